What follows belongs to an exercise in optimizing a design on an open flow for a short achievable clock period and few clock cycles per item; a production flow would make more cautious choices.
Where RTL was checked, it was by simulation tests only, not by an equivalence proof against the original.
Order is by start time. A run may have started before the one above it ended, and the first run may already hold edits.
Not every run is shown, and edits may drop behaviour that the tests do not exercise.
No functional check of the RTL was part of runs 2, 5 and 6.

### flow/config.mk
export PLATFORM = sky130hd
export DESIGN_NAME = hsid_main
export DESIGN_NICKNAME = hsid_main
export VERILOG_FILES = /design/flow/design.v
export SDC_FILE = /design/flow/constraint.sdc
export NUM_CORES = 4
export LEC_CHECK = 0
export CAP_MARGIN = 20
export CORE_MARGIN = 2
export CORE_UTILIZATION = 40
export SLEW_MARGIN = 20
### flow/constraint.sdc
create_clock -name core_clock -period 13.5 [get_ports {clk}]
set_input_delay 2.7000 -clock core_clock [delete_from_list [all_inputs] [get_ports {clk}]]
set_output_delay 2.7000 -clock core_clock [all_outputs]
set_load 0.01 [all_outputs]
### flow/design.v
package hsid_pkg;
  localparam int WORD_WIDTH       = 32;    
  localparam int DATA_WIDTH       = 16;    
  localparam int ACC_WIDTH        = 48;    
  localparam int HSI_BANDS_MAX    = 255;   
  localparam int ELEMENTS_MAX     = 128;   
  localparam int BUFFER_LENGTH    = 4;     
  localparam int LIBRARY_SIZE_MAX = 4095;  
  typedef logic [WORD_WIDTH-1:0]   word_t;    
  typedef logic [DATA_WIDTH-1:0]   sample_t;  
  typedef logic [2*DATA_WIDTH-1:0] square_t;  
  typedef logic [ACC_WIDTH-1:0]    acc_t;     
  typedef logic [$clog2(HSI_BANDS_MAX+1)-1:0]    bands_t;          
  typedef logic [$clog2(ELEMENTS_MAX+1)-1:0]     element_count_t;  
  typedef logic [$clog2(LIBRARY_SIZE_MAX+1)-1:0] lib_ref_t;        
  typedef enum logic [2:0] {
    IDLE,          
    READ_MEASURE,  
    COMPUTE_MSE,   
    WAIT_RESULTS,  
    FINISH         
  } hsid_state_t;
  typedef struct packed {
    word_t    value;     
    lib_ref_t vctr_ref;  
  } mse_result_t;
  typedef struct packed {
    mse_result_t min;  
    mse_result_t max;  
  } mse_extremes_t;
endpackage
`timescale 1ns/10ps
module hsid_fifo #(
  parameter int DEPTH = hsid_pkg::BUFFER_LENGTH  
) (
  input  logic                     clk,
  input  logic                     reset,
  input  logic                     clear,                  
  input  logic                     loop_en,                
  input  logic                     wr_en,
  input  logic                     rd_en,
  input  hsid_pkg::word_t          data_in,
  input  hsid_pkg::element_count_t almost_full_threshold,  
  output hsid_pkg::word_t          data_out,               
  output logic                     full,
  output logic                     almost_full,
  output logic                     empty
);
  hsid_pkg::word_t          mem [DEPTH];           
  logic [$clog2(DEPTH)-1:0] wr_ptr;                
  logic [$clog2(DEPTH)-1:0] rd_ptr;                
  hsid_pkg::element_count_t count;                 
  logic                     do_read;
  logic                     do_loop;
  logic                     do_write;
  hsid_pkg::word_t          wr_word;
  assign do_read  = rd_en && !empty;
  assign do_loop  = loop_en && do_read;            
  assign do_write = do_loop || (wr_en && !full);
  assign wr_word  = do_loop ? mem[rd_ptr] : data_in;
  assign full        = count == hsid_pkg::element_count_t'(DEPTH);
  assign empty       = count == '0;
  assign almost_full = count >= almost_full_threshold;
  always_ff @(posedge clk) begin
    if (reset || clear) begin
      wr_ptr <= '0;
      rd_ptr <= '0;
      count  <= '0;
    end else begin
      if (do_write) wr_ptr <= (int'(wr_ptr) == DEPTH - 1) ? '0 : wr_ptr + 1'b1;  
      if (do_read) rd_ptr <= (int'(rd_ptr) == DEPTH - 1) ? '0 : rd_ptr + 1'b1;
      if (do_write && !do_read) count <= count + 1'b1;
      else if (do_read && !do_write) count <= count - 1'b1;
    end
  end
  always_ff @(posedge clk) begin
    if (do_write) mem[wr_ptr] <= wr_word;
    if (do_read) data_out <= mem[rd_ptr];         
  end
endmodule
`timescale 1ns/10ps
module hsid_main_fsm #(
  parameter int HSI_BANDS_LIMIT = hsid_pkg::HSI_BANDS_MAX  
) (
  input  logic                  clk,
  input  logic                  reset,
  input  logic                  start,
  input  hsid_pkg::bands_t      hsi_bands,
  input  hsid_pkg::lib_ref_t    library_size,
  input  logic                  hsi_vctr_in_valid,
  input  logic                  measure_almost_full,
  input  logic                  ref_empty,
  input  logic                  ref_full,
  input  logic                  compare_valid,      
  output hsid_pkg::hsid_state_t state,
  output logic                  measure_wr_en,
  output logic                  ref_wr_en,
  output logic                  both_rd_en,         
  output logic                  element_valid,      
  output logic                  element_start,
  output logic                  element_last,
  output hsid_pkg::lib_ref_t    vctr_ref,
  output logic                  ready,
  output logic                  idle,
  output logic                  done
);
  hsid_pkg::bands_t         bands_r;                    
  hsid_pkg::lib_ref_t       lib_size_r;
  hsid_pkg::element_count_t element_threshold;          
  hsid_pkg::element_count_t elem_last_idx;
  hsid_pkg::element_count_t in_word_cnt;                
  hsid_pkg::lib_ref_t       in_vctr_cnt;                
  logic                     in_done;                    
  hsid_pkg::element_count_t rd_word_cnt;                
  hsid_pkg::lib_ref_t       rd_vctr_cnt;                
  hsid_pkg::lib_ref_t       res_cnt;                    
  logic                     take;
  logic                     in_word_last;
  logic                     rd_word_last;
  assign element_threshold = hsid_pkg::element_count_t'(({1'b0, bands_r} + 9'd1) >> 1);
  assign elem_last_idx     = element_threshold - hsid_pkg::element_count_t'(1);
  assign idle  = state == hsid_pkg::IDLE;
  assign done  = state == hsid_pkg::FINISH;
  assign ready = (state == hsid_pkg::READ_MEASURE) ||
                 (state == hsid_pkg::COMPUTE_MSE && !ref_full && !in_done);
  assign take  = hsi_vctr_in_valid && ready;
  assign in_word_last  = in_word_cnt == elem_last_idx;
  assign rd_word_last  = rd_word_cnt == elem_last_idx;
  assign measure_wr_en = take && state == hsid_pkg::READ_MEASURE && !measure_almost_full;
  assign ref_wr_en     = take && state == hsid_pkg::COMPUTE_MSE;
  assign both_rd_en    = state == hsid_pkg::COMPUTE_MSE && !ref_empty &&
                         (!rd_word_last || res_cnt == rd_vctr_cnt);
  always_ff @(posedge clk) begin
    if (reset) begin
      state         <= hsid_pkg::IDLE;
      in_word_cnt   <= '0;
      in_vctr_cnt   <= '0;
      in_done       <= 1'b0;
      rd_word_cnt   <= '0;
      rd_vctr_cnt   <= '0;
      res_cnt       <= '0;
      element_valid <= 1'b0;
      element_start <= 1'b0;
      element_last  <= 1'b0;
    end else begin
      element_valid <= both_rd_en;
      element_start <= both_rd_en && rd_word_cnt == '0;
      element_last  <= both_rd_en && rd_word_last;
      if (compare_valid) res_cnt <= res_cnt + 1'b1;
      case (state)
        hsid_pkg::IDLE: if (start) begin
          in_word_cnt <= '0;
          in_vctr_cnt <= '0;
          in_done     <= 1'b0;
          rd_word_cnt <= '0;
          rd_vctr_cnt <= '0;
          res_cnt     <= '0;
          state       <= hsid_pkg::READ_MEASURE;
        end
        hsid_pkg::READ_MEASURE: if (take) begin
          in_word_cnt <= in_word_last ? '0 : in_word_cnt + 1'b1;
          if (in_word_last) state <= hsid_pkg::COMPUTE_MSE;  
        end
        hsid_pkg::COMPUTE_MSE: begin
          if (take) begin
            in_word_cnt <= in_word_last ? '0 : in_word_cnt + 1'b1;
            if (in_word_last) in_vctr_cnt <= in_vctr_cnt + 1'b1;
            if (in_word_last && in_vctr_cnt == lib_size_r - 1'b1) in_done <= 1'b1;
          end
          if (both_rd_en) begin
            rd_word_cnt <= rd_word_last ? '0 : rd_word_cnt + 1'b1;
            if (rd_word_last) rd_vctr_cnt <= rd_vctr_cnt + 1'b1;
            if (rd_word_last && rd_vctr_cnt == lib_size_r - 1'b1) begin
              state <= hsid_pkg::WAIT_RESULTS;             
            end
          end
        end
        hsid_pkg::WAIT_RESULTS: if (res_cnt == lib_size_r) state <= hsid_pkg::FINISH;
        hsid_pkg::FINISH: state <= hsid_pkg::IDLE;
        default: state <= hsid_pkg::IDLE;
      endcase
    end
  end
  always_ff @(posedge clk) begin
    if (idle && start) begin
      bands_r    <= (int'(hsi_bands) > HSI_BANDS_LIMIT) ?
                    hsid_pkg::bands_t'(HSI_BANDS_LIMIT) : hsi_bands;
      lib_size_r <= library_size;
    end
    if (both_rd_en) vctr_ref <= rd_vctr_cnt;           
  end
endmodule
`timescale 1ns/10ps
module hsid_mse (
  input  logic                  clk,
  input  logic                  reset,
  input  logic                  element_valid,
  input  logic                  element_start,  
  input  logic                  element_last,   
  input  hsid_pkg::bands_t      hsi_bands,      
  input  hsid_pkg::lib_ref_t    vctr_ref,
  input  hsid_pkg::word_t       element_a,      
  input  hsid_pkg::word_t       element_b,      
  output logic                  mse_valid,
  output hsid_pkg::mse_result_t mse
);
  hsid_pkg::sample_t a_lo, a_hi, b_lo, b_hi;
  hsid_pkg::sample_t diff_lo, diff_hi;
  hsid_pkg::square_t sq_lo, sq_hi;
  hsid_pkg::acc_t    sum;                         
  hsid_pkg::acc_t    sum_next;
  logic              mask_hi;
  logic              div_busy;
  logic              div_last;
  logic [$clog2(hsid_pkg::ACC_WIDTH)-1:0] div_cnt;  
  hsid_pkg::acc_t    div_quo, div_quo_next;       
  hsid_pkg::bands_t  div_rem, div_rem_next;       
  hsid_pkg::bands_t  div_divisor;
  hsid_pkg::lib_ref_t div_ref;
  logic [$clog2(hsid_pkg::HSI_BANDS_MAX+1):0] rem_shift, rem_diff;
  assign a_lo = element_a[hsid_pkg::DATA_WIDTH-1:0];
  assign a_hi = element_a[hsid_pkg::WORD_WIDTH-1:hsid_pkg::DATA_WIDTH];
  assign b_lo = element_b[hsid_pkg::DATA_WIDTH-1:0];
  assign b_hi = element_b[hsid_pkg::WORD_WIDTH-1:hsid_pkg::DATA_WIDTH];
  assign diff_lo = (a_lo > b_lo) ? a_lo - b_lo : b_lo - a_lo;  
  assign diff_hi = (a_hi > b_hi) ? a_hi - b_hi : b_hi - a_hi;
  assign sq_lo   = diff_lo * diff_lo;
  assign sq_hi   = diff_hi * diff_hi;
  assign mask_hi = element_last && hsi_bands[0];   
  assign sum_next = (element_start ? '0 : sum) + hsid_pkg::acc_t'(sq_lo) +
                    (mask_hi ? '0 : hsid_pkg::acc_t'(sq_hi));
  assign rem_shift = {div_rem, div_quo[hsid_pkg::ACC_WIDTH-1]};
  assign rem_diff  = rem_shift - {1'b0, div_divisor};
  assign div_last  = div_busy && int'(div_cnt) == hsid_pkg::ACC_WIDTH - 1;
  always_comb begin
    div_quo_next = {div_quo[hsid_pkg::ACC_WIDTH-2:0], rem_shift >= {1'b0, div_divisor}};
    div_rem_next = (rem_shift >= {1'b0, div_divisor}) ?
                   hsid_pkg::bands_t'(rem_diff) : hsid_pkg::bands_t'(rem_shift);
  end
  always_ff @(posedge clk) begin
    if (reset) begin
      div_busy  <= 1'b0;
      div_cnt   <= '0;
      mse_valid <= 1'b0;
    end else begin
      mse_valid <= div_last;                      
      if (element_valid && element_last) begin
        div_busy <= 1'b1;
        div_cnt  <= '0;
      end else if (div_busy) begin
        div_cnt  <= div_cnt + 1'b1;
        if (div_last) div_busy <= 1'b0;
      end
    end
  end
  always_ff @(posedge clk) begin
    if (element_valid) sum <= sum_next;
    if (element_valid && element_last) begin    
      div_quo     <= sum_next;
      div_rem     <= '0;
      div_divisor <= hsi_bands;
      div_ref     <= vctr_ref;
    end else if (div_busy) begin
      div_quo <= div_quo_next;
      div_rem <= div_rem_next;
    end
    if (div_last) begin
      mse.value    <= (|div_quo_next[hsid_pkg::ACC_WIDTH-1:hsid_pkg::WORD_WIDTH]) ?
                      '1 : div_quo_next[hsid_pkg::WORD_WIDTH-1:0];  
      mse.vctr_ref <= div_ref;
    end
  end
endmodule
`timescale 1ns/10ps
module hsid_mse_comp (
  input  logic                    clk,
  input  logic                    reset,
  input  logic                    clear,          
  input  logic                    mse_valid,
  input  hsid_pkg::mse_result_t   mse,
  output hsid_pkg::mse_extremes_t extremes,
  output logic                    compare_valid   
);
  logic first;                                    
  always_ff @(posedge clk) begin
    if (reset) begin
      extremes      <= '0;
      first         <= 1'b1;
      compare_valid <= 1'b0;
    end else begin
      compare_valid <= mse_valid;                 
      if (clear) begin
        extremes <= '0;
        first    <= 1'b1;
      end else if (mse_valid) begin
        if (first) begin
          extremes.min <= mse;
          extremes.max <= mse;
          first        <= 1'b0;
        end else begin
          if (mse.value < extremes.min.value) extremes.min <= mse;
          if (mse.value > extremes.max.value) extremes.max <= mse;
        end
      end
    end
  end
endmodule
`timescale 1ns/10ps
module hsid_main (
  input  logic                    clk,
  input  logic                    reset,
  input  logic                    start,
  input  logic                    clear,               
  input  logic                    hsi_vctr_in_valid,
  input  hsid_pkg::word_t         hsi_vctr_in,         
  input  hsid_pkg::bands_t        hsi_bands_in,        
  input  hsid_pkg::lib_ref_t      library_size_in,     
  output logic                    ready,
  output logic                    idle,
  output logic                    done,
  output hsid_pkg::mse_extremes_t mse_extremes
);
  logic                  measure_wr_en;
  logic                  ref_wr_en;
  logic                  both_rd_en;
  logic                  measure_almost_full;
  logic                  ref_empty;
  logic                  ref_full;
  logic                  element_valid;
  logic                  element_start;
  logic                  element_last;
  hsid_pkg::lib_ref_t    vctr_ref;
  hsid_pkg::word_t       measure_word;                
  hsid_pkg::word_t       ref_word;
  logic                  mse_valid;
  hsid_pkg::mse_result_t mse;
  logic                  compare_valid;
  hsid_main_fsm #(
    .HSI_BANDS_LIMIT(hsid_pkg::HSI_BANDS_MAX)
  ) fsm (
    .clk(clk), .reset(reset), .start(start),
    .hsi_bands(hsi_bands_in), .library_size(library_size_in),
    .hsi_vctr_in_valid(hsi_vctr_in_valid), .measure_almost_full(measure_almost_full),
    .ref_empty(ref_empty), .ref_full(ref_full), .compare_valid(compare_valid),
    .state(), .measure_wr_en(measure_wr_en), .ref_wr_en(ref_wr_en),
    .both_rd_en(both_rd_en), .element_valid(element_valid),
    .element_start(element_start), .element_last(element_last), .vctr_ref(vctr_ref),
    .ready(ready), .idle(idle), .done(done)
  );
  hsid_fifo #(.DEPTH(hsid_pkg::ELEMENTS_MAX)) fifo_measure (
    .clk(clk), .reset(reset), .clear(clear || done), .loop_en(1'b1),
    .wr_en(measure_wr_en), .rd_en(both_rd_en), .data_in(hsi_vctr_in),
    .almost_full_threshold(hsid_pkg::element_count_t'(hsid_pkg::ELEMENTS_MAX)),
    .data_out(measure_word), .full(), .almost_full(measure_almost_full), .empty()
  );
  hsid_fifo #(.DEPTH(hsid_pkg::BUFFER_LENGTH)) fifo_ref (
    .clk(clk), .reset(reset), .clear(clear), .loop_en(1'b0),
    .wr_en(ref_wr_en), .rd_en(both_rd_en), .data_in(hsi_vctr_in),
    .almost_full_threshold(hsid_pkg::element_count_t'(hsid_pkg::BUFFER_LENGTH - 1)),
    .data_out(ref_word), .full(ref_full), .almost_full(), .empty(ref_empty)
  );
  hsid_mse mse_unit (
    .clk(clk), .reset(reset), .element_valid(element_valid),
    .element_start(element_start), .element_last(element_last),
    .hsi_bands(hsi_bands_in), .vctr_ref(vctr_ref),
    .element_a(measure_word), .element_b(ref_word),
    .mse_valid(mse_valid), .mse(mse)
  );
  hsid_mse_comp mse_comp (
    .clk(clk), .reset(reset), .clear(clear), .mse_valid(mse_valid), .mse(mse),
    .extremes(mse_extremes), .compare_valid(compare_valid)
  );
endmodule
### flow/run.sh
#!/bin/bash
# synth_recipe.tcl (not shown) runs the flow's synth.tcl, then flattens the netlist and writes it again
# the make line also repeats each setting of config.mk as NAME=value (left out here)
make -C /OpenROAD-flow-scripts/flow DESIGN_CONFIG=/design/flow/config.mk WORK_HOME=/design/flow/orfs CLKGATE_MAP_FILE= SYNTH_SCRIPT=/design/flow/synth_recipe.tcl finish
==> out/metrics.cfg, run 1 <==
[drt]
vias=104300
met1_length_microns=217800
viasPerCell=5.695
drc=0
routed_wl_microns=542800
top_layer=met5
met2_length_microns=269700
wl_met3_microns=39710
ant_nets=0
first_iter_violations=11890
first_pass_iters=6
wl_per_cell_microns=29.64

[synth]
synth_cells=10630
synth_seq_cells=4686
synth_edf_count=4480
synthesis.area_sq_um=202400
ys.flop_type=edfxtp_1
synth_cell_types=98
avgSynthCellArea_sq_um=19.04
ys_warn_count=5
yosysSeqAreaShare=0.6851
synth_top_area_share=0.6647
synthTopCellsByArea=edfxtp_1 66%, mux4_2 15%, fa_1 3.9%, ha_1 2.4%, dfxtp_1 2.0%
syn_nets=11470
synth-async-reset-ratio=0
yosys.area.top_type=edfxtp_1

[critical_path]
critical_path.slowest_cell=fa_1
endpoint_kind=flop
cp-start-kind=flop
worstPathRequired_ns=14.36
path_max_fanout=8
critPathMaxStageDelay_ns=0.55
cp.arrival_ns=13.85
crit_type=reg2reg

[global_routing]
overflow=0
grt_max_degree=143
grt_pass1_wl_microns=779000
grt_pass1_vias=108400
antenna_found_initial=64
grt_util_all_layers=0.2105

[die]
start_util=0.4011
core_area_sq_um=504500
row_count=261
die_h_microns=715.3
ios=148
die_width_microns=715.3
die_area_sq_um=511700

[worst_hold_path]
holdCritPathClass=reg2reg

[placement]
place_ws_ns=-0.3322
dp_hpwl_microns=329000
io_buffer_count=147
gp_congestion=0.8530

[status]
outcome=finished clean

[run]
maxCapViolCount=0

[sta]
tightestPinTransition_ns=1.145
period_needed_ns=12.98
slew_headroom=0.2364
max_freq_ghz=0.07702
rsz0062_at_grt=yes
hold_violations=0
setup_viol_count_final=0
setup_slack_ns=0.5161
min_period_over_period=0.9618
finalMaxSlewViolations=0
fin_worst_skew_ns=0.06952

[clock_tree]
cts-root-buf=clkbuf_16
path_clk_slew_ns=0.06
htreeDepth=5
cts_buffers=472
clock_tree.buffer_depth=4
cts.sinks=4686
clk-insertion-delay-late_ns=1.05
hold_buffers=0
cts_tree=done

[layout]
drive_above_1_share=0.2484
area_growth_syn_to_layout_pct=13.91
layout.nets=12030

[metal layers]
layer  up-vias  track usage
met5         -            0
met4         8      0.05695
met3       749      0.02775
met2      4176       0.3579
met1     56200       0.2865
li1      43180            -
[state kept, by name (all words and copies together) (netlist names), 8 cells and up, named ones only]
name	count
fsm.res_cnt	12
fsm.in_word_cnt	8
fsm.in_vctr_cnt	12
mse_unit.div_divisor	8
fsm.lib_size_r	12
fifo_ref.data_out	32
mse_unit.sum	48
mse_unit.mse	44
mse_unit.div_rem	8
fsm.bands_r	8
mse_unit.div_quo	48
fifo_measure.count	8
fsm.rd_word_cnt	8
fifo_measure.mem	4096
fsm.rd_vctr_cnt	12
fifo_ref.mem	128
mse_comp.extremes	88
fifo_measure.data_out	32
fifo_ref.count	8
mse_unit.div_ref	12
fsm.vctr_ref	12
[synth_stat cells (all sizes together) (30+ instances only)]
library cell and number:
edfxtp 4480, dfxtp 206, ha 393, o21ai 168
mux2i 70, nor2 472, nor3 75, mux4 1376
fa 395, nand2b 58, nand3 162, and3 30
xor2 83, nand4 57, xnor2 113, a21o 81
clkbuf 311, or2 50, mux2 82, inv 776
a21oi 233, nor2b 52, nand2 321, buf 193
[cell usage in the layout (no fill, tap or decap), types with 29 or more instances in the layout]
| master | Yosys | final |
|---|---|---|
| buf_4 | 1 | 422 |
| bufinv_16 | 0 | 43 |
| clkdlybuf4s50_1 | 0 | 147 |
| mux2_2 | 82 | 50 |
| clkbuf_1 | 310 | 77 |
| a21oi_1 | 231 | 220 |
| clkinv_2 | 0 | 88 |
| inv_1 | 776 | 769 |
| nand4_1 | 56 | 56 |
| nor2b_1 | 52 | 51 |
| edfxtp_1 | 4480 | 4480 |
| nor2_4 | 0 | 129 |
| a21o_1 | 81 | 81 |
| o21ai_0 | 160 | 148 |
| clkbuf_16 | 0 | 475 |
| xor2_1 | 82 | 78 |
| dfxtp_1 | 206 | 196 |
| clkinv_1 | 7 | 132 |
| ha_1 | 393 | 387 |
| mux2i_1 | 69 | 67 |
| or2_2 | 49 | 48 |
| xnor2_1 | 111 | 110 |
| diode_2 | 0 | 29 |
| nor2_1 | 471 | 341 |
| nand3_1 | 162 | 160 |
| nor3_1 | 72 | 65 |
| mux2_4 | 0 | 32 |
| nand2b_1 | 58 | 57 |
| mux4_2 | 1376 | 1376 |
| fa_1 | 395 | 393 |
| nand2_1 | 321 | 317 |
[through the flow]
step	hold WS (ns)	area (sq um)	std cells	TNS [ns]	utilization
after floorplan	0.4003	202400	10630	0	-
after global placement	0.4013	214800	17410	-1.352	0.4257
after detailed placement	0.4045	214800	17410	-5.320	0.4258
after CTS	0.4133	230000	18280	-0.01456	0.4559
after global routing	0.4231	230500	18300	-0.06344	0.4569
final	0.4101	230500	18320	0	0.4569
[worst paths after layout]
kind	start	end	slack, ns	cells past startpoint
worst max-delay path	fifo_ref.data_out[30]$_DFFE_PP_	mse_unit.div_quo[37]$_DFFE_PP_	0.52	54
worst min-delay path	mse_unit.div_ref[4]$_DFFE_PP_	mse_unit.mse[4]$_DFFE_PP_	0.41	0
worst max register to register	fifo_ref.data_out[30]$_DFFE_PP_	mse_unit.div_quo[37]$_DFFE_PP_	0.52	54
worst min register to register	mse_unit.div_ref[4]$_DFFE_PP_	mse_unit.mse[4]$_DFFE_PP_	0.41	0
[kinds of logic after synthesis]
group,count (synthesis),synth area share
buffers and inverters,1287,0.02469
multiplexers,1528,0.1612
AND/OR/NAND/NOR,1419,0.03345
adder cells (fa/ha/maj),788,0.06337
flip-flops,4686,0.6851
XOR/XNOR,207,0.009817
AO/OA/AOI/OAI,714,0.02243
[critical path, delay by kind of cell (launching register included)]
family	cells	cell delay, ns
flip-flops	1	0.42
AND/OR/NAND/NOR	9	1.69
AO/OA/AOI/OAI	13	2.91
buffers and inverters	15	1.59
multiplexers	1	0.37
adder cells (fa/ha/maj)	14	5.55
XOR/XNOR	2	0.26
[final cells by class]
| type | count | area (sq um) |
|---|---|---|
| Fill cell | 42190 | 274000 |
| Sequential cell | 4686 | 138700 |
| Multi-Input combinational cell | 4656 | 60320 |
| Clock buffer | 564 | 12340 |
| Tap cell | 6706 | 8391 |
| Timing Repair Buffer | 586 | 4954 |
| Inverter | 783 | 2944 |
| Clock inverter | 306 | 2844 |
| Antenna cell | 29 | 72.57 |
[what timing repair did]
action	4_1_cts	5_1_grt
endpoints found under the setup margin	32	50
setup buffers	0	2
resized for setup	4	90
pin swaps	0	24
Testbench counts, summed over its fixed seeds: cycles 288,082, items 3,445.
Power of run 1 is not shown: the default activity estimate is doubtful for this run.
==> run 2, diff against run 1 <==
==> flow/design.v (replaced) <==
package hsid_pkg;
  localparam int WORD_WIDTH       = 32;    
  localparam int DATA_WIDTH       = 16;    
  localparam int SUM_WIDTH        = 40;    
  localparam int HSI_BANDS_MAX    = 255;   
  localparam int ELEMENTS_MAX     = 128;   
  localparam int LIBRARY_SIZE_MAX = 4095;  
  localparam int DIV_STEPS        = 1;     
  typedef logic [WORD_WIDTH-1:0]   word_t;    
  typedef logic [DATA_WIDTH-1:0]   sample_t;  
  typedef logic [2*DATA_WIDTH-1:0] square_t;  
  typedef logic [SUM_WIDTH-1:0]    sum_t;     
  typedef logic [$clog2(HSI_BANDS_MAX+1)-1:0]    bands_t;          
  typedef logic [$clog2(ELEMENTS_MAX)-1:0]       word_idx_t;       
  typedef logic [$clog2(LIBRARY_SIZE_MAX+1)-1:0] lib_ref_t;        
  typedef struct packed {
    word_t    value;     
    lib_ref_t vctr_ref;  
  } mse_result_t;
  typedef struct packed {
    mse_result_t min;  
    mse_result_t max;  
  } mse_extremes_t;
endpackage
`timescale 1ns/10ps
module hsid_fifo #(
  parameter int DEPTH = hsid_pkg::ELEMENTS_MAX  
) (
  input  logic                clk,
  input  logic                shift,       
  input  logic                load,        
  input  hsid_pkg::word_idx_t last_idx,    
  input  hsid_pkg::word_t     data_in,
  output hsid_pkg::word_t     head         
);
  hsid_pkg::word_t [DEPTH-1:0] mem;
  logic [DEPTH-1:0] tail;                  
  hsid_pkg::word_t  tail_word;
  assign head      = mem[0];
  assign tail_word = load ? data_in : mem[0];
  always_ff @(posedge clk) begin
    for (int i = 0; i < DEPTH; i++) tail[i] <= int'(last_idx) == i;
  end
  always_ff @(posedge clk) begin
    if (shift) begin
      for (int i = 0; i < DEPTH - 1; i++) mem[i] <= tail[i] ? tail_word : mem[i+1];
      mem[DEPTH-1] <= tail_word;
    end
  end
endmodule
`timescale 1ns/10ps
module hsid_main_fsm (
  input  logic                 clk,
  input  logic                 reset,
  input  logic                 start,
  input  hsid_pkg::bands_t     hsi_bands,
  input  hsid_pkg::lib_ref_t   library_size,
  input  logic                 hsi_vctr_in_valid,
  input  logic                 run_done,        
  output logic                 take,            
  output logic                 run_start,       
  output logic                 tag_meas,        
  output logic                 tag_first,       
  output logic                 tag_last,        
  output logic                 tag_final,       
  output hsid_pkg::bands_t     bands,           
  output hsid_pkg::word_idx_t  last_idx,        
  output logic                 ready,
  output logic                 idle,
  output logic                 done
);
  hsid_pkg::word_idx_t  wcnt;         
  hsid_pkg::lib_ref_t   vcnt;         
  hsid_pkg::lib_ref_t   lib_size;
  hsid_pkg::word_idx_t  wcnt_inc;
  hsid_pkg::lib_ref_t   vcnt_inc;
  logic                 wlast_inc;    
  logic                 vlast_inc;    
  logic                 single;       
  assign run_start = idle && start;
  assign take      = hsi_vctr_in_valid && ready;
  assign last_idx  = hsid_pkg::word_idx_t'((bands - 8'd1) >> 1);
  assign single    = last_idx == '0;
  assign wcnt_inc  = wcnt + 1'b1;
  assign vcnt_inc  = vcnt + 1'b1;
  assign wlast_inc = wcnt_inc == last_idx;
  assign vlast_inc = vcnt_inc == lib_size;
  always_ff @(posedge clk) begin
    if (reset) begin
      idle  <= 1'b1;
      ready <= 1'b0;
      done  <= 1'b0;
    end else begin
      done <= run_done;
      if (run_start) begin
        idle  <= 1'b0;
        ready <= 1'b1;
      end
      if (take && tag_last && tag_final) ready <= 1'b0;  
      if (done) idle <= 1'b1;
    end
  end
  always_ff @(posedge clk) begin
    if (run_start) begin
      bands     <= hsi_bands;
      lib_size  <= library_size;
      wcnt      <= '0;
      vcnt      <= '0;
      tag_meas  <= 1'b1;
      tag_first <= 1'b1;
      tag_last  <= hsi_bands <= 8'd2;
      tag_final <= 1'b0;
    end else if (take) begin
      if (tag_last) begin
        wcnt      <= '0;
        vcnt      <= vcnt_inc;
        tag_meas  <= 1'b0;
        tag_first <= 1'b1;
        tag_last  <= single;
        tag_final <= vlast_inc;
      end else begin
        wcnt      <= wcnt_inc;
        tag_first <= 1'b0;
        tag_last  <= wlast_inc;
      end
    end
  end
endmodule
`timescale 1ns/10ps
module hsid_mse (
  input  logic              clk,
  input  logic              reset,
  input  logic              in_valid,       
  input  logic              in_first,       
  input  logic              in_last,        
  input  logic              in_final,       
  input  hsid_pkg::bands_t  bands,          
  input  hsid_pkg::word_t   element_a,      
  input  hsid_pkg::word_t   element_b,      
  output logic              mse_valid,
  output logic              mse_final,      
  output hsid_pkg::word_t   mse_value
);
  localparam int SW    = hsid_pkg::SUM_WIDTH;
  localparam int QW    = hsid_pkg::WORD_WIDTH;        
  localparam int NSTEP = QW / 2;                      
  localparam int SPS   = hsid_pkg::DIV_STEPS;         
  localparam int NST   = (NSTEP + SPS - 1) / SPS;     
  hsid_pkg::sample_t a_lo, a_hi, b_lo, b_hi;
  logic              mask_hi;
  logic              s1_valid, s1_first, s1_last, s1_final;
  hsid_pkg::sample_t s1_dlo, s1_dhi;
  assign a_lo    = element_a[15:0];
  assign a_hi    = element_a[31:16];
  assign b_lo    = element_b[15:0];
  assign b_hi    = element_b[31:16];
  assign mask_hi = in_last && bands[0];               
  always_ff @(posedge clk) begin
    s1_dlo   <= (a_lo > b_lo) ? a_lo - b_lo : b_lo - a_lo;
    s1_dhi   <= mask_hi ? '0 : ((a_hi > b_hi) ? a_hi - b_hi : b_hi - a_hi);
    s1_first <= in_first;
    s1_last  <= in_last;
    s1_final <= in_final;
  end
  logic              s2_valid, s2_first, s2_last, s2_final;
  logic [32:0]       sq_r0, sq_r1;
  logic [32:0]       s2_r0, s2_r1;
  hsid_sq2 sq (.a(s1_dlo), .b(s1_dhi), .r0(sq_r0), .r1(sq_r1));
  always_ff @(posedge clk) begin
    s2_r0    <= sq_r0;
    s2_r1    <= sq_r1;
    s2_first <= s1_first;
    s2_last  <= s1_last;
    s2_final <= s1_final;
  end
  hsid_pkg::sum_t acc, acc_next;
  logic           s3_valid, s3_final;
  hsid_pkg::sum_t s3_sum;
  assign acc_next = (s2_first ? '0 : acc) + SW'(s2_r0) + SW'(s2_r1);
  always_ff @(posedge clk) begin
    if (s2_valid) acc <= acc_next;
    s3_sum   <= acc_next;
    s3_final <= s2_final;
  end
  always_ff @(posedge clk) begin
    if (reset) begin
      s1_valid <= 1'b0;
      s2_valid <= 1'b0;
      s3_valid <= 1'b0;
    end else begin
      s1_valid <= in_valid;
      s2_valid <= s1_valid;
      s3_valid <= s2_valid && s2_last;                
    end
  end
  logic [7:0]    dB  [NST+1];
  logic [9:0]    dB3 [NST+1];
  logic [7:0]    rem [NST+1];
  logic [QW-1:0] quo [NST+1];                         
  logic          dv  [NST+1];
  logic          dfin[NST+1];
  assign dB[0]  = bands;
  assign dB3[0] = 10'(bands) + (10'(bands) << 1);
  assign rem[0]  = s3_sum[SW-1:QW];
  assign quo[0]  = s3_sum[QW-1:0];
  assign dv[0]   = s3_valid;
  assign dfin[0] = s3_final;
  for (genvar g = 0; g < NST; g++) begin : g_div
    logic [7:0]    r;
    logic [QW-1:0] q;
    logic [10:0]   t, t1, t2, t3;
    logic [9:0]    d1, d2, d3;
    assign d1 = 10'(dB[g+1]);
    assign d2 = 10'(dB[g+1]) << 1;
    assign d3 = dB3[g+1];
    always_ff @(posedge clk) begin
      dB[g+1]  <= dB[g];
      dB3[g+1] <= dB3[g];
    end
    always_comb begin
      r = rem[g];
      q = quo[g];
      for (int k = 0; k < SPS; k++) begin
        if (g * SPS + k < NSTEP) begin
          t  = {1'b0, r, q[QW-1:QW-2]};
          t1 = t - {1'b0, d1};
          t2 = t - {1'b0, d2};
          t3 = t - {1'b0, d3};
          q  = q << 2;
          if (!t3[10])      begin r = t3[7:0]; q[1:0] = 2'd3; end
          else if (!t2[10]) begin r = t2[7:0]; q[1:0] = 2'd2; end
          else if (!t1[10]) begin r = t1[7:0]; q[1:0] = 2'd1; end
          else              begin r = t[7:0];  q[1:0] = 2'd0; end
        end
      end
    end
    always_ff @(posedge clk) begin
      rem[g+1]  <= r;
      quo[g+1]  <= q;
      dfin[g+1] <= dfin[g];
    end
    always_ff @(posedge clk) begin
      if (reset) dv[g+1] <= 1'b0;
      else       dv[g+1] <= dv[g];
    end
  end
  assign mse_valid = dv[NST];
  assign mse_final = dfin[NST];
  assign mse_value = quo[NST];
endmodule
module hsid_sq2 (
  input  logic [15:0] a,
  input  logic [15:0] b,
  output logic [32:0] r0,    
  output logic [32:0] r1
);
  logic pa_0_1, pa_0_2, pa_0_3, pa_0_4, pa_0_5, pa_0_6, pa_0_7, pa_0_8, pa_0_9, pa_0_10, pa_0_11, pa_0_12, pa_0_13, pa_0_14, pa_0_15, pa_1_2, pa_1_3, pa_1_4, pa_1_5, pa_1_6, pa_1_7, pa_1_8, pa_1_9, pa_1_10, pa_1_11, pa_1_12, pa_1_13, pa_1_14, pa_1_15, pa_2_3, pa_2_4, pa_2_5, pa_2_6, pa_2_7, pa_2_8, pa_2_9, pa_2_10, pa_2_11, pa_2_12, pa_2_13, pa_2_14, pa_2_15, pa_3_4, pa_3_5, pa_3_6, pa_3_7, pa_3_8, pa_3_9, pa_3_10, pa_3_11, pa_3_12, pa_3_13, pa_3_14, pa_3_15, pa_4_5, pa_4_6, pa_4_7, pa_4_8, pa_4_9, pa_4_10, pa_4_11, pa_4_12, pa_4_13, pa_4_14, pa_4_15, pa_5_6, pa_5_7, pa_5_8, pa_5_9, pa_5_10, pa_5_11, pa_5_12, pa_5_13, pa_5_14, pa_5_15, pa_6_7, pa_6_8, pa_6_9, pa_6_10, pa_6_11, pa_6_12, pa_6_13, pa_6_14, pa_6_15, pa_7_8, pa_7_9, pa_7_10, pa_7_11, pa_7_12, pa_7_13, pa_7_14, pa_7_15, pa_8_9, pa_8_10, pa_8_11, pa_8_12, pa_8_13, pa_8_14, pa_8_15, pa_9_10, pa_9_11, pa_9_12, pa_9_13, pa_9_14, pa_9_15, pa_10_11, pa_10_12, pa_10_13, pa_10_14, pa_10_15, pa_11_12, pa_11_13, pa_11_14, pa_11_15, pa_12_13, pa_12_14, pa_12_15, pa_13_14, pa_13_15, pa_14_15, pb_0_1, pb_0_2, pb_0_3, pb_0_4, pb_0_5, pb_0_6, pb_0_7, pb_0_8, pb_0_9, pb_0_10, pb_0_11, pb_0_12, pb_0_13, pb_0_14, pb_0_15, pb_1_2, pb_1_3, pb_1_4, pb_1_5, pb_1_6, pb_1_7, pb_1_8, pb_1_9, pb_1_10, pb_1_11, pb_1_12, pb_1_13, pb_1_14, pb_1_15, pb_2_3, pb_2_4, pb_2_5, pb_2_6, pb_2_7, pb_2_8, pb_2_9, pb_2_10, pb_2_11, pb_2_12, pb_2_13, pb_2_14, pb_2_15, pb_3_4, pb_3_5, pb_3_6, pb_3_7, pb_3_8, pb_3_9, pb_3_10, pb_3_11, pb_3_12, pb_3_13, pb_3_14, pb_3_15, pb_4_5, pb_4_6, pb_4_7, pb_4_8, pb_4_9, pb_4_10, pb_4_11, pb_4_12, pb_4_13, pb_4_14, pb_4_15, pb_5_6, pb_5_7, pb_5_8, pb_5_9, pb_5_10, pb_5_11, pb_5_12, pb_5_13, pb_5_14, pb_5_15, pb_6_7, pb_6_8, pb_6_9, pb_6_10, pb_6_11, pb_6_12, pb_6_13, pb_6_14, pb_6_15, pb_7_8, pb_7_9, pb_7_10, pb_7_11, pb_7_12, pb_7_13, pb_7_14, pb_7_15, pb_8_9, pb_8_10, pb_8_11, pb_8_12, pb_8_13, pb_8_14, pb_8_15, pb_9_10, pb_9_11, pb_9_12, pb_9_13, pb_9_14, pb_9_15, pb_10_11, pb_10_12, pb_10_13, pb_10_14, pb_10_15, pb_11_12, pb_11_13, pb_11_14, pb_11_15, pb_12_13, pb_12_14, pb_12_15, pb_13_14, pb_13_15, pb_14_15, s1, c2, s3, c4, s5, c6, s7, c8, s9, c10, s11, c12, s13, c14, s15, c16, s17, c18, s19, c20, s21, c22, s23, c24, s25, c26, s27, c28, s29, c30, s31, c32, s33, c34, s35, c36, s37, c38, s39, c40, s41, c42, s43, c44, s45, c46, s47, c48, s49, c50, s51, c52, s53, c54, s55, c56, s57, c58, s59, c60, s61, c62, s63, c64, s65, c66, s67, c68, s69, c70, s71, c72, s73, c74, s75, c76, s77, c78, s79, c80, s81, c82, s83, c84, s85, c86, s87, c88, s89, c90, s91, c92, s93, c94, s95, c96, s97, c98, s99, c100, s101, c102, s103, c104, s105, c106, s107, c108, s109, c110, s111, c112, s113, c114, s115, c116, s117, c118, s119, c120, s121, c122, s123, c124, s125, c126, s127, c128, s129, c130, s131, c132, s133, c134, s135, c136, s137, c138, s139, c140, s141, c142, s143, c144, s145, c146, s147, c148, s149, c150, s151, c152, s153, c154, s155, c156, s157, c158, s159, c160, s161, c162, s163, c164, s165, c166, s167, c168, s169, c170, s171, c172, s173, c174, s175, c176, s177, c178, s179, c180, s181, c182, s183, c184, s185, c186, s187, c188, s189, c190, s191, c192, s193, c194, s195, c196, s197, c198, s199, c200, s201, c202, s203, c204, s205, c206, s207, c208, s209, c210, s211, c212, s213, c214, s215, c216, s217, c218, s219, c220, s221, c222, s223, c224, s225, c226, s227, c228, s229, c230, s231, c232, s233, c234, s235, c236, s237, c238, s239, c240, s241, c242, s243, c244, s245, c246, s247, c248, s249, c250, s251, c252, s253, c254, s255, c256, s257, c258, s259, c260, s261, c262, s263, c264, s265, c266, s267, c268, s269, c270, s271, c272, s273, c274, s275, c276, s277, c278, s279, c280, s281, c282, s283, c284, s285, c286, s287, c288, s289, c290, s291, c292, s293, c294, s295, c296, s297, c298, s299, c300, s301, c302, s303, c304, s305, c306, s307, c308, s309, c310, s311, c312, s313, c314, s315, c316, s317, c318, s319, c320, s321, c322, s323, c324, s325, c326, s327, c328, s329, c330, s331, c332, s333, c334, s335, c336, s337, c338, s339, c340, s341, c342, s343, c344, s345, c346, s347, c348, s349, c350, s351, c352, s353, c354, s355, c356, s357, c358, s359, c360, s361, c362, s363, c364, s365, c366, s367, c368, s369, c370, s371, c372, s373, c374, s375, c376, s377, c378, s379, c380, s381, c382, s383, c384, s385, c386, s387, c388, s389, c390, s391, c392, s393, c394, s395, c396, s397, c398, s399, c400, s401, c402, s403, c404, s405, c406, s407, c408, s409, c410, s411, c412, s413, c414, s415, c416, s417, c418, s419, c420, s421, c422, s423, c424, s425, c426, s427, c428, s429, c430, s431, c432, s433, c434, s435, c436, s437, c438, s439, c440, s441, c442, s443, c444, s445, c446, s447, c448, s449, c450, s451, c452;
  assign pa_0_1 = a[0] & a[1];
  assign pa_0_2 = a[0] & a[2];
  assign pa_0_3 = a[0] & a[3];
  assign pa_0_4 = a[0] & a[4];
  assign pa_0_5 = a[0] & a[5];
  assign pa_0_6 = a[0] & a[6];
  assign pa_0_7 = a[0] & a[7];
  assign pa_0_8 = a[0] & a[8];
  assign pa_0_9 = a[0] & a[9];
  assign pa_0_10 = a[0] & a[10];
  assign pa_0_11 = a[0] & a[11];
  assign pa_0_12 = a[0] & a[12];
  assign pa_0_13 = a[0] & a[13];
  assign pa_0_14 = a[0] & a[14];
  assign pa_0_15 = a[0] & a[15];
  assign pa_1_2 = a[1] & a[2];
  assign pa_1_3 = a[1] & a[3];
  assign pa_1_4 = a[1] & a[4];
  assign pa_1_5 = a[1] & a[5];
  assign pa_1_6 = a[1] & a[6];
  assign pa_1_7 = a[1] & a[7];
  assign pa_1_8 = a[1] & a[8];
  assign pa_1_9 = a[1] & a[9];
  assign pa_1_10 = a[1] & a[10];
  assign pa_1_11 = a[1] & a[11];
  assign pa_1_12 = a[1] & a[12];
  assign pa_1_13 = a[1] & a[13];
  assign pa_1_14 = a[1] & a[14];
  assign pa_1_15 = a[1] & a[15];
  assign pa_2_3 = a[2] & a[3];
  assign pa_2_4 = a[2] & a[4];
  assign pa_2_5 = a[2] & a[5];
  assign pa_2_6 = a[2] & a[6];
  assign pa_2_7 = a[2] & a[7];
  assign pa_2_8 = a[2] & a[8];
  assign pa_2_9 = a[2] & a[9];
  assign pa_2_10 = a[2] & a[10];
  assign pa_2_11 = a[2] & a[11];
  assign pa_2_12 = a[2] & a[12];
  assign pa_2_13 = a[2] & a[13];
  assign pa_2_14 = a[2] & a[14];
  assign pa_2_15 = a[2] & a[15];
  assign pa_3_4 = a[3] & a[4];
  assign pa_3_5 = a[3] & a[5];
  assign pa_3_6 = a[3] & a[6];
  assign pa_3_7 = a[3] & a[7];
  assign pa_3_8 = a[3] & a[8];
  assign pa_3_9 = a[3] & a[9];
  assign pa_3_10 = a[3] & a[10];
  assign pa_3_11 = a[3] & a[11];
  assign pa_3_12 = a[3] & a[12];
  assign pa_3_13 = a[3] & a[13];
  assign pa_3_14 = a[3] & a[14];
  assign pa_3_15 = a[3] & a[15];
  assign pa_4_5 = a[4] & a[5];
  assign pa_4_6 = a[4] & a[6];
  assign pa_4_7 = a[4] & a[7];
  assign pa_4_8 = a[4] & a[8];
  assign pa_4_9 = a[4] & a[9];
  assign pa_4_10 = a[4] & a[10];
  assign pa_4_11 = a[4] & a[11];
  assign pa_4_12 = a[4] & a[12];
  assign pa_4_13 = a[4] & a[13];
  assign pa_4_14 = a[4] & a[14];
  assign pa_4_15 = a[4] & a[15];
  assign pa_5_6 = a[5] & a[6];
  assign pa_5_7 = a[5] & a[7];
  assign pa_5_8 = a[5] & a[8];
  assign pa_5_9 = a[5] & a[9];
  assign pa_5_10 = a[5] & a[10];
  assign pa_5_11 = a[5] & a[11];
  assign pa_5_12 = a[5] & a[12];
  assign pa_5_13 = a[5] & a[13];
  assign pa_5_14 = a[5] & a[14];
  assign pa_5_15 = a[5] & a[15];
  assign pa_6_7 = a[6] & a[7];
  assign pa_6_8 = a[6] & a[8];
  assign pa_6_9 = a[6] & a[9];
  assign pa_6_10 = a[6] & a[10];
  assign pa_6_11 = a[6] & a[11];
  assign pa_6_12 = a[6] & a[12];
  assign pa_6_13 = a[6] & a[13];
  assign pa_6_14 = a[6] & a[14];
  assign pa_6_15 = a[6] & a[15];
  assign pa_7_8 = a[7] & a[8];
  assign pa_7_9 = a[7] & a[9];
  assign pa_7_10 = a[7] & a[10];
  assign pa_7_11 = a[7] & a[11];
  assign pa_7_12 = a[7] & a[12];
  assign pa_7_13 = a[7] & a[13];
  assign pa_7_14 = a[7] & a[14];
  assign pa_7_15 = a[7] & a[15];
  assign pa_8_9 = a[8] & a[9];
  assign pa_8_10 = a[8] & a[10];
  assign pa_8_11 = a[8] & a[11];
  assign pa_8_12 = a[8] & a[12];
  assign pa_8_13 = a[8] & a[13];
  assign pa_8_14 = a[8] & a[14];
  assign pa_8_15 = a[8] & a[15];
  assign pa_9_10 = a[9] & a[10];
  assign pa_9_11 = a[9] & a[11];
  assign pa_9_12 = a[9] & a[12];
  assign pa_9_13 = a[9] & a[13];
  assign pa_9_14 = a[9] & a[14];
  assign pa_9_15 = a[9] & a[15];
  assign pa_10_11 = a[10] & a[11];
  assign pa_10_12 = a[10] & a[12];
  assign pa_10_13 = a[10] & a[13];
  assign pa_10_14 = a[10] & a[14];
  assign pa_10_15 = a[10] & a[15];
  assign pa_11_12 = a[11] & a[12];
  assign pa_11_13 = a[11] & a[13];
  assign pa_11_14 = a[11] & a[14];
  assign pa_11_15 = a[11] & a[15];
  assign pa_12_13 = a[12] & a[13];
  assign pa_12_14 = a[12] & a[14];
  assign pa_12_15 = a[12] & a[15];
  assign pa_13_14 = a[13] & a[14];
  assign pa_13_15 = a[13] & a[15];
  assign pa_14_15 = a[14] & a[15];
  assign pb_0_1 = b[0] & b[1];
  assign pb_0_2 = b[0] & b[2];
  assign pb_0_3 = b[0] & b[3];
  assign pb_0_4 = b[0] & b[4];
  assign pb_0_5 = b[0] & b[5];
  assign pb_0_6 = b[0] & b[6];
  assign pb_0_7 = b[0] & b[7];
  assign pb_0_8 = b[0] & b[8];
  assign pb_0_9 = b[0] & b[9];
  assign pb_0_10 = b[0] & b[10];
  assign pb_0_11 = b[0] & b[11];
  assign pb_0_12 = b[0] & b[12];
  assign pb_0_13 = b[0] & b[13];
  assign pb_0_14 = b[0] & b[14];
  assign pb_0_15 = b[0] & b[15];
  assign pb_1_2 = b[1] & b[2];
  assign pb_1_3 = b[1] & b[3];
  assign pb_1_4 = b[1] & b[4];
  assign pb_1_5 = b[1] & b[5];
  assign pb_1_6 = b[1] & b[6];
  assign pb_1_7 = b[1] & b[7];
  assign pb_1_8 = b[1] & b[8];
  assign pb_1_9 = b[1] & b[9];
  assign pb_1_10 = b[1] & b[10];
  assign pb_1_11 = b[1] & b[11];
  assign pb_1_12 = b[1] & b[12];
  assign pb_1_13 = b[1] & b[13];
  assign pb_1_14 = b[1] & b[14];
  assign pb_1_15 = b[1] & b[15];
  assign pb_2_3 = b[2] & b[3];
  assign pb_2_4 = b[2] & b[4];
  assign pb_2_5 = b[2] & b[5];
  assign pb_2_6 = b[2] & b[6];
  assign pb_2_7 = b[2] & b[7];
  assign pb_2_8 = b[2] & b[8];
  assign pb_2_9 = b[2] & b[9];
  assign pb_2_10 = b[2] & b[10];
  assign pb_2_11 = b[2] & b[11];
  assign pb_2_12 = b[2] & b[12];
  assign pb_2_13 = b[2] & b[13];
  assign pb_2_14 = b[2] & b[14];
  assign pb_2_15 = b[2] & b[15];
  assign pb_3_4 = b[3] & b[4];
  assign pb_3_5 = b[3] & b[5];
  assign pb_3_6 = b[3] & b[6];
  assign pb_3_7 = b[3] & b[7];
  assign pb_3_8 = b[3] & b[8];
  assign pb_3_9 = b[3] & b[9];
  assign pb_3_10 = b[3] & b[10];
  assign pb_3_11 = b[3] & b[11];
  assign pb_3_12 = b[3] & b[12];
  assign pb_3_13 = b[3] & b[13];
  assign pb_3_14 = b[3] & b[14];
  assign pb_3_15 = b[3] & b[15];
  assign pb_4_5 = b[4] & b[5];
  assign pb_4_6 = b[4] & b[6];
  assign pb_4_7 = b[4] & b[7];
  assign pb_4_8 = b[4] & b[8];
  assign pb_4_9 = b[4] & b[9];
  assign pb_4_10 = b[4] & b[10];
  assign pb_4_11 = b[4] & b[11];
  assign pb_4_12 = b[4] & b[12];
  assign pb_4_13 = b[4] & b[13];
  assign pb_4_14 = b[4] & b[14];
  assign pb_4_15 = b[4] & b[15];
  assign pb_5_6 = b[5] & b[6];
  assign pb_5_7 = b[5] & b[7];
  assign pb_5_8 = b[5] & b[8];
  assign pb_5_9 = b[5] & b[9];
  assign pb_5_10 = b[5] & b[10];
  assign pb_5_11 = b[5] & b[11];
  assign pb_5_12 = b[5] & b[12];
  assign pb_5_13 = b[5] & b[13];
  assign pb_5_14 = b[5] & b[14];
  assign pb_5_15 = b[5] & b[15];
  assign pb_6_7 = b[6] & b[7];
  assign pb_6_8 = b[6] & b[8];
  assign pb_6_9 = b[6] & b[9];
  assign pb_6_10 = b[6] & b[10];
  assign pb_6_11 = b[6] & b[11];
  assign pb_6_12 = b[6] & b[12];
  assign pb_6_13 = b[6] & b[13];
  assign pb_6_14 = b[6] & b[14];
  assign pb_6_15 = b[6] & b[15];
  assign pb_7_8 = b[7] & b[8];
  assign pb_7_9 = b[7] & b[9];
  assign pb_7_10 = b[7] & b[10];
  assign pb_7_11 = b[7] & b[11];
  assign pb_7_12 = b[7] & b[12];
  assign pb_7_13 = b[7] & b[13];
  assign pb_7_14 = b[7] & b[14];
  assign pb_7_15 = b[7] & b[15];
  assign pb_8_9 = b[8] & b[9];
  assign pb_8_10 = b[8] & b[10];
  assign pb_8_11 = b[8] & b[11];
  assign pb_8_12 = b[8] & b[12];
  assign pb_8_13 = b[8] & b[13];
  assign pb_8_14 = b[8] & b[14];
  assign pb_8_15 = b[8] & b[15];
  assign pb_9_10 = b[9] & b[10];
  assign pb_9_11 = b[9] & b[11];
  assign pb_9_12 = b[9] & b[12];
  assign pb_9_13 = b[9] & b[13];
  assign pb_9_14 = b[9] & b[14];
  assign pb_9_15 = b[9] & b[15];
  assign pb_10_11 = b[10] & b[11];
  assign pb_10_12 = b[10] & b[12];
  assign pb_10_13 = b[10] & b[13];
  assign pb_10_14 = b[10] & b[14];
  assign pb_10_15 = b[10] & b[15];
  assign pb_11_12 = b[11] & b[12];
  assign pb_11_13 = b[11] & b[13];
  assign pb_11_14 = b[11] & b[14];
  assign pb_11_15 = b[11] & b[15];
  assign pb_12_13 = b[12] & b[13];
  assign pb_12_14 = b[12] & b[14];
  assign pb_12_15 = b[12] & b[15];
  assign pb_13_14 = b[13] & b[14];
  assign pb_13_15 = b[13] & b[15];
  assign pb_14_15 = b[14] & b[15];
  assign s1 = pa_0_11 ^ pa_1_10;
  assign c2 = pa_0_11 & pa_1_10;
  assign s3 = pa_0_13 ^ pa_1_12 ^ pa_2_11;
  assign c4 = (pa_0_13 & pa_1_12) | (pa_0_13 & pa_2_11) | (pa_1_12 & pa_2_11);
  assign s5 = pa_3_10 ^ pa_4_9;
  assign c6 = pa_3_10 & pa_4_9;
  assign s7 = pa_0_14 ^ pa_1_13 ^ pa_2_12;
  assign c8 = (pa_0_14 & pa_1_13) | (pa_0_14 & pa_2_12) | (pa_1_13 & pa_2_12);
  assign s9 = pa_3_11 ^ pa_4_10;
  assign c10 = pa_3_11 & pa_4_10;
  assign s11 = pa_0_15 ^ pa_1_14 ^ pa_2_13;
  assign c12 = (pa_0_15 & pa_1_14) | (pa_0_15 & pa_2_13) | (pa_1_14 & pa_2_13);
  assign s13 = pa_3_12 ^ pa_4_11 ^ pa_5_10;
  assign c14 = (pa_3_12 & pa_4_11) | (pa_3_12 & pa_5_10) | (pa_4_11 & pa_5_10);
  assign s15 = pa_6_9 ^ pa_7_8 ^ a[8];
  assign c16 = (pa_6_9 & pa_7_8) | (pa_6_9 & a[8]) | (pa_7_8 & a[8]);
  assign s17 = pb_0_15 ^ pb_1_14;
  assign c18 = pb_0_15 & pb_1_14;
  assign s19 = pa_1_15 ^ pa_2_14 ^ pa_3_13;
  assign c20 = (pa_1_15 & pa_2_14) | (pa_1_15 & pa_3_13) | (pa_2_14 & pa_3_13);
  assign s21 = pa_4_12 ^ pa_5_11 ^ pa_6_10;
  assign c22 = (pa_4_12 & pa_5_11) | (pa_4_12 & pa_6_10) | (pa_5_11 & pa_6_10);
  assign s23 = pa_7_9 ^ pb_1_15;
  assign c24 = pa_7_9 & pb_1_15;
  assign s25 = pa_2_15 ^ pa_3_14 ^ pa_4_13;
  assign c26 = (pa_2_15 & pa_3_14) | (pa_2_15 & pa_4_13) | (pa_3_14 & pa_4_13);
  assign s27 = pa_5_12 ^ pa_6_11 ^ pa_7_10;
  assign c28 = (pa_5_12 & pa_6_11) | (pa_5_12 & pa_7_10) | (pa_6_11 & pa_7_10);
  assign s29 = pa_8_9 ^ a[9] ^ pb_2_15;
  assign c30 = (pa_8_9 & a[9]) | (pa_8_9 & pb_2_15) | (a[9] & pb_2_15);
  assign s31 = pa_3_15 ^ pa_4_14 ^ pa_5_13;
  assign c32 = (pa_3_15 & pa_4_14) | (pa_3_15 & pa_5_13) | (pa_4_14 & pa_5_13);
  assign s33 = pa_4_15 ^ pa_5_14 ^ pa_6_13;
  assign c34 = (pa_4_15 & pa_5_14) | (pa_4_15 & pa_6_13) | (pa_5_14 & pa_6_13);
  assign s35 = pa_0_7 ^ pa_1_6;
  assign c36 = pa_0_7 & pa_1_6;
  assign s37 = pa_0_9 ^ pa_1_8 ^ pa_2_7;
  assign c38 = (pa_0_9 & pa_1_8) | (pa_0_9 & pa_2_7) | (pa_1_8 & pa_2_7);
  assign s39 = pa_3_6 ^ pa_4_5;
  assign c40 = pa_3_6 & pa_4_5;
  assign s41 = pa_0_10 ^ pa_1_9 ^ pa_2_8;
  assign c42 = (pa_0_10 & pa_1_9) | (pa_0_10 & pa_2_8) | (pa_1_9 & pa_2_8);
  assign s43 = pa_3_7 ^ pa_4_6;
  assign c44 = pa_3_7 & pa_4_6;
  assign s45 = s1 ^ pa_2_9 ^ pa_3_8;
  assign c46 = (s1 & pa_2_9) | (s1 & pa_3_8) | (pa_2_9 & pa_3_8);
  assign s47 = pa_4_7 ^ pa_5_6 ^ a[6];
  assign c48 = (pa_4_7 & pa_5_6) | (pa_4_7 & a[6]) | (pa_5_6 & a[6]);
  assign s49 = pb_0_11 ^ pb_1_10 ^ pb_2_9;
  assign c50 = (pb_0_11 & pb_1_10) | (pb_0_11 & pb_2_9) | (pb_1_10 & pb_2_9);
  assign s51 = c2 ^ pa_0_12 ^ pa_1_11;
  assign c52 = (c2 & pa_0_12) | (c2 & pa_1_11) | (pa_0_12 & pa_1_11);
  assign s53 = pa_2_10 ^ pa_3_9 ^ pa_4_8;
  assign c54 = (pa_2_10 & pa_3_9) | (pa_2_10 & pa_4_8) | (pa_3_9 & pa_4_8);
  assign s55 = pa_5_7 ^ pb_0_12 ^ pb_1_11;
  assign c56 = (pa_5_7 & pb_0_12) | (pa_5_7 & pb_1_11) | (pb_0_12 & pb_1_11);
  assign s57 = pb_2_10 ^ pb_3_9;
  assign c58 = pb_2_10 & pb_3_9;
  assign s59 = s3 ^ s5 ^ pa_5_8;
  assign c60 = (s3 & s5) | (s3 & pa_5_8) | (s5 & pa_5_8);
  assign s61 = pa_6_7 ^ a[7] ^ pb_0_13;
  assign c62 = (pa_6_7 & a[7]) | (pa_6_7 & pb_0_13) | (a[7] & pb_0_13);
  assign s63 = pb_1_12 ^ pb_2_11 ^ pb_3_10;
  assign c64 = (pb_1_12 & pb_2_11) | (pb_1_12 & pb_3_10) | (pb_2_11 & pb_3_10);
  assign s65 = pb_4_9 ^ pb_5_8 ^ pb_6_7;
  assign c66 = (pb_4_9 & pb_5_8) | (pb_4_9 & pb_6_7) | (pb_5_8 & pb_6_7);
  assign s67 = c4 ^ c6 ^ s7;
  assign c68 = (c4 & c6) | (c4 & s7) | (c6 & s7);
  assign s69 = s9 ^ pa_5_9 ^ pa_6_8;
  assign c70 = (s9 & pa_5_9) | (s9 & pa_6_8) | (pa_5_9 & pa_6_8);
  assign s71 = pb_0_14 ^ pb_1_13 ^ pb_2_12;
  assign c72 = (pb_0_14 & pb_1_13) | (pb_0_14 & pb_2_12) | (pb_1_13 & pb_2_12);
  assign s73 = pb_3_11 ^ pb_4_10 ^ pb_5_9;
  assign c74 = (pb_3_11 & pb_4_10) | (pb_3_11 & pb_5_9) | (pb_4_10 & pb_5_9);
  assign s75 = c8 ^ c10 ^ s11;
  assign c76 = (c8 & c10) | (c8 & s11) | (c10 & s11);
  assign s77 = s13 ^ s15 ^ s17;
  assign c78 = (s13 & s15) | (s13 & s17) | (s15 & s17);
  assign s79 = pb_2_13 ^ pb_3_12 ^ pb_4_11;
  assign c80 = (pb_2_13 & pb_3_12) | (pb_2_13 & pb_4_11) | (pb_3_12 & pb_4_11);
  assign s81 = pb_5_10 ^ pb_6_9 ^ pb_7_8;
  assign c82 = (pb_5_10 & pb_6_9) | (pb_5_10 & pb_7_8) | (pb_6_9 & pb_7_8);
  assign s83 = c12 ^ c14 ^ c16;
  assign c84 = (c12 & c14) | (c12 & c16) | (c14 & c16);
  assign s85 = c18 ^ s19 ^ s21;
  assign c86 = (c18 & s19) | (c18 & s21) | (s19 & s21);
  assign s87 = s23 ^ pb_2_14 ^ pb_3_13;
  assign c88 = (s23 & pb_2_14) | (s23 & pb_3_13) | (pb_2_14 & pb_3_13);
  assign s89 = pb_4_12 ^ pb_5_11 ^ pb_6_10;
  assign c90 = (pb_4_12 & pb_5_11) | (pb_4_12 & pb_6_10) | (pb_5_11 & pb_6_10);
  assign s91 = c20 ^ c22 ^ c24;
  assign c92 = (c20 & c22) | (c20 & c24) | (c22 & c24);
  assign s93 = s25 ^ s27 ^ s29;
  assign c94 = (s25 & s27) | (s25 & s29) | (s27 & s29);
  assign s95 = pb_3_14 ^ pb_4_13 ^ pb_5_12;
  assign c96 = (pb_3_14 & pb_4_13) | (pb_3_14 & pb_5_12) | (pb_4_13 & pb_5_12);
  assign s97 = pb_6_11 ^ pb_7_10 ^ pb_8_9;
  assign c98 = (pb_6_11 & pb_7_10) | (pb_6_11 & pb_8_9) | (pb_7_10 & pb_8_9);
  assign s99 = c26 ^ c28 ^ c30;
  assign c100 = (c26 & c28) | (c26 & c30) | (c28 & c30);
  assign s101 = s31 ^ pa_6_12 ^ pa_7_11;
  assign c102 = (s31 & pa_6_12) | (s31 & pa_7_11) | (pa_6_12 & pa_7_11);
  assign s103 = pa_8_10 ^ pb_3_15 ^ pb_4_14;
  assign c104 = (pa_8_10 & pb_3_15) | (pa_8_10 & pb_4_14) | (pb_3_15 & pb_4_14);
  assign s105 = pb_5_13 ^ pb_6_12 ^ pb_7_11;
  assign c106 = (pb_5_13 & pb_6_12) | (pb_5_13 & pb_7_11) | (pb_6_12 & pb_7_11);
  assign s107 = c32 ^ s33 ^ pa_7_12;
  assign c108 = (c32 & s33) | (c32 & pa_7_12) | (s33 & pa_7_12);
  assign s109 = pa_8_11 ^ pa_9_10 ^ a[10];
  assign c110 = (pa_8_11 & pa_9_10) | (pa_8_11 & a[10]) | (pa_9_10 & a[10]);
  assign s111 = pb_4_15 ^ pb_5_14 ^ pb_6_13;
  assign c112 = (pb_4_15 & pb_5_14) | (pb_4_15 & pb_6_13) | (pb_5_14 & pb_6_13);
  assign s113 = pb_7_12 ^ pb_8_11 ^ pb_9_10;
  assign c114 = (pb_7_12 & pb_8_11) | (pb_7_12 & pb_9_10) | (pb_8_11 & pb_9_10);
  assign s115 = c34 ^ pa_5_15 ^ pa_6_14;
  assign c116 = (c34 & pa_5_15) | (c34 & pa_6_14) | (pa_5_15 & pa_6_14);
  assign s117 = pa_7_13 ^ pa_8_12 ^ pa_9_11;
  assign c118 = (pa_7_13 & pa_8_12) | (pa_7_13 & pa_9_11) | (pa_8_12 & pa_9_11);
  assign s119 = pb_5_15 ^ pb_6_14 ^ pb_7_13;
  assign c120 = (pb_5_15 & pb_6_14) | (pb_5_15 & pb_7_13) | (pb_6_14 & pb_7_13);
  assign s121 = pa_6_15 ^ pa_7_14 ^ pa_8_13;
  assign c122 = (pa_6_15 & pa_7_14) | (pa_6_15 & pa_8_13) | (pa_7_14 & pa_8_13);
  assign s123 = pa_9_12 ^ pa_10_11 ^ a[11];
  assign c124 = (pa_9_12 & pa_10_11) | (pa_9_12 & a[11]) | (pa_10_11 & a[11]);
  assign s125 = pb_6_15 ^ pb_7_14 ^ pb_8_13;
  assign c126 = (pb_6_15 & pb_7_14) | (pb_6_15 & pb_8_13) | (pb_7_14 & pb_8_13);
  assign s127 = pa_7_15 ^ pa_8_14 ^ pa_9_13;
  assign c128 = (pa_7_15 & pa_8_14) | (pa_7_15 & pa_9_13) | (pa_8_14 & pa_9_13);
  assign s129 = pa_8_15 ^ pa_9_14 ^ pa_10_13;
  assign c130 = (pa_8_15 & pa_9_14) | (pa_8_15 & pa_10_13) | (pa_9_14 & pa_10_13);
  assign s131 = pa_0_5 ^ pa_1_4 ^ pa_2_3;
  assign c132 = (pa_0_5 & pa_1_4) | (pa_0_5 & pa_2_3) | (pa_1_4 & pa_2_3);
  assign s133 = pa_0_6 ^ pa_1_5;
  assign c134 = pa_0_6 & pa_1_5;
  assign s135 = s35 ^ pa_2_5 ^ pa_3_4;
  assign c136 = (s35 & pa_2_5) | (s35 & pa_3_4) | (pa_2_5 & pa_3_4);
  assign s137 = a[4] ^ pb_0_7 ^ pb_1_6;
  assign c138 = (a[4] & pb_0_7) | (a[4] & pb_1_6) | (pb_0_7 & pb_1_6);
  assign s139 = c36 ^ pa_0_8 ^ pa_1_7;
  assign c140 = (c36 & pa_0_8) | (c36 & pa_1_7) | (pa_0_8 & pa_1_7);
  assign s141 = pa_2_6 ^ pa_3_5 ^ pb_0_8;
  assign c142 = (pa_2_6 & pa_3_5) | (pa_2_6 & pb_0_8) | (pa_3_5 & pb_0_8);
  assign s143 = pb_1_7 ^ pb_2_6;
  assign c144 = pb_1_7 & pb_2_6;
  assign s145 = s37 ^ s39 ^ a[5];
  assign c146 = (s37 & s39) | (s37 & a[5]) | (s39 & a[5]);
  assign s147 = pb_0_9 ^ pb_1_8 ^ pb_2_7;
  assign c148 = (pb_0_9 & pb_1_8) | (pb_0_9 & pb_2_7) | (pb_1_8 & pb_2_7);
  assign s149 = pb_3_6 ^ pb_4_5 ^ b[5];
  assign c150 = (pb_3_6 & pb_4_5) | (pb_3_6 & b[5]) | (pb_4_5 & b[5]);
  assign s151 = c38 ^ c40 ^ s41;
  assign c152 = (c38 & c40) | (c38 & s41) | (c40 & s41);
  assign s153 = s43 ^ pb_0_10 ^ pb_1_9;
  assign c154 = (s43 & pb_0_10) | (s43 & pb_1_9) | (pb_0_10 & pb_1_9);
  assign s155 = pb_2_8 ^ pb_3_7 ^ pb_4_6;
  assign c156 = (pb_2_8 & pb_3_7) | (pb_2_8 & pb_4_6) | (pb_3_7 & pb_4_6);
  assign s157 = c42 ^ c44 ^ s45;
  assign c158 = (c42 & c44) | (c42 & s45) | (c44 & s45);
  assign s159 = s47 ^ s49 ^ pb_3_8;
  assign c160 = (s47 & s49) | (s47 & pb_3_8) | (s49 & pb_3_8);
  assign s161 = pb_4_7 ^ pb_5_6 ^ b[6];
  assign c162 = (pb_4_7 & pb_5_6) | (pb_4_7 & b[6]) | (pb_5_6 & b[6]);
  assign s163 = c46 ^ c48 ^ c50;
  assign c164 = (c46 & c48) | (c46 & c50) | (c48 & c50);
  assign s165 = s51 ^ s53 ^ s55;
  assign c166 = (s51 & s53) | (s51 & s55) | (s53 & s55);
  assign s167 = s57 ^ pb_4_8 ^ pb_5_7;
  assign c168 = (s57 & pb_4_8) | (s57 & pb_5_7) | (pb_4_8 & pb_5_7);
  assign s169 = c52 ^ c54 ^ c56;
  assign c170 = (c52 & c54) | (c52 & c56) | (c54 & c56);
  assign s171 = c58 ^ s59 ^ s61;
  assign c172 = (c58 & s59) | (c58 & s61) | (s59 & s61);
  assign s173 = s63 ^ s65 ^ b[7];
  assign c174 = (s63 & s65) | (s63 & b[7]) | (s65 & b[7]);
  assign s175 = c60 ^ c62 ^ c64;
  assign c176 = (c60 & c62) | (c60 & c64) | (c62 & c64);
  assign s177 = c66 ^ s67 ^ s69;
  assign c178 = (c66 & s67) | (c66 & s69) | (s67 & s69);
  assign s179 = s71 ^ s73 ^ pb_6_8;
  assign c180 = (s71 & s73) | (s71 & pb_6_8) | (s73 & pb_6_8);
  assign s181 = c68 ^ c70 ^ c72;
  assign c182 = (c68 & c70) | (c68 & c72) | (c70 & c72);
  assign s183 = c74 ^ s75 ^ s77;
  assign c184 = (c74 & s75) | (c74 & s77) | (s75 & s77);
  assign s185 = s79 ^ s81 ^ b[8];
  assign c186 = (s79 & s81) | (s79 & b[8]) | (s81 & b[8]);
  assign s187 = c76 ^ c78 ^ c80;
  assign c188 = (c76 & c78) | (c76 & c80) | (c78 & c80);
  assign s189 = c82 ^ s83 ^ s85;
  assign c190 = (c82 & s83) | (c82 & s85) | (s83 & s85);
  assign s191 = s87 ^ s89 ^ pb_7_9;
  assign c192 = (s87 & s89) | (s87 & pb_7_9) | (s89 & pb_7_9);
  assign s193 = c84 ^ c86 ^ c88;
  assign c194 = (c84 & c86) | (c84 & c88) | (c86 & c88);
  assign s195 = c90 ^ s91 ^ s93;
  assign c196 = (c90 & s91) | (c90 & s93) | (s91 & s93);
  assign s197 = s95 ^ s97 ^ b[9];
  assign c198 = (s95 & s97) | (s95 & b[9]) | (s97 & b[9]);
  assign s199 = c92 ^ c94 ^ c96;
  assign c200 = (c92 & c94) | (c92 & c96) | (c94 & c96);
  assign s201 = c98 ^ s99 ^ s101;
  assign c202 = (c98 & s99) | (c98 & s101) | (s99 & s101);
  assign s203 = s103 ^ s105 ^ pb_8_10;
  assign c204 = (s103 & s105) | (s103 & pb_8_10) | (s105 & pb_8_10);
  assign s205 = c100 ^ c102 ^ c104;
  assign c206 = (c100 & c102) | (c100 & c104) | (c102 & c104);
  assign s207 = c106 ^ s107 ^ s109;
  assign c208 = (c106 & s107) | (c106 & s109) | (s107 & s109);
  assign s209 = s111 ^ s113 ^ b[10];
  assign c210 = (s111 & s113) | (s111 & b[10]) | (s113 & b[10]);
  assign s211 = c108 ^ c110 ^ c112;
  assign c212 = (c108 & c110) | (c108 & c112) | (c110 & c112);
  assign s213 = c114 ^ s115 ^ s117;
  assign c214 = (c114 & s115) | (c114 & s117) | (s115 & s117);
  assign s215 = s119 ^ pb_8_12 ^ pb_9_11;
  assign c216 = (s119 & pb_8_12) | (s119 & pb_9_11) | (pb_8_12 & pb_9_11);
  assign s217 = c116 ^ c118 ^ c120;
  assign c218 = (c116 & c118) | (c116 & c120) | (c118 & c120);
  assign s219 = s121 ^ s123 ^ s125;
  assign c220 = (s121 & s123) | (s121 & s125) | (s123 & s125);
  assign s221 = pb_9_12 ^ pb_10_11 ^ b[11];
  assign c222 = (pb_9_12 & pb_10_11) | (pb_9_12 & b[11]) | (pb_10_11 & b[11]);
  assign s223 = c122 ^ c124 ^ c126;
  assign c224 = (c122 & c124) | (c122 & c126) | (c124 & c126);
  assign s225 = s127 ^ pa_10_12 ^ pb_7_15;
  assign c226 = (s127 & pa_10_12) | (s127 & pb_7_15) | (pa_10_12 & pb_7_15);
  assign s227 = pb_8_14 ^ pb_9_13 ^ pb_10_12;
  assign c228 = (pb_8_14 & pb_9_13) | (pb_8_14 & pb_10_12) | (pb_9_13 & pb_10_12);
  assign s229 = c128 ^ s129 ^ pa_11_12;
  assign c230 = (c128 & s129) | (c128 & pa_11_12) | (s129 & pa_11_12);
  assign s231 = a[12] ^ pb_8_15 ^ pb_9_14;
  assign c232 = (a[12] & pb_8_15) | (a[12] & pb_9_14) | (pb_8_15 & pb_9_14);
  assign s233 = pb_10_13 ^ pb_11_12 ^ b[12];
  assign c234 = (pb_10_13 & pb_11_12) | (pb_10_13 & b[12]) | (pb_11_12 & b[12]);
  assign s235 = c130 ^ pa_9_15 ^ pa_10_14;
  assign c236 = (c130 & pa_9_15) | (c130 & pa_10_14) | (pa_9_15 & pa_10_14);
  assign s237 = pa_11_13 ^ pb_9_15 ^ pb_10_14;
  assign c238 = (pa_11_13 & pb_9_15) | (pa_11_13 & pb_10_14) | (pb_9_15 & pb_10_14);
  assign s239 = pa_10_15 ^ pa_11_14 ^ pa_12_13;
  assign c240 = (pa_10_15 & pa_11_14) | (pa_10_15 & pa_12_13) | (pa_11_14 & pa_12_13);
  assign s241 = a[13] ^ pb_10_15 ^ pb_11_14;
  assign c242 = (a[13] & pb_10_15) | (a[13] & pb_11_14) | (pb_10_15 & pb_11_14);
  assign s243 = pa_0_3 ^ pa_1_2 ^ a[2];
  assign c244 = (pa_0_3 & pa_1_2) | (pa_0_3 & a[2]) | (pa_1_2 & a[2]);
  assign s245 = pa_0_4 ^ pa_1_3;
  assign c246 = pa_0_4 & pa_1_3;
  assign s247 = s131 ^ a[3] ^ pb_0_5;
  assign c248 = (s131 & a[3]) | (s131 & pb_0_5) | (a[3] & pb_0_5);
  assign s249 = pb_1_4 ^ pb_2_3;
  assign c250 = pb_1_4 & pb_2_3;
  assign s251 = c132 ^ s133 ^ pa_2_4;
  assign c252 = (c132 & s133) | (c132 & pa_2_4) | (s133 & pa_2_4);
  assign s253 = pb_0_6 ^ pb_1_5 ^ pb_2_4;
  assign c254 = (pb_0_6 & pb_1_5) | (pb_0_6 & pb_2_4) | (pb_1_5 & pb_2_4);
  assign s255 = c134 ^ s135 ^ s137;
  assign c256 = (c134 & s135) | (c134 & s137) | (s135 & s137);
  assign s257 = pb_2_5 ^ pb_3_4 ^ b[4];
  assign c258 = (pb_2_5 & pb_3_4) | (pb_2_5 & b[4]) | (pb_3_4 & b[4]);
  assign s259 = c136 ^ c138 ^ s139;
  assign c260 = (c136 & c138) | (c136 & s139) | (c138 & s139);
  assign s261 = s141 ^ s143 ^ pb_3_5;
  assign c262 = (s141 & s143) | (s141 & pb_3_5) | (s143 & pb_3_5);
  assign s263 = c140 ^ c142 ^ c144;
  assign c264 = (c140 & c142) | (c140 & c144) | (c142 & c144);
  assign s265 = s145 ^ s147 ^ s149;
  assign c266 = (s145 & s147) | (s145 & s149) | (s147 & s149);
  assign s267 = c146 ^ c148 ^ c150;
  assign c268 = (c146 & c148) | (c146 & c150) | (c148 & c150);
  assign s269 = s151 ^ s153 ^ s155;
  assign c270 = (s151 & s153) | (s151 & s155) | (s153 & s155);
  assign s271 = c152 ^ c154 ^ c156;
  assign c272 = (c152 & c154) | (c152 & c156) | (c154 & c156);
  assign s273 = s157 ^ s159 ^ s161;
  assign c274 = (s157 & s159) | (s157 & s161) | (s159 & s161);
  assign s275 = c158 ^ c160 ^ c162;
  assign c276 = (c158 & c160) | (c158 & c162) | (c160 & c162);
  assign s277 = s163 ^ s165 ^ s167;
  assign c278 = (s163 & s165) | (s163 & s167) | (s165 & s167);
  assign s279 = c164 ^ c166 ^ c168;
  assign c280 = (c164 & c166) | (c164 & c168) | (c166 & c168);
  assign s281 = s169 ^ s171 ^ s173;
  assign c282 = (s169 & s171) | (s169 & s173) | (s171 & s173);
  assign s283 = c170 ^ c172 ^ c174;
  assign c284 = (c170 & c172) | (c170 & c174) | (c172 & c174);
  assign s285 = s175 ^ s177 ^ s179;
  assign c286 = (s175 & s177) | (s175 & s179) | (s177 & s179);
  assign s287 = c176 ^ c178 ^ c180;
  assign c288 = (c176 & c178) | (c176 & c180) | (c178 & c180);
  assign s289 = s181 ^ s183 ^ s185;
  assign c290 = (s181 & s183) | (s181 & s185) | (s183 & s185);
  assign s291 = c182 ^ c184 ^ c186;
  assign c292 = (c182 & c184) | (c182 & c186) | (c184 & c186);
  assign s293 = s187 ^ s189 ^ s191;
  assign c294 = (s187 & s189) | (s187 & s191) | (s189 & s191);
  assign s295 = c188 ^ c190 ^ c192;
  assign c296 = (c188 & c190) | (c188 & c192) | (c190 & c192);
  assign s297 = s193 ^ s195 ^ s197;
  assign c298 = (s193 & s195) | (s193 & s197) | (s195 & s197);
  assign s299 = c194 ^ c196 ^ c198;
  assign c300 = (c194 & c196) | (c194 & c198) | (c196 & c198);
  assign s301 = s199 ^ s201 ^ s203;
  assign c302 = (s199 & s201) | (s199 & s203) | (s201 & s203);
  assign s303 = c200 ^ c202 ^ c204;
  assign c304 = (c200 & c202) | (c200 & c204) | (c202 & c204);
  assign s305 = s205 ^ s207 ^ s209;
  assign c306 = (s205 & s207) | (s205 & s209) | (s207 & s209);
  assign s307 = c206 ^ c208 ^ c210;
  assign c308 = (c206 & c208) | (c206 & c210) | (c208 & c210);
  assign s309 = s211 ^ s213 ^ s215;
  assign c310 = (s211 & s213) | (s211 & s215) | (s213 & s215);
  assign s311 = c212 ^ c214 ^ c216;
  assign c312 = (c212 & c214) | (c212 & c216) | (c214 & c216);
  assign s313 = s217 ^ s219 ^ s221;
  assign c314 = (s217 & s219) | (s217 & s221) | (s219 & s221);
  assign s315 = c218 ^ c220 ^ c222;
  assign c316 = (c218 & c220) | (c218 & c222) | (c220 & c222);
  assign s317 = s223 ^ s225 ^ s227;
  assign c318 = (s223 & s225) | (s223 & s227) | (s225 & s227);
  assign s319 = c224 ^ c226 ^ c228;
  assign c320 = (c224 & c226) | (c224 & c228) | (c226 & c228);
  assign s321 = s229 ^ s231 ^ s233;
  assign c322 = (s229 & s231) | (s229 & s233) | (s231 & s233);
  assign s323 = c230 ^ c232 ^ c234;
  assign c324 = (c230 & c232) | (c230 & c234) | (c232 & c234);
  assign s325 = s235 ^ s237 ^ pb_11_13;
  assign c326 = (s235 & s237) | (s235 & pb_11_13) | (s237 & pb_11_13);
  assign s327 = c236 ^ c238 ^ s239;
  assign c328 = (c236 & c238) | (c236 & s239) | (c238 & s239);
  assign s329 = s241 ^ pb_12_13 ^ b[13];
  assign c330 = (s241 & pb_12_13) | (s241 & b[13]) | (pb_12_13 & b[13]);
  assign s331 = c240 ^ c242 ^ pa_11_15;
  assign c332 = (c240 & c242) | (c240 & pa_11_15) | (c242 & pa_11_15);
  assign s333 = pa_12_14 ^ pb_11_15 ^ pb_12_14;
  assign c334 = (pa_12_14 & pb_11_15) | (pa_12_14 & pb_12_14) | (pb_11_15 & pb_12_14);
  assign s335 = pa_12_15 ^ pa_13_14 ^ a[14];
  assign c336 = (pa_12_15 & pa_13_14) | (pa_12_15 & a[14]) | (pa_13_14 & a[14]);
  assign s337 = pb_12_15 ^ pb_13_14 ^ b[14];
  assign c338 = (pb_12_15 & pb_13_14) | (pb_12_15 & b[14]) | (pb_13_14 & b[14]);
  assign s339 = pa_0_1 ^ a[1];
  assign c340 = pa_0_1 & a[1];
  assign s341 = s243 ^ pb_0_3;
  assign c342 = s243 & pb_0_3;
  assign s343 = c244 ^ s245 ^ pb_0_4;
  assign c344 = (c244 & s245) | (c244 & pb_0_4) | (s245 & pb_0_4);
  assign s345 = c246 ^ s247 ^ s249;
  assign c346 = (c246 & s247) | (c246 & s249) | (s247 & s249);
  assign s347 = c248 ^ c250 ^ s251;
  assign c348 = (c248 & c250) | (c248 & s251) | (c250 & s251);
  assign s349 = c252 ^ c254 ^ s255;
  assign c350 = (c252 & c254) | (c252 & s255) | (c254 & s255);
  assign s351 = c256 ^ c258 ^ s259;
  assign c352 = (c256 & c258) | (c256 & s259) | (c258 & s259);
  assign s353 = c260 ^ c262 ^ s263;
  assign c354 = (c260 & c262) | (c260 & s263) | (c262 & s263);
  assign s355 = c264 ^ c266 ^ s267;
  assign c356 = (c264 & c266) | (c264 & s267) | (c266 & s267);
  assign s357 = c268 ^ c270 ^ s271;
  assign c358 = (c268 & c270) | (c268 & s271) | (c270 & s271);
  assign s359 = c272 ^ c274 ^ s275;
  assign c360 = (c272 & c274) | (c272 & s275) | (c274 & s275);
  assign s361 = c276 ^ c278 ^ s279;
  assign c362 = (c276 & c278) | (c276 & s279) | (c278 & s279);
  assign s363 = c280 ^ c282 ^ s283;
  assign c364 = (c280 & c282) | (c280 & s283) | (c282 & s283);
  assign s365 = c284 ^ c286 ^ s287;
  assign c366 = (c284 & c286) | (c284 & s287) | (c286 & s287);
  assign s367 = c288 ^ c290 ^ s291;
  assign c368 = (c288 & c290) | (c288 & s291) | (c290 & s291);
  assign s369 = c292 ^ c294 ^ s295;
  assign c370 = (c292 & c294) | (c292 & s295) | (c294 & s295);
  assign s371 = c296 ^ c298 ^ s299;
  assign c372 = (c296 & c298) | (c296 & s299) | (c298 & s299);
  assign s373 = c300 ^ c302 ^ s303;
  assign c374 = (c300 & c302) | (c300 & s303) | (c302 & s303);
  assign s375 = c304 ^ c306 ^ s307;
  assign c376 = (c304 & c306) | (c304 & s307) | (c306 & s307);
  assign s377 = c308 ^ c310 ^ s311;
  assign c378 = (c308 & c310) | (c308 & s311) | (c310 & s311);
  assign s379 = c312 ^ c314 ^ s315;
  assign c380 = (c312 & c314) | (c312 & s315) | (c314 & s315);
  assign s381 = c316 ^ c318 ^ s319;
  assign c382 = (c316 & c318) | (c316 & s319) | (c318 & s319);
  assign s383 = c320 ^ c322 ^ s323;
  assign c384 = (c320 & c322) | (c320 & s323) | (c322 & s323);
  assign s385 = c324 ^ c326 ^ s327;
  assign c386 = (c324 & c326) | (c324 & s327) | (c326 & s327);
  assign s387 = c328 ^ c330 ^ s331;
  assign c388 = (c328 & c330) | (c328 & s331) | (c330 & s331);
  assign s389 = c332 ^ c334 ^ s335;
  assign c390 = (c332 & c334) | (c332 & s335) | (c334 & s335);
  assign s391 = c336 ^ c338 ^ pa_13_15;
  assign c392 = (c336 & c338) | (c336 & pa_13_15) | (c338 & pa_13_15);
  assign s393 = pa_14_15 ^ a[15] ^ pb_14_15;
  assign c394 = (pa_14_15 & a[15]) | (pa_14_15 & pb_14_15) | (a[15] & pb_14_15);
  assign s395 = s339 ^ pb_0_1;
  assign c396 = s339 & pb_0_1;
  assign s397 = c340 ^ pa_0_2 ^ pb_0_2;
  assign c398 = (c340 & pa_0_2) | (c340 & pb_0_2) | (pa_0_2 & pb_0_2);
  assign s399 = s341 ^ pb_1_2 ^ b[2];
  assign c400 = (s341 & pb_1_2) | (s341 & b[2]) | (pb_1_2 & b[2]);
  assign s401 = c342 ^ s343 ^ pb_1_3;
  assign c402 = (c342 & s343) | (c342 & pb_1_3) | (s343 & pb_1_3);
  assign s403 = c344 ^ s345 ^ b[3];
  assign c404 = (c344 & s345) | (c344 & b[3]) | (s345 & b[3]);
  assign s405 = c346 ^ s347 ^ s253;
  assign c406 = (c346 & s347) | (c346 & s253) | (s347 & s253);
  assign s407 = c348 ^ s349 ^ s257;
  assign c408 = (c348 & s349) | (c348 & s257) | (s349 & s257);
  assign s409 = c350 ^ s351 ^ s261;
  assign c410 = (c350 & s351) | (c350 & s261) | (s351 & s261);
  assign s411 = c352 ^ s353 ^ s265;
  assign c412 = (c352 & s353) | (c352 & s265) | (s353 & s265);
  assign s413 = c354 ^ s355 ^ s269;
  assign c414 = (c354 & s355) | (c354 & s269) | (s355 & s269);
  assign s415 = c356 ^ s357 ^ s273;
  assign c416 = (c356 & s357) | (c356 & s273) | (s357 & s273);
  assign s417 = c358 ^ s359 ^ s277;
  assign c418 = (c358 & s359) | (c358 & s277) | (s359 & s277);
  assign s419 = c360 ^ s361 ^ s281;
  assign c420 = (c360 & s361) | (c360 & s281) | (s361 & s281);
  assign s421 = c362 ^ s363 ^ s285;
  assign c422 = (c362 & s363) | (c362 & s285) | (s363 & s285);
  assign s423 = c364 ^ s365 ^ s289;
  assign c424 = (c364 & s365) | (c364 & s289) | (s365 & s289);
  assign s425 = c366 ^ s367 ^ s293;
  assign c426 = (c366 & s367) | (c366 & s293) | (s367 & s293);
  assign s427 = c368 ^ s369 ^ s297;
  assign c428 = (c368 & s369) | (c368 & s297) | (s369 & s297);
  assign s429 = c370 ^ s371 ^ s301;
  assign c430 = (c370 & s371) | (c370 & s301) | (s371 & s301);
  assign s431 = c372 ^ s373 ^ s305;
  assign c432 = (c372 & s373) | (c372 & s305) | (s373 & s305);
  assign s433 = c374 ^ s375 ^ s309;
  assign c434 = (c374 & s375) | (c374 & s309) | (s375 & s309);
  assign s435 = c376 ^ s377 ^ s313;
  assign c436 = (c376 & s377) | (c376 & s313) | (s377 & s313);
  assign s437 = c378 ^ s379 ^ s317;
  assign c438 = (c378 & s379) | (c378 & s317) | (s379 & s317);
  assign s439 = c380 ^ s381 ^ s321;
  assign c440 = (c380 & s381) | (c380 & s321) | (s381 & s321);
  assign s441 = c382 ^ s383 ^ s325;
  assign c442 = (c382 & s383) | (c382 & s325) | (s383 & s325);
  assign s443 = c384 ^ s385 ^ s329;
  assign c444 = (c384 & s385) | (c384 & s329) | (s385 & s329);
  assign s445 = c386 ^ s387 ^ s333;
  assign c446 = (c386 & s387) | (c386 & s333) | (s387 & s333);
  assign s447 = c388 ^ s389 ^ s337;
  assign c448 = (c388 & s389) | (c388 & s337) | (s389 & s337);
  assign s449 = c390 ^ s391 ^ pb_13_15;
  assign c450 = (c390 & s391) | (c390 & pb_13_15) | (s391 & pb_13_15);
  assign s451 = c392 ^ s393 ^ b[15];
  assign c452 = (c392 & s393) | (c392 & b[15]) | (s393 & b[15]);
  assign r0[0] = a[0];
  assign r1[0] = b[0];
  assign r0[1] = 1'b0;
  assign r1[1] = 1'b0;
  assign r0[2] = s395;
  assign r1[2] = b[1];
  assign r0[3] = c396;
  assign r1[3] = s397;
  assign r0[4] = c398;
  assign r1[4] = s399;
  assign r0[5] = c400;
  assign r1[5] = s401;
  assign r0[6] = c402;
  assign r1[6] = s403;
  assign r0[7] = c404;
  assign r1[7] = s405;
  assign r0[8] = c406;
  assign r1[8] = s407;
  assign r0[9] = c408;
  assign r1[9] = s409;
  assign r0[10] = c410;
  assign r1[10] = s411;
  assign r0[11] = c412;
  assign r1[11] = s413;
  assign r0[12] = c414;
  assign r1[12] = s415;
  assign r0[13] = c416;
  assign r1[13] = s417;
  assign r0[14] = c418;
  assign r1[14] = s419;
  assign r0[15] = c420;
  assign r1[15] = s421;
  assign r0[16] = c422;
  assign r1[16] = s423;
  assign r0[17] = c424;
  assign r1[17] = s425;
  assign r0[18] = c426;
  assign r1[18] = s427;
  assign r0[19] = c428;
  assign r1[19] = s429;
  assign r0[20] = c430;
  assign r1[20] = s431;
  assign r0[21] = c432;
  assign r1[21] = s433;
  assign r0[22] = c434;
  assign r1[22] = s435;
  assign r0[23] = c436;
  assign r1[23] = s437;
  assign r0[24] = c438;
  assign r1[24] = s439;
  assign r0[25] = c440;
  assign r1[25] = s441;
  assign r0[26] = c442;
  assign r1[26] = s443;
  assign r0[27] = c444;
  assign r1[27] = s445;
  assign r0[28] = c446;
  assign r1[28] = s447;
  assign r0[29] = c448;
  assign r1[29] = s449;
  assign r0[30] = c450;
  assign r1[30] = s451;
  assign r0[31] = c452;
  assign r1[31] = c394;
  assign r0[32] = 1'b0;
  assign r1[32] = 1'b0;
endmodule
`timescale 1ns/10ps
module hsid_mse_comp (
  input  logic                    clk,
  input  logic                    reset,
  input  logic                    clear,          
  input  logic                    run_start,      
  input  logic                    mse_valid,
  input  logic                    mse_final,      
  input  hsid_pkg::word_t         mse_value,
  output hsid_pkg::mse_extremes_t extremes,
  output logic                    run_done        
);
  logic               first;                      
  hsid_pkg::lib_ref_t idx;                        
  assign run_done = mse_valid && mse_final;
  always_ff @(posedge clk) begin
    if (run_start)      idx <= '0;
    else if (mse_valid) idx <= idx + 1'b1;
  end
  always_ff @(posedge clk) begin
    if (reset || clear) begin
      extremes <= '0;
      first    <= 1'b1;
    end else if (mse_valid) begin
      first <= 1'b0;
      if (first || mse_value < extremes.min.value) begin extremes.min.value <= mse_value; extremes.min.vctr_ref <= idx; end
      if (first || mse_value > extremes.max.value) begin extremes.max.value <= mse_value; extremes.max.vctr_ref <= idx; end
    end
  end
endmodule
`timescale 1ns/10ps
module hsid_main (
  input  logic                    clk,
  input  logic                    reset,
  input  logic                    start,
  input  logic                    clear,               
  input  logic                    hsi_vctr_in_valid,
  input  hsid_pkg::word_t         hsi_vctr_in,         
  input  hsid_pkg::bands_t        hsi_bands_in,        
  input  hsid_pkg::lib_ref_t      library_size_in,     
  output logic                    ready,
  output logic                    idle,
  output logic                    done,
  output hsid_pkg::mse_extremes_t mse_extremes
);
  logic                take;
  logic                run_start;
  logic                run_done;
  logic                tag_meas, tag_first, tag_last, tag_final;
  hsid_pkg::bands_t    bands;
  hsid_pkg::word_idx_t last_idx;
  hsid_pkg::word_t     w_word;
  logic                w_valid;
  logic                w_meas, w_first, w_last, w_final;
  hsid_pkg::word_t     measure_word;
  logic                mse_valid;
  logic                mse_final;
  hsid_pkg::word_t     mse_value;
  hsid_main_fsm fsm (
    .clk(clk), .reset(reset), .start(start),
    .hsi_bands(hsi_bands_in), .library_size(library_size_in),
    .hsi_vctr_in_valid(hsi_vctr_in_valid), .run_done(run_done),
    .take(take), .run_start(run_start),
    .tag_meas(tag_meas), .tag_first(tag_first), .tag_last(tag_last), .tag_final(tag_final),
    .bands(bands), .last_idx(last_idx),
    .ready(ready), .idle(idle), .done(done)
  );
  always_ff @(posedge clk) begin
    if (reset) w_valid <= 1'b0;
    else       w_valid <= take;
  end
  always_ff @(posedge clk) begin
    w_word  <= hsi_vctr_in;
    w_meas  <= tag_meas;
    w_first <= tag_first;
    w_last  <= tag_last;
    w_final <= tag_final;
  end
  hsid_fifo fifo_measure (
    .clk(clk), .shift(w_valid), .load(w_meas), .last_idx(last_idx),
    .data_in(w_word), .head(measure_word)
  );
  hsid_mse mse_unit (
    .clk(clk), .reset(reset),
    .in_valid(w_valid && !w_meas), .in_first(w_first), .in_last(w_last), .in_final(w_final),
    .bands(bands), .element_a(measure_word), .element_b(w_word),
    .mse_valid(mse_valid), .mse_final(mse_final), .mse_value(mse_value)
  );
  hsid_mse_comp mse_comp (
    .clk(clk), .reset(reset), .clear(clear), .run_start(run_start),
    .mse_valid(mse_valid), .mse_final(mse_final), .mse_value(mse_value),
    .extremes(mse_extremes), .run_done(run_done)
  );
endmodule
==> out/metrics.cfg, run 2 <==
[status]
outcome=finished clean

[critical_path]
cp-start-kind=flop
regToRegSetupSlack_ns=9.14
cp.arrival_ns=2.14
endpoint_kind=output port
critPathTopFamily=buffers and inverters
crit_chain=clkdlybuf4s50_1
path_buf_inv=1
worstReg2RegStart=mse_unit.s2_first$_DFF_P_
crit-reg2reg-capture=mse_unit.acc[38]$_DFFE_PP_
critical_path.slowest_cell=clkdlybuf4s50_1
reg2reg_depth=13
critPathMaxStageDelay_ns=0.63
worstPathRequired_ns=10.80
path_max_fanout=3
path_depth=1
crit_type=reg2out

[drt]
routed_wl_microns=549700
wl_per_cell_microns=19.87
first_iter_violations=13860
first_pass_iters=6
viasPerCell=5.249
vias=145200
drc=0
ant_nets=0

[sta]
min_period_over_period=0.3583
finalMaxSlewViolations=0
max_freq_ghz=0.2068
slew_headroom=0.1957
setup-tns-final_ns=0
hold_violations=0
rsz0062_at_grt=no
setup_viol_count_final=0
fin_worst_skew_ns=0.06364
period_needed_ns=4.837
tightestPinTransition_ns=1.207
setup_slack_ns=8.663

[global_routing]
overflow=0
grt_util_all_layers=0.1835
grt_pass1_vias=140700
grt_max_degree=189
antenna_found_initial=21
grt_pass1_wl_microns=852200

[die]
row_count=278
start_util=0.4017
die_h_microns=763.0
core_area_sq_um=573600
die_width_microns=763.0
die_area_sq_um=582200
ios=148

[layout]
reg.largest.list=fifo_measure.mem (4096), mse_unit.quo (512), mse_unit.dB3 (147)
layout.nets=20560
drive_above_1_share=0.06830
area_growth_syn_to_layout_pct=11.68
largest_reg_flops=4096
fillers=52430
layout_commonest_cell=nor2_1
layout_common_cells=4532 x nor2_1, 4397 x a21oi_1, 4157 x edfxtp_1
top_register=fifo_measure.mem

[clock_tree]
path_clk_slew_ns=0.06
cts_buffers=584
cts-resized-gates=0
clk-insertion-delay-late_ns=1.11
cts.sinks=5527
cts-root-buf=clkbuf_16
htreeDepth=6
clock_tree.buffer_depth=4
cts_tree=done
hold_buffers=0
post-cts-setup-buffers=0

[placement]
gp_congestion=0.8147
dp_hpwl_microns=334300
io_buffer_count=147
place_ws_ns=8.446

[synth]
ys.flop_type=edfxtp_1
syn_nets=21100
ys_warn_count=11
synth_top_area_share=0.5417
synth-async-reset-ratio=0
synthTopCellsByCount=4533 x nor2_1, 4403 x a21oi_1, 4157 x edfxtp_1
synthesis.area_sq_um=230400
synth_edf_count=4157
synth_most_common_cell=nor2_1
yosysSeqAreaShare=0.6607
synth_seq_cells=5527
avgSynthCellArea_sq_um=11.43
yosys.area.top_type=edfxtp_1
synth_cells=20160
synth_cell_types=77
synthTopCellsByArea=edfxtp_1 54%, dfxtp_1 12%, a21oi_1 9.6%, nor2_1 7.4%, ha_1 3.3%

[worst_hold_path]
holdCritPathClass=reg2reg
hold-path-endpoint=mse_unit.quo[6][2]$_DFF_P_
holdPathStages=0
min_from=mse_unit.quo[5][0]$_SDFF_PN1_

[run]
maxCapViolCount=0

run 2: logic make-up (layout without fill, tap and decap cells):
| kind of cell | count (synthesis) | after routing | synth area share |
|---|---|---|---|
| compound gates | 5140 | 5140 | 0.1185 |
| xor+xnor | 316 | 316 | 0.01201 |
| fa+ha+maj | 880 | 880 | 0.05671 |
| buf+inv | 2308 | 2253 | 0.03771 |
| flops | 5527 | 5527 | 0.6607 |
| mux | 283 | 283 | 0.01273 |
| other cells | 0 | 5 | 0 |
| simple gates | 5704 | 5704 | 0.1016 |
run 2: how the worst max path moves through the flow:
| stage | slack [ns] | startpoint | end |
|---|---|---|---|
| finish | 8.66 | mse_comp.extremes[63]$_SDFFE_PP0P_ | mse_extremes[63] |
| global route | 8.53 | mse_comp.extremes[64]$_SDFFE_PP0P_ | mse_extremes[64] |
| CTS | 8.50 | mse_comp.extremes[64]$_SDFFE_PP0P_ | mse_extremes[64] |
| detailed placement | 8.45 | reset | mse_comp.extremes[12]$_SDFFE_PP0P_ |
| global placement | 8.41 | reset | mse_comp.extremes[12]$_SDFFE_PP0P_ |
| floorplan | -15.45 | w_valid$_SDFF_PP0_ | fifo_measure.mem[0]$_DFFE_PP_ |
run 2: metal layers:
metal / track usage / up-vias / share of wire
li1: - / 69130 / -
met2: 0.2848 / 3541 / 0.45
met3: 0.02334 / 704 / 0.052
met5: 0 / - / 0.00067
met4: 0.04344 / 2 / 0.023
met1: 0.2740 / 71860 / 0.47
run 2: area by class of cell:
class                           instances  area, sq um  share of cell area
Sequential cell                      5527       152500              0.5927
Multi-Input combinational cell      12320        69860              0.2715
Clock buffer                          785        16050             0.06236
Tap cell                             7560         9459             0.03676
Timing Repair Buffer                  372         3418             0.01328
Inverter                              813         3052             0.01186
Clock inverter                        283         2978             0.01157
Antenna cell                            5        12.51          0.00004862
run 2: stage by stage:
stage	instances	hold WS (ns)	cell area (sq um)	util
detailed placement	26590	0.3121	238200	0.4152
global route	27670	0.3061	257300	0.4487
CTS	27660	0.2968	257200	0.4484
global placement	26590	0.3098	238100	0.4152
finish	27670	0.3053	257400	0.4487
floorplan	20160	0.3096	230400	-
Power of run 2 is not shown: the default activity estimate is doubtful for this run.
==> run 3, diff against run 2 <==
--- a/flow/design.v
+++ b/flow/design.v
@@ -24,27 +24,39 @@
 endpackage
 `timescale 1ns/10ps
 module hsid_fifo #(
-  parameter int DEPTH = hsid_pkg::ELEMENTS_MAX  
+  parameter int DEPTH = hsid_pkg::ELEMENTS_MAX,  
+  parameter int GROUP = 4                        
 ) (
   input  logic                clk,
-  input  logic                shift,       
+  input  logic                idle,        
+  input  hsid_pkg::bands_t    bands_in,    
+  input  logic                take,        
   input  logic                load,        
   input  hsid_pkg::word_idx_t last_idx,    
-  input  hsid_pkg::word_t     data_in,
+  input  hsid_pkg::word_t     data_in,     
   output hsid_pkg::word_t     head         
 );
+  localparam int NGRP = DEPTH / GROUP;
   hsid_pkg::word_t [DEPTH-1:0] mem;
   logic [DEPTH-1:0] tail;                  
+  logic [NGRP-1:0]  used;                  
+  logic [NGRP-1:0]  shift;                 
   hsid_pkg::word_t  tail_word;
   assign head      = mem[0];
   assign tail_word = load ? data_in : mem[0];
   always_ff @(posedge clk) begin
     for (int i = 0; i < DEPTH; i++) tail[i] <= int'(last_idx) == i;
+    if (idle) for (int k = 0; k < NGRP; k++) used[k] <= int'(bands_in) > 2 * k * GROUP;
+    shift <= take ? used : '0;
   end
   always_ff @(posedge clk) begin
-    if (shift) begin
-      for (int i = 0; i < DEPTH - 1; i++) mem[i] <= tail[i] ? tail_word : mem[i+1];
-      mem[DEPTH-1] <= tail_word;
+    for (int k = 0; k < NGRP; k++) begin
+      if (shift[k]) begin
+        for (int j = 0; j < GROUP; j++) begin
+          if (k * GROUP + j == DEPTH - 1) mem[k*GROUP+j] <= tail_word;
+          else mem[k*GROUP+j] <= tail[k*GROUP+j] ? tail_word : mem[k*GROUP+j+1];
+        end
+      end
     end
   end
 endmodule
@@ -101,7 +113,7 @@
     end
   end
   always_ff @(posedge clk) begin
-    if (run_start) begin
+    if (idle) begin
       bands     <= hsi_bands;
       lib_size  <= library_size;
       wcnt      <= '0;
@@ -173,24 +185,34 @@
     s2_last  <= s1_last;
     s2_final <= s1_final;
   end
-  hsid_pkg::sum_t acc, acc_next;
-  logic           s3_valid, s3_final;
-  hsid_pkg::sum_t s3_sum;
-  assign acc_next = (s2_first ? '0 : acc) + SW'(s2_r0) + SW'(s2_r1);
+  logic              s3_valid, s3_first, s3_last, s3_final;
+  logic [33:0]       s3_sq;
   always_ff @(posedge clk) begin
-    if (s2_valid) acc <= acc_next;
-    s3_sum   <= acc_next;
+    s3_sq    <= 34'(s2_r0) + 34'(s2_r1);
+    s3_first <= s2_first;
+    s3_last  <= s2_last;
     s3_final <= s2_final;
   end
+  hsid_pkg::sum_t acc, acc_next;
+  logic           s4_valid, s4_final;
+  hsid_pkg::sum_t s4_sum;
+  assign acc_next = (s3_first ? '0 : acc) + SW'(s3_sq);
+  always_ff @(posedge clk) begin
+    if (s3_valid) acc <= acc_next;
+    s4_sum   <= acc_next;
+    s4_final <= s3_final;
+  end
   always_ff @(posedge clk) begin
     if (reset) begin
       s1_valid <= 1'b0;
       s2_valid <= 1'b0;
       s3_valid <= 1'b0;
+      s4_valid <= 1'b0;
     end else begin
       s1_valid <= in_valid;
       s2_valid <= s1_valid;
-      s3_valid <= s2_valid && s2_last;                
+      s3_valid <= s2_valid;
+      s4_valid <= s3_valid && s3_last;                
     end
   end
   logic [7:0]    dB  [NST+1];
@@ -201,10 +223,10 @@
   logic          dfin[NST+1];
   assign dB[0]  = bands;
   assign dB3[0] = 10'(bands) + (10'(bands) << 1);
-  assign rem[0]  = s3_sum[SW-1:QW];
-  assign quo[0]  = s3_sum[QW-1:0];
-  assign dv[0]   = s3_valid;
-  assign dfin[0] = s3_final;
+  assign rem[0]  = s4_sum[SW-1:QW];
+  assign quo[0]  = s4_sum[QW-1:0];
+  assign dv[0]   = s4_valid;
+  assign dfin[0] = s4_final;
   for (genvar g = 0; g < NST; g++) begin : g_div
     logic [7:0]    r;
     logic [QW-1:0] q;
@@ -1019,7 +1041,7 @@
   input  logic                    clk,
   input  logic                    reset,
   input  logic                    clear,          
-  input  logic                    run_start,      
+  input  logic                    idle,           
   input  logic                    mse_valid,
   input  logic                    mse_final,      
   input  hsid_pkg::word_t         mse_value,
@@ -1030,7 +1052,7 @@
   hsid_pkg::lib_ref_t idx;                        
   assign run_done = mse_valid && mse_final;
   always_ff @(posedge clk) begin
-    if (run_start)      idx <= '0;
+    if (idle)           idx <= '0;
     else if (mse_valid) idx <= idx + 1'b1;
   end
   always_ff @(posedge clk) begin
@@ -1093,7 +1115,7 @@
     w_final <= tag_final;
   end
   hsid_fifo fifo_measure (
-    .clk(clk), .shift(w_valid), .load(w_meas), .last_idx(last_idx),
+    .clk(clk), .idle(idle), .bands_in(hsi_bands_in), .take(take), .load(w_meas), .last_idx(last_idx),
     .data_in(w_word), .head(measure_word)
   );
   hsid_mse mse_unit (
@@ -1103,7 +1125,7 @@
     .mse_valid(mse_valid), .mse_final(mse_final), .mse_value(mse_value)
   );
   hsid_mse_comp mse_comp (
-    .clk(clk), .reset(reset), .clear(clear), .run_start(run_start),
+    .clk(clk), .reset(reset), .clear(clear), .idle(idle),
     .mse_valid(mse_valid), .mse_final(mse_final), .mse_value(mse_value),
     .extremes(mse_extremes), .run_done(run_done)
   );
==> flow/flow/run.sh (new file) <==
#!/bin/bash
# The standard layout (standard synthesis, floorplan, place, CTS, route),
# with timing repair asked to leave 9.5 ns of setup slack at the design's
# 13.5 ns clock, so that it also sizes and buffers paths far shorter than the
# clock period. make's output goes to standard.log; each ORFS step keeps its
# own log under orfs/logs/.
set -euo pipefail
bash standard.sh SETUP_SLACK_MARGIN=9.5 finish > standard.log 2>&1
==> flow/standard.sh (new file) <==
#!/bin/bash
# synth_recipe.tcl (not shown) runs the flow's synth.tcl, then flattens the netlist and writes it again
# the make line also repeats each setting of config.mk as NAME=value (left out here)
make -C /OpenROAD-flow-scripts/flow DESIGN_CONFIG=/design/flow/config.mk WORK_HOME=/design/flow/orfs CLKGATE_MAP_FILE= SYNTH_SCRIPT=/design/flow/synth_recipe.tcl "${@:-finish}"
--- a/flow/config.mk
+++ b/flow/config.mk
@@ -7,5 +7,8 @@
 export LEC_CHECK = 0
 export CAP_MARGIN = 20
 export CORE_MARGIN = 2
-export CORE_UTILIZATION = 40
+export CORE_UTILIZATION = 65
+export CTS_CLUSTER_DIAMETER = 100
+export CTS_CLUSTER_SIZE = 30
+export PLACE_DENSITY = 0.75
 export SLEW_MARGIN = 20
removed: flow/run.sh
==> out/metrics.cfg, run 3 <==
[sta]
min_period_over_period=0.3124
max_freq_ghz=0.2371
slew_headroom=0.2154
setup_viol_count_final=0
tightestPinTransition_ns=1.174
rsz0062_at_grt=yes
finalMaxSlewViolations=0
hold_violations=0
setup_slack_ns=9.283
period_needed_ns=4.217
whs_ns=0.3079
setup-tns-final_ns=0
fin_worst_skew_ns=0.06265

[critical_path]
cp-start-kind=flop
cp.arrival_ns=1.52
critPathTopFamily=flip-flops
endpoint_kind=output port
critical_path.slowest_cell=dfxtp_4
crit_chain=buf_6
critPathMaxStageDelay_ns=0.43
crit_type=reg2out
path_buf_inv=1
worstPathRequired_ns=10.80
path_max_fanout=2

[clock_tree]
htreeDepth=4
clock_tree.buffer_depth=4
path_clk_slew_ns=0.12
hold_buffers=0
cts_tree=done
cts_buffers=214
cts.sinks=5628
clk-insertion-delay-late_ns=1.00
cts-root-buf=clkbuf_16

[synth]
synth_cell_types=64
synth_top_area_share=0.5405
synthTopCellsByCount=4504 x nor2_1, 4395 x a21oi_1, 4189 x edfxtp_1
syn_nets=21230
synth_cells=20290
ys_warn_count=11
yosysSeqAreaShare=0.6643
yosys.area.top_type=edfxtp_1
synth-async-reset-ratio=0
synthesis.area_sq_um=232700
synthTopCellsByArea=edfxtp_1 54%, dfxtp_1 12%, a21oi_1 9.5%, nor2_1 7.3%, ha_1 3.4%
synth_seq_cells=5628
synth_edf_count=4189
avgSynthCellArea_sq_um=11.47
ys.flop_type=edfxtp_1
synth_most_common_cell=nor2_1

[placement]
place_ws_ns=8.712
io_buffer_count=147
dp_hpwl_microns=336600
placedInstanceArea_sq_um=236800
gp_congestion=0.8626

[global_routing]
grt_util_all_layers=0.2921
antenna_found_initial=21
grt_pass1_wl_microns=826400
overflow=0
grt_max_degree=91
grt_pass1_vias=139900

[die]
core_area_sq_um=356200
row_count=219
die_width_microns=602.4
ios=148
start_util=0.6533
die_area_sq_um=362800
die_h_microns=602.4

[drt]
viasPerCell=6.033
first_iter_violations=17500
ant_nets=0
drc=0
wl_per_cell_microns=22.00
routed_wl_microns=538100
vias=147600
first_pass_iters=6

[worst_hold_path]
holdCritPathClass=reg2reg

[layout]
layout_commonest_cell=nor2_1
layout.nets=20420
top_register=fifo_measure.mem
stdcell_area_sq_um=244500
layout_common_cells=4504 x nor2_1, 4392 x a21oi_1, 4189 x edfxtp_1
reg.largest.list=fifo_measure.mem (4096), mse_unit.quo (512), mse_unit.dB3 (146)
drive_above_1_share=0.05329
largest_reg_flops=4096
fillers=25710
register_area_sq_um=155100
multi_input_area_sq_um=69770
area_growth_syn_to_layout_pct=5.064

[status]
outcome=finished clean

[run]
maxCapViolCount=0

[run 3: cell count changes in the layout (fill, tap and decap cells not counted), sizes merged, moves of 62 or more]
cell,change
diode,+62
buf,+206
dfxtp,+69
clkdlybuf4s50,-93
clkinv,-202
a211oi,+64
nand2,-76
clkbuf,-428
[run 3: area by class of cell]
type	count	area share
inverter	796	0.01222
antenna	67	0.0006857
tap	4751	0.02431
multi-input combinational	12360	0.2854
clock buffer	358	0.02459
clock inverter	22	0.001300
timing repair buffer	484	0.01708
sequential	5628	0.6344
[run 3: final timing paths]
kind                            depth (start not counted)                        start                          to  slack, ns
worst max-delay path                                    1          fsm.done$_SDFF_PP0_                        done       9.28
worst min-delay path                                    0   mse_unit.quo[6][4]$_DFF_P_  mse_unit.quo[7][6]$_DFF_P_       0.31
worst max register to register                         11  mse_unit.s1_dlo[11]$_DFF_P_  mse_unit.s2_r1[19]$_DFF_P_       9.63
worst min register to register                          0   mse_unit.quo[6][4]$_DFF_P_  mse_unit.quo[7][6]$_DFF_P_       0.31
[run 3: timing repair]
action | in CTS | in global routing
setup buffers | 70 | 31
hold endpoints to repair | 0 | 0
resized for setup | 563 | 26
pin swaps | 0 | 2
endpoints found under the setup margin | 131 | 174
[run 3: metal layers]
metal  GRT usage  wire length [microns]  vias up
met5           0                     70        -
met4     0.09480                  19900       10
met3     0.03274                  39840      804
met2      0.4910                 263500     5699
met1      0.4016                 214800    72340
li1            -                      -    68740
[run 3: kinds of logic after synthesis]
logic type                 after synthesis  synth area share
DFF                                   5628            0.6643
AOI/OAI and AO/OA                     5277            0.1202
muxes                                  233           0.01013
buffers and inverters                 2299           0.03718
adders and majority gates              883           0.05538
xor gates and xnor gates               399           0.01502
and+or+nand+nor                       5567           0.09779
[run 3: stage by stage]
stage,std cells,utilization
floorplan,20290,-
global placement,23910,0.6646
detailed placement,23920,0.6648
CTS,24370,0.6848
global route,24460,0.6863
finish,24470,0.6864
Testbench counts for the RTL of run 3, summed over its fixed seeds: cycles 248,158, items 3,445.
Power of run 3 is not shown: the default activity estimate is doubtful for this run.
==> run 4, diff against run 3 <==
--- a/flow/config.mk
+++ b/flow/config.mk
@@ -7,8 +7,5 @@
 export LEC_CHECK = 0
 export CAP_MARGIN = 20
 export CORE_MARGIN = 2
-export CORE_UTILIZATION = 65
-export CTS_CLUSTER_DIAMETER = 100
-export CTS_CLUSTER_SIZE = 30
-export PLACE_DENSITY = 0.75
+export CORE_UTILIZATION = 40
 export SLEW_MARGIN = 20
==> out/metrics.cfg, run 4 <==
[clock_tree]
path_clk_slew_ns=0.06
clock_tree.buffer_depth=4
clk-insertion-delay-late_ns=1.10
cts_buffers=601
cts.sinks=5628
cts_tree=done
cts-root-buf=clkbuf_16
hold_buffers=0
htreeDepth=6

[global_routing]
met1_usage=0.2581
use_met3=0.02425
overflow=0
grt_max_degree=113
met2_usage=0.3022
antenna_found_initial=27
grt_util_all_layers=0.1837
busiest_layer=met2
grt_pass1_vias=143100
grt_pass1_wl_microns=860400

[critical_path]
critical_path.slowest_cell=dfxtp_4
critPathMaxStageDelay_ns=0.35
crit_type=reg2out
cp.arrival_ns=1.68
cp-start-kind=flop
critPathTopFamily=flip-flops
path_max_fanout=2
crit_chain=buf_12 > buf_6
path_buf_inv=2
endpoint_kind=output port
worstPathRequired_ns=10.80

[synth]
yosysSeqAreaShare=0.6643
synthesis.area_sq_um=232700
synth-async-reset-ratio=0
yosys.area.top_type=edfxtp_1
synth_seq_cells=5628
synth_top_area_share=0.5405
synthTopCellsByCount=4504 x nor2_1, 4395 x a21oi_1, 4189 x edfxtp_1
synth_most_common_cell=nor2_1
syn_nets=21230
synthTopCellsByArea=edfxtp_1 54%, dfxtp_1 12%, a21oi_1 9.5%, nor2_1 7.3%, ha_1 3.4%
ys_warn_count=11
ys.flop_type=edfxtp_1
avgSynthCellArea_sq_um=11.47
synth_cells=20290
synth_cell_types=64
synth_edf_count=4189

[layout]
fillers=53220
drive_above_1_share=0.08146
area_growth_syn_to_layout_pct=12.31
largest_reg_flops=4096
layout_common_cells=4504 x nor2_1, 4393 x a21oi_1, 4189 x edfxtp_1
reg.largest.list=fifo_measure.mem (4096), mse_unit.quo (512), mse_unit.dB3 (146)
layout.nets=20820
fin_cells=28140
layout_commonest_cell=nor2_1
top_register=fifo_measure.mem

[sta]
slew_headroom=0.1923
fin_worst_skew_ns=0.1167
tightestPinTransition_ns=1.209
setup_viol_count_final=0
hold_violations=0
period_needed_ns=4.381
finalMaxSlewViolations=0
setup-tns-final_ns=0
rsz0062_at_grt=yes
max_freq_ghz=0.2282
min_period_over_period=0.3245

[run]
maxCapViolCount=0

[die]
row_count=280
ios=148
die_area_sq_um=587900
start_util=0.4009
core_area_sq_um=580500
die_h_microns=766.8
die_width_microns=766.8

[placement]
dp_hpwl_microns=342300
io_buffer_count=147
gp_congestion=0.8257
dp.cells=26940

[drt]
viasPerCell=5.236
drc=0
wl_per_cell_microns=19.76
vias=147400
routed_wl_microns=556100
ant_nets=0
first_iter_violations=12990
first_pass_iters=8

[worst_hold_path]
holdCritPathClass=reg2reg

[status]
outcome=finished clean

run 4: cell counts after synthesis:
No cell type changed its count.
run 4: logic make-up after synthesis:
family,after synthesis,synth area share
DFF,5628,0.6643
and+or+nand+nor,5567,0.09779
AOI/OAI and AO/OA,5277,0.1202
buffers and inverters,2299,0.03718
adders and majority gates,883,0.05538
xor gates and xnor gates,399,0.01502
muxes,233,0.01013
run 4: timing repair:
action / CTS / global route
hold endpoints to repair: 0 / 0
gates resized for setup: 589 / 24
setup buffers: 70 / 25
cloned: 1 / 1
pin swaps: 0 / 0
endpoints found under the setup margin: 185 / 112
run 4: final timing paths:
kind,slack [ns],startpoint,depth (start not counted),end
setup / recovery,9.12,fsm.ready$_SDFFE_PP0P_,2,ready
hold / removal,0.30,mse_unit.quo[13][10]$_DFF_P_,0,mse_unit.quo[14][12]$_DFF_P_
setup reg to reg,9.64,mse_unit.s3_first$_DFF_P_,14,mse_unit.acc[32]$_DFFE_PP_
hold reg to reg,0.30,mse_unit.quo[13][10]$_DFF_P_,0,mse_unit.quo[14][12]$_DFF_P_
run 4: metal layers:
layer | up-vias | wire, microns
met4 | 0 | 13360
met1 | 72920 | 249600
li1 | 70000 | -
met3 | 728 | 30850
met2 | 3706 | 262300
met5 | - | 0
run 4: stage by stage:
| stage | setup slack, ns | cell area, sq um | utilization | hold slack (ns) |
|---|---|---|---|---|
| after floorplan | 9.532 | 232700 | - | 0.3096 |
| after global placement | 8.595 | 240700 | 0.4147 | 0.3102 |
| after detailed placement | 8.609 | 240700 | 0.4147 | 0.3121 |
| after CTS | 9.018 | 260900 | 0.4495 | 0.3003 |
| after global routing | 9.053 | 261300 | 0.4502 | 0.3111 |
| final | 9.119 | 261400 | 0.4502 | 0.3050 |
run 4: cell type report:
class	instances	area [sq um]	area share
antenna	10	25.02	0.00009575
clock buffer	823	16460	0.06298
clock inverter	275	2900	0.01110
inverter	796	2988	0.01143
multi-input combinational	12360	69770	0.2670
sequential	5628	155100	0.5936
tap	7755	9703	0.03713
timing repair buffer	498	4358	0.01667
Power of run 4 is not shown: the default activity estimate is doubtful for this run.
==> run 5, diff against run 4 <==
--- a/flow/design.v
+++ b/flow/design.v
@@ -41,9 +41,11 @@
   logic [DEPTH-1:0] tail;                  
   logic [NGRP-1:0]  used;                  
   logic [NGRP-1:0]  shift;                 
-  hsid_pkg::word_t  tail_word;
-  assign head      = mem[0];
-  assign tail_word = load ? data_in : mem[0];
+  logic [DEPTH-1:0] put_new;               
+  logic [DEPTH-1:0] put_head;              
+  assign head     = mem[0];
+  assign put_new  = load ? tail : '0;
+  assign put_head = load ? '0 : tail;
   always_ff @(posedge clk) begin
     for (int i = 0; i < DEPTH; i++) tail[i] <= int'(last_idx) == i;
     if (idle) for (int k = 0; k < NGRP; k++) used[k] <= int'(bands_in) > 2 * k * GROUP;
@@ -53,8 +55,9 @@
     for (int k = 0; k < NGRP; k++) begin
       if (shift[k]) begin
         for (int j = 0; j < GROUP; j++) begin
-          if (k * GROUP + j == DEPTH - 1) mem[k*GROUP+j] <= tail_word;
-          else mem[k*GROUP+j] <= tail[k*GROUP+j] ? tail_word : mem[k*GROUP+j+1];
+          if (put_new[k*GROUP+j])         mem[k*GROUP+j] <= data_in;
+          else if (put_head[k*GROUP+j] || k * GROUP + j == DEPTH - 1) mem[k*GROUP+j] <= mem[0];
+          else                            mem[k*GROUP+j] <= mem[k*GROUP+j+1];
         end
       end
     end
@@ -77,6 +80,7 @@
   output logic                 tag_final,       
   output hsid_pkg::bands_t     bands,           
   output hsid_pkg::word_idx_t  last_idx,        
+  output logic                 idle_int,        
   output logic                 ready,
   output logic                 idle,
   output logic                 done
@@ -89,31 +93,42 @@
   logic                 wlast_inc;    
   logic                 vlast_inc;    
   logic                 single;       
-  assign run_start = idle && start;
-  assign take      = hsi_vctr_in_valid && ready;
+  logic                 ready_int;    
+  assign idle_int  = idle_q;
+  assign run_start = idle_q && start;
+  assign take      = hsi_vctr_in_valid && ready_int;
   assign last_idx  = hsid_pkg::word_idx_t'((bands - 8'd1) >> 1);
   assign single    = last_idx == '0;
   assign wcnt_inc  = wcnt + 1'b1;
   assign vcnt_inc  = vcnt + 1'b1;
   assign wlast_inc = wcnt_inc == last_idx;
   assign vlast_inc = vcnt_inc == lib_size;
+  logic idle_q;
   always_ff @(posedge clk) begin
     if (reset) begin
-      idle  <= 1'b1;
-      ready <= 1'b0;
-      done  <= 1'b0;
+      idle_q    <= 1'b1;
+      ready_int <= 1'b0;
+      idle      <= 1'b1;
+      ready     <= 1'b0;
+      done      <= 1'b0;
     end else begin
       done <= run_done;
-      if (run_start) begin
+      if (idle_q && start) begin
+        idle_q    <= 1'b0;
+        ready_int <= 1'b1;
+      end
+      if (hsi_vctr_in_valid && ready_int && tag_last && tag_final) ready_int <= 1'b0;  
+      if (done) idle_q <= 1'b1;
+      if (idle && start) begin
         idle  <= 1'b0;
         ready <= 1'b1;
       end
-      if (take && tag_last && tag_final) ready <= 1'b0;  
+      if (hsi_vctr_in_valid && ready && tag_last && tag_final) ready <= 1'b0;
       if (done) idle <= 1'b1;
     end
   end
   always_ff @(posedge clk) begin
-    if (idle) begin
+    if (idle_q) begin
       bands     <= hsi_bands;
       lib_size  <= library_size;
       wcnt      <= '0;
@@ -155,7 +170,7 @@
 );
   localparam int SW    = hsid_pkg::SUM_WIDTH;
   localparam int QW    = hsid_pkg::WORD_WIDTH;        
-  localparam int NSTEP = QW / 2;                      
+  localparam int NSTEP = QW / 4;                      
   localparam int SPS   = hsid_pkg::DIV_STEPS;         
   localparam int NST   = (NSTEP + SPS - 1) / SPS;     
   hsid_pkg::sample_t a_lo, a_hi, b_lo, b_hi;
@@ -188,8 +203,8 @@
   logic              s3_valid, s3_first, s3_last, s3_final;
   logic [33:0]       s3_sq;
   always_ff @(posedge clk) begin
-    s3_sq    <= 34'(s2_r0) + 34'(s2_r1);
-    s3_first <= s2_first;
+    s3_sq    <= s2_valid ? 34'(s2_r0) + 34'(s2_r1) : '0;  
+    s3_first <= s2_valid && s2_first;
     s3_last  <= s2_last;
     s3_final <= s2_final;
   end
@@ -198,7 +213,7 @@
   hsid_pkg::sum_t s4_sum;
   assign acc_next = (s3_first ? '0 : acc) + SW'(s3_sq);
   always_ff @(posedge clk) begin
-    if (s3_valid) acc <= acc_next;
+    acc      <= acc_next;
     s4_sum   <= acc_next;
     s4_final <= s3_final;
   end
@@ -215,50 +230,43 @@
       s4_valid <= s3_valid && s3_last;                
     end
   end
-  logic [7:0]    dB  [NST+1];
-  logic [9:0]    dB3 [NST+1];
-  logic [7:0]    rem [NST+1];
-  logic [QW-1:0] quo [NST+1];                         
-  logic          dv  [NST+1];
-  logic          dfin[NST+1];
-  assign dB[0]  = bands;
-  assign dB3[0] = 10'(bands) + (10'(bands) << 1);
+  logic [11:0]   mulB [16];                           
+  logic [7:0]    rem  [NST+1];
+  logic [QW-1:0] quo  [NST+1];                        
+  logic          dv   [NST+1];
+  logic          dfin [NST+1];
+  always_ff @(posedge clk) begin
+    for (int j = 0; j < 16; j++) mulB[j] <= 12'(j) * 12'(bands);
+  end
   assign rem[0]  = s4_sum[SW-1:QW];
   assign quo[0]  = s4_sum[QW-1:0];
   assign dv[0]   = s4_valid;
   assign dfin[0] = s4_final;
   for (genvar g = 0; g < NST; g++) begin : g_div
-    logic [7:0]    r;
-    logic [QW-1:0] q;
-    logic [10:0]   t, t1, t2, t3;
-    logic [9:0]    d1, d2, d3;
-    assign d1 = 10'(dB[g+1]);
-    assign d2 = 10'(dB[g+1]) << 1;
-    assign d3 = dB3[g+1];
-    always_ff @(posedge clk) begin
-      dB[g+1]  <= dB[g];
-      dB3[g+1] <= dB3[g];
-    end
+    logic [11:0] t;
+    logic [12:0] d  [16];
+    logic [16:0] ge;                                  
+    logic [15:0] sel;                                 
+    logic [7:0]  r;
+    logic [3:0]  qd;
     always_comb begin
-      r = rem[g];
-      q = quo[g];
-      for (int k = 0; k < SPS; k++) begin
-        if (g * SPS + k < NSTEP) begin
-          t  = {1'b0, r, q[QW-1:QW-2]};
-          t1 = t - {1'b0, d1};
-          t2 = t - {1'b0, d2};
-          t3 = t - {1'b0, d3};
-          q  = q << 2;
-          if (!t3[10])      begin r = t3[7:0]; q[1:0] = 2'd3; end
-          else if (!t2[10]) begin r = t2[7:0]; q[1:0] = 2'd2; end
-          else if (!t1[10]) begin r = t1[7:0]; q[1:0] = 2'd1; end
-          else              begin r = t[7:0];  q[1:0] = 2'd0; end
-        end
+      t = {rem[g], quo[g][QW-1:QW-4]};
+      ge = '0;
+      for (int j = 0; j < 16; j++) begin
+        d[j]  = {1'b0, t} - {1'b0, mulB[j]};
+        ge[j] = !d[j][12];
+      end
+      for (int j = 0; j < 16; j++) sel[j] = ge[j] && !ge[j+1];
+      r  = '0;
+      qd = '0;
+      for (int j = 0; j < 16; j++) begin
+        r  = r  | (sel[j] ? d[j][7:0] : 8'd0);
+        qd = qd | (sel[j] ? 4'(j) : 4'd0);
       end
     end
     always_ff @(posedge clk) begin
       rem[g+1]  <= r;
-      quo[g+1]  <= q;
+      quo[g+1]  <= {quo[g][QW-5:0], qd};
       dfin[g+1] <= dfin[g];
     end
     always_ff @(posedge clk) begin
@@ -1084,6 +1092,7 @@
   logic                take;
   logic                run_start;
   logic                run_done;
+  logic                idle_int;
   logic                tag_meas, tag_first, tag_last, tag_final;
   hsid_pkg::bands_t    bands;
   hsid_pkg::word_idx_t last_idx;
@@ -1101,7 +1110,7 @@
     .take(take), .run_start(run_start),
     .tag_meas(tag_meas), .tag_first(tag_first), .tag_last(tag_last), .tag_final(tag_final),
     .bands(bands), .last_idx(last_idx),
-    .ready(ready), .idle(idle), .done(done)
+    .idle_int(idle_int), .ready(ready), .idle(idle), .done(done)
   );
   always_ff @(posedge clk) begin
     if (reset) w_valid <= 1'b0;
@@ -1115,7 +1124,7 @@
     w_final <= tag_final;
   end
   hsid_fifo fifo_measure (
-    .clk(clk), .idle(idle), .bands_in(hsi_bands_in), .take(take), .load(w_meas), .last_idx(last_idx),
+    .clk(clk), .idle(idle_int), .bands_in(hsi_bands_in), .take(take), .load(w_meas), .last_idx(last_idx),
     .data_in(w_word), .head(measure_word)
   );
   hsid_mse mse_unit (
@@ -1125,7 +1134,7 @@
     .mse_valid(mse_valid), .mse_final(mse_final), .mse_value(mse_value)
   );
   hsid_mse_comp mse_comp (
-    .clk(clk), .reset(reset), .clear(clear), .idle(idle),
+    .clk(clk), .reset(reset), .clear(clear), .idle(idle_int),
     .mse_valid(mse_valid), .mse_final(mse_final), .mse_value(mse_value),
     .extremes(mse_extremes), .run_done(run_done)
   );
--- a/flow/config.mk
+++ b/flow/config.mk
@@ -7,5 +7,8 @@
 export LEC_CHECK = 0
 export CAP_MARGIN = 20
 export CORE_MARGIN = 2
-export CORE_UTILIZATION = 40
+export CORE_UTILIZATION = 65
+export CTS_CLUSTER_DIAMETER = 100
+export CTS_CLUSTER_SIZE = 24
+export PLACE_DENSITY = 0.75
 export SLEW_MARGIN = 20
==> out/metrics.cfg, run 5 <==
[global_routing]
antenna_found_initial=64
overflow=0
grt_pass1_wl_microns=1059000
grt_pass1_vias=162200
grt_util_all_layers=0.3735
grt_max_degree=127

[clock_tree]
cts.sinks=5054
path_clk_slew_ns=0.10
cts_buffers=244
cts_tree=done
clock_tree.buffer_depth=4
clk-insertion-delay-late_ns=1.01
htreeDepth=4
cts-root-buf=clkbuf_16

[die]
start_util=0.6529
die_h_microns=615.7
ios=148
die_width_microns=615.7
core_area_sq_um=372500
die_area_sq_um=379000
row_count=224

[placement]
io_buffer_count=147
dp.cells=26500
gp_congestion=1.028
dp_hpwl_microns=473600

[synth]
synthesis.area_sq_um=243200
yosysSeqAreaShare=0.5868
avgSynthCellArea_sq_um=10.81
synth_top_area_share=0.5123
ys.flop_type=edfxtp_1
ys_warn_count=19
synthTopCellsByArea=edfxtp_1 51%, a21oi_1 9.5%, dfxtp_1 7.5%, nor2_1 7.3%, ha_1 6.9%
synth_most_common_cell=nor2_1
synthTopCellsByCount=4732 x nor2_1, 4613 x a21oi_1, 4149 x edfxtp_1
synth-async-reset-ratio=0
yosys.area.top_type=edfxtp_1
synth_seq_cells=5054
synth_cells=22490
syn_nets=24170
synth_cell_types=102
synth_edf_count=4149

[worst_hold_path]
holdCritPathClass=reg2reg

[sta]
setup_viol_count_final=0
finalMaxSlewViolations=0
fin_worst_skew_ns=0.1105
slew_headroom=0.1594
tightestPinTransition_ns=1.261
hold_violations=0
setup-tns-final_ns=0
max_freq_ghz=0.2377
period_needed_ns=4.207
rsz0062_at_grt=yes
min_period_over_period=0.3116

[layout]
multi_input_area_sq_um=92890
reg.largest.list=fifo_measure.mem (4096), mse_unit.quo (256), fifo_measure.tail (128)
register_area_sq_um=143300
largest_reg_flops=4096
layout_commonest_cell=nor2_1
fillers=27190
drive_above_1_share=0.06141
fin_cells=27150
area_growth_syn_to_layout_pct=6.240
layout.nets=23590
layout_common_cells=4732 x nor2_1, 4609 x a21oi_1, 4149 x edfxtp_1
top_register=fifo_measure.mem

[drt]
routed_wl_microns=721900
drc=0
wl_per_cell_microns=26.59
viasPerCell=6.415
ant_nets=0
first_iter_violations=22820
vias=174200
first_pass_iters=7

[critical_path]
cp.arrival_ns=1.51
critPathTopFamily=flip-flops
path_max_fanout=2
cp-start-kind=flop
path_buf_inv=1
worstPathRequired_ns=10.80
endpoint_kind=output port
crit_chain=buf_6
critPathMaxStageDelay_ns=0.44
critical_path.slowest_cell=dfxtp_4
crit_type=reg2out

[run]
maxCapViolCount=0

[status]
outcome=finished clean

[run 5: cell count changes after synthesis, sizes merged, moves of 71 or more]
| cell | change |
|---|---|
| o21a | +71 |
| mux2i | -75 |
| a21oi | +221 |
| dfxtp | -534 |
| nor3 | +102 |
| a22oi | +71 |
| clkbuf | -99 |
| inv | -75 |
| ha | +705 |
| nand2 | +234 |
| nand4 | +73 |
| o21ai | +178 |
| xnor2 | +152 |
| nor2 | +230 |
[run 5: final cells by class]
class / instances / share of cell area
clock inverter: 36 / 0.002053
timing repair buffer: 647 / 0.02210
multi-input combinational: 15240 / 0.3596
tap: 4972 / 0.02408
clock buffer: 398 / 0.02636
sequential: 5054 / 0.5545
antenna: 82 / 0.0007943
inverter: 721 / 0.01056
[run 5: routing by layer]
layer | vias to the layer above | part of all wire | global-route usage
li1 | 79040 | - | -
met1 | 84580 | 0.40 | 0.5259
met2 | 8989 | 0.45 | 0.5679
met3 | 1528 | 0.10 | 0.06906
met4 | 34 | 0.054 | 0.1718
met5 | - | 0.00035 | 0
[run 5: stage by stage]
stage	util	cell area, sq um	hold WS, ns	setup WS, ns
after floorplan	-	243200	0.3096	9.459
after global placement	0.6684	248900	0.3099	8.598
after detailed placement	0.6684	249000	0.3121	8.595
after CTS	0.6907	257300	0.2918	9.254
after global routing	0.6934	258300	0.3191	9.275
final	0.6936	258400	0.3124	9.293
[run 5: kinds of logic after synthesis]
| logic type | synth area share |
|---|---|
| fa+ha+maj | 0.09232 |
| xor+xnor | 0.02211 |
| compound gates | 0.1459 |
| simple gates | 0.1123 |
| buf+inv | 0.03410 |
| mux | 0.006421 |
| flops | 0.5868 |
[run 5: final timing paths]
path                    startpoint                          endpoint  slack (ns)  cells past startpoint
max          fsm.idle$_SDFFE_PP1P_                              idle        9.29                      1
min                 w_last$_DFF_P_          mse_unit.s1_last$_DFF_P_        0.31                      0
max reg2reg         w_meas$_DFF_P_  fifo_measure.mem[1487]$_DFFE_PP_        9.44                      5
min reg2reg         w_last$_DFF_P_          mse_unit.s1_last$_DFF_P_        0.31                      0
[run 5: timing repair]
action | 4_1_cts | 5_1_grt
hold buffers | 0 | 0
gates resized for setup | 637 | 76
setup endpoints to repair | 511 | 237
cloned | 0 | 1
setup buffers | 76 | 54
pin swaps | 0 | 5
Power of run 5 is not shown: the default activity estimate is doubtful for this run.
==> run 6, diff against run 5 <==
--- a/flow/design.v
+++ b/flow/design.v
@@ -104,6 +104,7 @@
   assign wlast_inc = wcnt_inc == last_idx;
   assign vlast_inc = vcnt_inc == lib_size;
   logic idle_q;
+  logic done_int;
   always_ff @(posedge clk) begin
     if (reset) begin
       idle_q    <= 1'b1;
@@ -111,20 +112,22 @@
       idle      <= 1'b1;
       ready     <= 1'b0;
       done      <= 1'b0;
+      done_int  <= 1'b0;
     end else begin
-      done <= run_done;
+      done_int <= run_done;
+      done     <= run_done && !idle_q;                    
       if (idle_q && start) begin
         idle_q    <= 1'b0;
         ready_int <= 1'b1;
       end
       if (hsi_vctr_in_valid && ready_int && tag_last && tag_final) ready_int <= 1'b0;  
-      if (done) idle_q <= 1'b1;
+      if (done_int) idle_q <= 1'b1;
       if (idle && start) begin
         idle  <= 1'b0;
         ready <= 1'b1;
       end
       if (hsi_vctr_in_valid && ready && tag_last && tag_final) ready <= 1'b0;
-      if (done) idle <= 1'b1;
+      if (done_int) idle <= 1'b1;
     end
   end
   always_ff @(posedge clk) begin
@@ -1063,14 +1066,27 @@
     if (idle)           idx <= '0;
     else if (mse_valid) idx <= idx + 1'b1;
   end
+  hsid_pkg::word_t min_v, max_v;
+  logic            upd_min, upd_max;
+  assign upd_min = mse_valid && (first || mse_value < min_v);
+  assign upd_max = mse_valid && (first || mse_value > max_v);
+  always_ff @(posedge clk) begin
+    if (reset || clear) begin
+      first <= 1'b1;
+      min_v <= '0;
+      max_v <= '0;
+    end else begin
+      if (mse_valid) first <= 1'b0;
+      if (upd_min) min_v <= mse_value;
+      if (upd_max) max_v <= mse_value;
+    end
+  end
   always_ff @(posedge clk) begin
     if (reset || clear) begin
       extremes <= '0;
-      first    <= 1'b1;
-    end else if (mse_valid) begin
-      first <= 1'b0;
-      if (first || mse_value < extremes.min.value) begin extremes.min.value <= mse_value; extremes.min.vctr_ref <= idx; end
-      if (first || mse_value > extremes.max.value) begin extremes.max.value <= mse_value; extremes.max.vctr_ref <= idx; end
+    end else begin
+      if (upd_min) begin extremes.min.value <= mse_value; extremes.min.vctr_ref <= idx; end
+      if (upd_max) begin extremes.max.value <= mse_value; extremes.max.vctr_ref <= idx; end
     end
   end
 endmodule
--- a/flow/config.mk
+++ b/flow/config.mk
@@ -7,8 +7,8 @@
 export LEC_CHECK = 0
 export CAP_MARGIN = 20
 export CORE_MARGIN = 2
-export CORE_UTILIZATION = 65
-export CTS_CLUSTER_DIAMETER = 100
+export CORE_UTILIZATION = 72
+export CTS_CLUSTER_DIAMETER = 80
 export CTS_CLUSTER_SIZE = 24
-export PLACE_DENSITY = 0.75
+export PLACE_DENSITY = 0.82
 export SLEW_MARGIN = 20
==> out/metrics.cfg, run 6 <==
[sta]
setup-tns-final_ns=0
slew_headroom=0.1367
finalMaxSlewViolations=0
min_period_over_period=0.3093
whs_ns=0.3108
setup_viol_count_final=0
tightestPinTransition_ns=1.293
fin_worst_skew_ns=0.06400
rsz0062_at_grt=yes
max_freq_ghz=0.2395
hold_violations=0
period_needed_ns=4.175

[clock_tree]
clock_tree.buffer_depth=4
path_clk_slew_ns=0.09
cts-root-buf=clkbuf_16
hold_buffers=0
htreeDepth=5
cts_tree=done
cts.sinks=5055
clk-insertion-delay-late_ns=1.00
cts_buffers=270

[die]
row_count=213
die_h_microns=585.6
die_area_sq_um=342900
start_util=0.7235
core_area_sq_um=336600
ios=148
die_width_microns=585.6

[drt]
drc=0
ant_nets=0
first_iter_violations=28330
wl_per_cell_microns=27.94
vias=179000
first_pass_iters=7
routed_wl_microns=744300
viasPerCell=6.717

[layout]
drive_above_1_share=0.06348
fillers=21090
register_area_sq_um=143300
reg.largest.list=fifo_measure.mem (4096), mse_unit.quo (256), fifo_measure.tail (128)
multi_input_area_sq_um=93100
layout_commonest_cell=nor2_1
fin_cells=26640
layout.nets=23580
area_growth_syn_to_layout_pct=6.311
layout_common_cells=4706 x nor2_1, 4598 x a21oi_1, 4149 x edfxtp_1
postLayoutCoreUtil=0.7691
largest_reg_flops=4096
top_register=fifo_measure.mem

[critical_path]
critPathTopFamily=flip-flops
cp-start-kind=flop
cp.arrival_ns=1.48
crit_type=reg2out
worstPathRequired_ns=10.80
path_buf_inv=1
crit_chain=buf_6
critical_path.slowest_cell=dfxtp_2
critPathMaxStageDelay_ns=0.39
endpoint_kind=output port
path_max_fanout=2

[synth]
avgSynthCellArea_sq_um=10.83
synth_most_common_cell=nor2_1
synthesis.area_sq_um=243500
synthXorXnorAreaFrac=0.02198
synth_seq_cells=5055
synth_fa_ha_area_frac=0.09219
synth-async-reset-ratio=0
synth_cell_types=118
synth_comb_area_leader=compound AO/OA/AOI/OAI gates
synthTopCellsByArea=edfxtp_1 51%, a21oi_1 9.5%, dfxtp_1 7.4%, nor2_1 7.3%, ha_1 6.9%
synthSimpleGateAreaFrac=0.1109
yosysSeqAreaShare=0.5861
synth_top_area_share=0.5116
syn_nets=24160
ys_warn_count=19
ys.flop_type=edfxtp_1
synth_edf_count=4149
yosys.area.top_type=edfxtp_1
synth_compound_area_frac=0.1480
synthTopCellsByCount=4706 x nor2_1, 4599 x a21oi_1, 4149 x edfxtp_1
synth_cells=22480
post_synth_mux_area_share=0.006304

[run]
maxCapViolCount=0

[worst_hold_path]
holdCritPathClass=reg2reg

[status]
outcome=finished clean

[placement]
io_buffer_count=147
dp.cells=26000
dp_hpwl_microns=472800
gp_congestion=1.035

[global_routing]
grt_max_degree=127
grt_util_all_layers=0.4254
antenna_found_initial=36
overflow=0
grt_pass1_vias=167300
grt_pass1_wl_microns=1075000

run 6: worst paths after layout:
check                                      from                          endpoint  cells past startpoint  slack [ns]
max          mse_comp.extremes[44]$_SDFFE_PP0P_                  mse_extremes[44]                      1        9.32
min                  mse_unit.quo[3][1]$_DFF_P_        mse_unit.quo[4][5]$_DFF_P_                      0        0.31
max reg2reg                      w_meas$_DFF_P_  fifo_measure.mem[1050]$_DFFE_PP_                      5        9.42
min reg2reg          mse_unit.quo[3][1]$_DFF_P_        mse_unit.quo[4][5]$_DFF_P_                      0        0.31
run 6: area by class of cell:
cell class / instances / share of cell area
flip-flops and latches: 5055 / 0.5536
multi-input cells: 15200 / 0.3596
well taps: 4515 / 0.02182
repair buffers: 613 / 0.02123
clock buffers: 410 / 0.02924
diodes: 42 / 0.0004060
clock inverters: 52 / 0.003026
inverters: 760 / 0.01105
run 6: metrics by stage:
step | cell area (sq um) | worst slack [ns]
2_1_floorplan | 243500 | 9.505
3_3_place_gp | 248400 | 8.422
3_5_place_dp | 248500 | 8.404
4_1_cts | 257800 | 9.306
5_1_grt | 258800 | 9.314
6_report | 258900 | 9.325
run 6: what timing repair did:
| item | CTS | global route |
|---|---|---|
| hold endpoints to repair | 0 | 0 |
| pin swaps | 0 | 1 |
| setup buffers | 75 | 55 |
| resized for setup | 624 | 82 |
| setup endpoints to repair | 606 | 338 |
| cloned | 1 | 2 |
run 6: cell families after synthesis:
| group | after synthesis |
|---|---|
| AOI/OAI and AO/OA | 6414 |
| xor gates and xnor gates | 611 |
| adders and majority gates | 1625 |
| buffers and inverters | 2228 |
| DFF | 5055 |
| muxes | 151 |
| and+or+nand+nor | 6393 |
run 6: per-layer routing:
metal  global-route usage  vias up  routed length [microns]
li1                     -    78920                        -
met1               0.5738    85100                   266000
met2               0.6291    12680                   327100
met3              0.09893     2242                    97430
met4               0.2665       26                    53620
met5                    0        -                      166
Power of run 6 is not shown: the default activity estimate is doubtful for this run.
==> run 7, diff against run 6 <==
--- a/flow/design.v
+++ b/flow/design.v
@@ -97,7 +97,6 @@
   assign idle_int  = idle_q;
   assign run_start = idle_q && start;
   assign take      = hsi_vctr_in_valid && ready_int;
-  assign last_idx  = hsid_pkg::word_idx_t'((bands - 8'd1) >> 1);
   assign single    = last_idx == '0;
   assign wcnt_inc  = wcnt + 1'b1;
   assign vcnt_inc  = vcnt + 1'b1;
@@ -133,6 +132,7 @@
   always_ff @(posedge clk) begin
     if (idle_q) begin
       bands     <= hsi_bands;
+      last_idx  <= hsid_pkg::word_idx_t'((hsi_bands - 8'd1) >> 1);
       lib_size  <= library_size;
       wcnt      <= '0;
       vcnt      <= '0;
--- a/flow/config.mk
+++ b/flow/config.mk
@@ -7,8 +7,8 @@
 export LEC_CHECK = 0
 export CAP_MARGIN = 20
 export CORE_MARGIN = 2
-export CORE_UTILIZATION = 72
-export CTS_CLUSTER_DIAMETER = 80
+export CORE_UTILIZATION = 65
+export CTS_CLUSTER_DIAMETER = 100
 export CTS_CLUSTER_SIZE = 24
-export PLACE_DENSITY = 0.82
+export PLACE_DENSITY = 0.75
 export SLEW_MARGIN = 20
==> out/metrics.cfg, run 7 <==
[placement]
dp_hpwl_microns=478500
place_ws_ns=8.339
io_buffer_count=147
gp_congestion=1.006

[drt]
met2_length_microns=329800
wl_met3_microns=75590
top_layer=met5
drc=0
routed_wl_microns=734000
first_iter_violations=23160
met1_length_microns=284600
wl_per_cell_microns=27.11
ant_nets=0
first_pass_iters=10
viasPerCell=6.463
vias=175000

[synth]
avgSynthCellArea_sq_um=10.85
synth_most_common_cell=nor2_1
synth_cells=22400
synth_seq_cells=5062
synth_top_area_share=0.5137
yosys.area.top_type=edfxtp_1
synth_cell_types=93
synth-async-reset-ratio=0
ys.flop_type=edfxtp_1
synthTopCellsByCount=4685 x nor2_1, 4578 x a21oi_1, 4156 x edfxtp_1
yosysSeqAreaShare=0.5883
synth_edf_count=4156
synthesis.area_sq_um=243000
synthTopCellsByArea=edfxtp_1 51%, a21oi_1 9.4%, dfxtp_1 7.5%, nor2_1 7.2%, ha_1 6.9%
ys_warn_count=19
syn_nets=24070

[sta]
period_needed_ns=4.174
min_period_over_period=0.3092
fin_worst_skew_ns=0.09850
setup_slack_ns=9.326
setup_viol_count_final=0
setup-tns-final_ns=0
finalMaxSlewViolations=0
hold_violations=0
slew_headroom=0.1828
max_freq_ghz=0.2396
tightestPinTransition_ns=1.222
rsz0062_at_grt=yes

[clock_tree]
path_clk_slew_ns=0.10
cts.sinks=5062
cts_tree=done
clock_tree.buffer_depth=4
cts-root-buf=clkbuf_16
htreeDepth=5
cts_buffers=263
clk-insertion-delay-late_ns=1.00

[global_routing]
antenna_found_initial=52
overflow=0
grt_pass1_wl_microns=1074000
grt_pass1_vias=163800
grt_max_degree=99
grt_util_all_layers=0.3803

[worst_hold_path]
hold-path-endpoint=mse_unit.quo[5][22]$_DFF_P_
min_from=mse_unit.quo[4][18]$_DFF_P_
holdPathStages=0
holdCritPathClass=reg2reg

[critical_path]
reg2reg_depth=16
path_buf_inv=1
critical_path.slowest_cell=dfxtp_4
path_depth=1
crit-reg2reg-capture=mse_unit.rem[3][2]$_DFF_P_
path_max_fanout=3
crit_type=reg2out
worstReg2RegStart=mse_unit.mulB[15][0]$_DFF_P_
crit_chain=buf_6
critPathTopFamily=flip-flops
regToRegSetupSlack_ns=9.47
critPathMaxStageDelay_ns=0.42
cp.arrival_ns=1.47
cp-start-kind=flop
endpoint_kind=output port
worstPathRequired_ns=10.80

[layout]
layout_commonest_cell=nor2_1
fillers=27140
layout.nets=23510
area_growth_syn_to_layout_pct=6.404
reg.largest.list=fifo_measure.mem (4096), mse_unit.quo (256), fifo_measure.tail (128)
top_register=fifo_measure.mem
largest_reg_flops=4096
drive_above_1_share=0.06155
postLayoutCoreUtil=0.6946
layout_common_cells=4684 x nor2_1, 4568 x a21oi_1, 4156 x edfxtp_1

[run]
maxCapViolCount=0

[die]
ios=148
die_area_sq_um=378700
start_util=0.6528
core_area_sq_um=372200
die_h_microns=615.4
row_count=224
die_width_microns=615.4

[status]
outcome=finished clean

[run 7: worst max path at each step]
| stage | from | slack (ns) | end |
|---|---|---|---|
| finish | fsm.idle$_SDFFE_PP1P_ | 9.33 | idle |
| floorplan | w_meas$_DFF_P_ | 9.53 | fifo_measure.mem[0]$_DFFE_PP_ |
| global placement | hsi_bands_in[0] | 8.34 | fifo_measure.used[21]$_DFFE_PP_ |
| detailed placement | reset | 8.34 | mse_comp.extremes[23]$_SDFFE_PP0P_ |
| CTS | fsm.idle$_SDFFE_PP1P_ | 9.27 | idle |
| global route | mse_unit.mulB[15][0]$_DFF_P_ | 9.29 | mse_unit.rem[3][2]$_DFF_P_ |
[run 7: repair_timing]
action,4_1_cts,5_1_grt
pin swaps,0,3
cloned,1,0
endpoints found under the setup margin,629,231
hold buffers,0,0
setup buffers,72,28
gates resized for setup,646,84
[run 7: through the flow]
stage | cells | cell area, sq um | hold slack, ns
6_report | 27070 | 258500 | 0.3110
2_1_floorplan | 22400 | 243000 | 0.3096
4_1_cts | 26970 | 257800 | 0.3073
5_1_grt | 27060 | 258500 | 0.3102
3_5_place_dp | 26440 | 248900 | 0.3121
3_3_place_gp | 26440 | 248800 | 0.3096
[run 7: per-layer routing]
layer / vias to the layer above / track usage
met3: 1628 / 0.06990
li1: 78810 / -
met2: 9409 / 0.5842
met1: 85090 / 0.5227
met4: 18 / 0.1937
met5: - / 0
[run 7: cell type report]
class | instances | area (sq um) | share of cell area
multi-input combinational | 15150 | 92480 | 0.3577
antenna | 68 | 170.2 | 0.0006582
sequential | 5062 | 143500 | 0.5551
clock inverter | 49 | 693.2 | 0.002681
timing repair buffer | 635 | 5477 | 0.02118
inverter | 722 | 2728 | 0.01055
clock buffer | 411 | 7243 | 0.02802
tap | 4972 | 6221 | 0.02406
[run 7: cells by family after synthesis]
kind of cell / count (synthesis) / share of synthesized area
xor+xnor: 617 / 0.02224
mux: 146 / 0.006051
simple gates: 6404 / 0.1109
compound gates: 6368 / 0.1466
buf+inv: 2185 / 0.03392
fa+ha+maj: 1616 / 0.09194
flops: 5062 / 0.5883
Testbench counts for the RTL of run 7, summed over its fixed seeds: cycles 246,238, items 3,445.
Power of run 7 is not shown: the default activity estimate is doubtful for this run.
==> run 8, diff against run 7 <==
--- a/flow/design.v
+++ b/flow/design.v
@@ -31,8 +31,7 @@
   input  logic                idle,        
   input  hsid_pkg::bands_t    bands_in,    
   input  logic                take,        
-  input  logic                load,        
-  input  hsid_pkg::word_idx_t last_idx,    
+  input  logic                load_next,   
   input  hsid_pkg::word_t     data_in,     
   output hsid_pkg::word_t     head         
 );
@@ -44,10 +43,11 @@
   logic [DEPTH-1:0] put_new;               
   logic [DEPTH-1:0] put_head;              
   assign head     = mem[0];
-  assign put_new  = load ? tail : '0;
-  assign put_head = load ? '0 : tail;
+  assign put_head = put_new ? '0 : tail;
+  always_ff @(posedge clk) put_new <= load_next ? tail : '0;
   always_ff @(posedge clk) begin
-    for (int i = 0; i < DEPTH; i++) tail[i] <= int'(last_idx) == i;
+    if (idle) for (int i = 0; i < DEPTH; i++)
+      tail[i] <= bands_in[0] ? int'(bands_in[7:1]) == i : int'(bands_in[7:1]) == i + 1;
     if (idle) for (int k = 0; k < NGRP; k++) used[k] <= int'(bands_in) > 2 * k * GROUP;
     shift <= take ? used : '0;
   end
@@ -104,29 +104,35 @@
   assign vlast_inc = vcnt_inc == lib_size;
   logic idle_q;
   logic done_int;
+  logic ready_next;
+  logic idle_next;
+  assign ready_next = (idle_q && start) ||
+                      (ready_int && !(hsi_vctr_in_valid && tag_last && tag_final));  
+  assign idle_next  = done_int || (idle_q && !start);
   always_ff @(posedge clk) begin
     if (reset) begin
       idle_q    <= 1'b1;
       ready_int <= 1'b0;
-      idle      <= 1'b1;
-      ready     <= 1'b0;
-      done      <= 1'b0;
       done_int  <= 1'b0;
     end else begin
       done_int <= run_done;
-      done     <= run_done && !idle_q;                    
       if (idle_q && start) begin
         idle_q    <= 1'b0;
         ready_int <= 1'b1;
       end
-      if (hsi_vctr_in_valid && ready_int && tag_last && tag_final) ready_int <= 1'b0;  
+      if (hsi_vctr_in_valid && ready_int && tag_last && tag_final) ready_int <= 1'b0;
       if (done_int) idle_q <= 1'b1;
-      if (idle && start) begin
-        idle  <= 1'b0;
-        ready <= 1'b1;
-      end
-      if (hsi_vctr_in_valid && ready && tag_last && tag_final) ready <= 1'b0;
-      if (done_int) idle <= 1'b1;
+    end
+  end
+  always_ff @(posedge clk) begin
+    if (reset) begin
+      idle  <= 1'b1;
+      ready <= 1'b0;
+      done  <= 1'b0;
+    end else begin
+      idle  <= idle_next;
+      ready <= ready_next;
+      done  <= run_done && !idle_q;                        
     end
   end
   always_ff @(posedge clk) begin
@@ -233,13 +239,13 @@
       s4_valid <= s3_valid && s3_last;                
     end
   end
-  logic [11:0]   mulB [16];                           
+  logic [12:0]   nmulB [16];                          
   logic [7:0]    rem  [NST+1];
   logic [QW-1:0] quo  [NST+1];                        
   logic          dv   [NST+1];
   logic          dfin [NST+1];
   always_ff @(posedge clk) begin
-    for (int j = 0; j < 16; j++) mulB[j] <= 12'(j) * 12'(bands);
+    for (int j = 0; j < 16; j++) nmulB[j] <= 13'd0 - 13'(j) * 13'(bands);
   end
   assign rem[0]  = s4_sum[SW-1:QW];
   assign quo[0]  = s4_sum[QW-1:0];
@@ -256,7 +262,7 @@
       t = {rem[g], quo[g][QW-1:QW-4]};
       ge = '0;
       for (int j = 0; j < 16; j++) begin
-        d[j]  = {1'b0, t} - {1'b0, mulB[j]};
+        d[j]  = {1'b0, t} + nmulB[j];
         ge[j] = !d[j][12];
       end
       for (int j = 0; j < 16; j++) sel[j] = ge[j] && !ge[j+1];
@@ -1140,7 +1146,7 @@
     w_final <= tag_final;
   end
   hsid_fifo fifo_measure (
-    .clk(clk), .idle(idle_int), .bands_in(hsi_bands_in), .take(take), .load(w_meas), .last_idx(last_idx),
+    .clk(clk), .idle(idle_int), .bands_in(hsi_bands_in), .take(take), .load_next(tag_meas),
     .data_in(w_word), .head(measure_word)
   );
   hsid_mse mse_unit (
==> out/metrics.cfg, run 8 <==
[status]
outcome=finished clean

[run]
maxCapViolCount=0

[sta]
finalMaxSlewViolations=0
setup_viol_count_final=0
max_freq_ghz=0.2297
tightestPinTransition_ns=1.294
slew_headroom=0.1375
hold_violations=0
period_needed_ns=4.353
fin_worst_skew_ns=0.1227
setup-tns-final_ns=0
min_period_over_period=0.3225
rsz0062_at_grt=yes

[drt]
drc=0
wl_per_cell_microns=28.71
viasPerCell=6.752
vias=253200
first_iter_violations=43420
routed_wl_microns=1077000
first_pass_iters=11
ant_nets=0

[critical_path]
crit_chain=buf_12 > nor4_4 > buf_4 > nand4_1 > or4_4 > nor2_4 > buf_8 > buf_16 > buf_16 > buf_12 > nand2_8 > a21oi_1 > o21ai_0
crit-reg2reg-capture=fifo_measure.mem[100]$_DFFE_PP_
path_max_fanout=12
critPathMaxStageDelay_ns=0.71
cp.arrival_ns=5.09
cp-start-kind=flop
critPathCapture=fifo_measure.mem[100]$_DFFE_PP_
worstPathRequired_ns=14.24
endpoint_kind=flop
worstReg2RegStart=fifo_measure.put_new[75]$_SDFF_PN0_
crit_type=reg2reg
critPathTopFamily=simple AND/OR/NAND/NOR gates
path_buf_inv=6
path_depth=13
reg2reg_depth=13
regToRegSetupSlack_ns=9.15
critical_path.slowest_cell=or4_4
cp-startpoint=fifo_measure.put_new[75]$_SDFF_PN0_

[placement]
dp_hpwl_microns=634800
gp_congestion=0.9699
io_buffer_count=147

[layout]
top_register=fifo_measure.mem
area_growth_syn_to_layout_pct=7.345
layout_commonest_cell=nand2_1
drive_above_1_share=0.07876
layout.nets=33040
register_area_sq_um=147700
largest_reg_flops=4096
layout_common_cells=4613 x nand2_1, 4418 x nor2_1, 4289 x a21oi_1
fillers=33970
reg.largest.list=fifo_measure.mem (4096), mse_unit.quo (256)
multi_input_area_sq_um=139900

[global_routing]
overflow=0
antenna_found_initial=58
grt_max_degree=109
grt_pass1_vias=228400
grt_pass1_wl_microns=1511000
grt_util_all_layers=0.4387

[die]
core_area_sq_um=452100
row_count=247
start_util=0.6520
die_h_microns=677.5
ios=148
die_area_sq_um=459000
die_width_microns=677.5

[synth]
synth_top_area_share=0.4364
synth_seq_cells=5202
ys_warn_count=19
synth_most_common_cell=nand2_1
synth_fa_ha_area_frac=0.07916
syn_nets=34470
synth_comb_area_leader=compound AO/OA/AOI/OAI gates
synth_compound_area_frac=0.1933
synthSimpleGateAreaFrac=0.1507
synth_cells=32720
ys.flop_type=edfxtp_1
avgSynthCellArea_sq_um=9.011
synth_cell_types=106
synth_edf_count=4284
yosys.area.top_type=edfxtp_1
synthTopCellsByArea=edfxtp_1 44%, a21oi_1 7.6%, o21ai_0 6.2%, dfxtp_1 6.2%, nand2_1 6.0%
post_synth_mux_area_share=0.01280
synthXorXnorAreaFrac=0.02180
synthesis.area_sq_um=294800
synthTopCellsByCount=4731 x nand2_1, 4497 x nor2_1, 4487 x a21oi_1
yosysSeqAreaShare=0.4987
synth-async-reset-ratio=0

[clock_tree]
cts_tree=done
cts_buffers=245
clock_tree.buffer_depth=4
hold_buffers=0
cts.sinks=5202
clk-insertion-delay-late_ns=1.12
cts-root-buf=clkbuf_16
htreeDepth=4
path_clk_slew_ns=0.10

[worst_hold_path]
holdCritPathClass=reg2reg

-- run 8: metal layers --
metal  vias up  wire [microns]  track usage
li1     111900               -            -
met1    117700          385000       0.6038
met2     19650          446100       0.6309
met3      3917          166400       0.1155
met4        30           79000       0.2501
met5         -             208            0
-- run 8: worst min path at each step --
stage / startpoint / to / slack (ns) / depth (start not counted)
global placement: mse_unit.quo[6][1]$_DFF_P_ / mse_unit.quo[7][5]$_DFF_P_ / 0.31 / 0
CTS: mse_unit.quo[3][22]$_DFF_P_ / mse_unit.quo[4][26]$_DFF_P_ / 0.33 / 0
floorplan: mse_unit.s4_final$_DFF_P_ / mse_unit.dfin[1]$_DFF_P_ / 0.31 / 0
detailed placement: mse_unit.quo[2][7]$_DFF_P_ / mse_unit.quo[3][11]$_DFF_P_ / 0.31 / 0
global route: mse_unit.dfin[2]$_DFF_P_ / mse_unit.dfin[3]$_DFF_P_ / 0.32 / 0
finish: mse_unit.quo[3][22]$_DFF_P_ / mse_unit.quo[4][26]$_DFF_P_ / 0.32 / 0
-- run 8: stage by stage --
stage	util	instance area [sq um]	cells	hold slack, ns	setup slack [ns]
6_report	0.6999	316500	37500	0.3224	9.147
5_1_grt	0.6998	316400	37470	0.3248	9.180
4_1_cts	0.6877	311000	37270	0.3251	9.202
3_5_place_dp	0.6610	298900	36660	0.3121	7.326
3_3_place_gp	0.6607	298700	36650	0.3097	7.395
2_1_floorplan	-	294800	32720	0.3096	9.461
-- run 8: cell type report --
| class | count | area share |
|---|---|---|
| flip-flops and latches | 5202 | 0.4666 |
| inverters | 622 | 0.008702 |
| clock inverters | 30 | 0.001668 |
| well taps | 5976 | 0.02363 |
| clock buffers | 422 | 0.02157 |
| repair inverters | 2 | 0.00005535 |
| multi-input cells | 24180 | 0.4419 |
| repair buffers | 1030 | 0.03555 |
| diodes | 32 | 0.0002530 |
-- run 8: timing repair --
| item | in CTS | in global routing |
|---|---|---|
| gates resized for setup | 1243 | 742 |
| endpoints found under the setup margin | 4417 | 4401 |
| setup buffers | 131 | 90 |
| pin swaps | 48 | 71 |
| cloned | 31 | 101 |
-- run 8: kinds of logic after synthesis --
kind of cell,count (synthesis)
buffers and inverters,3397
AO/OA/AOI/OAI,10500
adder cells (fa/ha/maj),1696
multiplexers,372
flip-flops,5202
AND/OR/NAND/NOR,10820
XOR/XNOR,733
Testbench counts for the RTL of run 8, summed over its fixed seeds: cycles 246,238, items 3,445.
Power of run 8 is not shown: the default activity estimate is doubtful for this run.
==> run 9, diff against run 8 <==
--- a/flow/design.v
+++ b/flow/design.v
@@ -31,7 +31,8 @@
   input  logic                idle,        
   input  hsid_pkg::bands_t    bands_in,    
   input  logic                take,        
-  input  logic                load_next,   
+  input  logic                load,        
+  input  hsid_pkg::word_idx_t last_idx,    
   input  hsid_pkg::word_t     data_in,     
   output hsid_pkg::word_t     head         
 );
@@ -43,11 +44,10 @@
   logic [DEPTH-1:0] put_new;               
   logic [DEPTH-1:0] put_head;              
   assign head     = mem[0];
-  assign put_head = put_new ? '0 : tail;
-  always_ff @(posedge clk) put_new <= load_next ? tail : '0;
+  assign put_new  = load ? tail : '0;
+  assign put_head = load ? '0 : tail;
   always_ff @(posedge clk) begin
-    if (idle) for (int i = 0; i < DEPTH; i++)
-      tail[i] <= bands_in[0] ? int'(bands_in[7:1]) == i : int'(bands_in[7:1]) == i + 1;
+    for (int i = 0; i < DEPTH; i++) tail[i] <= int'(last_idx) == i;
     if (idle) for (int k = 0; k < NGRP; k++) used[k] <= int'(bands_in) > 2 * k * GROUP;
     shift <= take ? used : '0;
   end
@@ -1146,7 +1146,7 @@
     w_final <= tag_final;
   end
   hsid_fifo fifo_measure (
-    .clk(clk), .idle(idle_int), .bands_in(hsi_bands_in), .take(take), .load_next(tag_meas),
+    .clk(clk), .idle(idle_int), .bands_in(hsi_bands_in), .take(take), .load(w_meas), .last_idx(last_idx),
     .data_in(w_word), .head(measure_word)
   );
   hsid_mse mse_unit (
==> flow/flow/run.sh (replaced) <==
#!/bin/bash
# The standard layout (standard synthesis, floorplan, place, CTS, route),
# with timing repair asked to leave 9.5 ns of setup slack at the design's
# 13.5 ns clock, so that it also sizes and buffers paths far shorter than the
# clock period, and clock-tree buffers at most 300 um apart. make's output
# goes to standard.log; each ORFS step keeps its own log under orfs/logs/.
set -euo pipefail
bash standard.sh SETUP_SLACK_MARGIN=9.5 CTS_BUF_DISTANCE=300 finish > standard.log 2>&1
==> out/metrics.cfg, run 9 <==
[clock_tree]
clk-insertion-delay-late_ns=0.93
clock_tree.buffer_depth=4
cts_buffers=267
cts.sinks=5074
cts_tree=done
htreeDepth=5
path_clk_slew_ns=0.09
cts-root-buf=clkbuf_16

[synth]
ys.flop_type=edfxtp_1
ys_warn_count=19
synth_most_common_cell=nor2_1
avgSynthCellArea_sq_um=10.78
synth-async-reset-ratio=0
synthesis.area_sq_um=247400
synthTopCellsByArea=edfxtp_1 50%, a21oi_1 9.5%, dfxtp_1 7.4%, ha_1 7.2%, nor2_1 7.1%
synth_cells=22950
synthTopCellsByCount=4710 x nor2_1, 4706 x a21oi_1, 4156 x edfxtp_1
synth_edf_count=4156
yosysSeqAreaShare=0.5786
synth_seq_cells=5074
synth_top_area_share=0.5044
syn_nets=24710
synth_cell_types=101
yosys.area.top_type=edfxtp_1

[layout]
area_growth_syn_to_layout_pct=6.805
drive_above_1_share=0.06956
layout_commonest_cell=nor2_1
reg.largest.list=fifo_measure.mem (4096), mse_unit.quo (256), fifo_measure.tail (128)
top_register=fifo_measure.mem
layout_common_cells=4703 x nor2_1, 4671 x a21oi_1, 4156 x edfxtp_1
largest_reg_flops=4096
layout.nets=24170

[critical_path]
cp-start-kind=flop
critical_path.slowest_cell=nand4_1
crit_type=reg2reg
endpoint_kind=flop
worstPathRequired_ns=14.01
cp-startpoint=mse_unit.nmulB[15][0]$_DFF_P_
regToRegSetupSlack_ns=9.39
worstReg2RegStart=mse_unit.nmulB[15][0]$_DFF_P_
path_max_fanout=20
critPathMaxStageDelay_ns=0.62
cp.arrival_ns=4.62
crit_chain=buf_12 > buf_16 > ha_1 > fa_1 > a21o_1 > a21oi_4 > o21ai_1 > a2111oi_2 > nor4_4 > nor2b_2 > nor2_4 > nand4_1

[sta]
tightestPinTransition_ns=1.169
min_period_over_period=0.3044
finalMaxSlewViolations=0
hold_violations=0
rsz0062_at_grt=yes
setup_viol_count_final=0
max_freq_ghz=0.2433
setup-tns-final_ns=0
fin_worst_skew_ns=0.06427
slew_headroom=0.2194
period_needed_ns=4.110

[die]
die_area_sq_um=385600
ios=148
die_h_microns=621.0
die_width_microns=621.0
row_count=226
start_util=0.6530
core_area_sq_um=378900

[drt]
first_iter_violations=19770
viasPerCell=6.404
first_pass_iters=7
drc=0
wl_per_cell_microns=25.07
routed_wl_microns=694300
vias=177300
ant_nets=0

[run]
maxCapViolCount=0

[global_routing]
antenna_found_initial=59
grt_pass1_vias=165900
grt_pass1_wl_microns=1034000
grt_util_all_layers=0.3548
grt_max_degree=90
overflow=0

[worst_hold_path]
holdCritPathClass=reg2reg
min_from=mse_unit.quo[6][26]$_DFF_P_

[status]
outcome=finished clean

[placement]
io_buffer_count=147
dp_hpwl_microns=437600
gp_congestion=1.015

run 9: worst paths after layout:
check / end / cells after the start
worst max-delay path: mse_unit.quo[5][2]$_DFF_P_ / 12
worst min register to register: mse_unit.quo[7][30]$_DFF_P_ / 0
worst max register to register: mse_unit.quo[5][2]$_DFF_P_ / 12
worst min-delay path: mse_unit.quo[7][30]$_DFF_P_ / 0
run 9: stage by stage:
stage | utilization | std cells | setup WS [ns] | cell area [sq um] | hold WS [ns]
global route | 0.6971 | 27640 | 9.383 | 264200 | 0.3148
finish | 0.6975 | 27690 | 9.390 | 264300 | 0.3094
detailed placement | 0.6682 | 27000 | 8.557 | 253200 | 0.3121
global placement | 0.6681 | 27000 | 8.563 | 253200 | 0.3108
floorplan | - | 22950 | 9.529 | 247400 | 0.3096
CTS | 0.6923 | 27480 | 9.369 | 262300 | 0.3106
run 9: cells by family (layout without fill, tap and decap cells):
logic type,after synthesis,in the layout,share of synthesized area
AOI/OAI and AO/OA,6507,6508,0.1471
xor gates and xnor gates,822,822,0.02915
adders and majority gates,1697,1697,0.09437
buffers and inverters,2174,1761,0.03314
DFF,5074,5074,0.5786
muxes,157,158,0.006407
other,0,132,0
and+or+nand+nor,6523,6523,0.1112
run 9: what timing repair did:
action	CTS	global route
resized for setup	668	232
gates cloned	3	1
pin swaps	8	41
hold buffers	0	0
endpoints found under the setup margin	757	575
endpoints found under the hold margin	0	0
setup buffers	79	78
run 9: final cells by class:
| class | instances | area [sq um] |
|---|---|---|
| fill | 27810 | 114600 |
| sequential | 5074 | 143700 |
| tap | 5016 | 6276 |
| clock inverter | 36 | 559.3 |
| antenna | 132 | 330.3 |
| multi-input combinational | 15710 | 97580 |
| timing repair buffer | 696 | 6032 |
| clock buffer | 364 | 7268 |
| inverter | 665 | 2500 |
run 9: layer usage:
layer,share of wire,vias up,wire (microns),track usage
met5,0.00017,-,117,0
li1,-,80840,-,-
met4,0.062,18,42950,0.1950
met1,0.39,86730,271000,0.4786
met3,0.090,1672,62800,0.05982
met2,0.46,8071,317500,0.5521
run 9: worst max-delay path, delay by kind of cell (launching register included):
kind                     cells  cell delay [ns]
AND/OR/NAND/NOR              4             1.15
AO/OA/AOI/OAI                4             1.06
adder cells (fa/ha/maj)      2             0.78
buffers and inverters        2             0.35
flip-flops                   1             0.34
Testbench counts for the RTL of run 9, summed over its fixed seeds: cycles 246,238, items 3,445.
Power of run 9 is not shown: the default activity estimate is doubtful for this run.
==> run 10, diff against run 9 <==
--- a/flow/design.v
+++ b/flow/design.v
@@ -239,13 +239,15 @@
       s4_valid <= s3_valid && s3_last;                
     end
   end
-  logic [12:0]   nmulB [16];                          
+  logic [12:0]   nmulB  [16];                         
+  logic [12:0]   nmulB2 [16];                         
   logic [7:0]    rem  [NST+1];
   logic [QW-1:0] quo  [NST+1];                        
   logic          dv   [NST+1];
   logic          dfin [NST+1];
   always_ff @(posedge clk) begin
     for (int j = 0; j < 16; j++) nmulB[j] <= 13'd0 - 13'(j) * 13'(bands);
+    for (int j = 0; j < 16; j++) nmulB2[j] <= nmulB[j];
   end
   assign rem[0]  = s4_sum[SW-1:QW];
   assign quo[0]  = s4_sum[QW-1:0];
@@ -262,7 +264,7 @@
       t = {rem[g], quo[g][QW-1:QW-4]};
       ge = '0;
       for (int j = 0; j < 16; j++) begin
-        d[j]  = {1'b0, t} + nmulB[j];
+        d[j]  = {1'b0, t} + ((g < NST / 2) ? nmulB[j] : nmulB2[j]);
         ge[j] = !d[j][12];
       end
       for (int j = 0; j < 16; j++) sel[j] = ge[j] && !ge[j+1];
==> out/metrics.cfg, run 10 <==
[layout]
top_register=fifo_measure.mem
layout.nets=24760
drive_above_1_share=0.06522
reg.largest.list=fifo_measure.mem (4096), mse_unit.quo (256), fifo_measure.tail (128)
layout_commonest_cell=nor2_1
area_growth_syn_to_layout_pct=6.549
layout_common_cells=4837 x nor2_1, 4731 x a21oi_1, 4156 x edfxtp_1
fillers=28230
largest_reg_flops=4096

[global_routing]
grt_pass1_vias=170600
grt_pass1_wl_microns=1103000
grt_max_degree=127
grt_util_all_layers=0.3763
antenna_found_initial=67
overflow=0

[drt]
vias=184900
first_pass_iters=8
first_iter_violations=25530
wl_per_cell_microns=26.50
drc=0
ant_nets=0
viasPerCell=6.509
routed_wl_microns=752900

[critical_path]
path_buf_inv=1
endpoint_kind=output port
critPathTopFamily=flip-flops
path_depth=1
worstPathRequired_ns=10.80
crit_type=reg2out
cp.arrival_ns=1.46
critical_path.slowest_cell=dfxtp_4
path_max_fanout=3
regToRegSetupSlack_ns=9.39
crit_chain=buf_6
critPathMaxStageDelay_ns=0.38
cp-start-kind=flop
reg2reg_depth=10

[synth]
synth_seq_cells=5157
synth_most_common_cell=nor2_1
synth_top_area_share=0.4963
yosysSeqAreaShare=0.5760
syn_nets=25350
synth_cells=23600
synth_edf_count=4156
yosys.area.top_type=edfxtp_1
synth_cell_types=97
synth-async-reset-ratio=0
ys_warn_count=20
ys.flop_type=edfxtp_1
synthTopCellsByCount=4845 x nor2_1, 4747 x a21oi_1, 4156 x edfxtp_1
synthesis.area_sq_um=251500
avgSynthCellArea_sq_um=10.65
synthTopCellsByArea=edfxtp_1 50%, a21oi_1 9.4%, dfxtp_1 8.0%, nor2_1 7.2%, ha_1 7.0%

[die]
core_area_sq_um=385400
start_util=0.6524
die_h_microns=626.0
die_width_microns=626.0
ios=148
row_count=228
die_area_sq_um=391800

[clock_tree]
clk-insertion-delay-late_ns=0.99
htreeDepth=5
cts.sinks=5157
hold_buffers=0
clock_tree.buffer_depth=4
path_clk_slew_ns=0.09
cts_buffers=266
cts-root-buf=clkbuf_16
cts_tree=done

[sta]
rsz0062_at_grt=yes
setup_viol_count_final=0
fin_worst_skew_ns=0.05468
setup-tns-final_ns=0
tightestPinTransition_ns=1.365
period_needed_ns=4.156
hold_violations=0
finalMaxSlewViolations=0
slew_headroom=0.08861
min_period_over_period=0.3079
max_freq_ghz=0.2406

[placement]
gp_congestion=1.000
io_buffer_count=147
dp_hpwl_microns=490000

[run]
maxCapViolCount=0

[status]
outcome=finished clean

[worst_hold_path]
holdPathStages=0
holdCritPathClass=reg2reg

==> run 10: cell type report <==
| type | instances | area (sq um) | share of cell area |
|---|---|---|---|
| Antenna cell | 53 | 132.6 | 0.0004950 |
| Tap cell | 5175 | 6475 | 0.02417 |
| Multi-Input combinational cell | 16270 | 99530 | 0.3715 |
| Sequential cell | 5157 | 145500 | 0.5430 |
| Timing Repair Buffer | 681 | 5962 | 0.02225 |
| Clock buffer | 400 | 7330 | 0.02736 |
| Inverter | 628 | 2369 | 0.008840 |
| Clock inverter | 43 | 633.1 | 0.002363 |
==> run 10: metal layers <==
metal / vias to the layer above / GRT usage / share of wire
met5: - / 0 / 0.00033
met1: 89800 / 0.5439 / 0.40
li1: 83520 / - / -
met2: 10060 / 0.5567 / 0.43
met4: 34 / 0.1396 / 0.043
met3: 1528 / 0.08854 / 0.12
==> run 10: worst register-to-register path, cell delays in order, from the launching register on <==
cell and delay [ns]:
dfxtp_1 1.06, ha_1 0.44, o21a_1 0.13, o211ai_1 0.17, a21oi_1 0.06, a2111oi_0 0.54
xnor2_1 0.36, nand2b_1 0.32, o22ai_1 0.12, o21ai_0 0.39, nand4b_1 0.32
==> run 10: metrics by stage <==
step / instance area [sq um] / setup slack (ns) / utilization / hold slack [ns] / cells
after global placement: 257600 / 8.273 / 0.6683 / 0.3095 / 27780
final: 267900 / 9.344 / 0.6952 / 0.3181 / 28410
after CTS: 266800 / 9.273 / 0.6922 / 0.3138 / 28300
after floorplan: 251500 / 9.415 / - / 0.3096 / 23600
after global routing: 267800 / 9.295 / 0.6949 / 0.3208 / 28370
after detailed placement: 257600 / 8.266 / 0.6683 / 0.3121 / 27780
==> run 10: path summary, 6_finish.rpt <==
| kind | startpoint | to |
|---|---|---|
| hold / removal | mse_unit.quo[4][18]$_DFF_P_ | mse_unit.quo[5][22]$_DFF_P_ |
| setup reg to reg | mse_unit.nmulB[7][5]$_DFF_P_ | mse_unit.rem[2][3]$_DFF_P_ |
| hold reg to reg | mse_unit.quo[4][18]$_DFF_P_ | mse_unit.quo[5][22]$_DFF_P_ |
| setup / recovery | mse_comp.extremes[69]$_SDFFE_PP0P_ | mse_extremes[69] |
==> run 10: repair_timing <==
item                       CTS  global route
setup buffers               75            52
setup endpoints to repair  624           255
cloned                       2             0
pin swaps                    7            15
resized for setup          688           150
==> run 10: cells by family (layout without fill, tap and decap cells) <==
group	Yosys count	count (layout)	share of synthesized area
AND/OR/NAND/NOR	6964	6964	0.1172
AO/OA/AOI/OAI	6807	6808	0.1528
flip-flops	5157	5157	0.5760
buffers and inverters	2172	1752	0.03258
adder cells (fa/ha/maj)	1696	1696	0.09281
XOR/XNOR	721	721	0.02520
multiplexers	84	85	0.003413
other	0	53	0
Testbench counts for the RTL of run 10, summed over its fixed seeds: cycles 246,238, items 3,445.
Power of run 10 is not shown: the default activity estimate is doubtful for this run.

## re-timing with driven ports
The results above use ideal ports. As a check the final layouts listed here were re-extracted and re-timed, cells and wires unchanged.
Step 1, drivers: a clkbuf_16 drives clk and a buf_2 each remaining input, both assumed.
Step 2 moves the port delays by t, midway between the first and last clock arrival at a register: inputs arrive t later, outputs are due t later. That takes back most of the time a late clock gives input paths.
a / b / c = no drivers / after step 1 / after step 2; a / b = the first two.
| run | t (ns) | slack for setup (ns) | hold slack, ns |
|---|---|---|---|
| run 1 | 1.125 | 0.516 / 0.516 / 0.516 | 0.410 / 0.410 / 0.410 |
| run 2 | 1.187 | 8.663 / 8.549 / 8.424 | 0.305 / 0.305 / 0.305 |
| run 3 | 1.086 | 9.283 / 9.166 / 8.659 | 0.308 / 0.308 / 0.308 |
| run 4 | 1.173 | 9.119 / 8.992 / 8.729 | 0.305 / 0.305 / 0.305 |
| run 5 | 1.075 | 9.293 / 9.174 / 8.617 | 0.312 / 0.312 / 0.312 |
| run 6 | 1.099 | 9.325 / 9.198 / 8.675 | 0.311 / 0.311 / 0.311 |
| run 7 | 1.070 | 9.326 / 9.205 / 8.821 | 0.311 / 0.311 / 0.311 |
| run 8 | 1.202 | 9.147 / 9.116 / 8.393 | 0.322 / 0.322 / 0.322 |
| run 9 | 1.026 | 9.390 / 9.296 / 8.703 | 0.309 / 0.309 / 0.309 |
| run 10 | 1.066 | 9.344 / 9.228 / 8.533 | 0.318 / 0.318 / 0.318 |
After both steps every run listed still meets setup and hold. For run 10, which loses most, drivers alone change the setup slack by -0.116 ns; drivers and shift together by -0.811 ns.
